This design comes from an exercise in tuning for small area, a short achievable clock period and few clock cycles per item on the open sky130 flow, not from production work.
Where RTL was checked, it was by simulation tests only, not by an equivalence proof against the original.
Order is by start time. A run may have started before the one above it ended, and the first run may already hold edits.
Some runs may be left out. An edit can pass the tests and still lose a function that they never use.
Only the layout flow was run in runs 5 to 10, 12, 18, 19, 22, 23 and 26; the RTL was not checked for function there.
Power and IR drop assume default switching activity.

[flow/run.sh]
#!/bin/bash
# synth_recipe.tcl (not shown) runs the flow's synth.tcl, then flattens the netlist and writes it again
# the make line also repeats each setting of config.mk as NAME=value (left out here)
make -C /OpenROAD-flow-scripts/flow DESIGN_CONFIG=/design/flow/config.mk WORK_HOME=/design/flow/orfs CLKGATE_MAP_FILE= SYNTH_SCRIPT=/design/flow/synth_recipe.tcl finish
[flow/config.mk]
export PLATFORM = sky130hd
export DESIGN_NAME = byte_stream_find_replace
export DESIGN_NICKNAME = byte_stream_find_replace
export VERILOG_FILES = /design/flow/design.v
export SDC_FILE = /design/flow/constraint.sdc
export NUM_CORES = 4
export LEC_CHECK = 0
export CAP_MARGIN = 20
export CORE_MARGIN = 2
export CORE_UTILIZATION = 40
export SLEW_MARGIN = 20
[flow/constraint.sdc]
create_clock -name core_clock -period 6.5 [get_ports {clk}]
set_input_delay 1.3000 -clock core_clock [delete_from_list [all_inputs] [get_ports {clk}]]
set_output_delay 1.3000 -clock core_clock [all_outputs]
set_load 0.01 [all_outputs]
[flow/design.v]
`default_nettype none
package bsfr_pkg;
  localparam int SLOTS = 16;
  localparam int LEN_W = 5;
  localparam int IDX_W = 4;
  localparam int QDEPTH = 4;
  localparam int QPTR_W = 2;
  localparam int QCNT_W = 3;
  typedef struct packed {
    logic [8*SLOTS-1:0] payload;
    logic [LEN_W-1:0]   count;
    logic               last;
  } cmd_t;
endpackage
`default_nettype wire
`default_nettype none
module bsfr_front #(
  parameter int MAX_PATTERN     = 16,
  parameter int MAX_REPLACEMENT = 16
) (
  input  wire logic                clk,
  input  wire logic                rst_n,
  input  wire logic                cfg_we,
  input  wire logic [2:0]          cfg_index,
  input  wire logic [63:0]         cfg_wdata,
  input  wire logic                in_tvalid,
  output logic                     in_tready,
  input  wire logic [7:0]          in_data,
  input  wire logic                in_last,
  input  wire logic                q_full,
  output logic                     q_push,
  output bsfr_pkg::cmd_t           q_cmd
);
  localparam int WIN = (MAX_PATTERN < bsfr_pkg::SLOTS) ? MAX_PATTERN : bsfr_pkg::SLOTS;
  localparam int REP = (MAX_REPLACEMENT < bsfr_pkg::SLOTS) ? MAX_REPLACEMENT
                                                           : bsfr_pkg::SLOTS;
  localparam int IW = $clog2(WIN);
  localparam int FW = $clog2(WIN + 1);
  localparam logic [4:0] WIN_LEN = 5'(WIN);
  localparam logic [4:0] REP_LEN = 5'(REP);
  localparam logic [2:0] REG_PATTERN_LENGTH     = 3'd0;
  localparam logic [2:0] REG_PATTERN_LOW        = 3'd1;
  localparam logic [2:0] REG_PATTERN_HIGH       = 3'd2;
  localparam logic [2:0] REG_REPLACEMENT_LENGTH = 3'd3;
  localparam logic [2:0] REG_REPLACEMENT_LOW    = 3'd4;
  localparam logic [2:0] REG_REPLACEMENT_HIGH   = 3'd5;
  logic [4:0]    pat_len_r;
  logic [63:0]   pat_lo_r;
  logic [63:0]   pat_hi_r;
  logic [4:0]    rep_len_r;
  logic [63:0]   rep_lo_r;
  logic [63:0]   rep_hi_r;
  logic [FW-1:0] fill_r;
  logic [FW-1:0] fill_nxt;
  logic [7:0]    win_r   [WIN];
  logic [7:0]    win_nxt [WIN];
  logic [7:0]    wn      [WIN];
  logic [4:0]    plen;
  logic [4:0]    rlen;
  logic [4:0]    fill5;
  logic [4:0]    slot5;
  logic [4:0]    slot_plus;
  logic [IW-1:0] slot;
  logic [127:0]  pat_all;
  logic [127:0]  rep_all;
  logic          full;
  logic          match;
  logic          in_acc;
  assign in_tready = !q_full;
  assign in_acc    = in_tvalid && in_tready;
  assign pat_all   = {pat_hi_r, pat_lo_r};
  assign rep_all   = {rep_hi_r, rep_lo_r};
  always_comb begin
    plen      = (pat_len_r > WIN_LEN) ? WIN_LEN : pat_len_r;
    rlen      = (rep_len_r > REP_LEN) ? REP_LEN : rep_len_r;
    fill5     = 5'(fill_r);
    slot5     = (fill5 >= plen) ? 5'd0 : fill5;
    slot      = slot5[IW-1:0];
    slot_plus = slot5 + 5'd1;
    full      = (slot_plus == plen);
  end
  always_comb begin
    match = 1'b1;
    for (int i = 0; i < WIN; i++) begin
      wn[i] = (slot == IW'(i)) ? in_data : win_r[i];
      if ((5'(i) < plen) && (wn[i] != pat_all[8*i +: 8])) begin
        match = 1'b0;
      end
    end
  end
  always_comb begin
    for (int i = 0; i < WIN; i++) begin
      win_nxt[i] = wn[i];
    end
    fill_nxt      = fill_r;
    q_push        = 1'b0;
    q_cmd         = '0;
    q_cmd.last    = in_last;
    for (int i = 0; i < WIN; i++) begin
      q_cmd.payload[8*i +: 8] = wn[i];
    end
    if (plen == 5'd0) begin
      q_cmd.count = 5'd1;
      q_push      = 1'b1;
      fill_nxt    = '0;
    end else if (full && match) begin
      q_cmd.payload = rep_all;
      q_cmd.count   = rlen;
      q_push        = in_last || (rlen != 5'd0);
      fill_nxt      = '0;
    end else if (full) begin
      q_push = 1'b1;
      if (in_last) begin
        q_cmd.count = plen;
        fill_nxt    = '0;
      end else begin
        q_cmd.count = 5'd1;
        fill_nxt    = FW'(plen - 5'd1);
        for (int i = 0; i < WIN - 1; i++) begin
          win_nxt[i] = wn[i+1];
        end
      end
    end else if (in_last) begin
      q_cmd.count = slot_plus;
      q_push      = 1'b1;
      fill_nxt    = '0;
    end else begin
      fill_nxt = FW'(slot_plus);
    end
    q_push = q_push && in_acc;
  end
  always_ff @(posedge clk) begin
    if (!rst_n) begin
      pat_len_r <= '0;
      pat_lo_r  <= '0;
      pat_hi_r  <= '0;
      rep_len_r <= '0;
      rep_lo_r  <= '0;
      rep_hi_r  <= '0;
      fill_r    <= '0;
    end else begin
      if (cfg_we && (cfg_index == REG_PATTERN_LENGTH)) begin
        fill_r <= '0;
      end else if (in_acc) begin
        fill_r <= fill_nxt;
      end
      if (cfg_we) begin
        unique case (cfg_index)
          REG_PATTERN_LENGTH:     pat_len_r <= cfg_wdata[4:0];
          REG_PATTERN_LOW:        pat_lo_r  <= cfg_wdata;
          REG_PATTERN_HIGH:       pat_hi_r  <= cfg_wdata;
          REG_REPLACEMENT_LENGTH: rep_len_r <= cfg_wdata[4:0];
          REG_REPLACEMENT_LOW:    rep_lo_r  <= cfg_wdata;
          REG_REPLACEMENT_HIGH:   rep_hi_r  <= cfg_wdata;
          default: begin
          end
        endcase
      end
    end
  end
  always_ff @(posedge clk) begin
    if (in_acc && (plen != 5'd0)) begin
      for (int i = 0; i < WIN; i++) begin
        win_r[i] <= win_nxt[i];
      end
    end
  end
endmodule
`default_nettype wire
`default_nettype none
module bsfr_queue (
  input  wire logic            clk,
  input  wire logic            rst_n,
  input  wire logic            push,
  input  wire bsfr_pkg::cmd_t  push_cmd,
  input  wire logic            pop,
  output bsfr_pkg::cmd_t       head,
  output logic                 empty,
  output logic                 full
);
  logic [8*bsfr_pkg::SLOTS+bsfr_pkg::LEN_W:0] mem_r [bsfr_pkg::QDEPTH];
  logic [bsfr_pkg::QPTR_W-1:0]      wr_ptr_r;
  logic [bsfr_pkg::QPTR_W-1:0]      rd_ptr_r;
  logic [bsfr_pkg::QCNT_W-1:0]      cnt_r;
  logic                             do_push;
  logic                             do_pop;
  assign empty   = (cnt_r == '0);
  assign full    = (cnt_r == bsfr_pkg::QCNT_W'(bsfr_pkg::QDEPTH));
  assign do_push = push && !full;
  assign do_pop  = pop && !empty;
  assign head    = mem_r[rd_ptr_r];
  always_ff @(posedge clk) begin
    if (!rst_n) begin
      wr_ptr_r <= '0;
      rd_ptr_r <= '0;
      cnt_r    <= '0;
    end else begin
      if (do_push) begin
        wr_ptr_r <= wr_ptr_r + 1'b1;
      end
      if (do_pop) begin
        rd_ptr_r <= rd_ptr_r + 1'b1;
      end
      if (do_push && !do_pop) begin
        cnt_r <= cnt_r + 1'b1;
      end else if (do_pop && !do_push) begin
        cnt_r <= cnt_r - 1'b1;
      end
    end
  end
  always_ff @(posedge clk) begin
    if (do_push) begin
      mem_r[wr_ptr_r] <= push_cmd;
    end
  end
endmodule
`default_nettype wire
`default_nettype none
module bsfr_back (
  input  wire logic            clk,
  input  wire logic            rst_n,
  input  wire bsfr_pkg::cmd_t  head,
  input  wire logic            empty,
  output logic                 pop,
  output logic                 out_tvalid,
  input  wire logic            out_tready,
  output logic [7:0]           out_byte,
  output logic                 out_present,
  output logic                 out_last
);
  logic [bsfr_pkg::IDX_W-1:0] idx_r;
  logic                       valid_r;
  logic [7:0]                 byte_r;
  logic                       present_r;
  logic                       last_r;
  logic                       load;
  logic                       take;
  logic                       bare;
  logic                       final_byte;
  assign out_tvalid  = valid_r;
  assign out_byte    = byte_r;
  assign out_present = present_r;
  assign out_last    = last_r;
  assign load       = !valid_r || out_tready;
  assign take       = load && !empty;
  assign bare       = (head.count == '0);
  assign final_byte = bare || ((5'(idx_r) + 5'd1) == head.count);
  assign pop        = take && final_byte;
  always_ff @(posedge clk) begin
    if (!rst_n) begin
      valid_r <= 1'b0;
      idx_r   <= '0;
    end else if (load) begin
      valid_r <= !empty;
      if (take) begin
        idx_r <= final_byte ? '0 : idx_r + 1'b1;
      end
    end
  end
  always_ff @(posedge clk) begin
    if (take) begin
      byte_r    <= bare ? 8'd0 : head.payload[8*idx_r +: 8];
      present_r <= !bare;
      last_r    <= head.last && final_byte;
    end
  end
endmodule
`default_nettype wire
`default_nettype none
module byte_stream_find_replace #(
  parameter int MAX_PATTERN     = 16,
  parameter int MAX_REPLACEMENT = 16
) (
  input  wire logic        clk,
  input  wire logic        rst_n,
  input  wire logic        cfg_we,
  input  wire logic [2:0]  cfg_index,
  input  wire logic [63:0] cfg_wdata,
  input  wire logic        in_tvalid,
  output logic             in_tready,
  input  wire logic [7:0]  in_tdata,    
  input  wire logic        in_tlast,    
  output logic             out_tvalid,
  input  wire logic        out_tready,
  output logic [7:0]       out_tdata,   
  output logic             out_tuser,   
  output logic             out_tlast    
);
  bsfr_pkg::cmd_t push_cmd;
  bsfr_pkg::cmd_t head;
  logic           push;
  logic           pop;
  logic           q_empty;
  logic           q_full;
  bsfr_front #(
    .MAX_PATTERN     (MAX_PATTERN),
    .MAX_REPLACEMENT (MAX_REPLACEMENT)
  ) u_front (
    .clk       (clk),
    .rst_n     (rst_n),
    .cfg_we    (cfg_we),
    .cfg_index (cfg_index),
    .cfg_wdata (cfg_wdata),
    .in_tvalid (in_tvalid),
    .in_tready (in_tready),
    .in_data   (in_tdata),
    .in_last   (in_tlast),
    .q_full    (q_full),
    .q_push    (push),
    .q_cmd     (push_cmd)
  );
  bsfr_queue u_queue (
    .clk      (clk),
    .rst_n    (rst_n),
    .push     (push),
    .push_cmd (push_cmd),
    .pop      (pop),
    .head     (head),
    .empty    (q_empty),
    .full     (q_full)
  );
  bsfr_back u_back (
    .clk         (clk),
    .rst_n       (rst_n),
    .head        (head),
    .empty       (q_empty),
    .pop         (pop),
    .out_tvalid  (out_tvalid),
    .out_tready  (out_tready),
    .out_byte    (out_tdata),
    .out_present (out_tuser),
    .out_last    (out_tlast)
  );
endmodule
`default_nettype wire
==> results.toml, run 1 <==
[run_status]
outcome = "complete, no violations"

[logic_synthesis]
synth_most_common_cell = "edfxtp_1"
synth_top_area_share = 0.453
synth_commonest_cells = "edfxtp_1, nand2_1, dfxtp_1"
ys.flop_type = "edfxtp_1"
syn_avg_cell_area_um2 = 12.8
netlist_instances = 3493
ys_warn_count = 6
yosysSeqAreaShare = 0.581
syn-cell-area_um2 = 44700
ys_ff_latch = 959
ys_types = 84
synth_edf_count = 674
synth_top_cell_by_area = "edfxtp_1"
async_reset_ff_frac = 0
synth.net_count = 3590
yosys-top-cells-area = "edfxtp_1, dfxtp_1, mux4_2"

[setup_path]
crit_type = "reg2reg"
required_ns = 6.87
cp_common_cell = "nand2_1"
critical-path-slowest-cell = "mux2i_1"
end_kind = "flop"
arrival_ns = 6.64
crit_buf_inv = 5
crit_path_cell_trace = "clkinv_1 -> nand2_1 -> inv_1 -> ha_1 -> nor2b_4 -> o21ai_2 -> a21oi_2 -> nand2_1 -> inv_1 -> ha_1 -> nand2_1 -> a2bb2oi_2 -> buf_4 -> mux2i_1 -> o22ai_1 -> nor4_1 -> nand3_1 -> a2111oi_4 -> nand3_2 -> or2_4 -> buf_12 -> mux2i_1"
critPathLaunchType = "flop"
worstPathMaxFanout = 64
crit_family = "simple AND/OR/NAND/NOR gates"
cpPeakStageDelay_ns = 0.59

[die]
die_y_um = 338
die-area_um2 = 114000
ios = 93
core_area_um2 = 111000
initial_core_util = 0.404
rows = 122
die_w_um = 338

[sta]
setup-violations-final = 0
hold_viol = 0
final.setup.tns_ns = 0
finalCritPeriodShare = 0.964
holdWs_ns = 0.460
fmax_ghz = 0.160
report.final.slew_viol_count = 0
rsz0062_at_grt = "false"
fin_crit_ns = 6.27
tightest_slew_ns = 1.14
slew_headroom = 0.235
final.setup_skew_ns = 0.0295

[final_layout]
layout-drive-gt1-share = 0.186
utilization = 0.461
instances_no_fill = 5149
final_nets = 3671
final_cell_area_um2 = 51000
area_growth_syn_to_layout_pct = 14.2

[route]
first_pass_iters = 6
post_drt_wl_per_cell_um = 27.9
totalWireLength_mm = 144
route.detailed.drc = 0
ant_nets = 0
viasPerCell = 5.90
drt_first_iter_violations = 3872
via_count = 30400

[global_routing]
grt_pass1_vias = 28600
antenna_found_initial = 13
grt_overflow = 0
grt_usage = 0.246
grt_max_degree = 149
grt_pass1_wl_mm = 207

[cts]
cts_tree = "built"
cts_buffers = 99
clock_sinks = 959
ctsHoldBuffers = 0
clock_latency_ns = 0.68
clock_path_buffers = 3
cts-resized-gates = 0
cts_setup_buffers = 0
clk_pin_slew_ns = 0.06
root_buffer = "clkbuf_16"
htree_levels = 3

[flow_run]
cap_violations = 0

[power_and_ir_drop]
powerDensity_nw_per_um2 = 298
max-vdd-ir-drop_uv = 194
leakagePower_uw = 0.0160

[placement]
port_buffers = 92
hpwlAfterDp_mm = 96.5
gp_congestion = 0.921
dpl_cell_area_um2 = 47800
numPlacedInstances = 4960

[min_path]
hold_class = "reg2reg"
[registers in the layout (all words and copies together), names as in the netlist, named ones only]
name,count
u_front.pat_len_r,5
u_queue.wr_ptr_r,2
u_queue.mem_r,536
u_queue.rd_ptr_r,2
u_front.fill_r,5
u_front.rep_len_r,5
u_back.present_r,1
u_back.valid_r,1
u_front.rep_hi_r,64
u_back.idx_r,4
u_queue.cnt_r,3
u_front.pat_lo_r,64
u_front.win_r,128
u_back.byte_r,8
u_front.rep_lo_r,64
u_back.last_r,1
u_front.pat_hi_r,64
[through the flow]
step           setup WS [ns]  power [uW]
2_1_floorplan         0.0883        8770
3_3_place_gp           0.362        9800
3_5_place_dp           0.319        9820
4_1_cts                0.255       15400
5_1_grt              0.00735       15700
6_report               0.233       15200
[per-layer routing]
metal  global-route usage  share of wire  wire [um]
met2                0.364           0.44      62600
met3               0.0404          0.087      12500
met1                0.364           0.44      63400
met4               0.0860          0.036       5160
met5                    0        0.00029         41
[power breakdown]
| part | internal (uW) | switching (uW) |
|---|---|---|
| Combinational | 1030 | 1330 |
| Clock | 3150 | 2420 |
| Sequential | 7060 | 223 |
[cells by family after synthesis]
group,count (synthesis),synth area share
buffers and inverters,368,0.0343
XOR/XNOR,96,0.0188
multiplexers,397,0.143
AO/OA/AOI/OAI,666,0.117
adder cells (fa/ha/maj),16,0.00465
flip-flops,959,0.581
AND/OR/NAND/NOR,991,0.102
[placed cells by master, fill, tap and decap left out, drive strengths merged, types with 7 or more instances in the layout]
cell type	count
a211oi	8
a21boi	259
a21o	7
a21oi	81
a221oi	7
a22oi	7
a31oi	7
and2	14
buf	152
clkbuf	142
clkdlybuf4s50	83
clkinv	41
dfxtp	285
edfxtp	674
ha	15
inv	112
mux2	94
mux2i	129
mux4	174
nand2	595
nand2b	23
nand3	25
nand3b	16
nand4	17
nor2	54
nor2b	38
nor3	64
nor4	15
o211ai	8
o21ai	55
o221a	111
o221ai	16
o22ai	48
or2	9
or3	101
xnor2	53
xor2	43
[final cells by class]
class                           instances  area (um2)
Inverter                              113         424
Timing Repair Buffer                  235        2300
Clock buffer                          142        2870
Tap cell                             1488        1860
Sequential cell                       959       26000
Antenna cell                            3        7.51
Clock inverter                         43         305
Fill cell                            9827       59700
Multi-Input combinational cell       2166       17300
[path summary, 6_finish.rpt]
| kind | from | endpoint | slack [ns] | cells after the start |
|---|---|---|---|---|
| worst max-delay path | u_front.pat_len_r[4]$_SDFFE_PN0P_ | u_queue.mem_r[3][78]$_DFFE_PP_ | 0.23 | 22 |
| worst min-delay path | u_front.rep_lo_r[20]$_SDFFE_PN0P_ | u_front.rep_lo_r[20]$_SDFFE_PN0P_ | 0.46 | 2 |
| worst max register to register | u_front.pat_len_r[4]$_SDFFE_PN0P_ | u_queue.mem_r[3][78]$_DFFE_PP_ | 0.23 | 22 |
| worst min register to register | u_front.rep_lo_r[20]$_SDFFE_PN0P_ | u_front.rep_lo_r[20]$_SDFFE_PN0P_ | 0.46 | 2 |
[worst register-to-register path, delay by kind of cell (launching register included)]
kind | cells | cell delay [ns]
AOI/OAI and AO/OA | 5 | 0.98
adders and majority gates | 2 | 0.62
buffers and inverters | 5 | 0.94
DFF | 1 | 0.33
muxes | 2 | 1.19
and+or+nand+nor | 8 | 1.90
Testbench counts, summed over its fixed seeds: cycles 94,848, items 28,800.
==> inputs of run 2 (changes only) <==
==> flow/design.v (replaced) <==
`default_nettype none
module byte_stream_find_replace #(
  parameter int MAX_PATTERN     = 16,
  parameter int MAX_REPLACEMENT = 16
) (
  input  wire logic        clk,
  input  wire logic        rst_n,
  input  wire logic        cfg_we,
  input  wire logic [2:0]  cfg_index,
  input  wire logic [63:0] cfg_wdata,
  input  wire logic        in_tvalid,
  output logic             in_tready,
  input  wire logic [7:0]  in_tdata,
  input  wire logic        in_tlast,
  output logic             out_tvalid,
  input  wire logic        out_tready,
  output logic [7:0]       out_tdata,
  output logic             out_tuser,
  output logic             out_tlast
);
  localparam int DEPTH = 16;
  localparam int AW    = 4;
  logic         pzero_r;
  logic [3:0]   pm1_r;
  logic         rzero_r;
  logic [3:0]   rm1_r;
  logic [127:0] pat_r;
  logic [127:0] rep_r;
  logic [4:0] wlen;
  assign wlen = (cfg_wdata[4] && (cfg_wdata[3:0] != 4'd0)) ? 5'd16 : cfg_wdata[4:0];
  always_ff @(posedge clk) begin
    if (!rst_n) begin
      pzero_r <= 1'b1;
      pm1_r   <= '0;
      rzero_r <= 1'b1;
      rm1_r   <= '0;
      pat_r   <= '0;
      rep_r   <= '0;
    end else if (cfg_we) begin
      case (cfg_index)
        3'd0: begin pzero_r <= (wlen == 5'd0); pm1_r <= 4'(wlen - 5'd1); end
        3'd1: pat_r[63:0]   <= cfg_wdata;
        3'd2: pat_r[127:64] <= cfg_wdata;
        3'd3: begin rzero_r <= (wlen == 5'd0); rm1_r <= 4'(wlen - 5'd1); end
        3'd4: rep_r[63:0]   <= cfg_wdata;
        3'd5: rep_r[127:64] <= cfg_wdata;
        default: ;
      endcase
    end
  end
  logic        v1_r;
  logic [7:0]  b1_r;
  logic        l1_r;
  logic [15:0] eq1_r;
  logic        go;
  logic [9:0]    mem_r [DEPTH];    
  logic [AW:0]   wr_ptr_r;
  logic [AW:0]   c_ptr_r;
  logic [AW:0]   rd_ptr_r;
  logic          buf_full;
  assign buf_full  = (wr_ptr_r[AW-1:0] == rd_ptr_r[AW-1:0]) && (wr_ptr_r[AW] != rd_ptr_r[AW]);
  assign in_tready = !v1_r || !buf_full;
  assign go        = v1_r && !buf_full;
  always_ff @(posedge clk) begin
    if (!rst_n) begin
      v1_r <= 1'b0;
    end else if (in_tready) begin
      v1_r <= in_tvalid;
    end
  end
  always_ff @(posedge clk) begin
    if (in_tready) begin
      b1_r <= in_tdata;
      l1_r <= in_tlast;
      for (int k = 0; k < 16; k++) begin
        eq1_r[k] <= (in_tdata == pat_r[8*k +: 8]);
      end
    end
  end
  logic [3:0]  w_r;
  logic [15:0] d_r;
  logic [15:0] d_new;
  logic        match;
  logic        full;
  logic        commit_all;
  logic        wr_rep;
  assign d_new      = {d_r[14:0], 1'b1} & eq1_r;
  assign match      = !pzero_r && d_new[pm1_r];
  assign full       = (w_r == pm1_r);
  assign commit_all = l1_r || pzero_r;
  assign wr_rep     = !rzero_r || l1_r;
  always_ff @(posedge clk) begin
    if (!rst_n) begin
      wr_ptr_r <= '0;
      c_ptr_r  <= '0;
      w_r      <= '0;
      d_r      <= '0;
    end else if (cfg_we && (cfg_index == 3'd0)) begin
      wr_ptr_r <= c_ptr_r;
      w_r      <= '0;
      d_r      <= '0;
    end else if (go) begin
      if (match) begin
        c_ptr_r  <= c_ptr_r + (wr_rep ? 1'b1 : 1'b0);
        wr_ptr_r <= c_ptr_r + (wr_rep ? 1'b1 : 1'b0);
        w_r      <= '0;
        d_r      <= '0;
      end else if (commit_all) begin
        c_ptr_r  <= wr_ptr_r + 1'b1;
        wr_ptr_r <= wr_ptr_r + 1'b1;
        w_r      <= '0;
        d_r      <= '0;
      end else if (full) begin
        c_ptr_r  <= c_ptr_r + 1'b1;
        wr_ptr_r <= wr_ptr_r + 1'b1;
        d_r      <= d_new;
      end else begin
        wr_ptr_r <= wr_ptr_r + 1'b1;
        w_r      <= w_r + 1'b1;
        d_r      <= d_new;
      end
    end
  end
  always_ff @(posedge clk) begin
    for (int i = 0; i < DEPTH; i++) begin
      if (go && (match ? (wr_rep && (c_ptr_r[AW-1:0] == AW'(i)))
                       : (wr_ptr_r[AW-1:0] == AW'(i)))) begin
        mem_r[i] <= {match, l1_r, b1_r};
      end
    end
  end
  logic [9:0] head;
  logic       h_valid;
  logic       h_rep;
  logic       load;
  logic       fin;
  logic [3:0] idx_r;
  logic       ovalid_r;
  logic [7:0] odata_r;
  logic       ouser_r;
  logic       olast_r;
  assign head    = mem_r[rd_ptr_r[AW-1:0]];
  assign h_rep   = head[9];
  assign h_valid = (rd_ptr_r != c_ptr_r);
  assign load    = !ovalid_r || out_tready;
  assign fin     = !h_rep || rzero_r || (idx_r == rm1_r);
  always_ff @(posedge clk) begin
    if (!rst_n) begin
      ovalid_r <= 1'b0;
      rd_ptr_r <= '0;
      idx_r    <= '0;
    end else if (load) begin
      ovalid_r <= h_valid;
      if (h_valid) begin
        if (fin) begin
          rd_ptr_r <= rd_ptr_r + 1'b1;
          idx_r    <= '0;
        end else begin
          idx_r <= idx_r + 1'b1;
        end
      end
    end
  end
  always_ff @(posedge clk) begin
    if (load && h_valid) begin
      odata_r <= !h_rep ? head[7:0] : (rzero_r ? 8'd0 : rep_r[8*idx_r +: 8]);
      ouser_r <= !(h_rep && rzero_r);
      olast_r <= head[8] && fin;
    end
  end
  assign out_tvalid = ovalid_r;
  assign out_tdata  = odata_r;
  assign out_tuser  = ouser_r;
  assign out_tlast  = olast_r;
endmodule
`default_nettype wire
==> results.toml, run 2 <==
[logic_synthesis]
syn_avg_cell_area_um2 = 9.89
netlist_instances = 2210
ys_warn_count = 2
synth_top_cell_by_area = "dfxtp_1"
synth_edf_count = 195
synth_commonest_cells = "nand2_1, a21oi_1, dfxtp_1"
ys_ff_latch = 501
ys.flop_type = "dfxtp_1"
ys_types = 76
yosysSeqAreaShare = 0.548
synth.net_count = 2308
async_reset_ff_frac = 0
synth_most_common_cell = "nand2_1"
synth_top_area_share = 0.280
syn-cell-area_um2 = 21900
yosys-top-cells-area = "dfxtp_1, edfxtp_1, nand2_1"

[placement]
gp_congestion = 0.816
hpwlAfterDp_mm = 41.0
port_buffers = 92
numPlacedInstances = 2867
dpl_cell_area_um2 = 23300

[sta]
final.setup.tns_ns = 0
report.final.slew_viol_count = 0
final.setup_skew_ns = 0.0300
finalCritPeriodShare = 0.698
slew_headroom = 0.252
tightest_slew_ns = 1.12
fin_crit_ns = 4.54
setup-violations-final = 0
hold_viol = 0
rsz0062_at_grt = "false"
holdWs_ns = 0.453
fmax_ghz = 0.220

[setup_path]
critical-path-slowest-cell = "nor4_1"
cpPeakStageDelay_ns = 0.65
crit_path_cell_trace = "buf_4 -> xor2_1 -> nor4_1 -> nand2_1 -> buf_4 -> clkdlybuf4s50_1"
cp_common_cell = "buf_4"
arrival_ns = 3.24
required_ns = 5.20
crit_type = "reg2out"
critPathLaunchType = "flop"
worstPathMaxFanout = 50
end_kind = "output port"

[cts]
ctsHoldBuffers = 0
cts_tree = "built"
clock_latency_ns = 0.61
cts_buffers = 52
clock_path_buffers = 3
root_buffer = "clkbuf_16"
htree_levels = 2
cts_setup_buffers = 0
clock_sinks = 501
cts-resized-gates = 0
clk_pin_slew_ns = 0.06

[final_layout]
instances_no_fill = 2966
final_cell_mix = "nand2_1, a21oi_1, dfxtp_1"
final_nets = 2324
final_common_cell = "nand2_1"
diodes = 0
largest_reg_flops = 160
top_register = "mem_r"
area_growth_syn_to_layout_pct = 15.0
layout-drive-gt1-share = 0.0916
multi_input_area_um2 = 9210
final_cell_area_um2 = 25100
regArea_um2 = 12000
fillers = 4979
largestRegisters = "mem_r x160, pat_r x128, rep_r x128"

[flow_run]
cap_violations = 0

[die]
rows = 85
die_w_um = 238
ios = 93
die_y_um = 238
initial_core_util = 0.405
die-area_um2 = 56500
core_area_um2 = 53900

[global_routing]
grt_overflow = 0
grt_pass1_vias = 15900
grt_pass1_wl_mm = 97.1
grt_max_degree = 165
grt_usage = 0.225
antenna_found_initial = 2

[route]
viasPerCell = 5.56
ant_nets = 0
route.detailed.drc = 0
first_pass_iters = 6
drt_first_iter_violations = 1622
totalWireLength_mm = 64.0
post_drt_wl_per_cell_um = 21.6
via_count = 16500

[power_and_ir_drop]
max-vdd-ir-drop_uv = 248
leakagePower_uw = 0.00793
powerDensity_nw_per_um2 = 309

[run_status]
outcome = "complete, no violations"

[min_path]
hold_class = "reg2reg"
run 2: layout make-up:
type,count,area share
Clock buffer,65,0.0565
Clock inverter,33,0.0154
Inverter,13,0.00224
Multi-Input combinational cell,1528,0.367
Sequential cell,501,0.477
Tap cell,696,0.0346
Timing Repair Buffer,130,0.0477
run 2: through the flow:
| step | worst slack (ns) | total power [uW] | utilization |
|---|---|---|---|
| 2_1_floorplan | 3.59 | 4200 | - |
| 3_3_place_gp | 2.76 | 4670 | 0.432 |
| 3_5_place_dp | 2.57 | 4690 | 0.432 |
| 4_1_cts | 1.92 | 7810 | 0.466 |
| 5_1_grt | 1.76 | 8050 | 0.466 |
| 6_report | 1.96 | 7770 | 0.466 |
run 2: cell families (layout without fill, tap and decap cells):
family | count (synthesis) | count (layout) | synth area share
buffers and inverters | 181 | 241 | 0.0338
AND/OR/NAND/NOR | 815 | 815 | 0.165
XOR/XNOR | 158 | 158 | 0.0633
adder cells (fa/ha/maj) | 17 | 17 | 0.00973
flip-flops | 501 | 501 | 0.548
AO/OA/AOI/OAI | 468 | 468 | 0.126
multiplexers | 70 | 70 | 0.0538
run 2: worst max-delay path, delay by kind of cell, from the launching register on:
family,cells,cell delay (ns)
buffers and inverters,3,1.29
flip-flops,1,0.31
XOR/XNOR,1,0.22
AND/OR/NAND/NOR,2,0.79
run 2: power by group:
part	leakage, uW	total, uW	switching, uW	internal (uW)
Sequential	0.00431	3450	76.4	3380
Combinational	0.00273	1180	742	434
Clock	0.000890	3140	1270	1870
run 2: worst paths after layout:
kind / from / end / slack, ns / cells after the start
hold / removal: rep_r[29]$_SDFFE_PN0P_ / rep_r[29]$_SDFFE_PN0P_ / 0.45 / 2
setup / recovery: rd_ptr_r[3]$_SDFFE_PN0P_ / in_tready / 1.96 / 6
hold reg to reg: rep_r[29]$_SDFFE_PN0P_ / rep_r[29]$_SDFFE_PN0P_ / 0.45 / 2
setup reg to reg: rd_ptr_r[0]$_SDFFE_PN0P_ / odata_r[1]$_DFFE_PP_ / 2.79 / 9
run 2: layer usage:
layer	global-route usage	wire length (um)
met3	0.0429	3830
met2	0.365	30000
met4	0.0896	2540
met5	0	26
met1	0.297	27600
Testbench counts for the RTL of run 2, summed over its fixed seeds: cycles 95,031, items 28,800.
==> inputs of run 3 (changes only) <==
--- a/flow/config.mk
+++ b/flow/config.mk
@@ -5,7 +5,9 @@
 export SDC_FILE = /design/flow/constraint.sdc
 export NUM_CORES = 4
 export LEC_CHECK = 0
+export ABC_CLOCK_PERIOD_IN_PS = 3000
 export CAP_MARGIN = 20
 export CORE_MARGIN = 2
 export CORE_UTILIZATION = 40
+export SETUP_SLACK_MARGIN = 3.5
 export SLEW_MARGIN = 20
==> results.toml, run 3 <==
[cts]
htree_levels = 2
clock_sinks = 501
cts_buffers = 52
root_buffer = "clkbuf_16"
cts_tree = "built"
clk_pin_slew_ns = 0.06
clock_latency_ns = 0.61
clock_path_buffers = 3
ctsHoldBuffers = 0

[setup_path]
crit_type = "reg2out"
critPathLaunchType = "flop"
end_kind = "output port"
arrival_ns = 1.93
required_ns = 5.20
worstPathMaxFanout = 2

[logic_synthesis]
synth_edf_count = 195
synth_commonest_cells = "nand2_1, a21oi_1, dfxtp_1"
ys_warn_count = 2
netlist_instances = 2210
yosys-top-cells-area = "dfxtp_1, edfxtp_1, nand2_1"
ys.flop_type = "dfxtp_1"
synth_most_common_cell = "nand2_1"
ys_types = 76
synth.net_count = 2308
ys_ff_latch = 501
yosysSeqAreaShare = 0.548
async_reset_ff_frac = 0
synth_top_cell_by_area = "dfxtp_1"
syn_avg_cell_area_um2 = 9.89
synth_top_area_share = 0.280
syn-cell-area_um2 = 21900

[flow_run]
cap_violations = 0

[sta]
final.setup_skew_ns = 0.0302
setup-violations-final = 0
rsz0062_at_grt = "true"
fin_crit_ns = 3.23
slew_headroom = 0.362
fmax_ghz = 0.310
tightest_slew_ns = 0.957
finalCritPeriodShare = 0.497
report.final.slew_viol_count = 0
hold_viol = 0
final.setup.tns_ns = 0

[placement]
numPlacedInstances = 2867
port_buffers = 92
gp_congestion = 0.816
hpwlAfterDp_mm = 41.0

[die]
initial_core_util = 0.405
rows = 85
die_w_um = 238
die_y_um = 238
ios = 93
core_area_um2 = 53900
die-area_um2 = 56500

[power_and_ir_drop]
powerDensity_nw_per_um2 = 307
max-vdd-ir-drop_uv = 248
leakagePower_uw = 0.00817

[route]
drt_first_iter_violations = 1720
post_drt_wl_per_cell_um = 22.0
totalWireLength_mm = 65.6
via_count = 16700
viasPerCell = 5.60
route.detailed.drc = 0
first_pass_iters = 7
ant_nets = 0

[final_layout]
final_cell_mix = "nand2_1, a21oi_1, dfxtp_1"
instances_no_fill = 2989
final_common_cell = "nand2_1"
largestRegisters = "mem_r x160, pat_r x128, rep_r x128"
area_growth_syn_to_layout_pct = 18.0
top_register = "mem_r"
final_nets = 2346
largest_reg_flops = 160
layout-drive-gt1-share = 0.111

[global_routing]
antenna_found_initial = 3
grt_max_degree = 165
grt_pass1_wl_mm = 99.1
grt_usage = 0.230
grt_pass1_vias = 16000
grt_overflow = 0

[min_path]
hold_class = "reg2reg"

[run_status]
outcome = "complete, no violations"
==> run 3: critical path: stages (launching register included) <==
cell and delay, ns:
dfxtp_4 0.35, buf_12 0.12, xor2_4 0.15, nor4_4 0.31, nand2_2 0.13, buf_12 0.15
buf_6 0.11
==> run 3: final timing paths <==
path / start / end / slack (ns) / depth (start not counted)
max: rd_ptr_r[3]$_SDFFE_PN0P_ / in_tready / 3.27 / 6
min reg2reg: rep_r[10]$_SDFFE_PN0P_ / rep_r[10]$_SDFFE_PN0P_ / 0.45 / 2
min: rep_r[10]$_SDFFE_PN0P_ / rep_r[10]$_SDFFE_PN0P_ / 0.45 / 2
max reg2reg: pm1_r[1]$_SDFFE_PN0P_ / mem_r[0][1]$_DFFE_PP_ / 3.60 / 6
==> run 3: area by class of cell <==
cell class	instances	area [um2]
Timing Repair Buffer	152	1600
Sequential cell	501	12000
Fill cell	4887	28100
Inverter	13	61.3
Multi-Input combinational cell	1528	9440
Antenna cell	1	2.50
Clock inverter	33	388
Clock buffer	65	1420
Tap cell	696	871
==> run 3: logic make-up after synthesis <==
| logic type | share of synthesized area |
|---|---|
| AOI/OAI and AO/OA | 0.126 |
| xor gates and xnor gates | 0.0633 |
| adders and majority gates | 0.00973 |
| buffers and inverters | 0.0338 |
| DFF | 0.548 |
| muxes | 0.0538 |
| and+or+nand+nor | 0.165 |
==> run 3: timing repair <==
item	in CTS	in global routing
setup endpoints to repair	209	351
gates resized for setup	54	22
cloned	3	0
setup buffers	13	7
pin swaps	8	8
==> run 3: where the power goes <==
part	switching [uW]	internal (uW)
combinational	791	516
sequential	76.9	3380
clock	1280	1870
==> run 3: stage by stage <==
stage          cell area, um2  total power [uW]  hold WS, ns  setup WS (ns)  utilization
5_1_grt                 25800              8180        0.471           3.21        0.478
4_1_cts                 25600              7900        0.451           3.24        0.475
3_5_place_dp            23300              4690        0.443           2.57        0.432
2_1_floorplan           21900              4200        0.433           3.59            -
3_3_place_gp            23300              4670        0.439           2.76        0.432
6_report                25800              7910        0.454           3.27        0.478
==> run 3: per-layer routing <==
layer	track usage	wire, um	up-vias
met5	0	26	-
li1	-	-	7847
met2	0.378	31100	553
met4	0.0854	2540	4
met1	0.304	27500	8209
met3	0.0415	4450	132
==> inputs of run 4 (changes only) <==
--- a/flow/config.mk
+++ b/flow/config.mk
@@ -5,9 +5,8 @@
 export SDC_FILE = /design/flow/constraint.sdc
 export NUM_CORES = 4
 export LEC_CHECK = 0
-export ABC_CLOCK_PERIOD_IN_PS = 3000
 export CAP_MARGIN = 20
 export CORE_MARGIN = 2
-export CORE_UTILIZATION = 40
+export CORE_UTILIZATION = 60
 export SETUP_SLACK_MARGIN = 3.5
 export SLEW_MARGIN = 20
==> results.toml, run 4 <==
[global_routing]
grt_usage = 0.330
grt_overflow = 0
antenna_found_initial = 1
grt_max_degree = 95
grt_pass1_vias = 16000
grt_pass1_wl_mm = 95.8

[logic_synthesis]
ys_warn_count = 2
yosys-top-cells-area = "dfxtp_1, edfxtp_1, nand2_1"
synth_edf_count = 195
synth_top_cell_by_area = "dfxtp_1"
netlist_instances = 2210
synth_most_common_cell = "nand2_1"
synth_top_area_share = 0.280
synth.net_count = 2308
synth_commonest_cells = "nand2_1, a21oi_1, dfxtp_1"
yosysSeqAreaShare = 0.548
synthAdderAreaFrac = 0.00973
ys_ff_latch = 501
syn_avg_cell_area_um2 = 9.89
ys.flop_type = "dfxtp_1"
syn-cell-area_um2 = 21900
ys_types = 76
synth_comb_area_leader = "simple AND/OR/NAND/NOR gates"
synth_compound_area_frac = 0.126
synthSimpleGateAreaFrac = 0.165
synth_xor_area_frac = 0.0633
synth_mux_area_frac = 0.0538
async_reset_ff_frac = 0

[cts]
clock_path_buffers = 3
clock_sinks = 501
htree_levels = 2
clock_latency_ns = 0.58
clk_pin_slew_ns = 0.06
cts_buffers = 51
root_buffer = "clkbuf_16"
ctsHoldBuffers = 0
cts_tree = "built"

[sta]
slew_headroom = 0.314
final.setup_skew_ns = 0.0198
report.final.slew_viol_count = 0
tightest_slew_ns = 1.03
setup-violations-final = 0
hold_viol = 0
final.setup.tns_ns = 0
finalCritPeriodShare = 0.480
fmax_ghz = 0.321
rsz0062_at_grt = "true"
fin_crit_ns = 3.12

[final_layout]
top_register = "mem_r"
regArea_um2 = 12000
largest_reg_flops = 160
largestRegisters = "mem_r x160, pat_r x128, rep_r x128"
layout-drive-gt1-share = 0.105
fillers = 2729
final_cell_mix = "nand2_1, a21oi_1, dfxtp_1"
final_nets = 2331
area_growth_syn_to_layout_pct = 14.9
instances_no_fill = 2737
final_common_cell = "nand2_1"
multi_input_area_um2 = 9440

[power_and_ir_drop]
pwr-share-seq = 0.455
switching_share = 0.269
cell_internal_pwr_uw = 5560
pwr-share-clk = 0.384
p_sw_uw = 2040
powerDensity_nw_per_um2 = 303
leakagePower_uw = 0.00799
comb_power_share = 0.161
max-vdd-ir-drop_uv = 217

[flow_run]
cap_violations = 0

[setup_path]
crit_path_cell_trace = "xnor2_2 -> nand2_2 -> nor4_4 -> nand2_1 -> buf_2"
worstPathMaxFanout = 7
arrival_ns = 1.82
cpPeakStageDelay_ns = 0.41
end_kind = "output port"
required_ns = 5.20
critPathLaunchType = "flop"
r2r_cells = 11
crit_type = "reg2out"
critical-path-slowest-cell = "dfxtp_4"

[die]
die-area_um2 = 38000
initial_core_util = 0.612
ios = 93
die_w_um = 195
rows = 69
die_y_um = 195
core_area_um2 = 35700

[placement]
hpwlAfterDp_mm = 39.2
numPlacedInstances = 2625
gp_congestion = 0.875
port_buffers = 92

[route]
via_count = 17000
drt_first_iter_violations = 1747
post_drt_wl_per_cell_um = 23.2
totalWireLength_mm = 63.6
viasPerCell = 6.21
route.detailed.drc = 0
first_pass_iters = 6
ant_nets = 0

[min_path]
whs_path_depth = 2
hold_class = "reg2reg"

[run_status]
outcome = "complete, no violations"
==> run 4: cell counts after synthesis <==
Identical to the previous run, type by type.
==> run 4: routing by layer <==
metal / vias up / routed length (um) / track usage
li1: 7826 / - / -
met4: 0 / 2660 / 0.136
met1: 8234 / 25000 / 0.436
met5: - / 0 / 0
met3: 146 / 5020 / 0.0439
met2: 800 / 30900 / 0.553
==> run 4: stage by stage <==
step / utilization / power (uW) / hold WS (ns) / cell area [um2] / setup slack, ns
CTS: 0.699 / 7580 / 0.451 / 25000 / 3.29
detailed placement: 0.643 / 4660 / 0.443 / 23000 / 2.52
global placement: 0.642 / 4640 / 0.438 / 23000 / 2.48
global route: 0.703 / 7850 / 0.467 / 25100 / 3.30
finish: 0.703 / 7600 / 0.452 / 25100 / 3.38
floorplan: - / 4200 / 0.433 / 21900 / 3.59
==> run 4: cell type report <==
type	instances	area share
diodes	1	0.0000996
clock buffers	74	0.0588
clock inverters	21	0.00857
inverters	13	0.00299
multi-input cells	1531	0.376
flip-flops and latches	501	0.478
well taps	461	0.0230
repair buffers	134	0.0524
repair inverters	1	0.000349
==> run 4: final timing paths <==
path | start | to | slack, ns
max | wr_ptr_r[2]$_SDFFE_PN0P_ | in_tready | 3.38
min | rep_r[11]$_SDFFE_PN0P_ | rep_r[11]$_SDFFE_PN0P_ | 0.45
max reg2reg | rd_ptr_r[0]$_SDFFE_PN0P_ | odata_r[1]$_DFFE_PP_ | 3.59
min reg2reg | rep_r[11]$_SDFFE_PN0P_ | rep_r[11]$_SDFFE_PN0P_ | 0.45
==> run 4: kinds of logic (layout without fill, tap and decap cells) <==
| logic type | count (synthesis) | after routing |
|---|---|---|
| simple gates | 815 | 818 |
| flops | 501 | 501 |
| mux | 70 | 70 |
| xor+xnor | 158 | 158 |
| other cells | 0 | 1 |
| compound gates | 468 | 468 |
| fa+ha+maj | 17 | 17 |
| buf+inv | 181 | 243 |
==> run 4: power by group through the flow <==
stage               registers (uW)  clock network, uW  logic [uW]
finish                        3460               2920        1220
global route                  3470               3070        1310
CTS                           3460               2940        1180
detailed placement            3520                  0        1140
global placement              3520                  0        1120
floorplan                     3510                  0         689
==> run 4: worst max-delay path, delay by kind of cell, from the launching register on <==
family                    cells  cell delay [ns]
and+or+nand+nor               3             0.56
DFF                           1             0.41
xor gates and xnor gates      1             0.12
buffers and inverters         1             0.15
==> run 4: what timing repair did <==
item | CTS | global route
pin swaps | 5 | 9
setup buffers | 6 | 6
cloned | 2 | 2
resized for setup | 43 | 18
endpoints found under the setup margin | 306 | 242
==> inputs of run 5 (changes only) <==
==> flow/design.v (replaced) <==
`default_nettype none
module byte_stream_find_replace #(
  parameter int MAX_PATTERN     = 16,
  parameter int MAX_REPLACEMENT = 16
) (
  input  wire logic        clk,
  input  wire logic        rst_n,
  input  wire logic        cfg_we,
  input  wire logic [2:0]  cfg_index,
  input  wire logic [63:0] cfg_wdata,
  input  wire logic        in_tvalid,
  output logic             in_tready,
  input  wire logic [7:0]  in_tdata,
  input  wire logic        in_tlast,
  output logic             out_tvalid,
  input  wire logic        out_tready,
  output logic [7:0]       out_tdata,
  output logic             out_tuser,
  output logic             out_tlast
);
  localparam int DEPTH = 16;
  localparam int AW    = 4;
  logic         pzero_r;
  logic [3:0]   pm1_r;
  logic         rzero_r;
  logic [3:0]   rm1_r;
  logic [127:0] pat_r;
  logic [127:0] rep_r;
  logic [4:0]   wlen;
  logic         plen_we;
  assign wlen    = (cfg_wdata[4] && (cfg_wdata[3:0] != 4'd0)) ? 5'd16 : cfg_wdata[4:0];
  assign plen_we = cfg_we && (cfg_index == 3'd0);
  always_ff @(posedge clk) begin
    if (!rst_n) begin
      pzero_r <= 1'b1;
      pm1_r   <= '0;
      rzero_r <= 1'b1;
      rm1_r   <= '0;
      pat_r   <= '0;
      rep_r   <= '0;
    end else if (cfg_we) begin
      case (cfg_index)
        3'd0: begin pzero_r <= (wlen == 5'd0); pm1_r <= 4'(wlen - 5'd1); end
        3'd1: pat_r[63:0]   <= cfg_wdata;
        3'd2: pat_r[127:64] <= cfg_wdata;
        3'd3: begin rzero_r <= (wlen == 5'd0); rm1_r <= 4'(wlen - 5'd1); end
        3'd4: rep_r[63:0]   <= cfg_wdata;
        3'd5: rep_r[127:64] <= cfg_wdata;
        default: ;
      endcase
    end
  end
  logic        rdy_r;
  logic        v1_r;
  logic [7:0]  b1_r;
  logic        l1_r;
  logic [15:0] eq1_r;
  logic        eqp_r;
  logic [15:0] eq_in;
  logic        v1_nxt;
  always_comb begin
    for (int k = 0; k < 16; k++) begin
      eq_in[k] = (in_tdata == pat_r[8*k +: 8]);
    end
  end
  assign in_tready = rdy_r;
  assign v1_nxt    = rdy_r ? in_tvalid : v1_r;
  always_ff @(posedge clk) begin
    if (!rst_n) begin
      v1_r <= 1'b0;
    end else begin
      v1_r <= v1_nxt;
    end
  end
  always_ff @(posedge clk) begin
    if (rdy_r) begin
      b1_r  <= in_tdata;
      l1_r  <= in_tlast;
      eq1_r <= eq_in;
      eqp_r <= eq_in[pm1_r];
    end
  end
  logic [9:0]    mem_r [DEPTH];    
  logic [AW:0]   wr_ptr_r;
  logic [AW:0]   c_ptr_r;
  logic [AW:0]   rd_ptr_r;
  logic [AW:0]   wr_nxt;
  logic [AW:0]   c_nxt;
  logic [3:0]    w_r;
  logic [3:0]    w_nxt;
  logic [15:0]   d_r;
  logic [15:0]   d_new;
  logic [15:0]   d_nxt;
  logic          pfx_r;           
  logic          full_r;          
  logic          go;
  logic          match;
  logic          commit_all;
  logic          wr_rep;
  logic          nf_nxt;
  assign go         = v1_r && rdy_r;
  assign match      = pfx_r && eqp_r;
  assign commit_all = l1_r || pzero_r;
  assign wr_rep     = !rzero_r || l1_r;
  assign d_new      = {d_r[14:0], 1'b1} & eq1_r;
  always_comb begin
    wr_nxt = wr_ptr_r;
    c_nxt  = c_ptr_r;
    w_nxt  = w_r;
    d_nxt  = d_r;
    if (plen_we) begin
      wr_nxt = c_ptr_r;
      w_nxt  = '0;
      d_nxt  = '0;
    end else if (go) begin
      if (match) begin
        c_nxt  = c_ptr_r + (wr_rep ? 1'b1 : 1'b0);
        wr_nxt = c_ptr_r + (wr_rep ? 1'b1 : 1'b0);
        w_nxt  = '0;
        d_nxt  = '0;
      end else if (commit_all) begin
        c_nxt  = wr_ptr_r + 1'b1;
        wr_nxt = wr_ptr_r + 1'b1;
        w_nxt  = '0;
        d_nxt  = '0;
      end else if (full_r) begin
        c_nxt  = c_ptr_r + 1'b1;
        wr_nxt = wr_ptr_r + 1'b1;
        d_nxt  = d_new;
      end else begin
        wr_nxt = wr_ptr_r + 1'b1;
        w_nxt  = w_r + 1'b1;
        d_nxt  = d_new;
      end
    end
  end
  assign nf_nxt = !((wr_nxt[AW-1:0] == rd_ptr_r[AW-1:0]) && (wr_nxt[AW] != rd_ptr_r[AW]));
  always_ff @(posedge clk) begin
    if (!rst_n) begin
      rdy_r    <= 1'b1;
      wr_ptr_r <= '0;
      c_ptr_r  <= '0;
      w_r      <= '0;
      d_r      <= '0;
      pfx_r    <= 1'b0;
      full_r   <= 1'b0;
    end else begin
      rdy_r    <= !v1_nxt || nf_nxt;
      wr_ptr_r <= wr_nxt;
      c_ptr_r  <= c_nxt;
      w_r      <= w_nxt;
      d_r      <= d_nxt;
      pfx_r    <= !pzero_r && ((pm1_r == 4'd0) || d_nxt[4'(pm1_r - 4'd1)]);
      full_r   <= (w_nxt == pm1_r);
    end
  end
  always_ff @(posedge clk) begin
    for (int i = 0; i < DEPTH; i++) begin
      if (go && (match ? (wr_rep && (c_ptr_r[AW-1:0] == AW'(i)))
                       : (wr_ptr_r[AW-1:0] == AW'(i)))) begin
        mem_r[i] <= {match, l1_r, b1_r};
      end
    end
  end
  logic [9:0] head;
  logic       h_valid;
  logic       h_rep;
  logic       load;
  logic       fin;
  logic [3:0] idx_r;
  logic [3:0] idx_nxt;
  logic       idxl_r;             
  logic       ovalid_r;
  logic [7:0] odata_r;
  logic       ouser_r;
  logic       olast_r;
  assign head    = mem_r[rd_ptr_r[AW-1:0]];
  assign h_rep   = head[9];
  assign h_valid = (rd_ptr_r != c_ptr_r);
  assign load    = !ovalid_r || out_tready;
  assign fin     = !h_rep || rzero_r || idxl_r;
  assign idx_nxt = (load && h_valid) ? (fin ? 4'd0 : idx_r + 4'd1) : idx_r;
  always_ff @(posedge clk) begin
    if (!rst_n) begin
      ovalid_r <= 1'b0;
      rd_ptr_r <= '0;
      idx_r    <= '0;
      idxl_r   <= 1'b0;
    end else begin
      if (load) begin
        ovalid_r <= h_valid;
        if (h_valid && fin) begin
          rd_ptr_r <= rd_ptr_r + 1'b1;
        end
      end
      idx_r  <= idx_nxt;
      idxl_r <= (idx_nxt == rm1_r);
    end
  end
  always_ff @(posedge clk) begin
    if (load && h_valid) begin
      odata_r <= !h_rep ? head[7:0] : (rzero_r ? 8'd0 : rep_r[8*idx_r +: 8]);
      ouser_r <= !(h_rep && rzero_r);
      olast_r <= head[8] && fin;
    end
  end
  assign out_tvalid = ovalid_r;
  assign out_tdata  = odata_r;
  assign out_tuser  = ouser_r;
  assign out_tlast  = olast_r;
endmodule
`default_nettype wire
--- a/flow/config.mk
+++ b/flow/config.mk
@@ -5,8 +5,9 @@
 export SDC_FILE = /design/flow/constraint.sdc
 export NUM_CORES = 4
 export LEC_CHECK = 0
+export ABC_CLOCK_PERIOD_IN_PS = 2500
 export CAP_MARGIN = 20
 export CORE_MARGIN = 2
 export CORE_UTILIZATION = 60
-export SETUP_SLACK_MARGIN = 3.5
+export SETUP_SLACK_MARGIN = 4.5
 export SLEW_MARGIN = 20
==> results.toml, run 5 <==
[logic_synthesis]
netlist_instances = 2271
ys_warn_count = 2
yosys-top-cells-area = "dfxtp_1, edfxtp_1, nand2_1"
syn-cell-area_um2 = 22400
yosysSeqAreaShare = 0.540
ys.flop_type = "dfxtp_1"
ys_ff_latch = 507
async_reset_ff_frac = 0
ys_types = 96
synth_edf_count = 196
synth_most_common_cell = "nand2_1"
syn_avg_cell_area_um2 = 9.87
synth_commonest_cells = "nand2_1, dfxtp_1, a21oi_1"
synth.net_count = 2371
synth_top_area_share = 0.278
synth_top_cell_by_area = "dfxtp_1"

[sta]
fin_crit_ns = 3.03
final.setup_skew_ns = 0.0494
finalCritPeriodShare = 0.466
report.final.slew_viol_count = 0
fmax_ghz = 0.330
final.setup.tns_ns = 0
rsz0062_at_grt = "true"
slew_headroom = 0.184
tightest_slew_ns = 1.22
setup-violations-final = 0
hold_viol = 0

[die]
ios = 93
die_y_um = 197
initial_core_util = 0.611
die-area_um2 = 38900
core_area_um2 = 36700
rows = 70
die_w_um = 197

[cts]
clock_path_buffers = 3
root_buffer = "clkbuf_16"
clock_latency_ns = 0.67
cts_buffers = 53
clock_sinks = 507
clk_pin_slew_ns = 0.06
htree_levels = 2
cts_tree = "built"

[flow_run]
cap_violations = 0

[route]
drt_first_iter_violations = 3162
viasPerCell = 7.39
ant_nets = 0
totalWireLength_mm = 105
post_drt_wl_per_cell_um = 34.8
route.detailed.drc = 0
first_pass_iters = 7
via_count = 22300

[setup_path]
end_kind = "flop"
critPathLaunchType = "flop"
r2r_cells = 6
required_ns = 6.98
crit_type = "reg2reg"
worstPathMaxFanout = 25
r2r_end = "odata_r[1]$_DFFE_PP_"
arrival_ns = 3.51
reg2reg_slack_ns = 3.47
r2r-start = "idx_r[1]$_SDFF_PN0_"

[final_layout]
largestRegisters = "mem_r x160, pat_r x128, rep_r x128"
final_cell_mix = "dfxtp_1, nand2_1, a21oi_2"
area_growth_syn_to_layout_pct = 44.2
largest_reg_flops = 160
top_register = "mem_r"
layout-drive-gt1-share = 0.423
instances_no_fill = 3013
final_nets = 2601
final_common_cell = "dfxtp_1"
final_cell_area_um2 = 32300

[placement]
numPlacedInstances = 2683
hpwlAfterDp_mm = 42.2
gp_congestion = 0.869
port_buffers = 92
dpl_cell_area_um2 = 23700

[global_routing]
grt_overflow = 0
grt_usage = 0.423
grt_pass1_wl_mm = 122
grt_pass1_vias = 19500
antenna_found_initial = 4
grt_max_degree = 89

[run_status]
outcome = "complete, no violations"

[power_and_ir_drop]
power_uw = 8570
max-vdd-ir-drop_uv = 258
powerDensity_nw_per_um2 = 265
leakagePower_uw = 0.0108

[min_path]
hold_path_end = "pat_r[9]$_SDFFE_PN0P_"
whs_path_depth = 2
hold_class = "reg2reg"
hp-start = "pat_r[9]$_SDFFE_PN0P_"
[run 5: changes by cell type in the layout (fill, tap and decap cells not counted), sizes merged, moves of 13 or more]
cell / before / now
clkdlybuf4s50: 82 / 61
nand4: 56 / 40
nand3: 47 / 21
a221oi: 7 / 23
a32oi: 1 / 18
nand2: 584 / 568
mux2i: 23 / 37
a21oi: 320 / 303
nand4b: 15 / 2
buf: 48 / 232
nor2: 42 / 92
clkbuf: 74 / 102
[run 5: critical path: stages (launching register included)]
cell,delay (ns)
dfxtp_2,0.31
buf_4,0.31
and2_2,0.43
a221oi_2,1.04
a22oi_1,0.29
a21o_1,0.31
a21oi_1,0.17
[run 5: worst max-delay path by stage]
stage / startpoint / endpoint / slack [ns] / cells past startpoint
after floorplan: in_tdata[5] / eqp_r$_DFFE_PP_ / 3.53 / 7
after global placement: in_tdata[3] / eqp_r$_DFFE_PP_ / 2.40 / 6
after detailed placement: in_tdata[0] / eqp_r$_DFFE_PP_ / 2.33 / 6
after CTS: odata_r[6]$_DFFE_PP_ / out_tdata[6] / 3.99 / 1
after global routing: idx_r[1]$_SDFF_PN0_ / odata_r[0]$_DFFE_PP_ / 3.47 / 6
final: idx_r[1]$_SDFF_PN0_ / odata_r[1]$_DFFE_PP_ / 3.47 / 6
[run 5: report_power, final]
| part | leakage [uW] | internal, uW | switching, uW | total (uW) |
|---|---|---|---|---|
| combinational | 0.00557 | 866 | 1060 | 1920 |
| clock | 0.000862 | 1750 | 1370 | 3120 |
| sequential | 0.00435 | 3420 | 108 | 3530 |
| total | 0.0108 | 6030 | 2540 | 8570 |
[run 5: logic make-up (layout without fill, tap and decap cells)]
| group | Yosys count | after routing | synth area share |
|---|---|---|---|
| muxes | 74 | 74 | 0.0502 |
| xor gates and xnor gates | 153 | 153 | 0.0598 |
| and+or+nand+nor | 810 | 831 | 0.156 |
| DFF | 507 | 507 | 0.540 |
| AOI/OAI and AO/OA | 521 | 521 | 0.146 |
| other | 0 | 2 | 0 |
| buffers and inverters | 187 | 438 | 0.0377 |
| adders and majority gates | 19 | 19 | 0.0106 |
[run 5: cell type report]
type                       count  area [um2]
timing repair inverter         2        28.8
inverter                      21         125
tap                          468         586
clock inverter                13         126
multi-input combinational   1598       13100
fill                        1462        4380
clock buffer                  84        1610
sequential                   507       12200
timing repair buffer         318        4570
antenna                        2        5.00
[run 5: per-stage QoR]
step	util	hold slack, ns	worst slack [ns]
floorplan	-	0.433	3.53
global placement	0.646	0.439	2.40
detailed placement	0.646	0.446	2.33
CTS	0.781	0.455	3.99
global route	0.881	0.485	3.47
finish	0.881	0.478	3.47
[run 5: layer usage]
layer,vias up,track usage,wire (um)
met2,2186,0.691,44800
met1,10500,0.500,31400
met3,1011,0.0825,15400
li1,8567,-,-
met4,8,0.311,13100
met5,-,0,116
[run 5: timing repair]
action / CTS / global route
hold buffers: 0 / 0
pin swaps: 71 / 288
setup endpoints to repair: 543 / 492
gates resized for setup: 412 / 762
setup buffers: 125 / 37
gates cloned: 44 / 25
==> inputs of run 6 (changes only) <==
--- a/flow/config.mk
+++ b/flow/config.mk
@@ -5,7 +5,6 @@
 export SDC_FILE = /design/flow/constraint.sdc
 export NUM_CORES = 4
 export LEC_CHECK = 0
-export ABC_CLOCK_PERIOD_IN_PS = 2500
 export CAP_MARGIN = 20
 export CORE_MARGIN = 2
 export CORE_UTILIZATION = 60
==> results.toml, run 6 <==
[die]
initial_core_util = 0.611
die_y_um = 197
core_area_um2 = 36700
ios = 93
die-area_um2 = 38900
rows = 70
die_w_um = 197

[logic_synthesis]
synth_edf_count = 196
syn-cell-area_um2 = 22400
synth_top_area_share = 0.278
ys.flop_type = "dfxtp_1"
synth.net_count = 2371
yosys-top-cells-area = "dfxtp_1, edfxtp_1, nand2_1"
synthSimpleGateAreaFrac = 0.156
synth_most_common_cell = "nand2_1"
ys_ff_latch = 507
yosysSeqAreaShare = 0.540
synth_compound_area_frac = 0.146
async_reset_ff_frac = 0
synth_top_cell_by_area = "dfxtp_1"
synth_xor_area_frac = 0.0598
netlist_instances = 2271
ys_types = 96
synth_comb_area_leader = "simple AND/OR/NAND/NOR gates"
synthAdderAreaFrac = 0.0106
syn_avg_cell_area_um2 = 9.87
ys_warn_count = 2
synth_mux_area_frac = 0.0502
synth_commonest_cells = "nand2_1, dfxtp_1, a21oi_1"

[placement]
gp_congestion = 0.869
port_buffers = 92
dpl_worst_slack_ns = 2.33
hpwlAfterDp_mm = 42.2
dpl_cell_area_um2 = 23700

[cts]
clock_latency_ns = 0.67
htree_levels = 2
clock_sinks = 507
ctsHoldBuffers = 0
cts_buffers = 53
root_buffer = "clkbuf_16"
clk_pin_slew_ns = 0.06
cts_tree = "built"
clock_path_buffers = 3

[route]
met1_length_mm = 31.4
maxUsedRoutingLayer = "met5"
first_pass_iters = 7
route.detailed.drc = 0
totalWireLength_mm = 105
wl_met3_mm = 15.4
viasPerCell = 7.39
drt_first_iter_violations = 3162
post_drt_wl_per_cell_um = 34.8
via_count = 22300
met2WireLength_mm = 44.8
ant_nets = 0

[global_routing]
grt_pass1_wl_mm = 122
grt_overflow = 0
grt_usage = 0.423
grt_max_degree = 89
antenna_found_initial = 4
grt_pass1_vias = 19500

[final_layout]
top_register = "mem_r"
final_nets = 2601
regArea_um2 = 12200
final_cell_mix = "dfxtp_1, nand2_1, a21oi_2"
largestRegisters = "mem_r x160, pat_r x128, rep_r x128"
utilization = 0.881
final_common_cell = "dfxtp_1"
final_cell_area_um2 = 32300
multi_input_area_um2 = 13100
largest_reg_flops = 160
layout-drive-gt1-share = 0.423
fillers = 1462
area_growth_syn_to_layout_pct = 44.2

[setup_path]
arrival_ns = 3.51
required_ns = 6.98
crit_type = "reg2reg"
worstPathMaxFanout = 25
end_kind = "flop"
r2r_cells = 6
critPathLaunchType = "flop"

[sta]
setup-violations-final = 0
report.final.slew_viol_count = 0
fmax_ghz = 0.330
rsz0062_at_grt = "true"
final.setup_skew_ns = 0.0494
finalCritPeriodShare = 0.466
fin_crit_ns = 3.03
final.setup.tns_ns = 0
hold_viol = 0
worst_slack_ns = 3.47
slew_headroom = 0.184
tightest_slew_ns = 1.22

[power_and_ir_drop]
max-vdd-ir-drop_uv = 258
leakagePower_uw = 0.0108
powerDensity_nw_per_um2 = 265

[flow_run]
cap_violations = 0

[min_path]
hold_class = "reg2reg"
whs_path_depth = 2

[run_status]
outcome = "complete, no violations"
run 6: routing by layer:
layer / vias to the layer above / GRT usage
li1: 8567 / -
met4: 8 / 0.311
met1: 10500 / 0.500
met3: 1011 / 0.0825
met2: 2186 / 0.691
met5: - / 0
run 6: final timing paths:
check	slack [ns]	endpoint	from
hold / removal	0.48	pat_r[9]$_SDFFE_PN0P_	pat_r[9]$_SDFFE_PN0P_
setup reg to reg	3.47	odata_r[1]$_DFFE_PP_	idx_r[1]$_SDFF_PN0_
setup / recovery	3.47	odata_r[1]$_DFFE_PP_	idx_r[1]$_SDFF_PN0_
hold reg to reg	0.48	pat_r[9]$_SDFFE_PN0P_	pat_r[9]$_SDFFE_PN0P_
run 6: power breakdown:
group | leakage [uW] | switching [uW] | internal, uW
Sequential | 0.00435 | 108 | 3420
Clock | 0.000862 | 1370 | 1750
Combinational | 0.00557 | 1060 | 866
Total | 0.0108 | 2540 | 6030
run 6: area by class of cell:
type,instances,area share
Inverter,21,0.00387
Clock buffer,84,0.0499
Sequential cell,507,0.376
Timing Repair inverter,2,0.000890
Multi-Input combinational cell,1598,0.406
Tap cell,468,0.0181
Timing Repair Buffer,318,0.141
Clock inverter,13,0.00391
Antenna cell,2,0.000155
run 6: logic make-up (layout without fill, tap and decap cells):
logic type | count (synthesis) | in the layout
muxes | 74 | 74
DFF | 507 | 507
adders and majority gates | 19 | 19
xor gates and xnor gates | 153 | 153
buffers and inverters | 187 | 438
AOI/OAI and AO/OA | 521 | 521
and+or+nand+nor | 810 | 831
other | 0 | 2
run 6: per-stage QoR:
stage / power, uW / hold WS, ns / std cells
after floorplan: 4290 / 0.433 / 2271
after global placement: 4630 / 0.439 / 2683
after detailed placement: 4640 / 0.446 / 2683
after CTS: 8080 / 0.455 / 2949
after global routing: 8680 / 0.485 / 3011
final: 8570 / 0.478 / 3013
run 6: worst max-delay path: stages, from the launching register on:
cell      delay (ns)
dfxtp_2         0.31
buf_4           0.31
and2_2          0.43
a221oi_2        1.04
a22oi_1         0.29
a21o_1          0.31
a21oi_1         0.17
run 6: timing repair:
item                                   4_1_cts  5_1_grt
resized for setup                          412      762
pin swaps                                   71      288
cloned                                      44       25
endpoints found under the hold margin        0        0
setup buffers                              125       37
setup endpoints to repair                  543      492
==> inputs of run 7 (changes only) <==
--- a/flow/config.mk
+++ b/flow/config.mk
@@ -8,5 +8,5 @@
 export CAP_MARGIN = 20
 export CORE_MARGIN = 2
 export CORE_UTILIZATION = 60
-export SETUP_SLACK_MARGIN = 4.5
+export SETUP_SLACK_MARGIN = 3.6
 export SLEW_MARGIN = 20
==> results.toml, run 7 <==
[logic_synthesis]
ys_types = 96
synth_commonest_cells = "nand2_1, dfxtp_1, a21oi_1"
synth_most_common_cell = "nand2_1"
async_reset_ff_frac = 0
syn-cell-area_um2 = 22400
synth_top_cell_by_area = "dfxtp_1"
netlist_instances = 2271
syn_avg_cell_area_um2 = 9.87
synth_edf_count = 196
yosys-top-cells-area = "dfxtp_1, edfxtp_1, nand2_1"
synth.net_count = 2371
synth_top_area_share = 0.278
ys_ff_latch = 507
ys.flop_type = "dfxtp_1"
ys_warn_count = 2
yosysSeqAreaShare = 0.540

[power_and_ir_drop]
leakagePower_uw = 0.00833
power_uw = 7700
max-vdd-ir-drop_uv = 213
powerDensity_nw_per_um2 = 300

[sta]
rsz0062_at_grt = "false"
final.setup.tns_ns = 0
hold_viol = 0
fin_crit_ns = 2.86
report.final.slew_viol_count = 0
worst_slack_ns = 3.64
final.setup_skew_ns = 0.0119
finalCritPeriodShare = 0.440
fmax_ghz = 0.350
setup-violations-final = 0
tightest_slew_ns = 1.01
slew_headroom = 0.328

[setup_path]
critPathCapture = "eqp_r$_DFFE_PP_"
r2r-start = "idx_r[0]$_SDFF_PN0_"
required_ns = 6.84
reg2reg_slack_ns = 3.65
crit_type = "in2reg"
r2r_cells = 6
cp-startpoint = "in_tdata[6]"
worstPathMaxFanout = 17
critPathLaunchType = "input pin"
end_kind = "flop"
arrival_ns = 3.20
r2r_end = "odata_r[6]$_DFFE_PP_"

[final_layout]
largestRegisters = "mem_r x160, pat_r x128, rep_r x128"
multi_input_area_um2 = 9590
final_common_cell = "nand2_1"
largest_reg_flops = 160
regArea_um2 = 12100
fillers = 2815
area_growth_syn_to_layout_pct = 14.6
final_nets = 2408
diodes = 0
layout-drive-gt1-share = 0.106
final_cell_mix = "nand2_1, a21oi_1, dfxtp_1"
top_register = "mem_r"

[cts]
root_buffer = "clkbuf_16"
htree_levels = 2
clock_latency_ns = 0.60
ctsHoldBuffers = 0
cts_tree = "built"
clock_sinks = 507
clk_pin_slew_ns = 0.06
cts_buffers = 51
clock_path_buffers = 3

[route]
post_drt_wl_per_cell_um = 23.5
route.detailed.drc = 0
totalWireLength_mm = 66.0
wl_met3_mm = 4.95
ant_nets = 0
met2WireLength_mm = 32.4
maxUsedRoutingLayer = "met4"
first_pass_iters = 5
met1_length_mm = 26.0
drt_first_iter_violations = 1724
viasPerCell = 6.30
via_count = 17700

[placement]
gp_congestion = 0.846
hpwlAfterDp_mm = 41.8
port_buffers = 92
dpl_worst_slack_ns = 2.26

[global_routing]
antenna_found_initial = 1
grt_pass1_wl_mm = 98.5
grt_overflow = 0
grt_pass1_vias = 16700
grt_max_degree = 103
grt_usage = 0.333

[flow_run]
cap_violations = 0

[die]
core_area_um2 = 36700
die-area_um2 = 38900
rows = 70
die_y_um = 197
initial_core_util = 0.611
die_w_um = 197
ios = 93

[run_status]
outcome = "complete, no violations"

[min_path]
hold_class = "reg2reg"
==> run 7: metal layers <==
layer	GRT usage	up-vias
met5	0	-
met4	0.123	0
met3	0.0475	165
met2	0.564	813
met1	0.436	8617
li1	-	8133
==> run 7: power by group <==
group          leakage (uW)  internal (uW)  switching, uW
combinational       0.00311            429            662
sequential          0.00434           3420           83.8
clock              0.000877           1860           1250
==> run 7: cells by family (layout without fill, tap and decap cells) <==
kind of cell / Yosys count / count (layout) / synth area share
adders and majority gates: 19 / 19 / 0.0106
AOI/OAI and AO/OA: 521 / 521 / 0.146
xor gates and xnor gates: 153 / 153 / 0.0598
buffers and inverters: 187 / 258 / 0.0377
and+or+nand+nor: 810 / 813 / 0.156
DFF: 507 / 507 / 0.540
muxes: 74 / 74 / 0.0502
==> run 7: layout make-up <==
type / instances / area share
Clock buffer: 73 / 0.0605
Tap cell: 468 / 0.0228
Timing Repair Buffer: 146 / 0.0575
Multi-Input combinational cell: 1580 / 0.373
Sequential cell: 507 / 0.472
Inverter: 21 / 0.00419
Timing Repair inverter: 1 / 0.000341
Clock inverter: 17 / 0.00891
==> run 7: worst max-delay path, stage by stage <==
cell and delay, ns:
clkdlybuf4s18_2 0.50, xnor2_1 0.25, nand4_1 0.12, nor2_1 0.07, mux4_2 0.49, mux4_2 0.46
==> run 7: what timing repair did <==
action | CTS | global route
cloned | 2 | 5
endpoints found under the setup margin | 242 | 269
setup buffers | 3 | 6
pin swaps | 1 | 4
gates resized for setup | 50 | 42
==> run 7: worst min path at each step <==
stage          slack [ns]                      end               startpoint  cells past startpoint
2_1_floorplan        0.43  rep_r[114]$_SDFFE_PN0P_  rep_r[114]$_SDFFE_PN0P_                      2
3_3_place_gp         0.44    rep_r[8]$_SDFFE_PN0P_    rep_r[8]$_SDFFE_PN0P_                      2
3_5_place_dp         0.45   rep_r[28]$_SDFFE_PN0P_   rep_r[28]$_SDFFE_PN0P_                      2
4_1_cts              0.45   rep_r[38]$_SDFFE_PN0P_   rep_r[38]$_SDFFE_PN0P_                      2
5_1_grt              0.47  rep_r[106]$_SDFFE_PN0P_  rep_r[106]$_SDFFE_PN0P_                      2
6_report             0.45  rep_r[113]$_SDFFE_PN0P_  rep_r[113]$_SDFFE_PN0P_                      2
==> run 7: metrics by stage <==
step / cell area, um2 / util / std cells / hold slack (ns)
floorplan: 22600 / - / 2271 / 0.433
global route: 25700 / 0.700 / 2813 / 0.469
CTS: 25500 / 0.695 / 2802 / 0.454
finish: 25700 / 0.700 / 2813 / 0.452
detailed placement: 23500 / 0.641 / 2707 / 0.445
global placement: 23500 / 0.641 / 2707 / 0.439
==> inputs of run 8 (changes only) <==
--- a/flow/config.mk
+++ b/flow/config.mk
@@ -5,6 +5,7 @@
 export SDC_FILE = /design/flow/constraint.sdc
 export NUM_CORES = 4
 export LEC_CHECK = 0
+export ABC_AREA = 1
 export CAP_MARGIN = 20
 export CORE_MARGIN = 2
 export CORE_UTILIZATION = 60
==> results.toml, run 8 <==
[die]
core_area_um2 = 36700
rows = 70
ios = 93
die-area_um2 = 38900
initial_core_util = 0.611
die_w_um = 197
die_y_um = 197

[setup_path]
cp-startpoint = "cfg_index[0]"
required_ns = 7.00
end_kind = "flop"
r2r-start = "rd_ptr_r[1]$_SDFFE_PN0P_"
worstPathMaxFanout = 20
arrival_ns = 3.35
crit_type = "in2reg"
critPathLaunchType = "input pin"

[final_layout]
top_register = "mem_r"
final_nets = 2842
layout-drive-gt1-share = 0.0902
final_cell_area_um2 = 25800
final_common_cell = "nor2_1"
area_growth_syn_to_layout_pct = 15.3
instances_no_fill = 3251
largest_reg_flops = 160
largestRegisters = "mem_r x160, pat_r x128, rep_r x128"
final_cell_mix = "nor2_1, nand2_1, o21ai_0"
diodes = 0

[global_routing]
grt_max_degree = 112
antenna_found_initial = 0
grt_pass1_vias = 17700
grt_pass1_wl_mm = 104
grt_overflow = 0
grt_usage = 0.352

[logic_synthesis]
ys_types = 45
async_reset_ff_frac = 0
synth_top_area_share = 0.278
synth_commonest_cells = "nor2_1, nand2_1, o21ai_0"
ys_ff_latch = 507
ys_warn_count = 2
netlist_instances = 2693
syn_avg_cell_area_um2 = 8.32
synth_edf_count = 196
ys.flop_type = "dfxtp_1"
yosys-top-cells-area = "dfxtp_1, edfxtp_1, nor2_1"
synth.net_count = 2793
syn-cell-area_um2 = 22400
yosysSeqAreaShare = 0.540
synth_most_common_cell = "nor2_1"
synth_top_cell_by_area = "dfxtp_1"

[route]
via_count = 19300
post_drt_wl_per_cell_um = 21.3
first_pass_iters = 6
route.detailed.drc = 0
viasPerCell = 5.95
drt_first_iter_violations = 1887
ant_nets = 0
totalWireLength_mm = 69.2

[sta]
hold_viol = 0
tightest_slew_ns = 0.802
worst_slack_ns = 3.65
fin_crit_ns = 2.85
rsz0062_at_grt = "true"
setup-violations-final = 0
report.final.slew_viol_count = 0
final.setup_skew_ns = 0.0132
finalCritPeriodShare = 0.438
slew_headroom = 0.465
fmax_ghz = 0.351
final.setup.tns_ns = 0

[min_path]
hold_class = "reg2reg"
hp-start = "rep_r[55]$_SDFFE_PN0P_"

[cts]
clock_sinks = 507
root_buffer = "clkbuf_16"
clk_pin_slew_ns = 0.06
ctsHoldBuffers = 0
cts_buffers = 51
clock_latency_ns = 0.61
cts_tree = "built"
htree_levels = 2
clock_path_buffers = 3

[placement]
hpwlAfterDp_mm = 45.5
dpl_worst_slack_ns = 2.24
port_buffers = 92
dpl_cell_area_um2 = 23600
gp_congestion = 0.925
numPlacedInstances = 3132

[power_and_ir_drop]
max-vdd-ir-drop_uv = 209
leakagePower_uw = 0.0102
powerDensity_nw_per_um2 = 298

[run_status]
outcome = "complete, no violations"

[flow_run]
cap_violations = 0
-- run 8: what timing repair did --
item                       in CTS  in global routing
resized for setup              56                 33
setup endpoints to repair     239                122
pin swaps                       0                  4
setup buffers                   6                 13
cloned                          5                  1
-- run 8: final cells by class --
| class | instances | area [um2] |
|---|---|---|
| Inverter | 169 | 683 |
| Timing Repair inverter | 4 | 25.0 |
| Multi-Input combinational cell | 1866 | 9240 |
| Fill cell | 2955 | 10900 |
| Sequential cell | 507 | 12100 |
| Clock buffer | 82 | 1590 |
| Timing Repair Buffer | 143 | 1430 |
| Clock inverter | 12 | 159 |
| Tap cell | 468 | 586 |
-- run 8: cell families (layout without fill, tap and decap cells) --
logic type,count (synthesis),after routing,share of synthesized area
xor+xnor,63,63,0.0246
buf+inv,320,410,0.0556
simple gates,1191,1191,0.225
flops,507,507,0.540
compound gates,593,593,0.144
fa+ha+maj,19,19,0.0106
-- run 8: worst max-delay path: stages --
cell and delay [ns]:
clkdlybuf4s50_1 0.51, nor2_1 0.23, nand2_4 0.19, nand2_8 0.21, clkinvlp_4 0.19, buf_12 0.17
nand3_1 0.07, nand2_1 0.06, nand2_1 0.06, o211ai_1 0.09, nand3_1 0.09, nand3_1 0.07
nand2_1 0.06, inv_1 0.04
-- run 8: report_power, final --
group | total (uW) | internal, uW | switching [uW]
combinational | 1090 | 391 | 703
clock | 3030 | 1760 | 1280
sequential | 3580 | 3470 | 112
-- run 8: final timing paths --
path,end,cells past startpoint,slack [ns]
hold reg to reg,rep_r[55]$_SDFFE_PN0P_,2,0.46
setup reg to reg,odata_r[5]$_DFFE_PP_,11,3.68
setup / recovery,pfx_r$_SDFF_PN0_,14,3.65
hold / removal,rep_r[55]$_SDFFE_PN0P_,2,0.46
-- run 8: metal layers --
| metal | vias to the layer above | part of all wire | global-route usage |
|---|---|---|---|
| met5 | - | 0 | 0 |
| met4 | 0 | 0.057 | 0.188 |
| met3 | 161 | 0.073 | 0.0483 |
| met2 | 899 | 0.46 | 0.568 |
| met1 | 9114 | 0.41 | 0.464 |
| li1 | 9165 | - | - |
-- run 8: metrics by stage --
stage,total power (uW),util,hold WS (ns)
after floorplan,4230,-,0.425
after global placement,4620,0.642,0.438
after detailed placement,4650,0.642,0.447
after CTS,7660,0.697,0.459
after global routing,7950,0.704,0.481
final,7710,0.704,0.461
==> inputs of run 9 (changes only) <==
--- a/flow/config.mk
+++ b/flow/config.mk
@@ -5,9 +5,8 @@
 export SDC_FILE = /design/flow/constraint.sdc
 export NUM_CORES = 4
 export LEC_CHECK = 0
-export ABC_AREA = 1
 export CAP_MARGIN = 20
 export CORE_MARGIN = 2
 export CORE_UTILIZATION = 60
-export SETUP_SLACK_MARGIN = 3.6
+export SETUP_SLACK_MARGIN = 3.8
 export SLEW_MARGIN = 20
==> results.toml, run 9 <==
[run_status]
outcome = "complete, no violations"

[sta]
final.setup.tns_ns = 0
report.final.slew_viol_count = 0
fin_crit_ns = 2.67
setup-violations-final = 0
fmax_ghz = 0.374
final.setup_skew_ns = 0.0218
rsz0062_at_grt = "true"
hold_viol = 0
finalCritPeriodShare = 0.411
tightest_slew_ns = 0.776
slew_headroom = 0.482

[logic_synthesis]
synth_top_cell_by_area = "dfxtp_1"
yosysSeqAreaShare = 0.540
synth.net_count = 2371
syn_avg_cell_area_um2 = 9.87
synth_commonest_cells = "nand2_1, dfxtp_1, a21oi_1"
ys_ff_latch = 507
ys_warn_count = 2
yosys-top-cells-area = "dfxtp_1, edfxtp_1, nand2_1"
async_reset_ff_frac = 0
netlist_instances = 2271
ys.flop_type = "dfxtp_1"
synth_edf_count = 196
synth_most_common_cell = "nand2_1"
syn-cell-area_um2 = 22400
ys_types = 96
synth_top_area_share = 0.278

[flow_run]
cap_violations = 0

[setup_path]
crit_type = "reg2reg"
crit_family = "compound AO/OA/AOI/OAI gates"
required_ns = 6.83
cpPeakStageDelay_ns = 0.39
cp_common_cell = "buf_4"
crit_path_cell_trace = "inv_1 -> ha_4 -> buf_4 -> a22o_1 -> a222oi_1 -> buf_4 -> and4_4 -> nor2_2 -> buf_6 -> a2111oi_2 -> a21oi_1"
arrival_ns = 3.01
critPathLaunchType = "flop"
crit_buf_inv = 4
end_kind = "flop"
worstPathMaxFanout = 6
critical-path-slowest-cell = "dfxtp_4"

[cts]
htree_levels = 2
cts_tree = "built"
cts_buffers = 52
clock_sinks = 507
clock_path_buffers = 3
ctsHoldBuffers = 0
root_buffer = "clkbuf_16"
clk_pin_slew_ns = 0.06
clock_latency_ns = 0.60

[power_and_ir_drop]
max-vdd-ir-drop_uv = 216
leakagePower_uw = 0.00834
powerDensity_nw_per_um2 = 293

[global_routing]
grt_usage = 0.338
antenna_found_initial = 0
grt_overflow = 0
grt_pass1_wl_mm = 100
grt_pass1_vias = 17000
grt_max_degree = 80

[min_path]
hold_class = "reg2reg"

[route]
first_pass_iters = 6
post_drt_wl_per_cell_um = 23.2
drt_first_iter_violations = 1809
viasPerCell = 6.30
totalWireLength_mm = 65.5
route.detailed.drc = 0
via_count = 17800
ant_nets = 0

[final_layout]
utilization = 0.699
final_common_cell = "nand2_1"
top_register = "mem_r"
final_cell_mix = "nand2_1, a21oi_1, dfxtp_1"
largest_reg_flops = 160
diodes = 0
largestRegisters = "mem_r x160, pat_r x128, rep_r x128"
final_nets = 2415
area_growth_syn_to_layout_pct = 14.5
layout-drive-gt1-share = 0.114

[die]
rows = 70
initial_core_util = 0.611
die-area_um2 = 38900
core_area_um2 = 36700
die_y_um = 197
die_w_um = 197
ios = 93

[placement]
hpwlAfterDp_mm = 42.1
port_buffers = 92
gp_congestion = 0.889
## run 9: cell types whose count changed after synthesis, sizes merged, moves of 42 or more
| cell | change |
|---|---|
| nand3 | -54 |
| o21ai | -313 |
| a21oi | +153 |
| nand2 | +199 |
| or2 | -47 |
| inv | -141 |
| nor2 | -485 |
| xor2 | -42 |
| xnor2 | +132 |
## run 9: cell families after synthesis
logic type / share of synthesized area
adders and majority gates: 0.0106
DFF: 0.540
muxes: 0.0502
xor gates and xnor gates: 0.0598
AOI/OAI and AO/OA: 0.146
buffers and inverters: 0.0377
and+or+nand+nor: 0.156
## run 9: per-layer routing
layer  track usage  part of all wire  up-vias
met4         0.135             0.035        0
met5             0                 0        -
met2         0.576              0.50      753
met3        0.0449             0.071      131
met1         0.439              0.40     8758
li1              -                 -     8143
## run 9: timing repair
item,4_1_cts,5_1_grt
gates cloned,6,0
setup buffers,16,4
pin swaps,8,4
setup endpoints to repair,333,69
resized for setup,114,38
## run 9: path summary, 6_finish.rpt
kind                            startpoint                endpoint  slack [ns]  cells after the start
setup reg to reg  rd_ptr_r[1]$_SDFFE_PN0P_    odata_r[1]$_DFFE_PP_        3.83                     11
hold / removal      rep_r[19]$_SDFFE_PN0P_  rep_r[19]$_SDFFE_PN0P_        0.45                      2
hold reg to reg     rep_r[19]$_SDFFE_PN0P_  rep_r[19]$_SDFFE_PN0P_        0.45                      2
setup / recovery  rd_ptr_r[1]$_SDFFE_PN0P_    odata_r[1]$_DFFE_PP_        3.83                     11
## run 9: layout make-up
class,count,area [um2]
clock buffers,76,1500
clock inverters,17,145
fillers,2791,11000
inverters,21,111
multi-input cells,1579,9680
flip-flops and latches,507,12100
well taps,468,586
repair buffers,153,1500
repair inverters,1,8.76
## run 9: report_power, final
part / switching [uW] / internal, uW
Combinational: 677 / 432
Clock: 1240 / 1680
Sequential: 80.6 / 3420
## run 9: metrics by stage
step	setup slack [ns]	instance area (um2)	power, uW	hold WS [ns]	std cells
3_3_place_gp	2.33	23500	4560	0.439	2703
2_1_floorplan	3.53	22600	4200	0.433	2271
3_5_place_dp	2.28	23500	4580	0.447	2703
5_1_grt	3.72	25700	7750	0.470	2822
4_1_cts	3.69	25600	7500	0.455	2818
6_report	3.83	25700	7520	0.453	2822
## run 9: tightest hold or removal path, delay by kind of cell (launching register included)
| kind | cells | cell delay, ns |
|---|---|---|
| flops | 1 | 0.30 |
| simple gates | 1 | 0.05 |
| compound gates | 1 | 0.05 |
==> inputs of run 10 (changes only) <==
--- a/flow/config.mk
+++ b/flow/config.mk
@@ -8,5 +8,5 @@
 export CAP_MARGIN = 20
 export CORE_MARGIN = 2
 export CORE_UTILIZATION = 60
-export SETUP_SLACK_MARGIN = 3.8
+export SETUP_SLACK_MARGIN = 4.0
 export SLEW_MARGIN = 20
==> results.toml, run 10 <==
[final_layout]
final_nets = 2454
top_register = "mem_r"
largest_reg_flops = 160
largestRegisters = "mem_r x160, pat_r x128, rep_r x128"
final_common_cell = "nand2_1"
diodes = 0
area_growth_syn_to_layout_pct = 18.4
final_cell_mix = "nand2_1, dfxtp_1, a21oi_1"
layout-drive-gt1-share = 0.153
final_cell_area_um2 = 26500

[cts]
clk_pin_slew_ns = 0.06
root_buffer = "clkbuf_16"
clock_sinks = 507
cts_tree = "built"
ctsHoldBuffers = 0
clock_latency_ns = 0.62
htree_levels = 2
clock_path_buffers = 3
cts_buffers = 52

[route]
route.detailed.drc = 0
ant_nets = 0
first_pass_iters = 5
totalWireLength_mm = 68.3
drt_first_iter_violations = 1789
viasPerCell = 6.28
via_count = 18000
post_drt_wl_per_cell_um = 23.9

[setup_path]
cp-startpoint = "rd_ptr_r[1]$_SDFFE_PN0P_"
worstPathMaxFanout = 8
crit_path_cell_trace = "inv_4 -> ha_4 -> buf_6 -> or4_4 -> a2bb2oi_4 -> and4_4 -> buf_6 -> nor2_4 -> a21oi_2 -> a21o_1"
end_kind = "flop"
critical-path-slowest-cell = "or4_4"
r2r-start = "rd_ptr_r[1]$_SDFFE_PN0P_"
cp_common_cell = "buf_6"
crit_type = "reg2reg"
required_ns = 6.87
arrival_ns = 2.98
critPathLaunchType = "flop"
cpPeakStageDelay_ns = 0.58

[flow_run]
cap_violations = 0

[logic_synthesis]
synth_edf_count = 196
yosysSeqAreaShare = 0.540
synth.net_count = 2371
ys_ff_latch = 507
syn-cell-area_um2 = 22400
async_reset_ff_frac = 0
netlist_instances = 2271
synth_top_cell_by_area = "dfxtp_1"
synth_top_area_share = 0.278
ys_types = 96
synth_most_common_cell = "nand2_1"
synth_commonest_cells = "nand2_1, dfxtp_1, a21oi_1"
ys_warn_count = 2
syn_avg_cell_area_um2 = 9.87
yosys-top-cells-area = "dfxtp_1, edfxtp_1, nand2_1"
ys.flop_type = "dfxtp_1"

[sta]
final.setup.tns_ns = 0
fmax_ghz = 0.384
finalCritPeriodShare = 0.401
rsz0062_at_grt = "true"
slew_headroom = 0.485
setup-violations-final = 0
report.final.slew_viol_count = 0
fin_crit_ns = 2.60
hold_viol = 0
final.setup_skew_ns = 0.0293
tightest_slew_ns = 0.772

[global_routing]
grt_pass1_vias = 17100
grt_overflow = 0
antenna_found_initial = 1
grt_usage = 0.349
grt_pass1_wl_mm = 102
grt_max_degree = 98

[power_and_ir_drop]
powerDensity_nw_per_um2 = 300
leakagePower_uw = 0.00865
max-vdd-ir-drop_uv = 264

[run_status]
outcome = "complete, no violations"

[die]
die_y_um = 197
die-area_um2 = 38900
initial_core_util = 0.611
die_w_um = 197
core_area_um2 = 36700
ios = 93
rows = 70

[min_path]
hp-start = "rep_r[50]$_SDFFE_PN0P_"
hold_class = "reg2reg"

[placement]
dpl_cell_area_um2 = 23500
gp_congestion = 0.853
hpwlAfterDp_mm = 41.7
port_buffers = 92
-- run 10: path summary, 6_finish.rpt --
path | endpoint | slack, ns | cells past startpoint
worst min-delay path | rep_r[50]$_SDFFE_PN0P_ | 0.45 | 2
worst max-delay path | odata_r[6]$_DFFE_PP_ | 3.90 | 10
worst min register to register | rep_r[50]$_SDFFE_PN0P_ | 0.45 | 2
worst max register to register | odata_r[6]$_DFFE_PP_ | 3.90 | 10
-- run 10: metrics by stage --
stage / total power, uW / hold WS [ns] / cells / util / setup WS [ns]
6_report: 7950 / 0.452 / 2860 / 0.723 / 3.90
5_1_grt: 8170 / 0.468 / 2860 / 0.723 / 3.81
4_1_cts: 7790 / 0.453 / 2835 / 0.713 / 3.67
3_5_place_dp: 4580 / 0.445 / 2690 / 0.640 / 2.30
3_3_place_gp: 4570 / 0.439 / 2690 / 0.640 / 2.40
2_1_floorplan: 4210 / 0.433 / 2271 / - / 3.53
-- run 10: area by class of cell --
cell class,instances,area [um2]
Clock buffer,72,1450
Clock inverter,20,267
Fill cell,2736,10100
Inverter,21,123
Multi-Input combinational cell,1579,9930
Sequential cell,507,12100
Tap cell,468,586
Timing Repair Buffer,192,2040
Timing Repair inverter,1,8.76
-- run 10: kinds of logic after synthesis --
logic type / synth area share
and+or+nand+nor: 0.156
DFF: 0.540
muxes: 0.0502
adders and majority gates: 0.0106
xor gates and xnor gates: 0.0598
buffers and inverters: 0.0377
AOI/OAI and AO/OA: 0.146
-- run 10: repair_timing --
| item | 4_1_cts | 5_1_grt |
|---|---|---|
| setup buffers | 42 | 24 |
| cloned | 11 | 1 |
| setup endpoints to repair | 504 | 145 |
| resized for setup | 215 | 59 |
| pin swaps | 20 | 27 |
-- run 10: where the power goes --
group	internal (uW)	switching (uW)	leakage, uW
Clock	1750	1270	0.000828
Combinational	643	784	0.00348
Sequential	3420	83.8	0.00434
-- run 10: layer usage --
metal / routed length, um / track usage / vias up
met5: 0 / 0 / -
met4: 3120 / 0.154 / 0
met3: 4820 / 0.0475 / 167
met2: 33500 / 0.591 / 782
met1: 26900 / 0.450 / 8785
li1: - / - / 8218
-- run 10: worst max-delay path, delay by kind of cell (launching register included) --
family | cells | cell delay, ns
AOI/OAI and AO/OA | 3 | 0.44
adders and majority gates | 1 | 0.18
buffers and inverters | 3 | 0.31
DFF | 1 | 0.39
and+or+nand+nor | 3 | 1.06
==> inputs of run 11 (changes only) <==
--- a/flow/design.v
+++ b/flow/design.v
@@ -63,6 +63,16 @@
       eq_in[k] = (in_tdata == pat_r[8*k +: 8]);
     end
   end
+  logic [15:0] pm_oh;
+  logic [15:0] rm_oh;
+  logic        eqp_in;
+  always_comb begin
+    for (int k = 0; k < 16; k++) begin
+      pm_oh[k] = !pzero_r && (pm1_r == 4'(k));
+      rm_oh[k] = (rm1_r == 4'(k));
+    end
+    eqp_in = |(eq_in & pm_oh);
+  end
   assign in_tready = rdy_r;
   assign v1_nxt    = rdy_r ? in_tvalid : v1_r;
   always_ff @(posedge clk) begin
@@ -77,7 +87,7 @@
       b1_r  <= in_tdata;
       l1_r  <= in_tlast;
       eq1_r <= eq_in;
-      eqp_r <= eq_in[pm1_r];
+      eqp_r <= eqp_in;
     end
   end
   logic [9:0]    mem_r [DEPTH];    
@@ -150,7 +160,7 @@
       c_ptr_r  <= c_nxt;
       w_r      <= w_nxt;
       d_r      <= d_nxt;
-      pfx_r    <= !pzero_r && ((pm1_r == 4'd0) || d_nxt[4'(pm1_r - 4'd1)]);
+      pfx_r    <= |({d_nxt[14:0], 1'b1} & pm_oh);
       full_r   <= (w_nxt == pm1_r);
     end
   end
@@ -162,44 +172,57 @@
       end
     end
   end
-  logic [9:0] head;
-  logic       h_valid;
-  logic       h_rep;
-  logic       load;
-  logic       fin;
-  logic [3:0] idx_r;
-  logic [3:0] idx_nxt;
-  logic       idxl_r;             
-  logic       ovalid_r;
-  logic [7:0] odata_r;
-  logic       ouser_r;
-  logic       olast_r;
-  assign head    = mem_r[rd_ptr_r[AW-1:0]];
-  assign h_rep   = head[9];
-  assign h_valid = (rd_ptr_r != c_ptr_r);
-  assign load    = !ovalid_r || out_tready;
-  assign fin     = !h_rep || rzero_r || idxl_r;
-  assign idx_nxt = (load && h_valid) ? (fin ? 4'd0 : idx_r + 4'd1) : idx_r;
+  logic [9:0]  head;
+  logic [7:0]  repb;
+  logic        h_valid;
+  logic        h_rep;
+  logic        load;
+  logic        step;
+  logic        fin;
+  logic [15:0] rd_oh_r;
+  logic [15:0] ix_oh_r;
+  logic [15:0] ix_oh_nxt;
+  logic        idxl_r;             
+  logic        ovalid_r;
+  logic [7:0]  odata_r;
+  logic        ouser_r;
+  logic        olast_r;
+  always_comb begin
+    head = '0;
+    repb = '0;
+    for (int i = 0; i < DEPTH; i++) begin
+      head = head | (mem_r[i] & {10{rd_oh_r[i]}});
+      repb = repb | (rep_r[8*i +: 8] & {8{ix_oh_r[i]}});
+    end
+  end
+  assign h_rep     = head[9];
+  assign h_valid   = (rd_ptr_r != c_ptr_r);
+  assign load      = !ovalid_r || out_tready;
+  assign step      = load && h_valid;
+  assign fin       = !h_rep || rzero_r || idxl_r;
+  assign ix_oh_nxt = !step ? ix_oh_r : (fin ? 16'd1 : {ix_oh_r[14:0], 1'b0});
   always_ff @(posedge clk) begin
     if (!rst_n) begin
       ovalid_r <= 1'b0;
       rd_ptr_r <= '0;
-      idx_r    <= '0;
+      rd_oh_r  <= 16'd1;
+      ix_oh_r  <= 16'd1;
       idxl_r   <= 1'b0;
     end else begin
       if (load) begin
         ovalid_r <= h_valid;
-        if (h_valid && fin) begin
-          rd_ptr_r <= rd_ptr_r + 1'b1;
-        end
-      end
-      idx_r  <= idx_nxt;
-      idxl_r <= (idx_nxt == rm1_r);
-    end
-  end
-  always_ff @(posedge clk) begin
-    if (load && h_valid) begin
-      odata_r <= !h_rep ? head[7:0] : (rzero_r ? 8'd0 : rep_r[8*idx_r +: 8]);
+      end
+      if (step && fin) begin
+        rd_ptr_r <= rd_ptr_r + 1'b1;
+        rd_oh_r  <= {rd_oh_r[14:0], rd_oh_r[15]};
+      end
+      ix_oh_r <= ix_oh_nxt;
+      idxl_r  <= |(ix_oh_nxt & rm_oh);
+    end
+  end
+  always_ff @(posedge clk) begin
+    if (step) begin
+      odata_r <= !h_rep ? head[7:0] : (rzero_r ? 8'd0 : repb);
       ouser_r <= !(h_rep && rzero_r);
       olast_r <= head[8] && fin;
     end
--- a/flow/config.mk
+++ b/flow/config.mk
@@ -8,5 +8,5 @@
 export CAP_MARGIN = 20
 export CORE_MARGIN = 2
 export CORE_UTILIZATION = 60
-export SETUP_SLACK_MARGIN = 4.0
+export SETUP_SLACK_MARGIN = 4.2
 export SLEW_MARGIN = 20
==> results.toml, run 11 <==
[final_layout]
largest_reg_flops = 160
final_cell_mix = "nand2_1, dfxtp_1, a21oi_1"
layout-drive-gt1-share = 0.140
largestRegisters = "mem_r x160, pat_r x128, rep_r x128"
final_common_cell = "nand2_1"
final_nets = 2549
top_register = "mem_r"
area_growth_syn_to_layout_pct = 20.6

[run_status]
outcome = "complete, no violations"

[route]
ant_nets = 0
first_pass_iters = 6
viasPerCell = 6.50
post_drt_wl_per_cell_um = 26.2
route.detailed.drc = 0
drt_first_iter_violations = 2500
via_count = 19300
totalWireLength_mm = 77.8

[cts]
ctsHoldBuffers = 0
clock_path_buffers = 3
clock_latency_ns = 0.62
clock_sinks = 533
root_buffer = "clkbuf_16"
cts_tree = "built"
clk_pin_slew_ns = 0.06
htree_levels = 2
cts_buffers = 54

[power_and_ir_drop]
leakagePower_uw = 0.00894
powerDensity_nw_per_um2 = 294
max-vdd-ir-drop_uv = 223

[sta]
hold_viol = 0
final.setup_skew_ns = 0.0236
slew_headroom = 0.462
fin_crit_ns = 2.48
finalCritPeriodShare = 0.381
holdWs_ns = 0.455
rsz0062_at_grt = "true"
tightest_slew_ns = 0.807
setup-violations-final = 0
fmax_ghz = 0.403
final.setup.tns_ns = 0
report.final.slew_viol_count = 0

[logic_synthesis]
ys.flop_type = "dfxtp_1"
synth.net_count = 2451
yosysSeqAreaShare = 0.563
yosys-top-cells-area = "dfxtp_1, edfxtp_1, nand2_1"
synth_most_common_cell = "nand2_1"
syn_avg_cell_area_um2 = 9.51
ys_ff_latch = 533
async_reset_ff_frac = 0
netlist_instances = 2357
synth_commonest_cells = "nand2_1, dfxtp_1, a21oi_1"
ys_types = 69
synth_top_cell_by_area = "dfxtp_1"
synth_top_area_share = 0.302
synth_edf_count = 195
syn-cell-area_um2 = 22400
ys_warn_count = 2

[flow_run]
cap_violations = 0

[die]
rows = 70
die-area_um2 = 38900
ios = 93
initial_core_util = 0.611
die_y_um = 197
die_w_um = 197
core_area_um2 = 36700

[global_routing]
grt_pass1_vias = 18200
grt_max_degree = 137
antenna_found_initial = 2
grt_overflow = 0
grt_usage = 0.394
grt_pass1_wl_mm = 113

[placement]
gp_congestion = 0.894
port_buffers = 92
hpwlAfterDp_mm = 44.1

[setup_path]
end_kind = "flop"
required_ns = 6.95
worstPathMaxFanout = 4
crit_type = "in2reg"
critPathLaunchType = "input pin"
arrival_ns = 2.93

[min_path]
hold_class = "reg2reg"
==> run 11: report_power, final <==
part           total [uW]  internal [uW]  switching, uW
registers            3710           3600            117
clock network        3140           1810           1330
logic                1100            440            659
total                7950           5850           2100
==> run 11: cell type report <==
| type | count | area, um2 |
|---|---|---|
| Sequential cell | 533 | 12600 |
| Inverter | 16 | 95.1 |
| Timing Repair Buffer | 214 | 2350 |
| Tap cell | 468 | 586 |
| Multi-Input combinational cell | 1633 | 9530 |
| Fill cell | 2611 | 9670 |
| Timing Repair inverter | 3 | 22.5 |
| Clock buffer | 74 | 1540 |
| Clock inverter | 27 | 254 |
| Antenna cell | 1 | 2.50 |
==> run 11: timing repair <==
action / 4_1_cts / 5_1_grt
pin swaps: 39 / 35
setup endpoints to repair: 469 / 250
resized for setup: 232 / 61
setup buffers: 45 / 25
gates cloned: 21 / 3
==> run 11: per-layer routing <==
layer  GRT usage  part of all wire  up-vias
met3      0.0799              0.10      252
met2       0.634              0.46     1191
li1            -                 -     8504
met1       0.496              0.37     9357
met4       0.229             0.060        2
met5           0           0.00015        -
==> run 11: worst paths after layout <==
check / from / end / slack, ns / cells after the start
setup / recovery: cfg_index[0] / pfx_r$_SDFF_PN0_ / 4.02 / 8
hold / removal: rep_r[109]$_SDFFE_PN0P_ / rep_r[109]$_SDFFE_PN0P_ / 0.45 / 2
setup reg to reg: l1_r$_DFFE_PP_ / rdy_r$_SDFF_PN1_ / 4.15 / 8
hold reg to reg: rep_r[109]$_SDFFE_PN0P_ / rep_r[109]$_SDFFE_PN0P_ / 0.45 / 2
==> run 11: cell families (layout without fill, tap and decap cells) <==
group | after synthesis | count (layout) | synth area share
other | 0 | 1 | 0
DFF | 533 | 533 | 0.563
muxes | 12 | 12 | 0.00765
AOI/OAI and AO/OA | 581 | 582 | 0.164
adders and majority gates | 13 | 13 | 0.00726
xor gates and xnor gates | 156 | 156 | 0.0609
and+or+nand+nor | 867 | 870 | 0.163
buffers and inverters | 195 | 334 | 0.0351
==> run 11: critical path: stages <==
cell	delay, ns
buf_12	0.11
or4b_4	0.60
buf_4	0.17
buf_12	0.12
nand3_1	0.08
o32ai_1	0.09
o41ai_1	0.25
a41oi_1	0.20
==> run 11: stage by stage <==
| step | instances | worst slack [ns] | total power [uW] | instance area [um2] | utilization |
|---|---|---|---|---|---|
| 2_1_floorplan | 2357 | 3.60 | 4270 | 22800 | - |
| 3_3_place_gp | 2773 | 2.62 | 4610 | 23600 | 0.644 |
| 3_5_place_dp | 2773 | 2.55 | 4630 | 23600 | 0.644 |
| 4_1_cts | 2940 | 4.03 | 7870 | 26600 | 0.724 |
| 5_1_grt | 2968 | 3.99 | 8140 | 27000 | 0.736 |
| 6_report | 2969 | 4.02 | 7950 | 27000 | 0.737 |
Testbench counts for the RTL of run 11, summed over its fixed seeds: cycles 95,180, items 28,800.
==> inputs of run 12 (changes only) <==
--- a/flow/design.v
+++ b/flow/design.v
@@ -54,24 +54,22 @@
   logic        v1_r;
   logic [7:0]  b1_r;
   logic        l1_r;
-  logic [15:0] eq1_r;
-  logic        eqp_r;
-  logic [15:0] eq_in;
+  logic [15:0] eq1;
+  logic        eqp;
   logic        v1_nxt;
   always_comb begin
     for (int k = 0; k < 16; k++) begin
-      eq_in[k] = (in_tdata == pat_r[8*k +: 8]);
+      eq1[k] = (b1_r == pat_r[8*k +: 8]);
     end
   end
   logic [15:0] pm_oh;
   logic [15:0] rm_oh;
-  logic        eqp_in;
   always_comb begin
     for (int k = 0; k < 16; k++) begin
       pm_oh[k] = !pzero_r && (pm1_r == 4'(k));
       rm_oh[k] = (rm1_r == 4'(k));
     end
-    eqp_in = |(eq_in & pm_oh);
+    eqp = |(eq1 & pm_oh);
   end
   assign in_tready = rdy_r;
   assign v1_nxt    = rdy_r ? in_tvalid : v1_r;
@@ -86,8 +84,6 @@
     if (rdy_r) begin
       b1_r  <= in_tdata;
       l1_r  <= in_tlast;
-      eq1_r <= eq_in;
-      eqp_r <= eqp_in;
     end
   end
   logic [9:0]    mem_r [DEPTH];    
@@ -109,10 +105,10 @@
   logic          wr_rep;
   logic          nf_nxt;
   assign go         = v1_r && rdy_r;
-  assign match      = pfx_r && eqp_r;
+  assign match      = pfx_r && eqp;
   assign commit_all = l1_r || pzero_r;
   assign wr_rep     = !rzero_r || l1_r;
-  assign d_new      = {d_r[14:0], 1'b1} & eq1_r;
+  assign d_new      = {d_r[14:0], 1'b1} & eq1;
   always_comb begin
     wr_nxt = wr_ptr_r;
     c_nxt  = c_ptr_r;
--- a/flow/config.mk
+++ b/flow/config.mk
@@ -8,5 +8,5 @@
 export CAP_MARGIN = 20
 export CORE_MARGIN = 2
 export CORE_UTILIZATION = 60
-export SETUP_SLACK_MARGIN = 4.2
+export SETUP_SLACK_MARGIN = 4.0
 export SLEW_MARGIN = 20
==> results.toml, run 12 <==
[logic_synthesis]
synth_compound_area_frac = 0.161
netlist_instances = 2343
async_reset_ff_frac = 0
synth_top_area_share = 0.306
yosysSeqAreaShare = 0.549
ys_warn_count = 2
ys_types = 69
synth_most_common_cell = "nand2_1"
synth_mux_area_frac = 0.0156
synth_xor_area_frac = 0.0602
synth.net_count = 2437
syn_avg_cell_area_um2 = 9.44
synth_commonest_cells = "nand2_1, dfxtp_1, a21oi_1"
synthAdderAreaFrac = 0.00735
synth_top_cell_by_area = "dfxtp_1"
ys_ff_latch = 517
synth_comb_area_leader = "simple AND/OR/NAND/NOR gates"
syn-cell-area_um2 = 22100
synthSimpleGateAreaFrac = 0.169
ys.flop_type = "dfxtp_1"
yosys-top-cells-area = "dfxtp_1, edfxtp_1, nand2_1"
synth_edf_count = 179

[global_routing]
grt_pass1_wl_mm = 116
grt_usage = 0.405
grt_max_degree = 122
grt_overflow = 0
antenna_found_initial = 0
grt_pass1_vias = 18800

[sta]
fmax_ghz = 0.276
final.setup.tns_ns = 0
report.final.slew_viol_count = 0
rsz0062_at_grt = "true"
tightest_slew_ns = 0.893
slew_headroom = 0.404
hold_viol = 0
finalCritPeriodShare = 0.557
setup-violations-final = 0
final.setup_skew_ns = 0.0170
fin_crit_ns = 3.62

[power_and_ir_drop]
power_uw = 7860
comb_power_share = 0.157
switching_share = 0.270
cell_internal_pwr_uw = 5730
leakagePower_uw = 0.00957
pwr-share-seq = 0.457
max-vdd-ir-drop_uv = 213
pwr-share-clk = 0.386
p_sw_uw = 2120
powerDensity_nw_per_um2 = 283

[final_layout]
final_common_cell = "nand2_1"
layout-drive-gt1-share = 0.175
final_cell_mix = "nand2_1, dfxtp_1, a21oi_1"
area_growth_syn_to_layout_pct = 25.7
largest_reg_flops = 160
diodes = 0
utilization = 0.763
top_register = "mem_r"
fillers = 2443
final_nets = 2596
largestRegisters = "mem_r x160, pat_r x128, rep_r x128"
final_cell_area_um2 = 27800

[placement]
hpwlAfterDp_mm = 46.7
dpl_cell_area_um2 = 23400
gp_congestion = 0.919
port_buffers = 92

[setup_path]
end_kind = "flop"
arrival_ns = 4.09
critPathLaunchType = "flop"
crit_type = "reg2reg"
worstPathMaxFanout = 6
required_ns = 6.97

[route]
via_count = 19700
first_pass_iters = 9
totalWireLength_mm = 80.7
route.detailed.drc = 0
drt_first_iter_violations = 2341
post_drt_wl_per_cell_um = 26.8
ant_nets = 0
viasPerCell = 6.54

[die]
core_area_um2 = 36400
die_w_um = 196
die_y_um = 196
ios = 93
initial_core_util = 0.607
die-area_um2 = 38400
rows = 70

[min_path]
hold_class = "reg2reg"

[cts]
clk_pin_slew_ns = 0.06
htree_levels = 2
clock_sinks = 517
clock_path_buffers = 3
cts_tree = "built"
root_buffer = "clkbuf_16"
clock_latency_ns = 0.61
cts_buffers = 52

[run_status]
outcome = "complete, no violations"

[flow_run]
cap_violations = 0
[run 12: path summary, 6_finish.rpt]
path                                                 to               startpoint  cells after the start  slack, ns
worst min-delay path            rep_r[118]$_SDFFE_PN0P_  rep_r[118]$_SDFFE_PN0P_                      2       0.46
worst min register to register  rep_r[118]$_SDFFE_PN0P_  rep_r[118]$_SDFFE_PN0P_                      2       0.46
worst max register to register         rdy_r$_SDFF_PN1_        b1_r[0]$_DFFE_PP_                     14       2.88
worst max-delay path                   rdy_r$_SDFF_PN1_        b1_r[0]$_DFFE_PP_                     14       2.88
[run 12: stage by stage]
stage / hold slack [ns] / std cells / setup slack [ns]
after floorplan: 0.436 / 2343 / 3.31
after global placement: 0.441 / 2760 / 1.96
after detailed placement: 0.446 / 2760 / 1.88
after CTS: 0.454 / 2976 / 3.20
after global routing: 0.468 / 3011 / 2.80
final: 0.455 / 3011 / 2.88
[run 12: metal layers]
| metal | GRT usage | vias up | share of wire |
|---|---|---|---|
| met2 | 0.655 | 1381 | 0.47 |
| met5 | 0 | - | 0 |
| met4 | 0.267 | 0 | 0.073 |
| li1 | - | 8583 | - |
| met1 | 0.506 | 9421 | 0.36 |
| met3 | 0.0672 | 310 | 0.10 |
[run 12: repair_timing]
action                     CTS  global route
resized for setup          242            78
pin swaps                   57            41
hold buffers                 0             0
setup endpoints to repair  534           505
setup buffers              108            30
gates cloned                13             5
[run 12: area by class of cell]
cell class / count / area (um2) / area share
clock inverters: 12 / 170 / 0.00612
inverters: 15 / 80.1 / 0.00288
repair buffers: 272 / 3120 / 0.112
multi-input cells: 1642 / 10000 / 0.362
clock buffers: 83 / 1540 / 0.0554
flip-flops and latches: 517 / 12200 / 0.440
well taps: 468 / 586 / 0.0211
repair inverters: 2 / 25.0 / 0.000900
[run 12: cell families (layout without fill, tap and decap cells)]
family	Yosys count	after routing
and+or+nand+nor	878	881
AOI/OAI and AO/OA	562	563
DFF	517	517
buffers and inverters	188	384
xor gates and xnor gates	152	152
muxes	33	33
adders and majority gates	13	13
[run 12: worst max-delay path, stage by stage, from the launching register on]
cell      delay, ns
edfxtp_1       0.52
buf_6          0.20
xor2_4         0.17
nor4_4         0.07
and3_1         0.19
a211o_1        0.29
or4_4          0.60
o21ai_4        0.20
buf_12         0.17
inv_8          0.05
buf_4          0.14
mux2i_4        0.19
o211a_1        0.23
nor4_1         0.31
o211ai_1       0.14
[run 12: power by group through the flow]
stage	registers (uW)	clock network [uW]	logic, uW
2_1_floorplan	3610	0	567
3_3_place_gp	3670	0	866
3_5_place_dp	3680	0	874
4_1_cts	3590	3030	1100
5_1_grt	3600	3170	1290
6_report	3590	3030	1230
==> inputs of run 13 (changes only) <==
--- a/flow/design.v
+++ b/flow/design.v
@@ -54,22 +54,24 @@
   logic        v1_r;
   logic [7:0]  b1_r;
   logic        l1_r;
-  logic [15:0] eq1;
-  logic        eqp;
+  logic [15:0] eq1_r;
+  logic        eqp_r;
+  logic [15:0] eq_in;
   logic        v1_nxt;
   always_comb begin
     for (int k = 0; k < 16; k++) begin
-      eq1[k] = (b1_r == pat_r[8*k +: 8]);
+      eq_in[k] = (in_tdata == pat_r[8*k +: 8]);
     end
   end
   logic [15:0] pm_oh;
   logic [15:0] rm_oh;
+  logic        eqp_in;
   always_comb begin
     for (int k = 0; k < 16; k++) begin
       pm_oh[k] = !pzero_r && (pm1_r == 4'(k));
       rm_oh[k] = (rm1_r == 4'(k));
     end
-    eqp = |(eq1 & pm_oh);
+    eqp_in = |(eq_in & pm_oh);
   end
   assign in_tready = rdy_r;
   assign v1_nxt    = rdy_r ? in_tvalid : v1_r;
@@ -84,6 +86,8 @@
     if (rdy_r) begin
       b1_r  <= in_tdata;
       l1_r  <= in_tlast;
+      eq1_r <= eq_in;
+      eqp_r <= eqp_in;
     end
   end
   logic [9:0]    mem_r [DEPTH];    
@@ -105,10 +109,10 @@
   logic          wr_rep;
   logic          nf_nxt;
   assign go         = v1_r && rdy_r;
-  assign match      = pfx_r && eqp;
+  assign match      = pfx_r && eqp_r;
   assign commit_all = l1_r || pzero_r;
   assign wr_rep     = !rzero_r || l1_r;
-  assign d_new      = {d_r[14:0], 1'b1} & eq1;
+  assign d_new      = {d_r[14:0], 1'b1} & eq1_r;
   always_comb begin
     wr_nxt = wr_ptr_r;
     c_nxt  = c_ptr_r;
--- a/flow/config.mk
+++ b/flow/config.mk
@@ -7,6 +7,6 @@
 export LEC_CHECK = 0
 export CAP_MARGIN = 20
 export CORE_MARGIN = 2
-export CORE_UTILIZATION = 60
+export CORE_UTILIZATION = 70
 export SETUP_SLACK_MARGIN = 4.0
 export SLEW_MARGIN = 20
==> results.toml, run 13 <==
[sta]
fin_crit_ns = 2.57
finalCritPeriodShare = 0.395
fmax_ghz = 0.390
final.setup.tns_ns = 0
rsz0062_at_grt = "true"
slew_headroom = 0.358
report.final.slew_viol_count = 0
setup-violations-final = 0
holdWs_ns = 0.455
final.setup_skew_ns = 0.0260
tightest_slew_ns = 0.961
hold_viol = 0

[logic_synthesis]
synth_most_common_cell = "nand2_1"
synth_edf_count = 195
synth.net_count = 2451
synth_top_area_share = 0.302
syn-cell-area_um2 = 22400
ys_ff_latch = 533
ys_warn_count = 2
yosys-top-cells-area = "dfxtp_1, edfxtp_1, nand2_1"
syn_avg_cell_area_um2 = 9.51
synth_top_cell_by_area = "dfxtp_1"
netlist_instances = 2357
ys_types = 69
synth_commonest_cells = "nand2_1, dfxtp_1, a21oi_1"
async_reset_ff_frac = 0
ys.flop_type = "dfxtp_1"
yosysSeqAreaShare = 0.563

[placement]
gp_congestion = 0.968
dpl_cell_area_um2 = 23500
hpwlAfterDp_mm = 42.5
port_buffers = 92

[cts]
cts_buffers = 51
ctsHoldBuffers = 0
clock_sinks = 533
cts_tree = "built"
clock_path_buffers = 3
clk_pin_slew_ns = 0.06
clock_latency_ns = 0.58
htree_levels = 2
root_buffer = "clkbuf_16"

[die]
die_y_um = 183
initial_core_util = 0.711
die_w_um = 183
rows = 65
ios = 93
core_area_um2 = 31600
die-area_um2 = 33500

[setup_path]
critPathLaunchType = "input pin"
r2r-start = "l1_r$_DFFE_PP_"
arrival_ns = 2.99
r2r_cells = 9
end_kind = "flop"
required_ns = 6.92
reg2reg_slack_ns = 4.05
worstPathMaxFanout = 6
r2r_end = "rdy_r$_SDFF_PN1_"
crit_type = "in2reg"

[min_path]
hp-start = "rep_r[59]$_SDFFE_PN0P_"
whs_path_depth = 2
hold_path_end = "rep_r[59]$_SDFFE_PN0P_"
hold_class = "reg2reg"

[route]
drt_first_iter_violations = 3145
first_pass_iters = 7
via_count = 19600
route.detailed.drc = 0
ant_nets = 0
totalWireLength_mm = 74.8
viasPerCell = 6.84
post_drt_wl_per_cell_um = 26.1

[global_routing]
grt_max_degree = 91
grt_pass1_vias = 18600
grt_usage = 0.442
antenna_found_initial = 1
grt_overflow = 0
grt_pass1_wl_mm = 111

[power_and_ir_drop]
powerDensity_nw_per_um2 = 297
power_uw = 7800
max-vdd-ir-drop_uv = 255
leakagePower_uw = 0.00867

[final_layout]
largestRegisters = "mem_r x160, pat_r x128, rep_r x128"
final_nets = 2514
diodes = 0
final_cell_mix = "nand2_1, dfxtp_1, a21oi_1"
top_register = "mem_r"
final_common_cell = "nand2_1"
layout-drive-gt1-share = 0.110
final_cell_area_um2 = 26300
largest_reg_flops = 160
area_growth_syn_to_layout_pct = 17.1

[flow_run]
cap_violations = 0

[run_status]
outcome = "complete, no violations"
run 13: cell type report:
type / instances / area, um2
Sequential cell: 533 / 12600
Multi-Input combinational cell: 1630 / 9280
Fill cell: 1853 / 5300
Timing Repair Buffer: 185 / 2000
Clock buffer: 77 / 1520
Tap cell: 402 / 503
Clock inverter: 19 / 209
Inverter: 16 / 93.8
Timing Repair inverter: 3 / 22.5
run 13: metrics by stage:
step                      utilization  setup WS [ns]  cells
after floorplan                     -           3.60   2357
after global placement          0.744           2.63   2706
after detailed placement        0.745           2.65   2707
after CTS                       0.829           3.96   2859
after global routing            0.832           3.88   2865
final                           0.832           3.93   2865
run 13: worst max path at each step:
stage	endpoint	depth (start not counted)	start	slack (ns)
floorplan	rdy_r$_SDFF_PN1_	7	cfg_index[1]	3.60
global placement	pat_r[127]$_SDFFE_PN0P_	6	cfg_index[2]	2.63
detailed placement	ix_oh_r[2]$_SDFF_PN0_	4	rst_n	2.65
CTS	rdy_r$_SDFF_PN1_	7	cfg_index[1]	3.96
global route	rdy_r$_SDFF_PN1_	7	cfg_index[2]	3.88
finish	rdy_r$_SDFF_PN1_	7	cfg_index[2]	3.93
run 13: power by group:
group / switching (uW) / internal [uW] / leakage (uW)
clock: 1260 / 1770 / 0.000858
sequential: 142 / 3600 / 0.00457
combinational: 624 / 399 / 0.00324
total: 2030 / 5770 / 0.00867
run 13: cells by family (layout without fill, tap and decap cells):
group,count (synthesis),in the layout,synth area share
AND/OR/NAND/NOR,867,867,0.163
AO/OA/AOI/OAI,581,582,0.164
flip-flops,533,533,0.563
buffers and inverters,195,300,0.0351
XOR/XNOR,156,156,0.0609
adder cells (fa/ha/maj),13,13,0.00726
multiplexers,12,12,0.00765
run 13: critical path, cell delays in order:
cell and delay, ns:
buf_12 0.10, or4b_4 0.65, a221o_1 0.31, o21ai_1 0.08, nand4_1 0.12, a2111oi_2 0.29, nand4_1 0.13
run 13: repair_timing:
item,in CTS,in global routing
pin swaps,12,16
setup buffers,42,5
endpoints found under the setup margin,461,190
endpoints found under the hold margin,0,0
gates resized for setup,141,55
cloned,14,1
run 13: metal layers:
layer | GRT usage | wire [um]
met1 | 0.547 | 25600
met2 | 0.695 | 33700
met3 | 0.0848 | 9050
met4 | 0.324 | 6520
met5 | 0 | 13
Testbench counts for the RTL of run 13, summed over its fixed seeds: cycles 95,180, items 28,800.
==> inputs of run 14 (changes only) <==
--- a/flow/config.mk
+++ b/flow/config.mk
@@ -7,6 +7,7 @@
 export LEC_CHECK = 0
 export CAP_MARGIN = 20
 export CORE_MARGIN = 2
-export CORE_UTILIZATION = 70
+export CORE_UTILIZATION = 60
 export SETUP_SLACK_MARGIN = 4.0
 export SLEW_MARGIN = 20
+export TNS_END_PERCENT = 5
==> results.toml, run 14 <==
[run_status]
outcome = "complete, no violations"

[logic_synthesis]
synth_mux_area_frac = 0.00765
synth_top_cell_by_area = "dfxtp_1"
ys_ff_latch = 533
async_reset_ff_frac = 0
netlist_instances = 2357
syn-cell-area_um2 = 22400
yosysSeqAreaShare = 0.563
ys_types = 69
ys.flop_type = "dfxtp_1"
yosys-top-cells-area = "dfxtp_1, edfxtp_1, nand2_1"
synth_edf_count = 195
synth.net_count = 2451
synth_comb_area_leader = "compound AO/OA/AOI/OAI gates"
synth_most_common_cell = "nand2_1"
synth_compound_area_frac = 0.164
ys_warn_count = 2
synthSimpleGateAreaFrac = 0.163
synth_top_area_share = 0.302
synth_xor_area_frac = 0.0609
synth_commonest_cells = "nand2_1, dfxtp_1, a21oi_1"
synthAdderAreaFrac = 0.00725
syn_avg_cell_area_um2 = 9.51

[die]
die_y_um = 197
initial_core_util = 0.611
ios = 93
rows = 70
die_w_um = 197
die-area_um2 = 38900
core_area_um2 = 36700

[setup_path]
critical-path-slowest-cell = "or4b_4"
reg2reg_slack_ns = 3.99
crit_path_cell_trace = "buf_4 -> or4b_4 -> a221o_1 -> o21ai_1 -> nand4_1 -> a2111oi_2 -> nand4_1"
crit_type = "in2reg"
cpPeakStageDelay_ns = 0.63
arrival_ns = 3.05
cp_common_cell = "nand4_1"
critPathLaunchType = "input pin"
end_kind = "flop"
required_ns = 6.98
worstPathMaxFanout = 12

[placement]
hpwlAfterDp_mm = 45.3
dpl_worst_slack_ns = 2.56
gp_congestion = 0.926
port_buffers = 92

[sta]
tightest_slew_ns = 1.02
hold_viol = 0
setup-violations-final = 0
slew_headroom = 0.316
worst_slack_ns = 3.93
fmax_ghz = 0.388
fin_crit_ns = 2.57
finalCritPeriodShare = 0.396
report.final.slew_viol_count = 0
final.setup.tns_ns = 0
final.setup_skew_ns = 0.0165
rsz0062_at_grt = "true"

[route]
first_pass_iters = 6
totalWireLength_mm = 74.6
via_count = 18900
route.detailed.drc = 0
drt_first_iter_violations = 2393
ant_nets = 0
post_drt_wl_per_cell_um = 25.7
viasPerCell = 6.50

[final_layout]
multi_input_area_um2 = 9180
regArea_um2 = 12600
final_common_cell = "nand2_1"
top_register = "mem_r"
largest_reg_flops = 160
layout-drive-gt1-share = 0.0880
area_growth_syn_to_layout_pct = 15.4
largestRegisters = "mem_r x160, pat_r x128, rep_r x128"
fillers = 2853
final_cell_mix = "nand2_1, dfxtp_1, a21oi_1"
final_nets = 2483

[power_and_ir_drop]
powerDensity_nw_per_um2 = 301
leakagePower_uw = 0.00839
max-vdd-ir-drop_uv = 205

[cts]
ctsHoldBuffers = 0
cts_tree = "built"
clk_pin_slew_ns = 0.07
clock_sinks = 533
cts_buffers = 53
clock_latency_ns = 0.60
clock_path_buffers = 3
root_buffer = "clkbuf_16"
htree_levels = 2

[global_routing]
grt_pass1_wl_mm = 110
grt_usage = 0.383
grt_pass1_vias = 17900
antenna_found_initial = 3
grt_overflow = 0
grt_max_degree = 135

[min_path]
hold_class = "reg2reg"

[flow_run]
cap_violations = 0
## run 14: changes by cell type in the layout (fill, tap and decap cells not counted), moves of 4 or more
cell             delta
clkbuf_1            -4
buf_2               -6
buf_4              -24
a21oi_2             -4
xnor2_2             -6
nor2_2              -4
clkdlybuf4s15_1     +5
xnor2_1             +6
buf_12              -6
clkinvlp_4          +5
a21oi_1             +4
clkbuf_2            -4
## run 14: report_power, final
| part | internal, uW | switching, uW | total, uW |
|---|---|---|---|
| Clock | 1770 | 1320 | 3090 |
| Combinational | 384 | 588 | 972 |
| Sequential | 3590 | 134 | 3730 |
## run 14: area by class of cell
type                    count  share of cell area
well taps                 468              0.0226
repair inverters            3            0.000870
inverters                  16             0.00363
clock inverters            25             0.00875
repair buffers            151              0.0623
clock buffers              74              0.0590
multi-input cells        1631               0.355
diodes                      2            0.000193
flip-flops and latches    533               0.488
## run 14: metrics by stage
stage / std cells / cell area [um2] / total power (uW) / utilization / hold WS, ns
2_1_floorplan: 2357 / 22400 / 4240 / - / 0.436
3_3_place_gp: 2771 / 23500 / 4610 / 0.641 / 0.441
3_5_place_dp: 2771 / 23500 / 4620 / 0.641 / 0.446
4_1_cts: 2891 / 25700 / 7700 / 0.700 / 0.455
5_1_grt: 2901 / 25900 / 8000 / 0.705 / 0.469
6_report: 2903 / 25900 / 7790 / 0.705 / 0.454
## run 14: timing repair
action / 4_1_cts / 5_1_grt
pin swaps: 2 / 5
setup buffers: 11 / 8
gates resized for setup: 96 / 47
cloned: 10 / 2
setup endpoints to repair: 475 / 330
## run 14: metal layers
metal  track usage  vias to the layer above  wire length (um)
met5             0                        -                13
met4         0.183                        2              3970
met3        0.0680                      222              8100
met2         0.618                     1137             34300
met1         0.502                     9144             28200
li1              -                     8376                 -
## run 14: critical path, delay by kind of cell
kind	cells	cell delay, ns
AOI/OAI and AO/OA	3	0.68
buffers and inverters	1	0.18
and+or+nand+nor	3	0.87
## run 14: path summary, 6_finish.rpt
check,start,end,depth (start not counted)
min reg2reg,rep_r[56]$_SDFFE_PN0P_,rep_r[56]$_SDFFE_PN0P_,2
max,cfg_index[0],rdy_r$_SDFF_PN1_,7
min,rep_r[56]$_SDFFE_PN0P_,rep_r[56]$_SDFFE_PN0P_,2
max reg2reg,rd_oh_r[4]$_SDFFE_PN0P_,rd_oh_r[15]$_SDFFE_PN0P_,8
## run 14: logic make-up (layout without fill, tap and decap cells)
group                      Yosys count  in the layout
and+or+nand+nor                    867            869
AOI/OAI and AO/OA                  581            581
DFF                                533            533
buffers and inverters              195            269
xor gates and xnor gates           156            156
adders and majority gates           13             13
muxes                               12             12
other                                0              2
==> inputs of run 15 (changes only) <==
--- a/flow/config.mk
+++ b/flow/config.mk
@@ -8,6 +8,7 @@
 export CAP_MARGIN = 20
 export CORE_MARGIN = 2
 export CORE_UTILIZATION = 60
+export CTS_BUF_LIST = sky130_fd_sc_hd__clkbuf_8
+export CTS_CLUSTER_SIZE = 20
 export SETUP_SLACK_MARGIN = 4.0
 export SLEW_MARGIN = 20
-export TNS_END_PERCENT = 5
==> results.toml, run 15 <==
[power_and_ir_drop]
powerDensity_nw_per_um2 = 288
p_sw_uw = 2070
pwr-share-clk = 0.375
cell_internal_pwr_uw = 5460
max-vdd-ir-drop_uv = 182
leakagePower_uw = 0.00872
comb_power_share = 0.129
pwr-share-seq = 0.496
switching_share = 0.274

[die]
initial_core_util = 0.611
die-area_um2 = 38900
rows = 70
die_y_um = 197
ios = 93
die_w_um = 197
core_area_um2 = 36700

[cts]
htree_levels = 3
root_buffer = "clkbuf_8"
clk_pin_slew_ns = 0.07
cts_buffers = 84
clock_sinks = 533
cts_tree = "built"
clock_path_buffers = 3
ctsHoldBuffers = 0
clock_latency_ns = 0.66

[logic_synthesis]
synth_most_common_cell = "nand2_1"
ys.flop_type = "dfxtp_1"
synth_top_area_share = 0.302
yosys-top-cells-area = "dfxtp_1, edfxtp_1, nand2_1"
synth_edf_count = 195
syn-cell-area_um2 = 22400
ys_warn_count = 2
ys_ff_latch = 533
synth_top_cell_by_area = "dfxtp_1"
netlist_instances = 2357
yosysSeqAreaShare = 0.563
async_reset_ff_frac = 0
synth.net_count = 2451
synth_commonest_cells = "nand2_1, dfxtp_1, a21oi_1"
syn_avg_cell_area_um2 = 9.51
ys_types = 69

[sta]
rsz0062_at_grt = "true"
slew_headroom = 0.332
tightest_slew_ns = 0.996
finalCritPeriodShare = 0.391
final.setup_skew_ns = 0.0416
hold_viol = 0
fmax_ghz = 0.393
report.final.slew_viol_count = 0
final.setup.tns_ns = 0
setup-violations-final = 0
fin_crit_ns = 2.54

[setup_path]
arrival_ns = 1.24
crit_type = "reg2out"
crit_buf_inv = 1
crit_family = "flip-flops"
end_kind = "output port"
crit_path_cell_trace = "buf_2"
critical-path-slowest-cell = "edfxtp_1"
required_ns = 5.20
critPathLaunchType = "flop"
worstPathMaxFanout = 1
cpPeakStageDelay_ns = 0.43

[global_routing]
grt_overflow = 0
grt_max_degree = 86
antenna_found_initial = 2
grt_pass1_vias = 18100
grt_usage = 0.387
grt_pass1_wl_mm = 111

[final_layout]
final_common_cell = "nand2_1"
largestRegisters = "mem_r x160, pat_r x128, rep_r x128"
fillers = 2876
layout-drive-gt1-share = 0.120
top_register = "mem_r"
utilization = 0.713
final_nets = 2540
final_cell_mix = "nand2_1, dfxtp_1, a21oi_1"
area_growth_syn_to_layout_pct = 16.7
largest_reg_flops = 160

[route]
totalWireLength_mm = 74.9
first_pass_iters = 6
via_count = 19000
ant_nets = 0
post_drt_wl_per_cell_um = 25.1
viasPerCell = 6.38
drt_first_iter_violations = 2206
route.detailed.drc = 0

[run_status]
outcome = "complete, no violations"

[placement]
hpwlAfterDp_mm = 44.0
port_buffers = 92
gp_congestion = 0.928

[flow_run]
cap_violations = 0

[min_path]
hold_class = "reg2reg"
run 15: cell counts after synthesis:
Identical to the previous run, type by type.
run 15: layout make-up:
cell class / instances / area [um2] / area share
Sequential cell: 533 / 12600 / 0.483
Clock buffer: 101 / 1390 / 0.0531
Multi-Input combinational cell: 1631 / 9250 / 0.354
Antenna cell: 1 / 2.50 / 0.0000956
Timing Repair Buffer: 178 / 1900 / 0.0725
Tap cell: 468 / 586 / 0.0224
Timing Repair inverter: 2 / 13.8 / 0.000526
Inverter: 16 / 93.8 / 0.00359
Clock inverter: 54 / 292 / 0.0111
run 15: power by group through the flow:
| stage | logic, uW | clock network [uW] | registers [uW] |
|---|---|---|---|
| floorplan | 509 | 0 | 3740 |
| global placement | 797 | 0 | 3800 |
| detailed placement | 807 | 0 | 3810 |
| CTS | 937 | 2840 | 3730 |
| global route | 1020 | 2990 | 3750 |
| finish | 969 | 2820 | 3740 |
run 15: path summary, 6_finish.rpt:
path                             endpoint                startpoint  cells after the start  slack [ns]
hold / removal    rep_r[122]$_SDFFE_PN0P_   rep_r[122]$_SDFFE_PN0P_                      2        0.45
setup reg to reg        idxl_r$_SDFF_PN0_  rd_oh_r[14]$_SDFFE_PN0P_                      8        4.08
hold reg to reg   rep_r[122]$_SDFFE_PN0P_   rep_r[122]$_SDFFE_PN0P_                      2        0.45
setup / recovery             out_tdata[1]      odata_r[1]$_DFFE_PP_                      1        3.96
run 15: what timing repair did:
item / 4_1_cts / 5_1_grt
hold endpoints to repair: 0 / 0
setup buffers: 36 / 1
pin swaps: 7 / 10
endpoints found under the setup margin: 412 / 116
cloned: 15 / 0
gates resized for setup: 146 / 41
run 15: cell families after synthesis:
group | after synthesis | synth area share
AO/OA/AOI/OAI | 581 | 0.164
AND/OR/NAND/NOR | 867 | 0.163
XOR/XNOR | 156 | 0.0609
multiplexers | 12 | 0.00765
buffers and inverters | 195 | 0.0351
flip-flops | 533 | 0.563
adder cells (fa/ha/maj) | 13 | 0.00726
run 15: stage by stage:
step,instance area (um2),total power [uW],setup WS (ns),instances,hold slack [ns]
floorplan,22700,4250,3.60,2357,0.436
detailed placement,23600,4610,2.63,2776,0.446
CTS,26100,7500,3.95,2982,0.454
global placement,23600,4600,2.71,2776,0.441
finish,26200,7530,3.96,2984,0.455
global route,26200,7760,3.90,2983,0.466
run 15: layer usage:
metal	part of all wire	track usage	routed length (um)
met1	0.38	0.498	28300
met5	0.00031	0	23
met4	0.068	0.241	5110
met3	0.099	0.0758	7390
met2	0.45	0.604	34100
==> inputs of run 16 (changes only) <==
--- a/flow/config.mk
+++ b/flow/config.mk
@@ -8,7 +8,5 @@
 export CAP_MARGIN = 20
 export CORE_MARGIN = 2
 export CORE_UTILIZATION = 60
-export CTS_BUF_LIST = sky130_fd_sc_hd__clkbuf_8
-export CTS_CLUSTER_SIZE = 20
 export SETUP_SLACK_MARGIN = 4.0
 export SLEW_MARGIN = 20
==> results.toml, run 16 <==
[placement]
gp_congestion = 0.928
hpwlAfterDp_mm = 44.0
port_buffers = 92

[die]
die_y_um = 197
ios = 93
die-area_um2 = 38900
initial_core_util = 0.611
die_w_um = 197
core_area_um2 = 36700
rows = 70

[final_layout]
largest_reg_flops = 160
area_growth_syn_to_layout_pct = 17.8
top_register = "mem_r"
diodes = 0
fillers = 2800
final_cell_mix = "nand2_1, dfxtp_1, a21oi_1"
layout-drive-gt1-share = 0.115
final_nets = 2527
final_common_cell = "nand2_1"
largestRegisters = "mem_r x160, pat_r x128, rep_r x128"

[route]
route.detailed.drc = 0
viasPerCell = 6.41
first_pass_iters = 6
totalWireLength_mm = 75.1
drt_first_iter_violations = 2267
via_count = 18900
ant_nets = 0
post_drt_wl_per_cell_um = 25.5

[sta]
fmax_ghz = 0.397
final.setup.tns_ns = 0
fin_crit_ns = 2.52
final.setup_skew_ns = 0.0190
tightest_slew_ns = 0.986
report.final.slew_viol_count = 0
setup-violations-final = 0
rsz0062_at_grt = "true"
hold_viol = 0
holdWs_ns = 0.453
slew_headroom = 0.339
finalCritPeriodShare = 0.387

[logic_synthesis]
synth_edf_count = 195
synth_compound_area_frac = 0.164
synth_xor_area_frac = 0.0609
ys_warn_count = 2
synth_most_common_cell = "nand2_1"
synth_mux_area_frac = 0.00765
ys.flop_type = "dfxtp_1"
syn-cell-area_um2 = 22400
netlist_instances = 2357
ys_ff_latch = 533
syn_avg_cell_area_um2 = 9.51
yosys-top-cells-area = "dfxtp_1, edfxtp_1, nand2_1"
async_reset_ff_frac = 0
synth_commonest_cells = "nand2_1, dfxtp_1, a21oi_1"
synth_top_area_share = 0.302
synth_top_cell_by_area = "dfxtp_1"
synth_comb_area_leader = "compound AO/OA/AOI/OAI gates"
yosysSeqAreaShare = 0.563
synthSimpleGateAreaFrac = 0.163
synthAdderAreaFrac = 0.00725
ys_types = 69
synth.net_count = 2451

[global_routing]
grt_pass1_vias = 18000
grt_pass1_wl_mm = 111
grt_max_degree = 86
grt_overflow = 0
grt_usage = 0.386
antenna_found_initial = 2

[cts]
cts_tree = "built"
root_buffer = "clkbuf_16"
clock_path_buffers = 3
clock_sinks = 533
ctsHoldBuffers = 0
clock_latency_ns = 0.60
clk_pin_slew_ns = 0.06
htree_levels = 2
cts_buffers = 53

[setup_path]
arrival_ns = 2.91
worstPathMaxFanout = 8
end_kind = "flop"
required_ns = 6.90
critPathLaunchType = "input pin"
crit_type = "in2reg"

[power_and_ir_drop]
powerDensity_nw_per_um2 = 296
leakagePower_uw = 0.00871
max-vdd-ir-drop_uv = 217

[min_path]
hold_class = "reg2reg"

[flow_run]
cap_violations = 0

[run_status]
outcome = "complete, no violations"
## run 16: cell counts after synthesis
Identical to the previous run, type by type.
## run 16: area by class of cell
type                            instances  area [um2]  share of cell area
Timing Repair inverter                  2        13.8            0.000521
Clock buffer                           74        1520              0.0574
Sequential cell                       533       12600               0.478
Timing Repair Buffer                  196        2050              0.0775
Multi-Input combinational cell       1631        9270               0.351
Inverter                               16        93.8             0.00355
Tap cell                              468         586              0.0222
Clock inverter                         25         256             0.00971
## run 16: logic make-up (layout without fill, tap and decap cells)
| kind of cell | after synthesis | count (layout) |
|---|---|---|
| xor gates and xnor gates | 156 | 156 |
| AOI/OAI and AO/OA | 581 | 582 |
| muxes | 12 | 12 |
| buffers and inverters | 195 | 313 |
| DFF | 533 | 533 |
| adders and majority gates | 13 | 13 |
| and+or+nand+nor | 867 | 868 |
## run 16: repair_timing
action                                  CTS  global route
resized for setup                       169            44
setup buffers                            48             7
cloned                                   13             2
pin swaps                                22            14
endpoints found under the setup margin  425           107
## run 16: final timing paths
check,startpoint,end,slack [ns],cells after the start
setup / recovery,in_tdata[2],eqp_r$_DFFE_PP_,3.98,8
hold / removal,rep_r[94]$_SDFFE_PN0P_,rep_r[94]$_SDFFE_PN0P_,0.45,2
setup reg to reg,wr_ptr_r[0]$_SDFF_PN0_,mem_r[15][7]$_DFFE_PP_,4.12,5
hold reg to reg,rep_r[94]$_SDFFE_PN0P_,rep_r[94]$_SDFFE_PN0P_,0.45,2
## run 16: routing by layer
metal,vias to the layer above,track usage,wire length (um)
met5,-,0,13
met1,9145,0.496,28100
li1,8457,-,-
met2,1086,0.616,35200
met4,2,0.213,4460
met3,185,0.0763,7440
## run 16: where the power goes
part	total [uW]	internal, uW	leakage (uW)	switching (uW)
Sequential	3740	3600	0.00457	141
Combinational	979	377	0.00325	602
Clock	3110	1820	0.000883	1290
Total	7830	5800	0.00871	2030
## run 16: critical path, stage by stage
cell and delay [ns]:
buf_2 0.22, buf_12 0.20, xnor2_1 0.15, nand4_1 0.15
nor2_2 0.20, a221oi_1 0.14, a221o_1 0.42, o211ai_1 0.13
## run 16: metrics by stage
step | utilization | instances | setup WS (ns) | cell area (um2) | total power [uW]
2_1_floorplan | - | 2357 | 3.60 | 22700 | 4250
3_3_place_gp | 0.643 | 2776 | 2.71 | 23600 | 4600
3_5_place_dp | 0.643 | 2776 | 2.63 | 23600 | 4610
4_1_cts | 0.716 | 2936 | 3.99 | 26300 | 7800
5_1_grt | 0.720 | 2945 | 3.96 | 26400 | 8030
6_report | 0.720 | 2945 | 3.98 | 26400 | 7830
==> inputs of run 17 (changes only) <==
==> flow/flow/run.sh (new file) <==
#!/bin/bash
# Standard layout, with two changes: the clock tree uses no dummy loads, and
# ports are buffered with buf_2 cells. The make output goes to make.log here;
# each ORFS step keeps its own log under orfs/logs.
set -euo pipefail
export CTS_ARGS="-sink_clustering_enable -repair_clock_nets -dont_use_dummy_load"
export BUFFER_PORTS_ARGS="-buffer_cell sky130_fd_sc_hd__buf_2"
bash standard.sh finish > make.log 2>&1
==> flow/standard.sh (new file) <==
#!/bin/bash
# synth_recipe.tcl (not shown) runs the flow's synth.tcl, then flattens the netlist and writes it again
# the make line also repeats each setting of config.mk as NAME=value (left out here)
make -C /OpenROAD-flow-scripts/flow DESIGN_CONFIG=/design/flow/config.mk WORK_HOME=/design/flow/orfs CLKGATE_MAP_FILE= SYNTH_SCRIPT=/design/flow/synth_recipe.tcl "${@:-finish}"
removed: flow/run.sh
==> results.toml, run 17 <==
[run_status]
outcome = "complete, no violations"

[die]
die_w_um = 197
die_y_um = 197
ios = 93
core_area_um2 = 36700
die-area_um2 = 38900
initial_core_util = 0.611
rows = 70

[power_and_ir_drop]
max-vdd-ir-drop_uv = 206
powerDensity_nw_per_um2 = 289
power_uw = 7180
leakagePower_uw = 0.00808

[logic_synthesis]
ys.flop_type = "dfxtp_1"
synthSimpleGateAreaFrac = 0.163
synth.net_count = 2451
synth_mux_area_frac = 0.00765
synth_xor_area_frac = 0.0609
ys_warn_count = 2
syn_avg_cell_area_um2 = 9.51
synth_compound_area_frac = 0.164
synth_most_common_cell = "nand2_1"
async_reset_ff_frac = 0
synth_top_area_share = 0.302
synth_comb_area_leader = "compound AO/OA/AOI/OAI gates"
yosysSeqAreaShare = 0.563
synthAdderAreaFrac = 0.00725
synth_commonest_cells = "nand2_1, dfxtp_1, a21oi_1"
netlist_instances = 2357
ys_ff_latch = 533
syn-cell-area_um2 = 22400
synth_edf_count = 195
ys_types = 69
yosys-top-cells-area = "dfxtp_1, edfxtp_1, nand2_1"
synth_top_cell_by_area = "dfxtp_1"

[final_layout]
final_cell_mix = "nand2_1, dfxtp_1, a21oi_1"
multi_input_area_um2 = 9200
fillers = 3005
layout-drive-gt1-share = 0.106
final_nets = 2475
largest_reg_flops = 160
final_common_cell = "nand2_1"
top_register = "mem_r"
regArea_um2 = 12600
largestRegisters = "mem_r x160, pat_r x128, rep_r x128"
area_growth_syn_to_layout_pct = 10.8

[cts]
clock_sinks = 533
clk_pin_slew_ns = 0.06
clock_latency_ns = 0.60
cts_buffers = 53
cts_tree = "built"
root_buffer = "clkbuf_16"
clock_path_buffers = 3
htree_levels = 2

[route]
maxUsedRoutingLayer = "met4"
post_drt_wl_per_cell_um = 25.0
totalWireLength_mm = 71.3
first_pass_iters = 5
met2WireLength_mm = 33.1
via_count = 18300
met1_length_mm = 28.0
route.detailed.drc = 0
wl_met3_mm = 6.11
drt_first_iter_violations = 2079
viasPerCell = 6.41
ant_nets = 0

[setup_path]
arrival_ns = 2.91
cpPeakStageDelay_ns = 0.57
critical-path-slowest-cell = "or4b_4"
critPathLaunchType = "input pin"
crit_path_cell_trace = "buf_2 -> or4b_4 -> a221o_1 -> o21ai_1 -> nand4_1 -> a2111oi_2 -> nand4_1"
worstPathMaxFanout = 5
cp_common_cell = "nand4_1"
crit_type = "in2reg"
end_kind = "flop"
required_ns = 6.93

[sta]
slew_headroom = 0.375
hold_viol = 0
rsz0062_at_grt = "true"
final.setup.tns_ns = 0
final.setup_skew_ns = 0.0446
finalCritPeriodShare = 0.381
report.final.slew_viol_count = 0
fmax_ghz = 0.403
setup-violations-final = 0
fin_crit_ns = 2.48
tightest_slew_ns = 0.936

[global_routing]
grt_pass1_vias = 17300
grt_usage = 0.366
antenna_found_initial = 1
grt_pass1_wl_mm = 106
grt_max_degree = 162
grt_overflow = 0

[flow_run]
cap_violations = 0

[min_path]
hold_class = "reg2reg"

[placement]
gp_congestion = 0.920
hpwlAfterDp_mm = 44.7
port_buffers = 92
-- run 17: report_power, final --
| group | internal (uW) | total, uW | switching, uW |
|---|---|---|---|
| logic | 295 | 850 | 555 |
| clock network | 1420 | 2600 | 1170 |
| registers | 3600 | 3740 | 140 |
| total | 5310 | 7180 | 1870 |
-- run 17: timing repair --
item / in CTS / in global routing
setup endpoints to repair: 135 / 143
pin swaps: 6 / 4
gates resized for setup: 33 / 21
gates cloned: 3 / 1
hold buffers: 0 / 0
setup buffers: 11 / 6
-- run 17: final timing paths --
| kind | from | endpoint | slack [ns] | cells past startpoint |
|---|---|---|---|---|
| worst min register to register | rep_r[116]$_SDFFE_PN0P_ | rep_r[116]$_SDFFE_PN0P_ | 0.45 | 2 |
| worst max-delay path | cfg_we | rdy_r$_SDFF_PN1_ | 4.02 | 7 |
| worst max register to register | rd_oh_r[0]$_SDFFE_PN1P_ | rd_ptr_r[4]$_SDFFE_PN0P_ | 4.11 | 7 |
| worst min-delay path | rep_r[116]$_SDFFE_PN0P_ | rep_r[116]$_SDFFE_PN0P_ | 0.45 | 2 |
-- run 17: kinds of logic (layout without fill, tap and decap cells) --
family | Yosys count | in the layout
buffers and inverters | 195 | 216
flip-flops | 533 | 533
AO/OA/AOI/OAI | 581 | 582
other | 0 | 1
AND/OR/NAND/NOR | 867 | 867
XOR/XNOR | 156 | 156
multiplexers | 12 | 12
adder cells (fa/ha/maj) | 13 | 13
-- run 17: routing by layer --
metal,vias to the layer above,global-route usage
met5,-,0
met2,967,0.590
met1,8797,0.483
met3,191,0.0528
met4,0,0.194
li1,8295,-
-- run 17: final cells by class --
type / count / area share
Clock buffer: 53 / 0.0534
Timing Repair Buffer: 146 / 0.0405
Tap cell: 468 / 0.0236
Timing Repair inverter: 1 / 0.000201
Antenna cell: 1 / 0.000101
Inverter: 16 / 0.00322
Multi-Input combinational cell: 1630 / 0.370
Sequential cell: 533 / 0.509
-- run 17: metrics by stage --
stage / utilization / hold slack [ns] / cells / setup WS (ns) / cell area, um2
global placement: 0.630 / 0.441 / 2772 / 3.15 / 23100
floorplan: - / 0.436 / 2357 / 3.60 / 22700
CTS: 0.673 / 0.454 / 2840 / 4.02 / 24700
finish: 0.677 / 0.454 / 2848 / 4.02 / 24800
detailed placement: 0.630 / 0.447 / 2773 / 3.10 / 23100
global route: 0.677 / 0.468 / 2847 / 3.94 / 24800
-- run 17: worst max-delay path: cells and delay by family --
kind | cells | cell delay (ns)
simple gates | 3 | 0.79
compound gates | 3 | 0.64
buf+inv | 1 | 0.16
==> inputs of run 18 (changes only) <==
--- a/flow/design.v
+++ b/flow/design.v
@@ -54,8 +54,6 @@
   logic        v1_r;
   logic [7:0]  b1_r;
   logic        l1_r;
-  logic [15:0] eq1_r;
-  logic        eqp_r;
   logic [15:0] eq_in;
   logic        v1_nxt;
   always_comb begin
@@ -65,13 +63,11 @@
   end
   logic [15:0] pm_oh;
   logic [15:0] rm_oh;
-  logic        eqp_in;
   always_comb begin
     for (int k = 0; k < 16; k++) begin
       pm_oh[k] = !pzero_r && (pm1_r == 4'(k));
       rm_oh[k] = (rm1_r == 4'(k));
     end
-    eqp_in = |(eq_in & pm_oh);
   end
   assign in_tready = rdy_r;
   assign v1_nxt    = rdy_r ? in_tvalid : v1_r;
@@ -84,10 +80,9 @@
   end
   always_ff @(posedge clk) begin
     if (rdy_r) begin
+      m_r   <= |(d_in & pm_oh);
       b1_r  <= in_tdata;
       l1_r  <= in_tlast;
-      eq1_r <= eq_in;
-      eqp_r <= eqp_in;
     end
   end
   logic [9:0]    mem_r [DEPTH];    
@@ -98,10 +93,10 @@
   logic [AW:0]   c_nxt;
   logic [3:0]    w_r;
   logic [3:0]    w_nxt;
-  logic [15:0]   d_r;
-  logic [15:0]   d_new;
-  logic [15:0]   d_nxt;
-  logic          pfx_r;           
+  logic [15:0]   dn_r;            
+  logic [15:0]   d_base;          
+  logic [15:0]   d_in;
+  logic          m_r;             
   logic          full_r;          
   logic          go;
   logic          match;
@@ -109,38 +104,36 @@
   logic          wr_rep;
   logic          nf_nxt;
   assign go         = v1_r && rdy_r;
-  assign match      = pfx_r && eqp_r;
+  assign match      = m_r;
   assign commit_all = l1_r || pzero_r;
   assign wr_rep     = !rzero_r || l1_r;
-  assign d_new      = {d_r[14:0], 1'b1} & eq1_r;
+  assign d_in       = {d_base[14:0], 1'b1} & eq_in;
   always_comb begin
     wr_nxt = wr_ptr_r;
     c_nxt  = c_ptr_r;
     w_nxt  = w_r;
-    d_nxt  = d_r;
+    d_base = dn_r;
     if (plen_we) begin
       wr_nxt = c_ptr_r;
       w_nxt  = '0;
-      d_nxt  = '0;
+      d_base = '0;
     end else if (go) begin
       if (match) begin
         c_nxt  = c_ptr_r + (wr_rep ? 1'b1 : 1'b0);
         wr_nxt = c_ptr_r + (wr_rep ? 1'b1 : 1'b0);
         w_nxt  = '0;
-        d_nxt  = '0;
+        d_base = '0;
       end else if (commit_all) begin
         c_nxt  = wr_ptr_r + 1'b1;
         wr_nxt = wr_ptr_r + 1'b1;
         w_nxt  = '0;
-        d_nxt  = '0;
+        d_base = '0;
       end else if (full_r) begin
         c_nxt  = c_ptr_r + 1'b1;
         wr_nxt = wr_ptr_r + 1'b1;
-        d_nxt  = d_new;
       end else begin
         wr_nxt = wr_ptr_r + 1'b1;
         w_nxt  = w_r + 1'b1;
-        d_nxt  = d_new;
       end
     end
   end
@@ -151,16 +144,14 @@
       wr_ptr_r <= '0;
       c_ptr_r  <= '0;
       w_r      <= '0;
-      d_r      <= '0;
-      pfx_r    <= 1'b0;
+      dn_r     <= '0;
       full_r   <= 1'b0;
     end else begin
       rdy_r    <= !v1_nxt || nf_nxt;
       wr_ptr_r <= wr_nxt;
       c_ptr_r  <= c_nxt;
       w_r      <= w_nxt;
-      d_r      <= d_nxt;
-      pfx_r    <= |({d_nxt[14:0], 1'b1} & pm_oh);
+      dn_r     <= (rdy_r && in_tvalid) ? d_in : d_base;
       full_r   <= (w_nxt == pm1_r);
     end
   end
==> flow/run.sh (new file) <==
#!/bin/bash
# synth_recipe.tcl (not shown) runs the flow's synth.tcl, then flattens the netlist and writes it again
# the make line also repeats each setting of config.mk as NAME=value (left out here)
make -C /OpenROAD-flow-scripts/flow DESIGN_CONFIG=/design/flow/config.mk WORK_HOME=/design/flow/orfs CLKGATE_MAP_FILE= SYNTH_SCRIPT=/design/flow/synth_recipe.tcl finish
removed: flow/flow/run.sh
removed: flow/standard.sh
==> results.toml, run 18 <==
[cts]
clk_pin_slew_ns = 0.06
root_buffer = "clkbuf_16"
ctsHoldBuffers = 0
clock_sinks = 517
cts_tree = "built"
cts_buffers = 52
htree_levels = 2
clock_path_buffers = 3
clock_latency_ns = 0.61

[global_routing]
grt_usage = 0.381
grt_pass1_wl_mm = 108
antenna_found_initial = 5
grt_max_degree = 95
grt_pass1_vias = 17400
grt_overflow = 0

[logic_synthesis]
synth_top_area_share = 0.308
syn-cell-area_um2 = 21900
async_reset_ff_frac = 0
synth_top_cell_by_area = "dfxtp_1"
ys_types = 68
synth.net_count = 2393
ys.flop_type = "dfxtp_1"
yosys-top-cells-area = "dfxtp_1, edfxtp_1, nand2_1"
syn_avg_cell_area_um2 = 9.53
ys_ff_latch = 517
ys_warn_count = 2
synth_commonest_cells = "nand2_1, dfxtp_1, a21oi_1"
synth_most_common_cell = "nand2_1"
synth_edf_count = 180
yosysSeqAreaShare = 0.554
netlist_instances = 2299

[final_layout]
final_common_cell = "nand2_1"
final_cell_mix = "nand2_1, dfxtp_1, a21oi_1"
instances_no_fill = 2895
top_register = "mem_r"
area_growth_syn_to_layout_pct = 18.1
final_nets = 2475
largestRegisters = "mem_r x160, pat_r x128, rep_r x128"
layout-drive-gt1-share = 0.136
largest_reg_flops = 160
fillers = 2783

[setup_path]
worstPathMaxFanout = 6
r2r_cells = 6
required_ns = 6.91
critical-path-slowest-cell = "o41ai_2"
critPathLaunchType = "input pin"
r2r_end = "idxl_r$_SDFF_PN0_"
cpPeakStageDelay_ns = 0.37
end_kind = "flop"
crit_type = "in2reg"
reg2reg_slack_ns = 4.11
arrival_ns = 3.08
r2r-start = "c_ptr_r[3]$_SDFFE_PN0P_"
crit_path_cell_trace = "clkbuf_2 -> buf_12 -> buf_4 -> buf_4 -> xnor2_1 -> nand3_2 -> o41ai_2 -> o21ai_2 -> a211oi_2 -> o21ai_1 -> o41ai_2"

[sta]
hold_viol = 0
report.final.slew_viol_count = 0
tightest_slew_ns = 0.918
fin_crit_ns = 2.67
holdWs_ns = 0.453
final.setup_skew_ns = 0.0222
rsz0062_at_grt = "true"
final.setup.tns_ns = 0
fmax_ghz = 0.375
finalCritPeriodShare = 0.411
slew_headroom = 0.387
setup-violations-final = 0
worst_slack_ns = 3.83

[placement]
numPlacedInstances = 2728
port_buffers = 92
dpl_worst_slack_ns = 2.33
hpwlAfterDp_mm = 44.3
gp_congestion = 0.920

[power_and_ir_drop]
max-vdd-ir-drop_uv = 250
power_uw = 7650
powerDensity_nw_per_um2 = 296
leakagePower_uw = 0.00884

[die]
die_y_um = 195
die-area_um2 = 38100
initial_core_util = 0.605
rows = 70
ios = 93
die_w_um = 195
core_area_um2 = 36300

[flow_run]
cap_violations = 0

[route]
drt_first_iter_violations = 2103
first_pass_iters = 6
totalWireLength_mm = 73.5
ant_nets = 0
via_count = 18300
viasPerCell = 6.31
post_drt_wl_per_cell_um = 25.4
route.detailed.drc = 0

[min_path]
hold_path_end = "rep_r[109]$_SDFFE_PN0P_"
hp-start = "rep_r[109]$_SDFFE_PN0P_"
hold_class = "reg2reg"
whs_path_depth = 2

[run_status]
outcome = "complete, no violations"
## run 18: power breakdown
| group | internal, uW | switching (uW) |
|---|---|---|
| sequential | 3480 | 131 |
| clock | 1840 | 1270 |
| combinational | 331 | 596 |
## run 18: worst max-delay path by stage
stage	cells after the start	slack, ns	start	to
detailed placement	9	2.33	in_tdata[2]	m_r$_DFFE_PP_
floorplan	8	3.63	cfg_index[0]	m_r$_DFFE_PP_
global route	10	3.77	in_tdata[7]	m_r$_DFFE_PP_
global placement	9	2.37	in_tdata[2]	m_r$_DFFE_PP_
CTS	9	3.82	in_tdata[1]	m_r$_DFFE_PP_
finish	11	3.83	in_tdata[6]	m_r$_DFFE_PP_
## run 18: what timing repair did
item / CTS / global route
pin swaps: 25 / 29
gates resized for setup: 170 / 60
endpoints found under the setup margin: 490 / 212
setup buffers: 46 / 16
gates cloned: 4 / 1
## run 18: metal layers
metal / wire length (um) / track usage / part of all wire
met1: 27900 / 0.488 / 0.38
met4: 4450 / 0.208 / 0.061
met3: 6890 / 0.0601 / 0.094
met5: 27 / 0 / 0.00037
met2: 34200 / 0.624 / 0.47
## run 18: worst max-delay path, delay by kind of cell
kind,cells,cell delay [ns]
and+or+nand+nor,1,0.14
AOI/OAI and AO/OA,5,0.92
buffers and inverters,4,0.57
xor gates and xnor gates,1,0.15
## run 18: kinds of logic after synthesis
logic type / synth area share
flip-flops: 0.554
multiplexers: 0.00976
buffers and inverters: 0.0362
XOR/XNOR: 0.0635
AND/OR/NAND/NOR: 0.168
adder cells (fa/ha/maj): 0.00742
AO/OA/AOI/OAI: 0.161
## run 18: cell type report
| cell class | instances | area (um2) | area share |
|---|---|---|---|
| diodes | 2 | 5.00 | 0.000193 |
| clock buffers | 80 | 1590 | 0.0613 |
| clock inverters | 18 | 203 | 0.00783 |
| inverters | 8 | 62.6 | 0.00242 |
| multi-input cells | 1604 | 9350 | 0.361 |
| flip-flops and latches | 517 | 12200 | 0.470 |
| well taps | 468 | 586 | 0.0226 |
| repair buffers | 197 | 1910 | 0.0736 |
| repair inverters | 1 | 8.76 | 0.000338 |
## run 18: metrics by stage
step	util	instance area [um2]
2_1_floorplan	-	22000
3_3_place_gp	0.636	23100
3_5_place_dp	0.636	23100
4_1_cts	0.705	25600
5_1_grt	0.714	25900
6_report	0.714	25900
==> inputs of run 19 (changes only) <==
==> flow/flow/run.sh (new file) <==
#!/bin/bash
# Standard layout, with two changes: the clock tree uses no dummy loads, and
# ports are buffered with buf_2 cells. The make output goes to make.log here;
# each ORFS step keeps its own log under orfs/logs.
set -euo pipefail
export CTS_ARGS="-sink_clustering_enable -repair_clock_nets -dont_use_dummy_load"
export BUFFER_PORTS_ARGS="-buffer_cell sky130_fd_sc_hd__buf_2"
bash standard.sh finish > make.log 2>&1
==> flow/standard.sh (new file) <==
#!/bin/bash
# synth_recipe.tcl (not shown) runs the flow's synth.tcl, then flattens the netlist and writes it again
# the make line also repeats each setting of config.mk as NAME=value (left out here)
make -C /OpenROAD-flow-scripts/flow DESIGN_CONFIG=/design/flow/config.mk WORK_HOME=/design/flow/orfs CLKGATE_MAP_FILE= SYNTH_SCRIPT=/design/flow/synth_recipe.tcl "${@:-finish}"
removed: flow/run.sh
==> results.toml, run 19 <==
[run_status]
outcome = "complete, no violations"

[die]
rows = 70
core_area_um2 = 36300
initial_core_util = 0.605
die_w_um = 195
die_y_um = 195
ios = 93
die-area_um2 = 38100

[power_and_ir_drop]
powerDensity_nw_per_um2 = 288
cell_internal_pwr_uw = 5150
switching_share = 0.262
leakagePower_uw = 0.00818
power_uw = 6980
max-vdd-ir-drop_uv = 186
pwr-share-clk = 0.365
p_sw_uw = 1830
comb_power_share = 0.120
pwr-share-seq = 0.515

[global_routing]
grt_pass1_vias = 16900
grt_overflow = 0
grt_usage = 0.360
grt_pass1_wl_mm = 103
grt_max_degree = 229
antenna_found_initial = 6

[placement]
dpl_cell_area_um2 = 22600
gp_congestion = 0.881
port_buffers = 92
dpl_worst_slack_ns = 3.03
hpwlAfterDp_mm = 44.5

[logic_synthesis]
synth_top_area_share = 0.308
ys.flop_type = "dfxtp_1"
ys_ff_latch = 517
synth_most_common_cell = "nand2_1"
synth_top_cell_by_area = "dfxtp_1"
yosys-top-cells-area = "dfxtp_1, edfxtp_1, nand2_1"
synth.net_count = 2393
syn-cell-area_um2 = 21900
netlist_instances = 2299
syn_avg_cell_area_um2 = 9.53
async_reset_ff_frac = 0
synth_commonest_cells = "nand2_1, dfxtp_1, a21oi_1"
ys_types = 68
yosysSeqAreaShare = 0.554
ys_warn_count = 2
synth_edf_count = 180

[final_layout]
largest_reg_flops = 160
final_cell_mix = "nand2_1, dfxtp_1, a21oi_1"
top_register = "mem_r"
final_cell_area_um2 = 24200
final_nets = 2418
layout-drive-gt1-share = 0.120
largestRegisters = "mem_r x160, pat_r x128, rep_r x128"
area_growth_syn_to_layout_pct = 10.6
fillers = 2997
final_common_cell = "nand2_1"

[route]
drt_first_iter_violations = 1934
totalWireLength_mm = 69.9
viasPerCell = 6.40
via_count = 17900
met2WireLength_mm = 32.9
first_pass_iters = 5
wl_met3_mm = 5.80
met1_length_mm = 26.9
ant_nets = 0
post_drt_wl_per_cell_um = 25.0
route.detailed.drc = 0
maxUsedRoutingLayer = "met5"

[cts]
clock_path_buffers = 3
clk_pin_slew_ns = 0.06
cts_buffers = 52
clock_sinks = 517
clock_latency_ns = 0.60
ctsHoldBuffers = 0
cts_tree = "built"
root_buffer = "clkbuf_16"
htree_levels = 2

[sta]
final.setup_skew_ns = 0.0457
worst_slack_ns = 4.01
fin_crit_ns = 2.49
slew_headroom = 0.413
holdWs_ns = 0.447
hold_viol = 0
fmax_ghz = 0.402
report.final.slew_viol_count = 0
rsz0062_at_grt = "true"
tightest_slew_ns = 0.879
finalCritPeriodShare = 0.383
setup-violations-final = 0
final.setup.tns_ns = 0

[setup_path]
reg2reg_slack_ns = 4.09
end_kind = "flop"
worstPathMaxFanout = 9
cp_common_cell = "o21ai_1"
critPathLaunchType = "input pin"
crit_type = "in2reg"
arrival_ns = 2.80
required_ns = 6.81
critical-path-slowest-cell = "or4b_4"
cpPeakStageDelay_ns = 0.62
crit_path_cell_trace = "buf_2 -> or4b_4 -> o21ai_4 -> o41ai_1 -> o21ai_1 -> a211oi_1 -> o21ai_1 -> o41ai_2"

[flow_run]
cap_violations = 0

[min_path]
hold_class = "reg2reg"
run 19: cell families (layout without fill, tap and decap cells):
logic type	after synthesis	after routing	share of synthesized area
xor+xnor	159	159	0.0635
mux	17	17	0.00976
other cells	0	2	0
buf+inv	181	202	0.0362
compound gates	554	555	0.161
fa+ha+maj	13	13	0.00742
simple gates	858	859	0.168
flops	517	517	0.554
run 19: worst paths after layout:
check | startpoint | end | cells past startpoint
max | cfg_index[0] | m_r$_DFFE_PP_ | 8
min reg2reg | dn_r[9]$_SDFF_PN0_ | dn_r[9]$_SDFF_PN0_ | 2
max reg2reg | rd_oh_r[3]$_SDFFE_PN0P_ | idxl_r$_SDFF_PN0_ | 7
min | dn_r[9]$_SDFF_PN0_ | dn_r[9]$_SDFF_PN0_ | 2
run 19: what timing repair did:
action | in CTS | in global routing
setup buffers | 9 | 2
pin swaps | 4 | 7
cloned | 0 | 3
gates resized for setup | 35 | 26
setup endpoints to repair | 106 | 347
run 19: metrics by stage:
| step | std cells | util |
|---|---|---|
| detailed placement | 2724 | 0.622 |
| finish | 2792 | 0.669 |
| CTS | 2785 | 0.664 |
| floorplan | 2299 | - |
| global route | 2791 | 0.668 |
| global placement | 2724 | 0.622 |
run 19: worst max-delay path: cells and delay by family:
kind	cells	cell delay, ns
buffers and inverters	1	0.18
AO/OA/AOI/OAI	6	0.70
AND/OR/NAND/NOR	1	0.62
run 19: layout make-up:
type                       instances  area (um2)  share of cell area
inverter                           8        37.5             0.00155
clock buffer                      52        1300              0.0537
tap                              468         586              0.0242
antenna                            2        5.00            0.000206
timing repair buffer             142         987              0.0407
sequential                       517       12200               0.502
multi-input combinational       1603        9160               0.378
run 19: per-layer routing:
layer  vias to the layer above  track usage
li1                       8056            -
met1                      8669        0.462
met2                       937        0.588
met3                       207       0.0563
met4                         6        0.201
met5                         -            0
run 19: power groups by stage:
stage	Sequential (uW)	Clock, uW	Combinational [uW]
after global placement	3660	0	758
after CTS	3590	2570	798
after detailed placement	3660	0	768
after floorplan	3620	0	522
after global routing	3610	2690	895
final	3600	2540	837
==> inputs of run 20 (changes only) <==
--- a/flow/design.v
+++ b/flow/design.v
@@ -78,13 +78,6 @@
       v1_r <= v1_nxt;
     end
   end
-  always_ff @(posedge clk) begin
-    if (rdy_r) begin
-      m_r   <= |(d_in & pm_oh);
-      b1_r  <= in_tdata;
-      l1_r  <= in_tlast;
-    end
-  end
   logic [9:0]    mem_r [DEPTH];    
   logic [AW:0]   wr_ptr_r;
   logic [AW:0]   c_ptr_r;
@@ -108,6 +101,17 @@
   assign commit_all = l1_r || pzero_r;
   assign wr_rep     = !rzero_r || l1_r;
   assign d_in       = {d_base[14:0], 1'b1} & eq_in;
+  logic eqp_in;
+  logic pfx_base;
+  assign eqp_in   = |(eq_in & pm_oh);
+  assign pfx_base = |({d_base[14:0], 1'b1} & pm_oh);
+  always_ff @(posedge clk) begin
+    if (rdy_r) begin
+      m_r   <= eqp_in && pfx_base;
+      b1_r  <= in_tdata;
+      l1_r  <= in_tlast;
+    end
+  end
   always_comb begin
     wr_nxt = wr_ptr_r;
     c_nxt  = c_ptr_r;
==> results.toml, run 20 <==
[run_status]
outcome = "complete, no violations"

[die]
rows = 69
core_area_um2 = 35700
ios = 93
initial_core_util = 0.612
die_y_um = 195
die-area_um2 = 38000
die_w_um = 195

[sta]
rsz0062_at_grt = "true"
slew_headroom = 0.458
fin_crit_ns = 2.46
finalCritPeriodShare = 0.379
setup-violations-final = 0
report.final.slew_viol_count = 0
fmax_ghz = 0.406
final.setup.tns_ns = 0
hold_viol = 0
tightest_slew_ns = 0.812
final.setup_skew_ns = 0.0357

[power_and_ir_drop]
powerDensity_nw_per_um2 = 288
p_sw_uw = 1800
leakagePower_uw = 0.00815
pwr-share-seq = 0.518
comb_power_share = 0.116
cell_internal_pwr_uw = 5150
pwr-share-clk = 0.366
max-vdd-ir-drop_uv = 235
switching_share = 0.259

[global_routing]
grt_pass1_vias = 16800
grt_pass1_wl_mm = 104
grt_max_degree = 118
antenna_found_initial = 2
grt_overflow = 0
grt_usage = 0.365

[final_layout]
final_nets = 2403
final_cell_mix = "nand2_1, dfxtp_1, a21oi_1"
area_growth_syn_to_layout_pct = 10.2
largest_reg_flops = 160
instances_no_fill = 2770
largestRegisters = "mem_r x160, pat_r x128, rep_r x128"
utilization = 0.675
top_register = "mem_r"
layout-drive-gt1-share = 0.105
final_common_cell = "nand2_1"

[cts]
clk_pin_slew_ns = 0.05
clock_sinks = 517
ctsHoldBuffers = 0
root_buffer = "clkbuf_16"
clock_latency_ns = 0.60
cts_tree = "built"
cts_buffers = 52
clock_path_buffers = 3
htree_levels = 2

[placement]
hpwlAfterDp_mm = 44.4
gp_congestion = 0.873
numPlacedInstances = 2709
port_buffers = 92

[setup_path]
crit_path_cell_trace = "buf_2"
crit_buf_inv = 1
crit_family = "flip-flops"
required_ns = 5.20
cpPeakStageDelay_ns = 0.43
worstPathMaxFanout = 12
critPathLaunchType = "flop"
critical-path-slowest-cell = "dfxtp_4"
crit_type = "reg2out"
arrival_ns = 1.16
end_kind = "output port"

[logic_synthesis]
ys_types = 62
syn_avg_cell_area_um2 = 9.49
synth_commonest_cells = "nand2_1, dfxtp_1, a21oi_1"
synth_most_common_cell = "nand2_1"
yosysSeqAreaShare = 0.556
synth_edf_count = 180
netlist_instances = 2304
syn-cell-area_um2 = 21900
synth_top_area_share = 0.309
yosys-top-cells-area = "dfxtp_1, edfxtp_1, nand2_1"
ys_ff_latch = 517
synth_top_cell_by_area = "dfxtp_1"
async_reset_ff_frac = 0
ys.flop_type = "dfxtp_1"
synth.net_count = 2398
ys_warn_count = 2

[route]
ant_nets = 0
post_drt_wl_per_cell_um = 25.2
route.detailed.drc = 0
viasPerCell = 6.46
first_pass_iters = 6
totalWireLength_mm = 69.7
via_count = 17900
drt_first_iter_violations = 1871

[min_path]
hold_class = "reg2reg"

[flow_run]
cap_violations = 0
-- run 20: cells by family after synthesis --
family | share of synthesized area
and+or+nand+nor | 0.165
AOI/OAI and AO/OA | 0.156
DFF | 0.556
buffers and inverters | 0.0334
xor gates and xnor gates | 0.0625
muxes | 0.0204
adders and majority gates | 0.00744
-- run 20: area by class of cell --
type / instances / area (um2)
sequential: 517 / 12200
fill: 2900 / 11600
multi-input combinational: 1598 / 9160
clock buffer: 52 / 1300
timing repair buffer: 126 / 823
tap: 461 / 577
inverter: 14 / 63.8
antenna: 2 / 5.00
-- run 20: power by group through the flow --
stage	clock network (uW)	logic, uW	registers, uW
6_report	2540	808	3600
5_1_grt	2680	866	3610
4_1_cts	2560	798	3600
3_5_place_dp	0	770	3660
3_3_place_gp	0	757	3660
2_1_floorplan	0	515	3610
-- run 20: per-stage QoR --
stage	setup slack, ns	hold WS (ns)	total power, uW	instance area (um2)
after global placement	3.24	0.439	4420	22500
after floorplan	3.76	0.428	4120	22000
after global routing	3.89	0.470	7150	24100
after detailed placement	3.20	0.446	4440	22500
final	4.04	0.454	6950	24100
after CTS	3.97	0.453	6950	24000
-- run 20: path summary, 6_finish.rpt --
kind | startpoint | to | slack, ns | cells after the start
min reg2reg | rep_r[105]$_SDFFE_PN0P_ | rep_r[105]$_SDFFE_PN0P_ | 0.45 | 2
min | rep_r[105]$_SDFFE_PN0P_ | rep_r[105]$_SDFFE_PN0P_ | 0.45 | 2
max reg2reg | rd_oh_r[15]$_SDFFE_PN0P_ | rd_ptr_r[3]$_SDFFE_PN0P_ | 4.05 | 6
max | rdy_r$_SDFF_PN1_ | in_tready | 4.04 | 1
-- run 20: timing repair --
item                       4_1_cts  5_1_grt
setup buffers                    6        0
setup endpoints to repair      210      166
pin swaps                        3        0
cloned                           1        0
gates resized for setup         38       17
-- run 20: metal layers --
layer | vias up | GRT usage | routed length, um
li1 | 8070 | - | -
met5 | - | 0 | 0
met1 | 8722 | 0.480 | 27100
met3 | 149 | 0.0573 | 6350
met4 | 0 | 0.171 | 3380
met2 | 950 | 0.594 | 32900
Testbench counts for the RTL of run 20, summed over its fixed seeds: cycles 95,180, items 28,800.
==> inputs of run 21 (changes only) <==
==> flow/flow/run.sh (replaced) <==
#!/bin/bash
# Standard layout, with two changes: the clock tree uses no dummy loads, and
# ports are buffered with buf_2 cells. The make output goes to make.log here;
# each ORFS step keeps its own log under orfs/logs.
set -euo pipefail
export CTS_ARGS="-sink_clustering_enable -repair_clock_nets -dont_use_dummy_load -sink_clustering_size 30 -sink_clustering_max_diameter 100"
export BUFFER_PORTS_ARGS="-buffer_cell sky130_fd_sc_hd__buf_2"
bash standard.sh finish > make.log 2>&1
==> results.toml, run 21 <==
[run_status]
outcome = "complete, no violations"

[power_and_ir_drop]
pwr-share-seq = 0.603
pwr-share-clk = 0.261
max-vdd-ir-drop_uv = 198
switching_share = 0.273
comb_power_share = 0.136
p_sw_uw = 1630
cell_internal_pwr_uw = 4340
leakagePower_uw = 0.00782
powerDensity_nw_per_um2 = 255

[setup_path]
r2r_end = "rd_ptr_r[3]$_SDFFE_PN0P_"
critPathLaunchType = "input pin"
crit_type = "in2reg"
required_ns = 6.81
arrival_ns = 2.77
critPathCapture = "m_r$_DFFE_PP_"
reg2reg_slack_ns = 4.05
end_kind = "flop"
r2r_cells = 6
worstPathMaxFanout = 11
r2r-start = "rd_oh_r[15]$_SDFFE_PN0P_"
cp-startpoint = "cfg_index[0]"

[final_layout]
instances_no_fill = 2749
top_register = "mem_r"
final_nets = 2381
largestRegisters = "mem_r x160, pat_r x128, rep_r x128"
area_growth_syn_to_layout_pct = 7.16
final_cell_mix = "nand2_1, dfxtp_1, a21oi_1"
final_common_cell = "nand2_1"
layout-drive-gt1-share = 0.0976
largest_reg_flops = 160

[global_routing]
grt_overflow = 0
grt_max_degree = 118
grt_pass1_wl_mm = 103
grt_usage = 0.358
grt_pass1_vias = 16600
antenna_found_initial = 1

[cts]
root_buffer = "clkbuf_16"
cts_tree = "built"
clock_latency_ns = 0.58
cts_buffers = 21
clock_sinks = 517
htree_levels = 1
clock_path_buffers = 3
clk_pin_slew_ns = 0.11

[logic_synthesis]
syn_avg_cell_area_um2 = 9.49
synth_top_cell_by_area = "dfxtp_1"
yosysSeqAreaShare = 0.556
synthAdderAreaFrac = 0.00744
async_reset_ff_frac = 0
synth_mux_area_frac = 0.0204
synth_edf_count = 180
netlist_instances = 2304
ys.flop_type = "dfxtp_1"
syn-cell-area_um2 = 21900
ys_ff_latch = 517
ys_warn_count = 2
synth.net_count = 2398
synth_comb_area_leader = "simple AND/OR/NAND/NOR gates"
synth_commonest_cells = "nand2_1, dfxtp_1, a21oi_1"
synth_top_area_share = 0.309
yosys-top-cells-area = "dfxtp_1, edfxtp_1, nand2_1"
synth_most_common_cell = "nand2_1"
synth_compound_area_frac = 0.156
synth_xor_area_frac = 0.0625
synthSimpleGateAreaFrac = 0.165
ys_types = 62

[route]
first_pass_iters = 6
via_count = 17900
post_drt_wl_per_cell_um = 25.1
route.detailed.drc = 0
drt_first_iter_violations = 2091
ant_nets = 0
viasPerCell = 6.50
totalWireLength_mm = 69.0

[sta]
fin_crit_ns = 2.46
hold_viol = 0
report.final.slew_viol_count = 0
fmax_ghz = 0.406
finalCritPeriodShare = 0.379
rsz0062_at_grt = "true"
final.setup_skew_ns = 0.0542
tightest_slew_ns = 0.796
setup-violations-final = 0
final.setup.tns_ns = 0
worst_slack_ns = 4.04
slew_headroom = 0.469

[die]
initial_core_util = 0.612
core_area_um2 = 35700
die-area_um2 = 38000
die_w_um = 195
ios = 93
die_y_um = 195
rows = 69

[placement]
gp_congestion = 0.873
port_buffers = 92
numPlacedInstances = 2709
hpwlAfterDp_mm = 44.4
dpl_worst_slack_ns = 3.20

[min_path]
hold_class = "reg2reg"

[flow_run]
cap_violations = 0
-- run 21: cell counts after synthesis --
No cell type changed its count.
-- run 21: final cells by class --
cell class	instances	area [um2]
antenna	3	7.51
clock buffer	21	526
fill	2969	12300
inverter	14	63.8
multi-input combinational	1598	9180
sequential	517	12200
tap	461	577
timing repair buffer	135	898
-- run 21: per-stage QoR --
stage                     area (um2)  total power [uW]  hold slack [ns]  utilization
after CTS                      23300              5950            0.459        0.651
after floorplan                22000              4120            0.428            -
after global placement         22500              4420            0.439        0.630
final                          23400              5960            0.462        0.656
after global routing           23400              6140            0.479        0.655
after detailed placement       22500              4440            0.446        0.630
-- run 21: worst max-delay path, stage by stage --
cell and delay [ns]:
buf_2 0.19, or4b_4 0.69, o21ai_4 0.19, a222oi_1 0.17, o211ai_1 0.12, o21ai_0 0.10
-- run 21: worst min path at each step --
stage / start / endpoint / depth (start not counted)
after floorplan: dn_r[14]$_SDFF_PN0_ / dn_r[14]$_SDFF_PN0_ / 2
after CTS: rep_r[87]$_SDFFE_PN0P_ / rep_r[87]$_SDFFE_PN0P_ / 2
after detailed placement: rep_r[120]$_SDFFE_PN0P_ / rep_r[120]$_SDFFE_PN0P_ / 2
after global placement: dn_r[14]$_SDFF_PN0_ / dn_r[14]$_SDFF_PN0_ / 2
after global routing: rep_r[54]$_SDFFE_PN0P_ / rep_r[54]$_SDFFE_PN0P_ / 2
final: rep_r[114]$_SDFFE_PN0P_ / rep_r[114]$_SDFFE_PN0P_ / 2
-- run 21: power groups by stage --
stage	combinational [uW]	clock, uW	sequential (uW)
2_1_floorplan	515	0	3610
3_3_place_gp	757	0	3660
3_5_place_dp	770	0	3660
4_1_cts	799	1560	3590
5_1_grt	868	1670	3600
6_report	811	1560	3600
-- run 21: metal layers --
layer / GRT usage / vias to the layer above / share of wire
li1: - / 8024 / -
met1: 0.477 / 8731 / 0.39
met2: 0.597 / 978 / 0.48
met3: 0.0465 / 134 / 0.088
met4: 0.139 / 0 / 0.044
met5: 0 / - / 0
-- run 21: cell families after synthesis --
family,Yosys count
simple gates,846
compound gates,544
flops,517
buf+inv,189
xor+xnor,156
mux,39
fa+ha+maj,13
-- run 21: repair_timing --
action	4_1_cts	5_1_grt
setup endpoints to repair	211	160
gates cloned	1	0
hold buffers	0	0
resized for setup	41	22
pin swaps	3	1
setup buffers	8	7
==> inputs of run 22 (changes only) <==
--- a/flow/design.v
+++ b/flow/design.v
@@ -141,7 +141,11 @@
       end
     end
   end
-  assign nf_nxt = !((wr_nxt[AW-1:0] == rd_ptr_r[AW-1:0]) && (wr_nxt[AW] != rd_ptr_r[AW]));
+  logic [AW:0] rd_inc;
+  logic        pop;
+  assign rd_inc = rd_ptr_r + 1'b1;
+  assign nf_nxt = pop ? !((wr_nxt[AW-1:0] == rd_inc[AW-1:0]) && (wr_nxt[AW] != rd_inc[AW]))
+                      : !((wr_nxt[AW-1:0] == rd_ptr_r[AW-1:0]) && (wr_nxt[AW] != rd_ptr_r[AW]));
   always_ff @(posedge clk) begin
     if (!rst_n) begin
       rdy_r    <= 1'b1;
@@ -195,6 +199,7 @@
   assign load      = !ovalid_r || out_tready;
   assign step      = load && h_valid;
   assign fin       = !h_rep || rzero_r || idxl_r;
+  assign pop       = step && fin;
   assign ix_oh_nxt = !step ? ix_oh_r : (fin ? 16'd1 : {ix_oh_r[14:0], 1'b0});
   always_ff @(posedge clk) begin
     if (!rst_n) begin
@@ -208,7 +213,7 @@
         ovalid_r <= h_valid;
       end
       if (step && fin) begin
-        rd_ptr_r <= rd_ptr_r + 1'b1;
+        rd_ptr_r <= rd_inc;
         rd_oh_r  <= {rd_oh_r[14:0], rd_oh_r[15]};
       end
       ix_oh_r <= ix_oh_nxt;
==> flow/flow/run.sh (replaced) <==
#!/bin/bash
# Standard layout, with two changes: the clock tree uses no dummy loads, and
# ports are buffered with buf_2 cells. The make output goes to make.log here;
# each ORFS step keeps its own log under orfs/logs.
set -euo pipefail
export CTS_ARGS="-sink_clustering_enable -repair_clock_nets -dont_use_dummy_load -sink_clustering_size 24 -sink_clustering_max_diameter 80"
export BUFFER_PORTS_ARGS="-buffer_cell sky130_fd_sc_hd__buf_2"
bash standard.sh finish > make.log 2>&1
==> results.toml, run 22 <==
[route]
post_drt_wl_per_cell_um = 24.4
via_count = 18100
viasPerCell = 6.24
first_pass_iters = 8
met1_length_mm = 28.5
maxUsedRoutingLayer = "met4"
totalWireLength_mm = 70.7
ant_nets = 0
met2WireLength_mm = 32.7
route.detailed.drc = 0
drt_first_iter_violations = 1772
wl_met3_mm = 5.51

[power_and_ir_drop]
powerDensity_nw_per_um2 = 256
max-vdd-ir-drop_uv = 197
leakagePower_uw = 0.00831

[die]
ios = 93
die_y_um = 200
core_area_um2 = 37800
die_w_um = 200
die-area_um2 = 39900
initial_core_util = 0.609
rows = 71

[cts]
clock_sinks = 517
cts_tree = "built"
root_buffer = "clkbuf_16"
clk_pin_slew_ns = 0.08
clock_latency_ns = 0.59
ctsHoldBuffers = 0
cts_buffers = 28
clock_path_buffers = 3
htree_levels = 1

[placement]
numPlacedInstances = 2827
dpl_worst_slack_ns = 2.86
port_buffers = 92
gp_congestion = 0.885
hpwlAfterDp_mm = 45.6

[setup_path]
critPathLaunchType = "input pin"
arrival_ns = 3.04
worstPathMaxFanout = 6
end_kind = "flop"
required_ns = 6.96
cp-startpoint = "cfg_index[2]"
r2r_cells = 10
r2r-start = "l1_r$_DFFE_PP_"
crit_type = "in2reg"

[final_layout]
final_nets = 2479
area_growth_syn_to_layout_pct = 8.75
final_cell_mix = "nand2_1, dfxtp_1, a21boi_0"
utilization = 0.663
largest_reg_flops = 160
largestRegisters = "mem_r x160, pat_r x128, rep_r x128"
layout-drive-gt1-share = 0.112
instances_no_fill = 2895
final_common_cell = "nand2_1"
top_register = "mem_r"

[global_routing]
grt_max_degree = 136
grt_pass1_vias = 17000
grt_pass1_wl_mm = 105
grt_usage = 0.354
antenna_found_initial = 0
grt_overflow = 0

[logic_synthesis]
syn-cell-area_um2 = 23000
synth_top_cell_by_area = "dfxtp_1"
synth_edf_count = 180
syn_avg_cell_area_um2 = 9.63
async_reset_ff_frac = 0
synth.net_count = 2484
synth_top_area_share = 0.293
yosys-top-cells-area = "dfxtp_1, edfxtp_1, nand2_1"
synth_commonest_cells = "nand2_1, dfxtp_1, a21boi_0"
yosysSeqAreaShare = 0.528
netlist_instances = 2390
ys_types = 78
synth_most_common_cell = "nand2_1"
ys_ff_latch = 517
ys.flop_type = "dfxtp_1"
ys_warn_count = 2

[sta]
final.setup_skew_ns = 0.0473
holdWs_ns = 0.467
slew_headroom = 0.394
fmax_ghz = 0.387
setup-violations-final = 0
report.final.slew_viol_count = 0
hold_viol = 0
rsz0062_at_grt = "true"
tightest_slew_ns = 0.909
fin_crit_ns = 2.58
finalCritPeriodShare = 0.397
worst_slack_ns = 3.92
final.setup.tns_ns = 0

[min_path]
whs_path_depth = 2
hp-start = "rep_r[92]$_SDFFE_PN0P_"
hold_class = "reg2reg"

[run_status]
outcome = "complete, no violations"

[flow_run]
cap_violations = 0
[run 22: per-layer routing]
| metal | vias to the layer above | GRT usage |
|---|---|---|
| met5 | - | 0 |
| met3 | 170 | 0.0489 |
| met1 | 8764 | 0.469 |
| li1 | 8318 | - |
| met4 | 0 | 0.175 |
| met2 | 811 | 0.576 |
[run 22: timing repair]
item / 4_1_cts / 5_1_grt
setup buffers: 27 / 10
pin swaps: 17 / 5
gates cloned: 1 / 1
resized for setup: 83 / 35
endpoints found under the setup margin: 350 / 150
[run 22: cells by family after synthesis]
logic type,count (synthesis),share of synthesized area
adder cells (fa/ha/maj),13,0.00707
flip-flops,517,0.528
XOR/XNOR,160,0.0609
AO/OA/AOI/OAI,588,0.191
multiplexers,13,0.00587
AND/OR/NAND/NOR,893,0.169
buffers and inverters,206,0.0373
[run 22: per-stage QoR]
stage	instance area (um2)	power [uW]
detailed placement	23500	4590
CTS	24800	6380
global placement	23500	4570
finish	25000	6400
global route	25000	6610
floorplan	23200	4260
[run 22: final cells by class]
cell class	count	area [um2]
inverters	20	80.1
flip-flops and latches	517	12200
repair buffers	151	1190
well taps	511	639
multi-input cells	1667	10200
fillers	3122	12700
diodes	1	2.50
clock buffers	28	701
[run 22: worst max-delay path, stage by stage]
cell       delay (ns)
buf_8            0.10
or4b_4           0.61
o21ai_2          0.10
a2bb2oi_2        0.17
xnor2_1          0.16
nand3_1          0.16
nor4_2           0.30
a32oi_1          0.13
[run 22: power by group]
| group | internal, uW | switching, uW |
|---|---|---|
| Sequential | 3490 | 157 |
| Clock | 764 | 1020 |
| Combinational | 369 | 605 |
| Total | 4620 | 1780 |
[run 22: final timing paths]
check / end / slack [ns]
hold / removal: rep_r[92]$_SDFFE_PN0P_ / 0.47
setup reg to reg: rdy_r$_SDFF_PN1_ / 3.97
hold reg to reg: rep_r[92]$_SDFFE_PN0P_ / 0.47
setup / recovery: rdy_r$_SDFF_PN1_ / 3.92
==> inputs of run 23 (changes only) <==
==> flow/flow/run.sh (replaced) <==
#!/bin/bash
# Standard layout, with two changes: the clock tree uses no dummy loads, and
# ports are buffered with buf_2 cells. The make output goes to make.log here;
# each ORFS step keeps its own log under orfs/logs.
set -euo pipefail
export CTS_ARGS="-sink_clustering_enable -repair_clock_nets -dont_use_dummy_load -sink_clustering_size 30 -sink_clustering_max_diameter 60"
export BUFFER_PORTS_ARGS="-buffer_cell sky130_fd_sc_hd__buf_2"
bash standard.sh finish > make.log 2>&1
==> results.toml, run 23 <==
[die]
ios = 93
die_w_um = 200
die-area_um2 = 39900
initial_core_util = 0.609
core_area_um2 = 37800
rows = 71
die_y_um = 200

[route]
maxUsedRoutingLayer = "met4"
ant_nets = 0
wl_met3_mm = 5.30
met2WireLength_mm = 33.1
post_drt_wl_per_cell_um = 24.5
via_count = 18200
totalWireLength_mm = 71.4
met1_length_mm = 28.8
viasPerCell = 6.24
drt_first_iter_violations = 1766
first_pass_iters = 7
route.detailed.drc = 0

[global_routing]
grt_overflow = 0
grt_pass1_wl_mm = 106
grt_max_degree = 136
grt_pass1_vias = 17000
antenna_found_initial = 0
grt_usage = 0.357

[logic_synthesis]
ys_types = 78
synth_top_cell_by_area = "dfxtp_1"
ys_ff_latch = 517
ys.flop_type = "dfxtp_1"
async_reset_ff_frac = 0
synth_edf_count = 180
synth.net_count = 2484
netlist_instances = 2390
yosys-top-cells-area = "dfxtp_1, edfxtp_1, nand2_1"
yosysSeqAreaShare = 0.528
syn_avg_cell_area_um2 = 9.63
ys_warn_count = 2
synth_most_common_cell = "nand2_1"
synth_commonest_cells = "nand2_1, dfxtp_1, a21boi_0"
syn-cell-area_um2 = 23000
synth_top_area_share = 0.293

[setup_path]
required_ns = 6.93
critPathLaunchType = "input pin"
r2r_end = "rdy_r$_SDFF_PN1_"
cp-startpoint = "cfg_index[1]"
end_kind = "flop"
critical-path-slowest-cell = "or4b_4"
arrival_ns = 3.06
r2r_cells = 10
critPathCapture = "wr_ptr_r[0]$_SDFF_PN0_"
cpPeakStageDelay_ns = 0.61
reg2reg_slack_ns = 3.97
r2r-start = "l1_r$_DFFE_PP_"
crit_type = "in2reg"
worstPathMaxFanout = 6
crit_path_cell_trace = "buf_12 -> or4b_4 -> o21ai_2 -> a2bb2oi_2 -> buf_4 -> buf_6 -> buf_6 -> buf_6 -> buf_6 -> buf_6 -> buf_6 -> nor2b_1"
cp_common_cell = "buf_6"

[final_layout]
final_common_cell = "nand2_1"
utilization = 0.673
top_register = "mem_r"
diodes = 0
area_growth_syn_to_layout_pct = 10.5
largestRegisters = "mem_r x160, pat_r x128, rep_r x128"
fillers = 3085
layout-drive-gt1-share = 0.123
instances_no_fill = 2918
largest_reg_flops = 160
final_nets = 2503
final_cell_mix = "nand2_1, dfxtp_1, a21boi_0"

[sta]
finalCritPeriodShare = 0.403
tightest_slew_ns = 0.925
rsz0062_at_grt = "true"
setup-violations-final = 0
fin_crit_ns = 2.62
report.final.slew_viol_count = 0
slew_headroom = 0.382
hold_viol = 0
holdWs_ns = 0.466
fmax_ghz = 0.381
final.setup.tns_ns = 0
final.setup_skew_ns = 0.0474

[cts]
clock_latency_ns = 0.58
cts_buffers = 37
clk_pin_slew_ns = 0.07
clock_path_buffers = 3
htree_levels = 2
cts_tree = "built"
clock_sinks = 517
root_buffer = "clkbuf_16"

[placement]
numPlacedInstances = 2827
hpwlAfterDp_mm = 45.6
gp_congestion = 0.885
port_buffers = 92

[power_and_ir_drop]
max-vdd-ir-drop_uv = 232
power_uw = 6750
powerDensity_nw_per_um2 = 266
leakagePower_uw = 0.00852

[run_status]
outcome = "complete, no violations"

[min_path]
hold_class = "reg2reg"

[flow_run]
cap_violations = 0
[run 23: worst min path at each step]
| stage | depth (start not counted) | to | slack (ns) | from |
|---|---|---|---|---|
| detailed placement | 2 | dn_r[14]$_SDFF_PN0_ | 0.46 | dn_r[14]$_SDFF_PN0_ |
| global route | 2 | rep_r[57]$_SDFFE_PN0P_ | 0.48 | rep_r[57]$_SDFFE_PN0P_ |
| global placement | 2 | rep_r[120]$_SDFFE_PN0P_ | 0.45 | rep_r[120]$_SDFFE_PN0P_ |
| CTS | 2 | dn_r[3]$_SDFF_PN0_ | 0.46 | dn_r[2]$_SDFF_PN0_ |
| finish | 2 | rep_r[92]$_SDFFE_PN0P_ | 0.47 | rep_r[92]$_SDFFE_PN0P_ |
| floorplan | 2 | dn_r[14]$_SDFF_PN0_ | 0.43 | dn_r[14]$_SDFF_PN0_ |
[run 23: layout make-up]
type | count | area, um2 | area share
Clock buffer | 37 | 926 | 0.0364
Inverter | 20 | 80.1 | 0.00315
Multi-Input combinational cell | 1667 | 10200 | 0.403
Sequential cell | 517 | 12200 | 0.480
Tap cell | 511 | 639 | 0.0252
Timing Repair Buffer | 166 | 1340 | 0.0527
[run 23: cell families after synthesis]
| kind of cell | count (synthesis) | share of synthesized area |
|---|---|---|
| AO/OA/AOI/OAI | 588 | 0.191 |
| adder cells (fa/ha/maj) | 13 | 0.00707 |
| buffers and inverters | 206 | 0.0373 |
| XOR/XNOR | 160 | 0.0609 |
| AND/OR/NAND/NOR | 893 | 0.169 |
| flip-flops | 517 | 0.528 |
| multiplexers | 13 | 0.00587 |
[run 23: routing by layer]
metal | GRT usage | vias to the layer above
li1 | - | 8366
met1 | 0.467 | 8862
met2 | 0.577 | 794
met5 | 0 | -
met4 | 0.185 | 0
met3 | 0.0561 | 185
[run 23: metrics by stage]
| step | instance area, um2 | worst slack, ns |
|---|---|---|
| floorplan | 23200 | 3.57 |
| global placement | 23500 | 2.83 |
| detailed placement | 23500 | 2.86 |
| CTS | 25000 | 3.95 |
| global route | 25400 | 3.83 |
| finish | 25400 | 3.88 |
[run 23: worst max-delay path, delay by kind of cell]
family / cells / cell delay [ns]
AO/OA/AOI/OAI: 2 / 0.33
buffers and inverters: 8 / 0.78
AND/OR/NAND/NOR: 2 / 0.64
[run 23: repair_timing]
action | CTS | global route
hold buffers | 0 | 0
resized for setup | 80 | 46
setup buffers | 27 | 25
cloned | 1 | 1
endpoints found under the setup margin | 351 | 227
pin swaps | 17 | 8
[run 23: power breakdown]
part | switching [uW] | internal (uW) | total [uW]
clock network | 1080 | 1010 | 2090
registers | 159 | 3490 | 3650
logic | 616 | 395 | 1010
==> inputs of run 24 (changes only) <==
--- a/flow/design.v
+++ b/flow/design.v
@@ -141,11 +141,7 @@
       end
     end
   end
-  logic [AW:0] rd_inc;
-  logic        pop;
-  assign rd_inc = rd_ptr_r + 1'b1;
-  assign nf_nxt = pop ? !((wr_nxt[AW-1:0] == rd_inc[AW-1:0]) && (wr_nxt[AW] != rd_inc[AW]))
-                      : !((wr_nxt[AW-1:0] == rd_ptr_r[AW-1:0]) && (wr_nxt[AW] != rd_ptr_r[AW]));
+  assign nf_nxt = !((wr_nxt[AW-1:0] == rd_ptr_r[AW-1:0]) && (wr_nxt[AW] != rd_ptr_r[AW]));
   always_ff @(posedge clk) begin
     if (!rst_n) begin
       rdy_r    <= 1'b1;
@@ -199,7 +195,6 @@
   assign load      = !ovalid_r || out_tready;
   assign step      = load && h_valid;
   assign fin       = !h_rep || rzero_r || idxl_r;
-  assign pop       = step && fin;
   assign ix_oh_nxt = !step ? ix_oh_r : (fin ? 16'd1 : {ix_oh_r[14:0], 1'b0});
   always_ff @(posedge clk) begin
     if (!rst_n) begin
@@ -213,7 +208,7 @@
         ovalid_r <= h_valid;
       end
       if (step && fin) begin
-        rd_ptr_r <= rd_inc;
+        rd_ptr_r <= rd_ptr_r + 1'b1;
         rd_oh_r  <= {rd_oh_r[14:0], rd_oh_r[15]};
       end
       ix_oh_r <= ix_oh_nxt;
==> flow/flow/run.sh (replaced) <==
#!/bin/bash
# Standard layout, with two changes: the clock tree uses no dummy loads, and
# ports are buffered with buf_2 cells. The make output goes to make.log here;
# each ORFS step keeps its own log under orfs/logs.
set -euo pipefail
export CTS_ARGS="-sink_clustering_enable -repair_clock_nets -dont_use_dummy_load -sink_clustering_size 24 -sink_clustering_max_diameter 80"
export BUFFER_PORTS_ARGS="-buffer_cell sky130_fd_sc_hd__buf_2"
bash standard.sh finish > make.log 2>&1
--- a/flow/config.mk
+++ b/flow/config.mk
@@ -8,5 +8,5 @@
 export CAP_MARGIN = 20
 export CORE_MARGIN = 2
 export CORE_UTILIZATION = 60
-export SETUP_SLACK_MARGIN = 4.0
+export SETUP_SLACK_MARGIN = 4.1
 export SLEW_MARGIN = 20
==> results.toml, run 24 <==
[final_layout]
layout-drive-gt1-share = 0.110
utilization = 0.669
diodes = 0
largest_reg_flops = 160
top_register = "mem_r"
final_cell_mix = "nand2_1, dfxtp_1, a21oi_1"
final_common_cell = "nand2_1"
largestRegisters = "mem_r x160, pat_r x128, rep_r x128"
area_growth_syn_to_layout_pct = 9.29
final_nets = 2392
final_cell_area_um2 = 23900

[logic_synthesis]
syn_avg_cell_area_um2 = 9.49
synth_commonest_cells = "nand2_1, dfxtp_1, a21oi_1"
async_reset_ff_frac = 0
synth_top_area_share = 0.309
yosysSeqAreaShare = 0.556
ys_types = 62
ys.flop_type = "dfxtp_1"
netlist_instances = 2304
ys_warn_count = 2
synth.net_count = 2398
synth_top_cell_by_area = "dfxtp_1"
synth_most_common_cell = "nand2_1"
synth_edf_count = 180
syn-cell-area_um2 = 21900
yosys-top-cells-area = "dfxtp_1, edfxtp_1, nand2_1"
ys_ff_latch = 517

[cts]
clock_path_buffers = 3
cts_buffers = 28
root_buffer = "clkbuf_16"
clock_latency_ns = 0.58
htree_levels = 1
clk_pin_slew_ns = 0.08
clock_sinks = 517
cts_tree = "built"

[die]
initial_core_util = 0.612
ios = 93
die_y_um = 195
rows = 69
core_area_um2 = 35700
die-area_um2 = 38000
die_w_um = 195

[sta]
final.setup_skew_ns = 0.0512
setup-violations-final = 0
rsz0062_at_grt = "true"
tightest_slew_ns = 0.807
finalCritPeriodShare = 0.384
final.setup.tns_ns = 0
hold_viol = 0
fin_crit_ns = 2.50
fmax_ghz = 0.400
slew_headroom = 0.461
report.final.slew_viol_count = 0

[flow_run]
cap_violations = 0

[placement]
gp_congestion = 0.920
port_buffers = 92
dpl_cell_area_um2 = 22500
hpwlAfterDp_mm = 43.0

[route]
drt_first_iter_violations = 1787
first_pass_iters = 8
viasPerCell = 6.35
ant_nets = 0
post_drt_wl_per_cell_um = 24.6
via_count = 17500
route.detailed.drc = 0
totalWireLength_mm = 67.8

[power_and_ir_drop]
cell_internal_pwr_uw = 4540
powerDensity_nw_per_um2 = 259
comb_power_share = 0.138
p_sw_uw = 1660
leakagePower_uw = 0.00796
max-vdd-ir-drop_uv = 267
power_uw = 6200
pwr-share-clk = 0.283
pwr-share-seq = 0.579
switching_share = 0.267

[setup_path]
required_ns = 6.78
worstPathMaxFanout = 17
crit_type = "in2reg"
arrival_ns = 2.78
critPathLaunchType = "input pin"
end_kind = "flop"

[global_routing]
grt_pass1_vias = 16400
grt_max_degree = 179
grt_pass1_wl_mm = 100
grt_overflow = 0
antenna_found_initial = 0
grt_usage = 0.346

[min_path]
hold_class = "reg2reg"

[run_status]
outcome = "complete, no violations"
[run 24: cell count changes in the layout (fill, tap and decap cells not counted), moves of 13 or more]
| cell | before | now |
|---|---|---|
| a21boi_0 | 274 | 0 |
| a21oi_1 | 35 | 288 |
| nand2_1 | 604 | 560 |
| nor2_1 | 52 | 92 |
| nor2b_1 | 34 | 10 |
| mux2i_1 | 9 | 30 |
| xnor2_1 | 81 | 60 |
| buf_4 | 52 | 33 |
| xor2_1 | 77 | 96 |
| nor2_2 | 14 | 0 |
| a22oi_1 | 116 | 103 |
[run 24: through the flow]
stage	setup slack, ns	cells	hold WS (ns)
finish	4.00	2757	0.456
global route	3.97	2757	0.476
CTS	3.99	2742	0.457
detailed placement	2.83	2706	0.447
global placement	2.88	2706	0.441
floorplan	3.76	2304	0.428
[run 24: final timing paths]
path | to | startpoint | slack, ns | depth (start not counted)
setup / recovery | m_r$_DFFE_PP_ | in_tdata[5] | 4.00 | 7
hold / removal | rep_r[62]$_SDFFE_PN0P_ | rep_r[62]$_SDFFE_PN0P_ | 0.46 | 2
setup reg to reg | rd_ptr_r[3]$_SDFFE_PN0P_ | rd_oh_r[0]$_SDFFE_PN1P_ | 4.13 | 6
hold reg to reg | rep_r[62]$_SDFFE_PN0P_ | rep_r[62]$_SDFFE_PN0P_ | 0.46 | 2
[run 24: layer usage]
layer,GRT usage,up-vias,wire length (um)
met5,0,-,0
met4,0.133,0,2990
met3,0.0328,119,5230
met2,0.581,811,32500
met1,0.467,8540,27100
li1,-,8039,-
[run 24: worst max-delay path: stages]
cell,delay (ns)
buf_4,0.31
xnor2_1,0.11
nand4_1,0.21
nor4_1,0.09
a311o_1,0.35
a211oi_1,0.23
o21ai_0,0.17
[run 24: area by class of cell]
type / instances / area, um2
Fill cell: 2944 / 11800
Multi-Input combinational cell: 1598 / 9310
Sequential cell: 517 / 12200
Timing Repair inverter: 1 / 11.3
Clock buffer: 28 / 701
Inverter: 14 / 86.3
Timing Repair Buffer: 138 / 1020
Tap cell: 461 / 577
[run 24: kinds of logic (layout without fill, tap and decap cells)]
| logic type | Yosys count | in the layout | synth area share |
|---|---|---|---|
| adder cells (fa/ha/maj) | 13 | 13 | 0.00744 |
| multiplexers | 39 | 39 | 0.0204 |
| AO/OA/AOI/OAI | 544 | 544 | 0.156 |
| AND/OR/NAND/NOR | 846 | 846 | 0.165 |
| flip-flops | 517 | 517 | 0.556 |
| buffers and inverters | 189 | 181 | 0.0334 |
| XOR/XNOR | 156 | 156 | 0.0625 |
[run 24: what timing repair did]
action / in CTS / in global routing
setup buffers: 8 / 14
endpoints found under the setup margin: 308 / 190
gates cloned: 0 / 1
pin swaps: 2 / 10
resized for setup: 58 / 41
hold buffers: 0 / 0
[run 24: power by group through the flow]
| stage | clock network [uW] | registers (uW) | logic (uW) |
|---|---|---|---|
| final | 1750 | 3590 | 853 |
| after global routing | 1880 | 3600 | 913 |
| after CTS | 1770 | 3590 | 814 |
| after detailed placement | 0 | 3660 | 776 |
| after global placement | 0 | 3660 | 762 |
| after floorplan | 0 | 3610 | 534 |
Testbench counts for the RTL of run 24, summed over its fixed seeds: cycles 95,180, items 28,800.
==> inputs of run 25 (changes only) <==
--- a/flow/config.mk
+++ b/flow/config.mk
@@ -8,5 +8,5 @@
 export CAP_MARGIN = 20
 export CORE_MARGIN = 2
 export CORE_UTILIZATION = 60
-export SETUP_SLACK_MARGIN = 4.1
+export SETUP_SLACK_MARGIN = 4.0
 export SLEW_MARGIN = 20
==> results.toml, run 25 <==
[run_status]
outcome = "complete, no violations"

[power_and_ir_drop]
power_uw = 6150
powerDensity_nw_per_um2 = 262
max-vdd-ir-drop_uv = 194
leakagePower_uw = 0.00784

[setup_path]
required_ns = 6.90
r2r_end = "rd_ptr_r[3]$_SDFFE_PN0P_"
reg2reg_slack_ns = 4.08
end_kind = "flop"
r2r_cells = 6
crit_type = "in2reg"
cpPeakStageDelay_ns = 0.48
arrival_ns = 2.91
worstPathMaxFanout = 17
critPathLaunchType = "input pin"
r2r-start = "rd_oh_r[1]$_SDFFE_PN0P_"
crit_path_cell_trace = "buf_4 -> xor2_1 -> nor4_1 -> nand3b_1 -> a21oi_1 -> a211oi_1 -> o21ai_0"
critical-path-slowest-cell = "nor4_1"

[cts]
htree_levels = 1
clk_pin_slew_ns = 0.07
ctsHoldBuffers = 0
root_buffer = "clkbuf_16"
cts_tree = "built"
clock_path_buffers = 3
clock_sinks = 517
clock_latency_ns = 0.60
cts_buffers = 27

[logic_synthesis]
syn-cell-area_um2 = 21900
ys_warn_count = 2
yosys-top-cells-area = "dfxtp_1, edfxtp_1, nand2_1"
ys.flop_type = "dfxtp_1"
async_reset_ff_frac = 0
syn_avg_cell_area_um2 = 9.49
yosysSeqAreaShare = 0.556
synth_commonest_cells = "nand2_1, dfxtp_1, a21oi_1"
ys_types = 62
synth_edf_count = 180
ys_ff_latch = 517
synth_top_cell_by_area = "dfxtp_1"
synth_top_area_share = 0.309
synth_most_common_cell = "nand2_1"
synth.net_count = 2398
netlist_instances = 2304

[die]
die_w_um = 195
die_y_um = 195
rows = 69
initial_core_util = 0.612
core_area_um2 = 35700
die-area_um2 = 38000
ios = 93

[route]
maxUsedRoutingLayer = "met4"
viasPerCell = 6.47
totalWireLength_mm = 69.0
first_pass_iters = 5
ant_nets = 0
via_count = 17800
wl_met3_mm = 6.21
route.detailed.drc = 0
drt_first_iter_violations = 1876
post_drt_wl_per_cell_um = 25.1
met1_length_mm = 27.0
met2WireLength_mm = 32.6

[final_layout]
final_cell_mix = "nand2_1, dfxtp_1, a21oi_1"
layout-drive-gt1-share = 0.0947
multi_input_area_um2 = 9150
top_register = "mem_r"
largest_reg_flops = 160
final_nets = 2378
regArea_um2 = 12200
fillers = 2963
largestRegisters = "mem_r x160, pat_r x128, rep_r x128"
area_growth_syn_to_layout_pct = 7.29
utilization = 0.656
final_common_cell = "nand2_1"

[placement]
gp_congestion = 0.873
port_buffers = 92
hpwlAfterDp_mm = 44.4

[sta]
fin_crit_ns = 2.51
final.setup.tns_ns = 0
slew_headroom = 0.461
hold_viol = 0
report.final.slew_viol_count = 0
finalCritPeriodShare = 0.386
fmax_ghz = 0.399
final.setup_skew_ns = 0.0694
rsz0062_at_grt = "true"
holdWs_ns = 0.458
tightest_slew_ns = 0.808
setup-violations-final = 0

[flow_run]
cap_violations = 0

[global_routing]
grt_overflow = 0
grt_usage = 0.359
grt_pass1_vias = 16700
grt_max_degree = 118
antenna_found_initial = 2
grt_pass1_wl_mm = 103

[min_path]
hp-start = "rep_r[90]$_SDFFE_PN0P_"
hold_class = "reg2reg"
whs_path_depth = 2
hold_path_end = "rep_r[90]$_SDFFE_PN0P_"
-- run 25: layer usage --
| metal | GRT usage | vias up |
|---|---|---|
| li1 | - | 8018 |
| met1 | 0.483 | 8685 |
| met2 | 0.593 | 936 |
| met3 | 0.0413 | 136 |
| met4 | 0.150 | 0 |
| met5 | 0 | - |
-- run 25: logic make-up after synthesis --
group	count (synthesis)	synth area share
fa+ha+maj	13	0.00744
mux	39	0.0204
xor+xnor	156	0.0625
buf+inv	189	0.0334
compound gates	544	0.156
simple gates	846	0.165
flops	517	0.556
-- run 25: how the worst max path moves through the flow --
stage,startpoint,to,depth (start not counted)
after global placement,rst_n,rdy_r$_SDFF_PN1_,7
after detailed placement,rdy_r$_SDFF_PN1_,mem_r[5][4]$_DFFE_PP_,2
after floorplan,cfg_index[0],rdy_r$_SDFF_PN1_,8
after CTS,rdy_r$_SDFF_PN1_,in_tready,1
final,in_tdata[4],m_r$_DFFE_PP_,7
after global routing,in_tdata[4],m_r$_DFFE_PP_,7
-- run 25: report_power, final --
part           switching (uW)  total, uW  internal [uW]
logic                     525        807            282
registers                 129       3590           3460
clock network            1010       1750            739
-- run 25: worst max-delay path: cells and delay by family --
family	cells	cell delay, ns
AO/OA/AOI/OAI	3	0.50
XOR/XNOR	1	0.12
buffers and inverters	1	0.36
AND/OR/NAND/NOR	2	0.61
-- run 25: repair_timing --
item                                    4_1_cts  5_1_grt
pin swaps                                     2        0
resized for setup                            43       11
setup buffers                                 6        0
gates cloned                                  1        0
endpoints found under the setup margin      210       92
-- run 25: final cells by class --
cell class / count / area share
flip-flops and latches: 517 / 0.519
multi-input cells: 1598 / 0.390
repair buffers: 126 / 0.0346
clock buffers: 27 / 0.0288
well taps: 461 / 0.0246
inverters: 14 / 0.00272
diodes: 3 / 0.000320
-- run 25: stage by stage --
step	worst slack [ns]	cells	area, um2
after detailed placement	3.20	2709	22500
after global routing	3.92	2743	23500
after floorplan	3.76	2304	22000
final	3.99	2746	23500
after global placement	3.24	2709	22500
after CTS	4.03	2743	23400
==> inputs of run 26 (changes only) <==
--- a/flow/design.v
+++ b/flow/design.v
@@ -62,11 +62,9 @@
     end
   end
   logic [15:0] pm_oh;
-  logic [15:0] rm_oh;
   always_comb begin
     for (int k = 0; k < 16; k++) begin
       pm_oh[k] = !pzero_r && (pm1_r == 4'(k));
-      rm_oh[k] = (rm1_r == 4'(k));
     end
   end
   assign in_tready = rdy_r;
@@ -175,8 +173,8 @@
   logic        step;
   logic        fin;
   logic [15:0] rd_oh_r;
-  logic [15:0] ix_oh_r;
-  logic [15:0] ix_oh_nxt;
+  logic [3:0]  idx_r;
+  logic [3:0]  idx_nxt;
   logic        idxl_r;             
   logic        ovalid_r;
   logic [7:0]  odata_r;
@@ -184,24 +182,23 @@
   logic        olast_r;
   always_comb begin
     head = '0;
-    repb = '0;
     for (int i = 0; i < DEPTH; i++) begin
       head = head | (mem_r[i] & {10{rd_oh_r[i]}});
-      repb = repb | (rep_r[8*i +: 8] & {8{ix_oh_r[i]}});
-    end
-  end
+    end
+  end
+  assign repb      = rep_r[8*idx_r +: 8];
   assign h_rep     = head[9];
   assign h_valid   = (rd_ptr_r != c_ptr_r);
   assign load      = !ovalid_r || out_tready;
   assign step      = load && h_valid;
   assign fin       = !h_rep || rzero_r || idxl_r;
-  assign ix_oh_nxt = !step ? ix_oh_r : (fin ? 16'd1 : {ix_oh_r[14:0], 1'b0});
+  assign idx_nxt   = !step ? idx_r : (fin ? 4'd0 : idx_r + 4'd1);
   always_ff @(posedge clk) begin
     if (!rst_n) begin
       ovalid_r <= 1'b0;
       rd_ptr_r <= '0;
       rd_oh_r  <= 16'd1;
-      ix_oh_r  <= 16'd1;
+      idx_r    <= '0;
       idxl_r   <= 1'b0;
     end else begin
       if (load) begin
@@ -211,8 +208,8 @@
         rd_ptr_r <= rd_ptr_r + 1'b1;
         rd_oh_r  <= {rd_oh_r[14:0], rd_oh_r[15]};
       end
-      ix_oh_r <= ix_oh_nxt;
-      idxl_r  <= |(ix_oh_nxt & rm_oh);
+      idx_r   <= idx_nxt;
+      idxl_r  <= (idx_nxt == rm1_r);
     end
   end
   always_ff @(posedge clk) begin
==> results.toml, run 26 <==
[route]
viasPerCell = 6.10
route.detailed.drc = 0
ant_nets = 0
first_pass_iters = 5
drt_first_iter_violations = 1492
post_drt_wl_per_cell_um = 23.4
totalWireLength_mm = 63.0
via_count = 16500

[sta]
slew_headroom = 0.360
tightest_slew_ns = 0.959
fmax_ghz = 0.405
report.final.slew_viol_count = 0
finalCritPeriodShare = 0.380
hold_viol = 0
final.setup_skew_ns = 0.0692
final.setup.tns_ns = 0
rsz0062_at_grt = "true"
fin_crit_ns = 2.47
setup-violations-final = 0

[die]
core_area_um2 = 36600
die_y_um = 197
die_w_um = 197
rows = 70
initial_core_util = 0.610
ios = 93
die-area_um2 = 38800

[final_layout]
final_cell_area_um2 = 23900
layout-drive-gt1-share = 0.112
regArea_um2 = 11900
final_common_cell = "nand2_1"
fillers = 2979
top_register = "mem_r"
final_cell_mix = "nand2_1, dfxtp_1, a21boi_0"
largest_reg_flops = 160
area_growth_syn_to_layout_pct = 7.24
final_nets = 2324
multi_input_area_um2 = 9810
largestRegisters = "mem_r x160, pat_r x128, rep_r x128"

[power_and_ir_drop]
max-vdd-ir-drop_uv = 223
switching_share = 0.263
leakagePower_uw = 0.00798
comb_power_share = 0.124
p_sw_uw = 1570
pwr-share-clk = 0.289
cell_internal_pwr_uw = 4400
pwr-share-seq = 0.587
powerDensity_nw_per_um2 = 249

[logic_synthesis]
yosysSeqAreaShare = 0.534
ys_types = 60
synth_most_common_cell = "nand2_1"
syn_avg_cell_area_um2 = 10.0
syn-cell-area_um2 = 22300
ys_ff_latch = 505
synth_top_area_share = 0.291
yosys-top-cells-area = "dfxtp_1, edfxtp_1, nand2_1"
synth_commonest_cells = "nand2_1, dfxtp_1, a21boi_0"
synth_top_cell_by_area = "dfxtp_1"
netlist_instances = 2230
ys.flop_type = "dfxtp_1"
synth_edf_count = 180
async_reset_ff_frac = 0
synth.net_count = 2325
ys_warn_count = 2

[setup_path]
r2r_end = "odata_r[0]$_DFFE_PP_"
critPathCapture = "odata_r[0]$_DFFE_PP_"
cp_common_cell = "mux4_2"
r2r-start = "idx_r[1]$_SDFF_PN0_"
critPathLaunchType = "flop"
critical-path-slowest-cell = "mux4_2"
crit_type = "reg2reg"
cp-startpoint = "idx_r[1]$_SDFF_PN0_"
arrival_ns = 2.77
reg2reg_slack_ns = 4.03
required_ns = 6.80
cpPeakStageDelay_ns = 0.58
r2r_cells = 5
crit_path_cell_trace = "buf_6 -> mux4_2 -> mux4_2 -> nand2b_1 -> o21ai_0"
end_kind = "flop"
worstPathMaxFanout = 20

[global_routing]
grt_max_degree = 164
grt_usage = 0.323
antenna_found_initial = 3
grt_pass1_vias = 15600
grt_pass1_wl_mm = 94.7
grt_overflow = 0

[placement]
dpl_cell_area_um2 = 23000
gp_congestion = 0.857
port_buffers = 92
hpwlAfterDp_mm = 41.4

[cts]
clock_latency_ns = 0.59
clock_sinks = 505
root_buffer = "clkbuf_16"
cts_tree = "built"
clk_pin_slew_ns = 0.09
htree_levels = 1
ctsHoldBuffers = 0
clock_path_buffers = 3
cts_buffers = 27

[run_status]
outcome = "complete, no violations"

[min_path]
hold_class = "reg2reg"

[flow_run]
cap_violations = 0
run 26: cell families after synthesis:
logic type               share of synthesized area
AND/OR/NAND/NOR                              0.161
flip-flops                                   0.534
AO/OA/AOI/OAI                                0.158
buffers and inverters                       0.0312
XOR/XNOR                                    0.0640
multiplexers                                0.0445
adder cells (fa/ha/maj)                    0.00785
run 26: what timing repair did:
| item | 4_1_cts | 5_1_grt |
|---|---|---|
| setup buffers | 6 | 2 |
| resized for setup | 31 | 25 |
| endpoints found under the setup margin | 50 | 20 |
| gates cloned | 0 | 1 |
| pin swaps | 1 | 0 |
run 26: worst min path at each step:
stage                           startpoint                endpoint  slack (ns)  depth (start not counted)
CTS                    dn_r[14]$_SDFF_PN0_     dn_r[14]$_SDFF_PN0_        0.46                          2
finish                 dn_r[14]$_SDFF_PN0_     dn_r[14]$_SDFF_PN0_        0.46                          2
detailed placement     dn_r[14]$_SDFF_PN0_     dn_r[14]$_SDFF_PN0_        0.45                          2
floorplan              dn_r[14]$_SDFF_PN0_     dn_r[14]$_SDFF_PN0_        0.43                          2
global placement       dn_r[14]$_SDFF_PN0_     dn_r[14]$_SDFF_PN0_        0.44                          2
global route        rep_r[98]$_SDFFE_PN0P_  rep_r[98]$_SDFFE_PN0P_        0.49                          2
run 26: metal layers:
layer,up-vias,global-route usage,wire length [um]
li1,7697,-,-
met1,8023,0.433,26000
met2,582,0.541,30100
met3,148,0.0392,4000
met4,2,0.125,2900
met5,-,0,17
run 26: area by class of cell:
cell class / instances / area share
inverter: 8 / 0.00125
tap: 468 / 0.0245
multi-input combinational: 1552 / 0.410
antenna: 1 / 0.000105
clock buffer: 27 / 0.0282
sequential: 505 / 0.499
timing repair buffer: 135 / 0.0374
run 26: per-stage QoR:
step / hold WS [ns] / setup slack, ns / util / power (uW) / instances
floorplan: 0.428 / 3.68 / - / 4000 / 2230
global placement: 0.438 / 3.27 / 0.628 / 4270 / 2659
detailed placement: 0.448 / 3.22 / 0.628 / 4280 / 2659
CTS: 0.459 / 3.98 / 0.650 / 5980 / 2692
global route: 0.489 / 3.94 / 0.654 / 6160 / 2696
finish: 0.459 / 4.03 / 0.654 / 5960 / 2696
run 26: power groups by stage:
| stage | registers, uW | logic, uW | clock network [uW] |
|---|---|---|---|
| final | 3500 | 739 | 1720 |
| after CTS | 3500 | 729 | 1750 |
| after floorplan | 3530 | 469 | 0 |
| after global placement | 3570 | 697 | 0 |
| after global routing | 3510 | 799 | 1840 |
| after detailed placement | 3570 | 708 | 0 |
run 26: worst max-delay path, delay by kind of cell, from the launching register on:
family          cells  cell delay (ns)
flops               1             0.57
simple gates        1             0.11
compound gates      1             0.15
mux                 2             1.02
buf+inv             1             0.30
==> inputs of run 27 (changes only) <==
--- a/flow/design.v
+++ b/flow/design.v
@@ -62,9 +62,11 @@
     end
   end
   logic [15:0] pm_oh;
+  logic [15:0] rm_oh;
   always_comb begin
     for (int k = 0; k < 16; k++) begin
       pm_oh[k] = !pzero_r && (pm1_r == 4'(k));
+      rm_oh[k] = (rm1_r == 4'(k));
     end
   end
   assign in_tready = rdy_r;
@@ -173,8 +175,8 @@
   logic        step;
   logic        fin;
   logic [15:0] rd_oh_r;
-  logic [3:0]  idx_r;
-  logic [3:0]  idx_nxt;
+  logic [15:0] ix_oh_r;
+  logic [15:0] ix_oh_nxt;
   logic        idxl_r;             
   logic        ovalid_r;
   logic [7:0]  odata_r;
@@ -182,23 +184,24 @@
   logic        olast_r;
   always_comb begin
     head = '0;
+    repb = '0;
     for (int i = 0; i < DEPTH; i++) begin
       head = head | (mem_r[i] & {10{rd_oh_r[i]}});
-    end
-  end
-  assign repb      = rep_r[8*idx_r +: 8];
+      repb = repb | (rep_r[8*i +: 8] & {8{ix_oh_r[i]}});
+    end
+  end
   assign h_rep     = head[9];
   assign h_valid   = (rd_ptr_r != c_ptr_r);
   assign load      = !ovalid_r || out_tready;
   assign step      = load && h_valid;
   assign fin       = !h_rep || rzero_r || idxl_r;
-  assign idx_nxt   = !step ? idx_r : (fin ? 4'd0 : idx_r + 4'd1);
+  assign ix_oh_nxt = !step ? ix_oh_r : (fin ? 16'd1 : {ix_oh_r[14:0], 1'b0});
   always_ff @(posedge clk) begin
     if (!rst_n) begin
       ovalid_r <= 1'b0;
       rd_ptr_r <= '0;
       rd_oh_r  <= 16'd1;
-      idx_r    <= '0;
+      ix_oh_r  <= 16'd1;
       idxl_r   <= 1'b0;
     end else begin
       if (load) begin
@@ -208,8 +211,8 @@
         rd_ptr_r <= rd_ptr_r + 1'b1;
         rd_oh_r  <= {rd_oh_r[14:0], rd_oh_r[15]};
       end
-      idx_r   <= idx_nxt;
-      idxl_r  <= (idx_nxt == rm1_r);
+      ix_oh_r <= ix_oh_nxt;
+      idxl_r  <= |(ix_oh_nxt & rm_oh);
     end
   end
   always_ff @(posedge clk) begin
==> flow/flow/run.sh (replaced) <==
#!/bin/bash
# Standard layout, with two changes: the clock tree uses no dummy loads, and
# ports are buffered with buf_2 cells. The make output goes to make.log here;
# each ORFS step keeps its own log under orfs/logs.
set -euo pipefail
export CTS_ARGS="-sink_clustering_enable -repair_clock_nets -dont_use_dummy_load -sink_clustering_size 30 -sink_clustering_max_diameter 80"
export BUFFER_PORTS_ARGS="-buffer_cell sky130_fd_sc_hd__buf_2"
bash standard.sh finish > make.log 2>&1
==> results.toml, run 27 <==
[logic_synthesis]
synth_commonest_cells = "nand2_1, dfxtp_1, a21oi_1"
ys_ff_latch = 517
syn-cell-area_um2 = 21900
async_reset_ff_frac = 0
ys_types = 62
synth_edf_count = 180
netlist_instances = 2304
synth_top_area_share = 0.309
yosysSeqAreaShare = 0.556
yosys-top-cells-area = "dfxtp_1, edfxtp_1, nand2_1"
ys.flop_type = "dfxtp_1"
synth_top_cell_by_area = "dfxtp_1"
synth_most_common_cell = "nand2_1"
ys_warn_count = 2
syn_avg_cell_area_um2 = 9.49
synth.net_count = 2398

[run_status]
outcome = "complete, no violations"

[route]
ant_nets = 0
totalWireLength_mm = 68.9
post_drt_wl_per_cell_um = 25.1
route.detailed.drc = 0
via_count = 17700
drt_first_iter_violations = 1847
first_pass_iters = 6
viasPerCell = 6.46

[sta]
finalCritPeriodShare = 0.391
setup-violations-final = 0
fin_crit_ns = 2.54
final.setup_skew_ns = 0.0563
slew_headroom = 0.467
hold_viol = 0
tightest_slew_ns = 0.799
report.final.slew_viol_count = 0
fmax_ghz = 0.394
rsz0062_at_grt = "true"
final.setup.tns_ns = 0

[cts]
clock_sinks = 517
cts_tree = "built"
root_buffer = "clkbuf_16"
clk_pin_slew_ns = 0.08
clock_path_buffers = 3
cts_buffers = 26
ctsHoldBuffers = 0
htree_levels = 1
clock_latency_ns = 0.59

[min_path]
hold_class = "reg2reg"
hp-start = "rep_r[105]$_SDFFE_PN0P_"

[final_layout]
final_cell_area_um2 = 23400
largest_reg_flops = 160
area_growth_syn_to_layout_pct = 7.22
final_nets = 2379
top_register = "mem_r"
final_common_cell = "nand2_1"
instances_no_fill = 2747
utilization = 0.656
largestRegisters = "mem_r x160, pat_r x128, rep_r x128"
final_cell_mix = "nand2_1, dfxtp_1, a21oi_1"
layout-drive-gt1-share = 0.0942

[placement]
gp_congestion = 0.873
dpl_cell_area_um2 = 22500
numPlacedInstances = 2709
hpwlAfterDp_mm = 44.4
port_buffers = 92

[die]
initial_core_util = 0.612
core_area_um2 = 35700
ios = 93
die_w_um = 195
die-area_um2 = 38000
die_y_um = 195
rows = 69

[setup_path]
r2r-start = "rd_oh_r[1]$_SDFFE_PN0P_"
cp-startpoint = "cfg_index[0]"
required_ns = 6.81
arrival_ns = 2.85
worstPathMaxFanout = 11
crit_type = "in2reg"
critPathLaunchType = "input pin"
end_kind = "flop"

[global_routing]
antenna_found_initial = 1
grt_overflow = 0
grt_usage = 0.358
grt_max_degree = 118
grt_pass1_vias = 16600
grt_pass1_wl_mm = 103

[power_and_ir_drop]
max-vdd-ir-drop_uv = 197
powerDensity_nw_per_um2 = 261
leakagePower_uw = 0.00783

[flow_run]
cap_violations = 0
[run 27: where the power goes]
group	switching (uW)	total [uW]	internal [uW]
sequential	129	3590	3460
clock	998	1710	714
combinational	523	804	282
total	1650	6110	4460
[run 27: logic make-up after synthesis]
group / count (synthesis) / synth area share
flops: 517 / 0.556
xor+xnor: 156 / 0.0625
mux: 39 / 0.0204
simple gates: 846 / 0.165
fa+ha+maj: 13 / 0.00744
compound gates: 544 / 0.156
buf+inv: 189 / 0.0334
[run 27: worst paths after layout]
check	slack [ns]	cells after the start	to
worst min register to register	0.46	2	rep_r[105]$_SDFFE_PN0P_
worst max register to register	4.06	6	rd_ptr_r[3]$_SDFFE_PN0P_
worst min-delay path	0.46	2	rep_r[105]$_SDFFE_PN0P_
worst max-delay path	3.96	6	m_r$_DFFE_PP_
[run 27: stage by stage]
step                worst slack [ns]  total power, uW  hold slack (ns)
CTS                             4.01             6100            0.456
finish                          3.96             6110            0.457
detailed placement              3.20             4440            0.446
floorplan                       3.76             4120            0.428
global route                    3.94             6290            0.474
global placement                3.24             4420            0.439
[run 27: layout make-up]
cell class | count | area, um2
repair buffers | 128 | 838
clock buffers | 26 | 651
well taps | 461 | 577
fillers | 2975 | 12300
flip-flops and latches | 517 | 12200
diodes | 3 | 7.51
multi-input cells | 1598 | 9140
inverters | 14 | 63.8
[run 27: metal layers]
layer	vias to the layer above	GRT usage	wire, um
met5	-	0	0
met4	0	0.157	3390
met3	149	0.0493	5910
met2	882	0.588	32200
met1	8678	0.475	27400
li1	8023	-	-
[run 27: worst max-delay path: stages]
cell      delay (ns)
buf_2           0.19
or4b_4          0.68
o21ai_2         0.24
a222oi_1        0.19
o211ai_1        0.13
o21ai_0         0.09
[run 27: timing repair]
item                       CTS  global route
cloned                       1             0
resized for setup           41             9
pin swaps                    3             0
setup endpoints to repair  212           103
setup buffers                8             0
Testbench counts for the RTL of run 27, summed over its fixed seeds: cycles 95,180, items 28,800.
==> inputs of run 28 (changes only) <==
==> flow/flow/run.sh (replaced) <==
#!/bin/bash
# Standard layout, with two changes: the clock tree uses no dummy loads, and
# ports are buffered with buf_2 cells. The make output goes to make.log here;
# each ORFS step keeps its own log under orfs/logs.
set -euo pipefail
export CTS_ARGS="-sink_clustering_enable -repair_clock_nets -dont_use_dummy_load -sink_clustering_size 24 -sink_clustering_max_diameter 80"
export BUFFER_PORTS_ARGS="-buffer_cell sky130_fd_sc_hd__buf_2"
bash standard.sh finish > make.log 2>&1
--- a/flow/config.mk
+++ b/flow/config.mk
@@ -7,6 +7,6 @@
 export LEC_CHECK = 0
 export CAP_MARGIN = 20
 export CORE_MARGIN = 2
-export CORE_UTILIZATION = 60
+export CORE_UTILIZATION = 80
 export SETUP_SLACK_MARGIN = 4.0
 export SLEW_MARGIN = 20
==> results.toml, run 28 <==
[route]
totalWireLength_mm = 66.8
route.detailed.drc = 0
via_count = 18600
viasPerCell = 7.10
first_pass_iters = 6
ant_nets = 0
post_drt_wl_per_cell_um = 25.5
drt_first_iter_violations = 2793

[power_and_ir_drop]
pwr-share-clk = 0.271
power_uw = 6110
p_sw_uw = 1670
pwr-share-seq = 0.588
leakagePower_uw = 0.00779
comb_power_share = 0.140
max-vdd-ir-drop_uv = 211
powerDensity_nw_per_um2 = 263
switching_share = 0.274
cell_internal_pwr_uw = 4440

[logic_synthesis]
synth.net_count = 2398
synth_edf_count = 180
ys_types = 62
ys.flop_type = "dfxtp_1"
yosysSeqAreaShare = 0.556
async_reset_ff_frac = 0
syn_avg_cell_area_um2 = 9.49
ys_warn_count = 2
ys_ff_latch = 517
netlist_instances = 2304
yosys-top-cells-area = "dfxtp_1, edfxtp_1, nand2_1"
synth_commonest_cells = "nand2_1, dfxtp_1, a21oi_1"
synth_top_area_share = 0.309
synth_top_cell_by_area = "dfxtp_1"
syn-cell-area_um2 = 21900
synth_most_common_cell = "nand2_1"

[min_path]
hold_path_end = "rep_r[102]$_SDFFE_PN0P_"
whs_path_depth = 2
hp-start = "rep_r[102]$_SDFFE_PN0P_"
hold_class = "reg2reg"

[cts]
clock_sinks = 517
htree_levels = 1
clock_latency_ns = 0.59
cts_tree = "built"
cts_buffers = 25
clock_path_buffers = 3
clk_pin_slew_ns = 0.10
root_buffer = "clkbuf_16"

[setup_path]
r2r_end = "rd_ptr_r[3]$_SDFFE_PN0P_"
worstPathMaxFanout = 16
crit_type = "reg2reg"
arrival_ns = 2.95
reg2reg_slack_ns = 4.04
required_ns = 6.98
r2r_cells = 6
r2r-start = "rd_oh_r[3]$_SDFFE_PN0P_"
end_kind = "flop"
critPathLaunchType = "flop"

[die]
core_area_um2 = 26900
die-area_um2 = 28700
initial_core_util = 0.814
die_w_um = 169
rows = 60
ios = 93
die_y_um = 169

[placement]
hpwlAfterDp_mm = 41.8
dpl_worst_slack_ns = 3.20
gp_congestion = 0.930
port_buffers = 92

[final_layout]
final_common_cell = "nand2_1"
utilization = 0.866
top_register = "mem_r"
layout-drive-gt1-share = 0.0973
final_cell_mix = "nand2_1, dfxtp_1, a21oi_1"
largestRegisters = "mem_r x160, pat_r x128, rep_r x128"
largest_reg_flops = 160
final_nets = 2378
area_growth_syn_to_layout_pct = 6.44

[sta]
fmax_ghz = 0.406
finalCritPeriodShare = 0.379
worst_slack_ns = 4.04
holdWs_ns = 0.453
setup-violations-final = 0
final.setup.tns_ns = 0
report.final.slew_viol_count = 0
final.setup_skew_ns = 0.0475
slew_headroom = 0.416
tightest_slew_ns = 0.874
fin_crit_ns = 2.46
rsz0062_at_grt = "true"
hold_viol = 0

[global_routing]
grt_overflow = 0
antenna_found_initial = 3
grt_pass1_vias = 17500
grt_usage = 0.461
grt_max_degree = 191
grt_pass1_wl_mm = 100

[flow_run]
cap_violations = 0

[run_status]
outcome = "complete, no violations"
## run 28: per-layer routing
| metal | vias to the layer above | part of all wire | wire length, um | GRT usage |
|---|---|---|---|---|
| met5 | - | 0.00018 | 12 | 0 |
| met4 | 2 | 0.088 | 5860 | 0.314 |
| met3 | 362 | 0.13 | 8760 | 0.0947 |
| met2 | 1543 | 0.45 | 29900 | 0.732 |
| met1 | 8708 | 0.33 | 22300 | 0.575 |
| li1 | 8012 | - | - | - |
## run 28: worst max path at each step
stage | startpoint | to
6_report | rd_oh_r[3]$_SDFFE_PN0P_ | rd_ptr_r[3]$_SDFFE_PN0P_
5_1_grt | rd_oh_r[1]$_SDFFE_PN0P_ | rd_ptr_r[3]$_SDFFE_PN0P_
4_1_cts | out_tready | rd_oh_r[14]$_SDFFE_PN0P_
3_5_place_dp | rst_n | pat_r[64]$_SDFFE_PN0P_
3_3_place_gp | rst_n | pat_r[6]$_SDFFE_PN0P_
2_1_floorplan | cfg_index[0] | rdy_r$_SDFF_PN1_
## run 28: repair_timing
action                     4_1_cts  5_1_grt
setup buffers                    6        3
pin swaps                        2        1
cloned                           1        0
setup endpoints to repair      269      234
hold buffers                     0        0
resized for setup               43       22
## run 28: kinds of logic after synthesis
group	after synthesis	share of synthesized area
AND/OR/NAND/NOR	846	0.165
AO/OA/AOI/OAI	544	0.156
flip-flops	517	0.556
buffers and inverters	189	0.0334
XOR/XNOR	156	0.0625
multiplexers	39	0.0204
adder cells (fa/ha/maj)	13	0.00744
## run 28: critical path, stage by stage, from the launching register on
cell and delay [ns]:
dfxtp_2 0.46, a22oi_1 0.22, nand2_1 0.10, or4_4 0.60
a21o_4 0.33, or4_1 0.49, a21oi_1 0.14
## run 28: final cells by class
class	instances	area, um2
sequential	517	12200
multi-input combinational	1599	9200
fill	1445	3600
timing repair buffer	127	769
clock buffer	25	626
tap	341	427
inverter	14	72.6
antenna	2	5.00
## run 28: stage by stage
stage	cells	instance area, um2
6_report	2625	23300
5_1_grt	2623	23300
4_1_cts	2620	23100
3_5_place_dp	2588	22300
3_3_place_gp	2587	22300
2_1_floorplan	2304	22000
## run 28: power by group through the flow
stage               registers, uW  logic [uW]  clock network (uW)
finish                       3600         857                1660
CTS                          3590         811                1640
global placement             3650         718                   0
detailed placement           3660         749                   0
floorplan                    3610         515                   0
global route                 3610         896                1730
==> inputs of run 29 (changes only) <==
--- a/flow/config.mk
+++ b/flow/config.mk
@@ -7,6 +7,6 @@
 export LEC_CHECK = 0
 export CAP_MARGIN = 20
 export CORE_MARGIN = 2
-export CORE_UTILIZATION = 80
-export SETUP_SLACK_MARGIN = 4.0
+export CORE_UTILIZATION = 70
+export SETUP_SLACK_MARGIN = 4.1
 export SLEW_MARGIN = 20
==> results.toml, run 29 <==
[run_status]
outcome = "complete, no violations"

[global_routing]
grt_usage = 0.393
antenna_found_initial = 4
grt_max_degree = 140
grt_pass1_vias = 16900
grt_overflow = 0
grt_pass1_wl_mm = 99.0

[sta]
slew_headroom = 0.445
fmax_ghz = 0.406
final.setup_skew_ns = 0.0520
hold_viol = 0
finalCritPeriodShare = 0.379
setup-violations-final = 0
rsz0062_at_grt = "true"
tightest_slew_ns = 0.831
report.final.slew_viol_count = 0
final.setup.tns_ns = 0
fin_crit_ns = 2.46

[cts]
clk_pin_slew_ns = 0.09
cts_tree = "built"
ctsHoldBuffers = 0
htree_levels = 1
clock_sinks = 517
root_buffer = "clkbuf_16"
clock_path_buffers = 3
clock_latency_ns = 0.59
cts_buffers = 25

[power_and_ir_drop]
pwr-share-clk = 0.272
switching_share = 0.268
comb_power_share = 0.143
pwr-share-seq = 0.585
powerDensity_nw_per_um2 = 257
cell_internal_pwr_uw = 4470
max-vdd-ir-drop_uv = 217
power_uw = 6110
p_sw_uw = 1640
leakagePower_uw = 0.00796

[logic_synthesis]
synth.net_count = 2398
netlist_instances = 2304
ys_warn_count = 2
synth_top_area_share = 0.309
yosysSeqAreaShare = 0.556
syn-cell-area_um2 = 21900
syn_avg_cell_area_um2 = 9.49
synth_most_common_cell = "nand2_1"
yosys-top-cells-area = "dfxtp_1, edfxtp_1, nand2_1"
synth_edf_count = 180
synth_top_cell_by_area = "dfxtp_1"
ys_types = 62
synth_commonest_cells = "nand2_1, dfxtp_1, a21oi_1"
ys.flop_type = "dfxtp_1"
ys_ff_latch = 517
async_reset_ff_frac = 0

[final_layout]
layout-drive-gt1-share = 0.110
largest_reg_flops = 160
final_common_cell = "nand2_1"
top_register = "mem_r"
area_growth_syn_to_layout_pct = 8.59
final_nets = 2395
fillers = 2141
final_cell_mix = "nand2_1, dfxtp_1, a21oi_1"
largestRegisters = "mem_r x160, pat_r x128, rep_r x128"

[placement]
hpwlAfterDp_mm = 42.0
port_buffers = 92
gp_congestion = 0.895

[setup_path]
crit_family = "flip-flops"
crit_path_cell_trace = "buf_2"
critPathLaunchType = "flop"
crit_buf_inv = 1
critical-path-slowest-cell = "edfxtp_1"
r2r_cells = 6
worstPathMaxFanout = 1
required_ns = 5.20
reg2reg_slack_ns = 4.16
r2r_end = "rd_ptr_r[3]$_SDFFE_PN0P_"
arrival_ns = 1.16
cpPeakStageDelay_ns = 0.41
r2r-start = "rd_oh_r[9]$_SDFFE_PN0P_"
crit_type = "reg2out"
end_kind = "output port"

[route]
post_drt_wl_per_cell_um = 24.4
via_count = 17900
drt_first_iter_violations = 2338
viasPerCell = 6.65
totalWireLength_mm = 65.7
ant_nets = 0
route.detailed.drc = 0
first_pass_iters = 8

[die]
initial_core_util = 0.713
die_w_um = 181
die-area_um2 = 32700
rows = 64
core_area_um2 = 30700
ios = 93
die_y_um = 181

[flow_run]
cap_violations = 0

[min_path]
hold_path_end = "rep_r[88]$_SDFFE_PN0P_"
whs_path_depth = 2
hp-start = "rep_r[88]$_SDFFE_PN0P_"
hold_class = "reg2reg"
==> run 29: cell count changes in the layout (fill, tap and decap cells not counted), sizes merged <==
cell | before | now
o31ai | 9 | 8
buf | 127 | 144
bufbuf | 0 | 1
==> run 29: how the worst max path moves through the flow <==
stage | cells after the start | slack [ns] | endpoint | startpoint
floorplan | 8 | 3.76 | rdy_r$_SDFF_PN1_ | cfg_index[0]
global placement | 4 | 3.21 | ix_oh_r[15]$_SDFF_PN0_ | rst_n
detailed placement | 4 | 3.16 | ix_oh_r[1]$_SDFF_PN0_ | rst_n
CTS | 2 | 4.04 | in_tready | rdy_r$_SDFF_PN1_
global route | 7 | 3.97 | m_r$_DFFE_PP_ | in_tdata[4]
finish | 1 | 4.04 | out_tdata[3] | odata_r[3]$_DFFE_PP_
==> run 29: cell families (layout without fill, tap and decap cells) <==
family                   Yosys count  count (layout)  share of synthesized area
AND/OR/NAND/NOR                  846             846                      0.165
AO/OA/AOI/OAI                    544             544                      0.156
flip-flops                       517             517                      0.556
buffers and inverters            189             184                     0.0334
XOR/XNOR                         156             156                     0.0625
multiplexers                      39              39                     0.0204
adder cells (fa/ha/maj)           13              13                    0.00744
other                              0               2                          0
==> run 29: area by class of cell <==
| cell class | instances | area (um2) | share of cell area |
|---|---|---|---|
| Sequential cell | 517 | 12200 | 0.514 |
| Multi-Input combinational cell | 1598 | 9260 | 0.390 |
| Timing Repair Buffer | 145 | 1090 | 0.0459 |
| Clock buffer | 25 | 626 | 0.0263 |
| Tap cell | 396 | 495 | 0.0209 |
| Inverter | 14 | 68.8 | 0.00290 |
| Antenna cell | 2 | 5.00 | 0.000211 |
==> run 29: metal layers <==
| metal | share of wire | vias up | global-route usage |
|---|---|---|---|
| li1 | - | 8038 | - |
| met1 | 0.37 | 8567 | 0.514 |
| met2 | 0.47 | 1118 | 0.636 |
| met3 | 0.11 | 213 | 0.0641 |
| met4 | 0.061 | 4 | 0.204 |
| met5 | 0.00049 | - | 0 |
==> run 29: per-stage QoR <==
step	util	cells	setup slack [ns]	instance area (um2)	hold slack, ns
2_1_floorplan	-	2304	3.76	22100	0.428
3_3_place_gp	0.732	2640	3.21	22500	0.441
3_5_place_dp	0.732	2640	3.16	22500	0.446
4_1_cts	0.764	2680	4.04	23400	0.458
5_1_grt	0.774	2695	3.97	23700	0.471
6_report	0.774	2697	4.04	23700	0.460
==> run 29: repair_timing <==
| item | CTS | global route |
|---|---|---|
| setup buffers | 14 | 15 |
| pin swaps | 7 | 9 |
| resized for setup | 53 | 37 |
| setup endpoints to repair | 317 | 235 |
| cloned | 1 | 0 |
==> run 29: power by group through the flow <==
stage	clock (uW)	combinational (uW)	sequential [uW]
finish	1660	872	3570
global route	1770	929	3590
CTS	1660	802	3570
detailed placement	0	777	3650
global placement	0	756	3640
floorplan	0	534	3610
==> inputs of run 30 (changes only) <==
--- a/flow/config.mk
+++ b/flow/config.mk
@@ -8,5 +8,5 @@
 export CAP_MARGIN = 20
 export CORE_MARGIN = 2
 export CORE_UTILIZATION = 70
-export SETUP_SLACK_MARGIN = 4.1
+export SETUP_SLACK_MARGIN = 4.0
 export SLEW_MARGIN = 20
==> results.toml, run 30 <==
[setup_path]
r2r_cells = 6
end_kind = "output port"
cpPeakStageDelay_ns = 0.44
reg2reg_slack_ns = 4.07
critical-path-slowest-cell = "dfxtp_4"
cp.depth = 1
worstPathMaxFanout = 12
arrival_ns = 1.15
critPathLaunchType = "flop"
required_ns = 5.20
r2r_end = "rd_ptr_r[3]$_SDFFE_PN0P_"
crit_family = "flip-flops"
crit_buf_inv = 1
crit_path_cell_trace = "buf_2"
crit_type = "reg2out"
r2r-start = "c_ptr_r[3]$_SDFFE_PN0P_"

[cts]
root_buffer = "clkbuf_16"
htree_levels = 1
cts_buffers = 25
clock_latency_ns = 0.58
clock_path_buffers = 3
cts_tree = "built"
clock_sinks = 517
clk_pin_slew_ns = 0.10

[die]
initial_core_util = 0.713
ios = 93
die_w_um = 181
die_y_um = 181
core_area_um2 = 30700
rows = 64
die-area_um2 = 32700

[power_and_ir_drop]
pwr-share-seq = 0.592
leakagePower_uw = 0.00780
powerDensity_nw_per_um2 = 260
p_sw_uw = 1630
switching_share = 0.269
pwr-share-clk = 0.273
comb_power_share = 0.135
cell_internal_pwr_uw = 4440
max-vdd-ir-drop_uv = 227

[logic_synthesis]
synth_top_cell_by_area = "dfxtp_1"
ys_ff_latch = 517
syn-cell-area_um2 = 21900
synth.net_count = 2398
synth_most_common_cell = "nand2_1"
yosysSeqAreaShare = 0.556
netlist_instances = 2304
async_reset_ff_frac = 0
ys.flop_type = "dfxtp_1"
yosys-top-cells-area = "dfxtp_1, edfxtp_1, nand2_1"
syn_avg_cell_area_um2 = 9.49
synth_commonest_cells = "nand2_1, dfxtp_1, a21oi_1"
ys_warn_count = 2
synth_edf_count = 180
ys_types = 62
synth_top_area_share = 0.309

[final_layout]
regArea_um2 = 12200
top_register = "mem_r"
area_growth_syn_to_layout_pct = 6.81
final_nets = 2379
final_cell_mix = "nand2_1, dfxtp_1, a21oi_1"
multi_input_area_um2 = 9190
final_common_cell = "nand2_1"
largestRegisters = "mem_r x160, pat_r x128, rep_r x128"
largest_reg_flops = 160
fillers = 2183
layout-drive-gt1-share = 0.0972

[global_routing]
grt_pass1_wl_mm = 98.1
grt_usage = 0.389
grt_pass1_vias = 16500
grt_max_degree = 117
grt_overflow = 0
antenna_found_initial = 3

[placement]
gp_congestion = 0.920
hpwlAfterDp_mm = 42.4
port_buffers = 92
dpl_worst_slack_ns = 3.19

[sta]
rsz0062_at_grt = "true"
tightest_slew_ns = 0.989
hold_viol = 0
finalCritPeriodShare = 0.377
final.setup_skew_ns = 0.0353
worst_slack_ns = 4.05
fin_crit_ns = 2.45
fmax_ghz = 0.408
setup-violations-final = 0
slew_headroom = 0.339
final.setup.tns_ns = 0
report.final.slew_viol_count = 0

[flow_run]
cap_violations = 0

[route]
drt_first_iter_violations = 2264
totalWireLength_mm = 65.2
via_count = 18000
ant_nets = 0
viasPerCell = 6.70
route.detailed.drc = 0
post_drt_wl_per_cell_um = 24.3
first_pass_iters = 6

[min_path]
hold_path_end = "rep_r[79]$_SDFFE_PN0P_"
whs_path_depth = 2
hp-start = "rep_r[79]$_SDFFE_PN0P_"
hold_class = "reg2reg"

[run_status]
outcome = "complete, no violations"
run 30: final cells by class:
| class | instances | area share |
|---|---|---|
| flip-flops and latches | 517 | 0.522 |
| multi-input cells | 1599 | 0.394 |
| repair buffers | 128 | 0.0338 |
| clock buffers | 25 | 0.0268 |
| well taps | 396 | 0.0212 |
| inverters | 14 | 0.00273 |
| diodes | 2 | 0.000214 |
run 30: routing by layer:
layer,wire length [um],up-vias,part of all wire,global-route usage
li1,-,8018,-,-
met1,23200,8547,0.36,0.513
met2,30900,1168,0.47,0.633
met3,7280,231,0.11,0.0524
met4,3860,2,0.059,0.200
met5,13,-,0.00020,0
run 30: kinds of logic (layout without fill, tap and decap cells):
logic type      count (synthesis)  after routing  share of synthesized area
compound gates                544            545                      0.156
fa+ha+maj                      13             13                    0.00744
simple gates                  846            846                      0.165
mux                            39             39                     0.0204
flops                         517            517                      0.556
other cells                     0              2                          0
buf+inv                       189            167                     0.0334
xor+xnor                      156            156                     0.0625
run 30: stage by stage:
| step | hold WS, ns | utilization | cells | power (uW) | cell area (um2) |
|---|---|---|---|---|---|
| finish | 0.459 | 0.762 | 2681 | 6070 | 23400 |
| global route | 0.476 | 0.762 | 2681 | 6250 | 23400 |
| CTS | 0.459 | 0.757 | 2678 | 6050 | 23200 |
| detailed placement | 0.446 | 0.731 | 2645 | 4410 | 22400 |
| global placement | 0.436 | 0.731 | 2644 | 4380 | 22400 |
| floorplan | 0.428 | - | 2304 | 4120 | 22000 |
run 30: timing repair:
| action | in CTS | in global routing |
|---|---|---|
| pin swaps | 2 | 2 |
| hold buffers | 0 | 0 |
| resized for setup | 36 | 29 |
| endpoints found under the setup margin | 418 | 229 |
| setup buffers | 7 | 1 |
| gates cloned | 1 | 0 |
run 30: worst max path at each step:
stage	slack, ns	start	end
detailed placement	3.19	rst_n	rep_r[8]$_SDFFE_PN0P_
CTS	3.96	m_r$_DFFE_PP_	mem_r[10][8]$_DFFE_PP_
global placement	3.25	rst_n	ix_oh_r[6]$_SDFF_PN0_
global route	3.99	cfg_index[0]	w_r[0]$_SDFF_PN0_
finish	4.05	rdy_r$_SDFF_PN1_	in_tready
floorplan	3.76	cfg_index[0]	rdy_r$_SDFF_PN1_
run 30: power by group through the flow:
stage          combinational, uW  sequential, uW  clock (uW)
3_5_place_dp                 740            3670           0
5_1_grt                      872            3600        1770
6_report                     823            3600        1660
2_1_floorplan                515            3610           0
4_1_cts                      803            3590        1660
3_3_place_gp                 725            3660           0
run 30: tightest hold or removal path: stages (launching register included):
cell and delay, ns:
dfxtp_1 0.32, nand2_1 0.05, a21oi_1 0.05
==> inputs of run 31 (changes only) <==
--- a/flow/design.v
+++ b/flow/design.v
@@ -28,6 +28,7 @@
   logic [127:0] rep_r;
   logic [4:0]   wlen;
   logic         plen_we;
+  logic         plen_clr_r;      
   assign wlen    = (cfg_wdata[4] && (cfg_wdata[3:0] != 4'd0)) ? 5'd16 : cfg_wdata[4:0];
   assign plen_we = cfg_we && (cfg_index == 3'd0);
   always_ff @(posedge clk) begin
@@ -50,7 +51,9 @@
       endcase
     end
   end
-  logic        rdy_r;
+  logic        rdy_r;           
+  logic        nrdy_r;          
+  logic        rdy;
   logic        v1_r;
   logic [7:0]  b1_r;
   logic        l1_r;
@@ -70,7 +73,8 @@
     end
   end
   assign in_tready = rdy_r;
-  assign v1_nxt    = rdy_r ? in_tvalid : v1_r;
+  assign rdy       = !nrdy_r;
+  assign v1_nxt    = rdy ? in_tvalid : v1_r;
   always_ff @(posedge clk) begin
     if (!rst_n) begin
       v1_r <= 1'b0;
@@ -96,7 +100,7 @@
   logic          commit_all;
   logic          wr_rep;
   logic          nf_nxt;
-  assign go         = v1_r && rdy_r;
+  assign go         = v1_r && rdy;
   assign match      = m_r;
   assign commit_all = l1_r || pzero_r;
   assign wr_rep     = !rzero_r || l1_r;
@@ -106,7 +110,7 @@
   assign eqp_in   = |(eq_in & pm_oh);
   assign pfx_base = |({d_base[14:0], 1'b1} & pm_oh);
   always_ff @(posedge clk) begin
-    if (rdy_r) begin
+    if (rdy) begin
       m_r   <= eqp_in && pfx_base;
       b1_r  <= in_tdata;
       l1_r  <= in_tlast;
@@ -117,7 +121,7 @@
     c_nxt  = c_ptr_r;
     w_nxt  = w_r;
     d_base = dn_r;
-    if (plen_we) begin
+    if (plen_clr_r) begin
       wr_nxt = c_ptr_r;
       w_nxt  = '0;
       d_base = '0;
@@ -145,6 +149,8 @@
   always_ff @(posedge clk) begin
     if (!rst_n) begin
       rdy_r    <= 1'b1;
+      nrdy_r   <= 1'b0;
+      plen_clr_r <= 1'b0;
       wr_ptr_r <= '0;
       c_ptr_r  <= '0;
       w_r      <= '0;
@@ -152,10 +158,12 @@
       full_r   <= 1'b0;
     end else begin
       rdy_r    <= !v1_nxt || nf_nxt;
+      nrdy_r   <= v1_nxt && !nf_nxt;
+      plen_clr_r <= plen_we;
       wr_ptr_r <= wr_nxt;
       c_ptr_r  <= c_nxt;
       w_r      <= w_nxt;
-      dn_r     <= (rdy_r && in_tvalid) ? d_in : d_base;
+      dn_r     <= (rdy && in_tvalid) ? d_in : d_base;
       full_r   <= (w_nxt == pm1_r);
     end
   end
==> results.toml, run 31 <==
[logic_synthesis]
ys_ff_latch = 519
synth_commonest_cells = "nand2_1, dfxtp_1, a21oi_1"
synth_top_cell_by_area = "dfxtp_1"
synth_most_common_cell = "nand2_1"
netlist_instances = 2335
synth_top_area_share = 0.307
async_reset_ff_frac = 0
yosys-top-cells-area = "dfxtp_1, edfxtp_1, nand2_1"
syn_avg_cell_area_um2 = 9.46
yosysSeqAreaShare = 0.552
synth.net_count = 2429
synth_edf_count = 180
ys_warn_count = 2
syn-cell-area_um2 = 22100
ys.flop_type = "dfxtp_1"
ys_types = 68

[run_status]
outcome = "complete, no violations"

[power_and_ir_drop]
comb_power_share = 0.131
pwr-share-clk = 0.277
cell_internal_pwr_uw = 4480
pwr-share-seq = 0.592
leakagePower_uw = 0.00759
powerDensity_nw_per_um2 = 260
power_uw = 6120
p_sw_uw = 1630
switching_share = 0.267
max-vdd-ir-drop_uv = 227

[sta]
slew_headroom = 0.406
tightest_slew_ns = 0.885
worst_slack_ns = 4.09
fmax_ghz = 0.414
finalCritPeriodShare = 0.371
hold_viol = 0
fin_crit_ns = 2.41
rsz0062_at_grt = "true"
final.setup_skew_ns = 0.0283
setup-violations-final = 0
report.final.slew_viol_count = 0
final.setup.tns_ns = 0

[route]
viasPerCell = 6.58
post_drt_wl_per_cell_um = 23.9
ant_nets = 0
first_pass_iters = 6
drt_first_iter_violations = 2486
route.detailed.drc = 0
totalWireLength_mm = 64.9
via_count = 17900

[placement]
dpl_worst_slack_ns = 2.96
gp_congestion = 0.903
hpwlAfterDp_mm = 42.7
port_buffers = 92

[setup_path]
end_kind = "flop"
arrival_ns = 2.87
critPathLaunchType = "input pin"
required_ns = 6.96
cp-startpoint = "rst_n"
crit_type = "in2reg"
critical-path-slowest-cell = "a2111o_1"
r2r-start = "nrdy_r$_SDFF_PN0_"
crit_path_cell_trace = "buf_2 -> inv_12 -> a21oi_1 -> o21ai_0 -> a2111o_1 -> a211o_1"
worstPathMaxFanout = 179
cpPeakStageDelay_ns = 0.42

[min_path]
hold_class = "reg2reg"
hp-start = "rep_r[83]$_SDFFE_PN0P_"

[cts]
root_buffer = "clkbuf_16"
clk_pin_slew_ns = 0.09
cts_tree = "built"
clock_sinks = 519
clock_path_buffers = 3
clock_latency_ns = 0.57
cts_buffers = 26
htree_levels = 1

[die]
initial_core_util = 0.705
core_area_um2 = 31300
rows = 65
die_w_um = 182
ios = 93
die-area_um2 = 33000
die_y_um = 182

[final_layout]
layout-drive-gt1-share = 0.0946
fillers = 2288
final_nets = 2410
largestRegisters = "mem_r x160, pat_r x128, rep_r x128"
largest_reg_flops = 160
area_growth_syn_to_layout_pct = 6.44
final_cell_mix = "nand2_1, dfxtp_1, a21oi_1"
top_register = "mem_r"
final_common_cell = "nand2_1"

[global_routing]
grt_pass1_vias = 16600
grt_max_degree = 180
grt_usage = 0.388
grt_pass1_wl_mm = 98.1
grt_overflow = 0
antenna_found_initial = 4

[flow_run]
cap_violations = 0
[run 31: critical path: cells and delay by family]
kind	cells	cell delay [ns]
buffers and inverters	2	0.45
AO/OA/AOI/OAI	4	1.09
[run 31: what timing repair did]
item | in CTS | in global routing
gates cloned | 0 | 0
hold endpoints to repair | 0 | 0
endpoints found under the setup margin | 133 | 167
hold buffers | 0 | 0
resized for setup | 31 | 28
pin swaps | 0 | 1
setup buffers | 1 | 0
[run 31: area by class of cell]
class / count / area (um2) / share of cell area
tap: 402 / 503 / 0.0214
clock buffer: 26 / 651 / 0.0277
inverter: 15 / 73.8 / 0.00314
timing repair buffer: 130 / 821 / 0.0349
multi-input combinational: 1624 / 9250 / 0.393
sequential: 519 / 12200 / 0.519
antenna: 1 / 2.50 / 0.000106
[run 31: path summary, 6_finish.rpt]
path / endpoint / slack (ns) / cells after the start
worst min register to register: rep_r[83]$_SDFFE_PN0P_ / 0.46 / 2
worst max register to register: rdy_r$_SDFF_PN1_ / 4.11 / 6
worst min-delay path: rep_r[83]$_SDFFE_PN0P_ / 0.46 / 2
worst max-delay path: rdy_r$_SDFF_PN1_ / 4.09 / 6
[run 31: cell families (layout without fill, tap and decap cells)]
| kind of cell | after synthesis | count (layout) | share of synthesized area |
|---|---|---|---|
| compound gates | 559 | 559 | 0.162 |
| mux | 33 | 33 | 0.0157 |
| other cells | 0 | 1 | 0 |
| xor+xnor | 155 | 155 | 0.0615 |
| simple gates | 864 | 864 | 0.167 |
| buf+inv | 192 | 171 | 0.0351 |
| flops | 519 | 519 | 0.552 |
| fa+ha+maj | 13 | 13 | 0.00736 |
[run 31: through the flow]
stage / cells / utilization / cell area (um2) / hold slack (ns)
after CTS: 2716 / 0.747 / 23400 / 0.458
after global placement: 2688 / 0.724 / 22700 / 0.441
after global routing: 2717 / 0.751 / 23500 / 0.472
final: 2717 / 0.751 / 23500 / 0.458
after detailed placement: 2689 / 0.724 / 22700 / 0.447
after floorplan: 2335 / - / 22200 / 0.432
[run 31: power by group through the flow]
stage                     Clock, uW  Sequential [uW]  Combinational [uW]
after floorplan                   0             3620                 527
after global placement            0             3680                 748
after detailed placement          0             3690                 761
after CTS                      1700             3610                 775
after global routing           1790             3630                 859
final                          1700             3620                 802
[run 31: layer usage]
metal,wire (um),track usage
met1,24800,0.511
met2,30100,0.636
met3,6170,0.0556
met4,3780,0.190
met5,40,0
Testbench counts for the RTL of run 31, summed over its fixed seeds: cycles 95,180, items 28,800.
==> inputs of run 32 (changes only) <==
==> flow/flow/run.sh (replaced) <==
#!/bin/bash
# Standard layout, with three changes: the clock tree uses no dummy loads,
# clusters of up to 24 sinks within 80 um per leaf buffer, and ports are
# buffered with buf_2 cells. The make output goes to make.log here; each
# ORFS step keeps its own log under orfs/logs.
set -euo pipefail
export CTS_ARGS="-sink_clustering_enable -repair_clock_nets -dont_use_dummy_load -sink_clustering_size 24 -sink_clustering_max_diameter 80"
export BUFFER_PORTS_ARGS="-buffer_cell sky130_fd_sc_hd__buf_2"
bash standard.sh finish > make.log 2>&1
==> results.toml, run 32 <==
[run_status]
outcome = "complete, no violations"

[setup_path]
crit_path_cell_trace = "buf_2 -> inv_12 -> a21oi_1 -> o21ai_0 -> a2111o_1 -> a211o_1"
worstPathMaxFanout = 179
required_ns = 6.96
end_kind = "flop"
crit_type = "in2reg"
arrival_ns = 2.87
critPathLaunchType = "input pin"
r2r_cells = 6
critical-path-slowest-cell = "a2111o_1"
cpPeakStageDelay_ns = 0.42

[cts]
clock_sinks = 519
clock_latency_ns = 0.57
htree_levels = 1
clk_pin_slew_ns = 0.09
ctsHoldBuffers = 0
root_buffer = "clkbuf_16"
cts_tree = "built"
clock_path_buffers = 3
cts_buffers = 26

[logic_synthesis]
yosysSeqAreaShare = 0.552
syn_avg_cell_area_um2 = 9.46
yosys-top-cells-area = "dfxtp_1, edfxtp_1, nand2_1"
synth_top_area_share = 0.307
synth_edf_count = 180
synth_most_common_cell = "nand2_1"
synth_top_cell_by_area = "dfxtp_1"
async_reset_ff_frac = 0
ys_types = 68
netlist_instances = 2335
synth.net_count = 2429
synth_commonest_cells = "nand2_1, dfxtp_1, a21oi_1"
syn-cell-area_um2 = 22100
ys_ff_latch = 519
ys.flop_type = "dfxtp_1"
ys_warn_count = 2

[placement]
port_buffers = 92
gp_congestion = 0.903
hpwlAfterDp_mm = 42.7
dpl_cell_area_um2 = 22700

[sta]
setup-violations-final = 0
final.setup_skew_ns = 0.0283
fmax_ghz = 0.414
rsz0062_at_grt = "true"
tightest_slew_ns = 0.885
report.final.slew_viol_count = 0
fin_crit_ns = 2.41
holdWs_ns = 0.458
final.setup.tns_ns = 0
finalCritPeriodShare = 0.371
hold_viol = 0
slew_headroom = 0.406

[die]
rows = 65
die_w_um = 182
ios = 93
initial_core_util = 0.705
die_y_um = 182
die-area_um2 = 33000
core_area_um2 = 31300

[global_routing]
antenna_found_initial = 4
grt_overflow = 0
grt_pass1_wl_mm = 98.1
grt_pass1_vias = 16600
grt_max_degree = 180
grt_usage = 0.388

[final_layout]
top_register = "mem_r"
area_growth_syn_to_layout_pct = 6.44
fillers = 2288
layout-drive-gt1-share = 0.0946
largestRegisters = "mem_r x160, pat_r x128, rep_r x128"
final_cell_mix = "nand2_1, dfxtp_1, a21oi_1"
final_common_cell = "nand2_1"
final_nets = 2410
largest_reg_flops = 160
final_cell_area_um2 = 23500

[route]
ant_nets = 0
viasPerCell = 6.58
drt_first_iter_violations = 2486
post_drt_wl_per_cell_um = 23.9
via_count = 17900
totalWireLength_mm = 64.9
first_pass_iters = 6
route.detailed.drc = 0

[power_and_ir_drop]
leakagePower_uw = 0.00759
max-vdd-ir-drop_uv = 227
powerDensity_nw_per_um2 = 260

[flow_run]
cap_violations = 0

[min_path]
whs_path_depth = 2
hold_class = "reg2reg"
## run 32: repair_timing
item | 4_1_cts | 5_1_grt
gates cloned | 0 | 0
resized for setup | 31 | 28
setup buffers | 1 | 0
setup endpoints to repair | 133 | 167
pin swaps | 0 | 1
## run 32: worst max-delay path, delay by kind of cell
family                 cells  cell delay (ns)
AO/OA/AOI/OAI              4             1.09
buffers and inverters      2             0.45
## run 32: worst paths after layout
kind	from	end	slack [ns]
max	rst_n	rdy_r$_SDFF_PN1_	4.09
min	rep_r[83]$_SDFFE_PN0P_	rep_r[83]$_SDFFE_PN0P_	0.46
max reg2reg	nrdy_r$_SDFF_PN0_	rdy_r$_SDFF_PN1_	4.11
min reg2reg	rep_r[83]$_SDFFE_PN0P_	rep_r[83]$_SDFFE_PN0P_	0.46
## run 32: through the flow
stage / total power [uW] / setup slack (ns) / utilization / std cells
after global placement: 4430 / 2.97 / 0.724 / 2688
final: 6120 / 4.09 / 0.751 / 2717
after global routing: 6280 / 3.98 / 0.751 / 2717
after detailed placement: 4450 / 2.96 / 0.724 / 2689
after floorplan: 4150 / 3.81 / - / 2335
after CTS: 6090 / 3.92 / 0.747 / 2716
## run 32: layout make-up
| class | count | area, um2 | share of cell area |
|---|---|---|---|
| inverters | 15 | 73.8 | 0.00314 |
| repair buffers | 130 | 821 | 0.0349 |
| diodes | 1 | 2.50 | 0.000106 |
| well taps | 402 | 503 | 0.0214 |
| clock buffers | 26 | 651 | 0.0277 |
| flip-flops and latches | 519 | 12200 | 0.519 |
| multi-input cells | 1624 | 9250 | 0.393 |
## run 32: logic make-up (layout without fill, tap and decap cells)
family	count (synthesis)	after routing	share of synthesized area
xor gates and xnor gates	155	155	0.0615
muxes	33	33	0.0157
buffers and inverters	192	171	0.0351
other	0	1	0
and+or+nand+nor	864	864	0.167
DFF	519	519	0.552
adders and majority gates	13	13	0.00736
AOI/OAI and AO/OA	559	559	0.162
## run 32: power breakdown
| part | switching [uW] | internal [uW] | total, uW |
|---|---|---|---|
| clock network | 982 | 714 | 1700 |
| registers | 142 | 3480 | 3620 |
| logic | 509 | 293 | 802 |
## run 32: per-layer routing
layer  up-vias  global-route usage  part of all wire
met3       203              0.0556             0.095
met1      8545               0.511              0.38
met2      1015               0.636              0.46
met5         -                   0           0.00062
met4         6               0.190             0.058
li1       8107                   -                 -
==> inputs of run 33 (changes only) <==
--- a/flow/config.mk
+++ b/flow/config.mk
@@ -10,3 +10,4 @@
 export CORE_UTILIZATION = 70
 export SETUP_SLACK_MARGIN = 4.0
 export SLEW_MARGIN = 20
+export TNS_END_PERCENT = 20
==> results.toml, run 33 <==
[power_and_ir_drop]
power_uw = 6050
leakagePower_uw = 0.00756
pwr-share-seq = 0.598
powerDensity_nw_per_um2 = 258
max-vdd-ir-drop_uv = 207
p_sw_uw = 1600
cell_internal_pwr_uw = 4450
switching_share = 0.265
comb_power_share = 0.128
pwr-share-clk = 0.275

[final_layout]
final_cell_mix = "nand2_1, dfxtp_1, a21oi_1"
utilization = 0.749
layout-drive-gt1-share = 0.0935
top_register = "mem_r"
largest_reg_flops = 160
final_cell_area_um2 = 23400
largestRegisters = "mem_r x160, pat_r x128, rep_r x128"
area_growth_syn_to_layout_pct = 6.11
final_common_cell = "nand2_1"
final_nets = 2406

[sta]
fmax_ghz = 0.388
final.setup.tns_ns = 0
slew_headroom = 0.410
tightest_slew_ns = 0.885
setup-violations-final = 0
report.final.slew_viol_count = 0
final.setup_skew_ns = 0.0613
rsz0062_at_grt = "true"
finalCritPeriodShare = 0.397
fin_crit_ns = 2.58
worst_slack_ns = 3.92
hold_viol = 0

[logic_synthesis]
synthAdderAreaFrac = 0.00736
async_reset_ff_frac = 0
synth_xor_area_frac = 0.0615
synth_most_common_cell = "nand2_1"
synth.net_count = 2429
yosysSeqAreaShare = 0.552
synth_edf_count = 180
synth_top_area_share = 0.307
synth_top_cell_by_area = "dfxtp_1"
syn_avg_cell_area_um2 = 9.46
synthSimpleGateAreaFrac = 0.167
synth_comb_area_leader = "simple AND/OR/NAND/NOR gates"
synth_compound_area_frac = 0.162
synth_mux_area_frac = 0.0157
ys_ff_latch = 519
yosys-top-cells-area = "dfxtp_1, edfxtp_1, nand2_1"
ys_types = 68
ys_warn_count = 2
ys.flop_type = "dfxtp_1"
synth_commonest_cells = "nand2_1, dfxtp_1, a21oi_1"
netlist_instances = 2335
syn-cell-area_um2 = 22100

[setup_path]
critPathCapture = "rep_r[121]$_SDFFE_PN0P_"
crit_family = "simple AND/OR/NAND/NOR gates"
crit_buf_inv = 2
r2r-start = "m_r$_DFFE_PN_"
crit_type = "in2reg"
required_ns = 7.01
critical-path-slowest-cell = "buf_4"
crit_path_cell_trace = "buf_2 -> nor2b_1 -> and3_2 -> buf_4 -> nand2_1 -> a21oi_1"
reg2reg_slack_ns = 4.05
r2r_end = "rdy_r$_SDFF_PN1_"
worstPathMaxFanout = 64
end_kind = "flop"
critPathLaunchType = "input pin"
cpPeakStageDelay_ns = 0.56
r2r_cells = 7
cp-startpoint = "cfg_index[0]"
arrival_ns = 3.09
cp.depth = 6

[route]
totalWireLength_mm = 64.3
route.detailed.drc = 0
via_count = 17900
post_drt_wl_per_cell_um = 23.7
first_pass_iters = 5
viasPerCell = 6.58
ant_nets = 0
drt_first_iter_violations = 2257

[placement]
port_buffers = 92
gp_congestion = 0.914
dpl_worst_slack_ns = 3.18
dpl_cell_area_um2 = 22600
hpwlAfterDp_mm = 42.1

[cts]
clk_pin_slew_ns = 0.09
clock_latency_ns = 0.59
htree_levels = 1
cts_buffers = 25
root_buffer = "clkbuf_16"
clock_path_buffers = 3
cts_tree = "built"
clock_sinks = 519

[die]
ios = 93
initial_core_util = 0.705
die_w_um = 182
rows = 65
core_area_um2 = 31300
die_y_um = 182
die-area_um2 = 33000

[min_path]
hold_class = "reg2reg"

[global_routing]
grt_usage = 0.386
antenna_found_initial = 2
grt_pass1_wl_mm = 97.1
grt_pass1_vias = 16500
grt_overflow = 0
grt_max_degree = 136

[run_status]
outcome = "complete, no violations"

[flow_run]
cap_violations = 0
## run 33: cell counts after synthesis
Identical to the previous run, type by type.
## run 33: area by class of cell
cell class / count / area (um2)
flip-flops and latches: 519 / 12200
multi-input cells: 1624 / 9230
fillers: 2298 / 7870
repair buffers: 127 / 785
clock buffers: 25 / 626
well taps: 402 / 503
inverters: 15 / 67.6
diodes: 3 / 7.51
## run 33: per-stage QoR
step	cells	hold WS [ns]
3_5_place_dp	2686	0.447
6_report	2715	0.460
4_1_cts	2712	0.459
3_3_place_gp	2686	0.441
5_1_grt	2713	0.473
2_1_floorplan	2335	0.432
## run 33: power by group through the flow
| stage | Clock (uW) | Sequential [uW] | Combinational (uW) |
|---|---|---|---|
| after global routing | 1770 | 3630 | 826 |
| after floorplan | 0 | 3620 | 527 |
| after detailed placement | 0 | 3690 | 740 |
| after global placement | 0 | 3680 | 727 |
| after CTS | 1660 | 3610 | 750 |
| final | 1660 | 3620 | 773 |
## run 33: what timing repair did
action | CTS | global route
endpoints found under the setup margin | 224 | 283
hold buffers | 0 | 0
gates resized for setup | 24 | 35
hold endpoints to repair | 0 | 0
pin swaps | 0 | 1
setup buffers | 1 | 0
## run 33: worst min path at each step
stage / from / to / slack (ns) / cells past startpoint
CTS: rep_r[96]$_SDFFE_PN0P_ / rep_r[96]$_SDFFE_PN0P_ / 0.46 / 2
global placement: rep_r[96]$_SDFFE_PN0P_ / rep_r[96]$_SDFFE_PN0P_ / 0.44 / 2
global route: rep_r[53]$_SDFFE_PN0P_ / rep_r[53]$_SDFFE_PN0P_ / 0.47 / 2
detailed placement: rep_r[96]$_SDFFE_PN0P_ / rep_r[96]$_SDFFE_PN0P_ / 0.45 / 2
floorplan: dn_r[14]$_SDFF_PN0_ / dn_r[14]$_SDFF_PN0_ / 0.43 / 2
finish: rep_r[44]$_SDFFE_PN0P_ / rep_r[44]$_SDFFE_PN0P_ / 0.46 / 2
## run 33: routing by layer
layer / GRT usage / share of wire
met1: 0.525 / 0.38
met2: 0.633 / 0.47
met3: 0.0419 / 0.093
met4: 0.168 / 0.050
met5: 0 / 0
## run 33: kinds of logic (layout without fill, tap and decap cells)
logic type,count (synthesis),after routing
AO/OA/AOI/OAI,559,559
AND/OR/NAND/NOR,864,864
XOR/XNOR,155,155
flip-flops,519,519
other,0,3
multiplexers,33,33
adder cells (fa/ha/maj),13,13
buffers and inverters,192,167
## run 33: worst register-to-register path: stages (launching register included)
cell and delay (ns):
edfxtp_1 0.37, buf_4 0.36, clkinvlp_4 0.33, o211a_1 0.30, o31ai_2 0.23, xnor2_1 0.12, a2111o_1 0.39, a211o_1 0.23

[port drivers added, routing unchanged]
In the flow no input, the clock included, has a driving cell. The finished layouts below were timed again as built, in two steps.
Step 1 sets driving cells, clkbuf_16 on the clock port and buf_2 on the other inputs (assumed; they add their load-dependent delay and slew).
Step 2 adds t to the input delays and takes it off the output delays; t is the mean of the earliest and latest rising clock arrival at the registers after step 1. Input paths then give back, and output paths get back, about the clock's delay inside the block.
a / b / c = ideal ports / drivers / drivers and shift; a / b = the first two.
run	t, ns	setup slack, ns	worst setup path at the end	worst register clock-pin slew, ns	pins driven straight from the clock port
run 1	0.742	0.233 / 0.233 / 0.233	register to register	0.06 / 0.06	1
run 2	0.658	1.963 / 1.902 / 2.560	register to output	0.06 / 0.06	1
run 3	0.656	3.272 / 3.215 / 2.901	input to register	0.07 / 0.07	1
run 4	0.628	3.381 / 3.324 / 2.918	input to register	0.07 / 0.07	1
run 5	0.711	3.471 / 3.471 / 3.198	input to register	0.07 / 0.07	1
run 6	0.711	3.471 / 3.471 / 3.198	input to register	0.07 / 0.07	1
run 7	0.650	3.642 / 3.618 / 3.016	input to register	0.07 / 0.07	1
run 8	0.663	3.653 / 3.601 / 3.024	input to register	0.07 / 0.07	1
run 9	0.650	3.826 / 3.795 / 3.258	input to register	0.06 / 0.06	1
run 10	0.654	3.896 / 3.863 / 3.379	input to register	0.07 / 0.07	1
run 11	0.662	4.021 / 4.025 / 3.363	input to register	0.07 / 0.07	1
run 12	0.663	2.882 / 2.882 / 2.726	input to register	0.07 / 0.07	1
run 13	0.623	3.933 / 3.939 / 3.316	input to register	0.07 / 0.07	1
run 14	0.651	3.926 / 3.887 / 3.251	input to register	0.07 / 0.07	1
run 15	0.694	3.957 / 3.905 / 3.259	input to register	0.07 / 0.07	1
run 16	0.647	3.984 / 3.955 / 3.333	input to register	0.07 / 0.07	1
run 17	0.637	4.021 / 3.987 / 3.381	input to register	0.06 / 0.06	1
run 18	0.654	3.830 / 3.820 / 3.166	input to register	0.06 / 0.06	1
run 19	0.638	4.012 / 3.983 / 3.345	input to register	0.06 / 0.06	1
run 20	0.636	4.036 / 3.979 / 3.414	input to register	0.06 / 0.06	1
run 21	0.613	4.037 / 3.993 / 3.445	input to register	0.12 / 0.12	1
run 22	0.624	3.919 / 3.861 / 3.237	input to register	0.10 / 0.10	1
run 23	0.614	3.878 / 3.748 / 3.134	input to register	0.10 / 0.10	1
run 24	0.609	4.003 / 3.966 / 3.357	input to register	0.10 / 0.10	1
run 25	0.624	3.991 / 3.976 / 3.373	input to register	0.10 / 0.10	1
run 26	0.619	4.032 / 3.987 / 3.447	input to register	0.10 / 0.10	1
run 27	0.621	3.961 / 3.973 / 3.377	input to register	0.11 / 0.11	1
run 28	0.613	4.037 / 4.003 / 3.456	input to register	0.10 / 0.10	1
run 29	0.621	4.039 / 3.984 / 3.425	input to register	0.10 / 0.10	1
run 30	0.615	4.050 / 3.995 / 3.429	input to register	0.10 / 0.10	1
run 31	0.617	4.086 / 4.053 / 3.476	input to register	0.10 / 0.10	1
run 32	0.617	4.086 / 4.053 / 3.476	input to register	0.10 / 0.10	1
run 33	0.615	3.922 / 3.866 / 3.250	input to register	0.10 / 0.10	1
After both steps every run listed still meets setup and hold. For run 23, which loses most, drivers alone change the setup slack by -0.130 ns; drivers and shift together by -0.744 ns.
